Context: an optimization exercise on an open-source flow, tuned for small area. The choices shown serve that exercise and are no tape-out recipe.
In this exercise RTL edits were held to simulation tests only and were not proved equivalent to the original.
Runs are listed by start time; runs that overlapped did not see each other's results, and the first one shown may already differ from the original design.
The series may have gaps, and a smaller design here may also do less where the tests do not look.

## design.v

```verilog
package calc_pkg;
  localparam int DATA_W  = 16;   
  localparam int DIGIT_W = 4;    
  localparam int KEY_W   = 5;    
  typedef logic [DATA_W-1:0] data_t;
  typedef enum logic [1:0] {
    OP_ADD = 2'd0,
    OP_SUB = 2'd1,
    OP_MUL = 2'd2,
    OP_DIV = 2'd3
  } op_t;
  localparam logic [DIGIT_W-1:0] KEY_NEG = 4'd4;   
  localparam logic [DIGIT_W-1:0] KEY_EQ  = 4'd5;   
  localparam logic [DIGIT_W-1:0] KEY_AC  = 4'd6;   
  typedef struct packed {
    logic               is_func;   
    logic [DIGIT_W-1:0] value;     
  } digit_key_t;
  typedef struct packed {
    logic               is_func;   
    logic [DIGIT_W-1:0] code;      
  } func_key_t;
  typedef union packed {
    digit_key_t digit;
    func_key_t  func;
  } key_code_t;
endpackage
`timescale 1ns/1ns
module calc_alu (
  input  logic            clk,
  input  logic            rst_n,
  input  logic            i_start,
  input  calc_pkg::op_t   i_op,
  input  calc_pkg::data_t i_a,
  input  calc_pkg::data_t i_b,
  input  logic            i_signed,
  output logic            o_done,
  output calc_pkg::data_t o_result,
  output logic            o_div_zero
);
  localparam int MSB = calc_pkg::DATA_W - 1;
  calc_pkg::data_t mag_a;
  calc_pkg::data_t mag_b;
  calc_pkg::data_t quot;
  calc_pkg::data_t div_res;
  calc_pkg::data_t result;
  logic            b_zero;
  assign b_zero = (i_b == '0);
  assign mag_a   = (i_signed && i_a[MSB]) ? -i_a : i_a;
  assign mag_b   = (i_signed && i_b[MSB]) ? -i_b : i_b;
  assign quot    = b_zero ? '0 : (mag_a / mag_b);
  assign div_res = (i_signed && (i_a[MSB] ^ i_b[MSB])) ? -quot : quot;
  always_comb
  begin
    case (i_op)
      calc_pkg::OP_ADD: result = i_a + i_b;
      calc_pkg::OP_SUB: result = i_a - i_b;
      calc_pkg::OP_MUL: result = i_a * i_b;
      default:          result = div_res;
    endcase
  end
  always_ff @(posedge clk or negedge rst_n)
  begin
    if (!rst_n)
    begin
      o_done     <= 1'b0;
      o_div_zero <= 1'b0;
    end
    else
    begin
      o_done     <= i_start;
      o_div_zero <= i_start && (i_op == calc_pkg::OP_DIV) && b_zero;
    end
  end
  always_ff @(posedge clk)
  begin
    if (i_start)
    begin
      o_result <= result;
    end
  end
endmodule
`timescale 1ns/1ns
module operand_datapath (
  input  logic    clk,
  input  logic    rst_n,
  input  logic                         ctrl_clear,
  input  logic                         ctrl_load_digit,
  input  logic [calc_pkg::DIGIT_W-1:0] ctrl_digit,
  input  logic                         ctrl_target_b,
  input  logic                         ctrl_negate,
  input  logic                         ctrl_take_result,
  input  calc_pkg::data_t              ctrl_result,
  input  logic                         ctrl_copy_a_to_b,
  input  logic                         ctrl_clear_b,
  output calc_pkg::data_t              ctrl_reg_a,
  output calc_pkg::data_t              ctrl_reg_b,
  output logic                         ctrl_b_entered
);
  localparam int DATA_W  = calc_pkg::DATA_W;
  localparam int DIGIT_W = calc_pkg::DIGIT_W;
  calc_pkg::data_t reg_a;
  calc_pkg::data_t reg_b;
  logic            neg_a;       
  logic            neg_b;
  logic            b_entered;
  calc_pkg::data_t base;        
  logic            base_neg;
  calc_pkg::data_t digit_ext;
  calc_pkg::data_t add_a;
  calc_pkg::data_t add_b;
  logic            add_cin;
  calc_pkg::data_t add_sum;
  logic            use_a;
  logic            use_b;
  assign use_a = (ctrl_load_digit || ctrl_negate) && !ctrl_target_b;
  assign use_b = (ctrl_load_digit || ctrl_negate) && ctrl_target_b;
  always_comb
  begin
    base      = ctrl_target_b ? reg_b : reg_a;
    base_neg  = ctrl_target_b ? neg_b : neg_a;
    digit_ext = {{(DATA_W - DIGIT_W){1'b0}}, ctrl_digit};
    if (ctrl_clear)
    begin
      base     = '0;   
      base_neg = 1'b0;
    end
    if (ctrl_negate)
    begin
      add_a   = ~base;
      add_b   = '0;
      add_cin = 1'b1;
    end
    else
    begin
      add_a   = {base[DATA_W-DIGIT_W-1:0], {DIGIT_W{1'b0}}};
      add_b   = base_neg ? ~digit_ext : digit_ext;   
      add_cin = base_neg;
    end
  end
  assign add_sum = add_a + add_b + {{(DATA_W - 1){1'b0}}, add_cin};
  always_ff @(posedge clk or negedge rst_n)
  begin
    if (!rst_n)
    begin
      reg_a     <= '0;
      reg_b     <= '0;
      neg_a     <= 1'b0;
      neg_b     <= 1'b0;
      b_entered <= 1'b0;
    end
    else
    begin
      if (use_a)
      begin
        reg_a <= add_sum;
      end
      else if (ctrl_clear)
      begin
        reg_a <= '0;
      end
      else if (ctrl_take_result)
      begin
        reg_a <= ctrl_result;
      end
      if (ctrl_clear || ctrl_clear_b)
      begin
        reg_b     <= '0;
        neg_b     <= 1'b0;
        b_entered <= 1'b0;
      end
      else
      begin
        if (use_b)
        begin
          reg_b <= add_sum;
        end
        else if (ctrl_copy_a_to_b)
        begin
          reg_b <= reg_a;
        end
        if (ctrl_negate && ctrl_target_b)
        begin
          neg_b <= ~neg_b;
        end
        if (ctrl_load_digit && ctrl_target_b)
        begin
          b_entered <= 1'b1;
        end
      end
      if (ctrl_clear)
      begin
        neg_a <= 1'b0;
      end
      else if (ctrl_negate && !ctrl_target_b)
      begin
        neg_a <= ~neg_a;
      end
    end
  end
  assign ctrl_reg_a     = reg_a;
  assign ctrl_reg_b     = reg_b;
  assign ctrl_b_entered = b_entered;
endmodule
`timescale 1ns/1ns
module calc_sequencer (
  input  logic                clk,
  input  logic                rst_n,
  input  calc_pkg::key_code_t i_key,
  input  logic                i_key_valid,
  output logic                o_key_ready,
  input  logic                i_signed_mode,
  output logic                ctrl_clear,
  output logic                ctrl_load_digit,
  output logic [calc_pkg::DIGIT_W-1:0] ctrl_digit,
  output logic                ctrl_target_b,
  output logic                ctrl_negate,
  output logic                ctrl_take_result,
  output calc_pkg::data_t     ctrl_result,
  output logic                ctrl_copy_a_to_b,
  output logic                ctrl_clear_b,
  input  calc_pkg::data_t     ctrl_reg_a,
  input  calc_pkg::data_t     ctrl_reg_b,
  input  logic                ctrl_b_entered,
  output logic                o_alu_start,
  output calc_pkg::op_t       o_alu_op,
  input  logic                i_alu_done,
  input  calc_pkg::data_t     i_alu_result,
  input  logic                i_alu_div_zero,
  output calc_pkg::data_t     o_disp_data,
  output logic                o_disp_valid,
  input  logic                i_disp_ready,
  output logic [3:0]          o_op_lamps,
  output logic                o_error
);
  typedef enum logic [2:0] {
    S_WAIT_A,    
    S_WAIT_B,    
    S_WAIT_EQ,   
    S_CALC,
    S_ALU,
    S_SHOW,
    S_DISP,
    S_ERROR
  } state_t;
  state_t              state;
  state_t              ret_state;   
  logic                pending;
  calc_pkg::op_t       cur_op;
  logic                show_b;
  calc_pkg::key_code_t key_q;       
  calc_pkg::data_t     disp_q;
  logic key_fire;
  logic live;                       
  logic is_op;
  logic do_digit;
  logic do_op;
  logic do_neg;
  logic do_eq;
  logic do_ac;
  logic do_calc;
  logic alu_ok;
  assign o_key_ready = (state == S_WAIT_A) || (state == S_WAIT_B) ||
                       (state == S_WAIT_EQ) || (state == S_ERROR);
  assign key_fire    = i_key_valid && o_key_ready;
  assign live        = key_fire && (state != S_ERROR);
  assign is_op    = i_key.func.is_func && (i_key.func.code[3:2] == 2'b00);
  assign do_digit = live && !i_key.digit.is_func;
  assign do_op    = live && is_op;
  assign do_neg   = live && i_key.func.is_func && (i_key.func.code == calc_pkg::KEY_NEG) &&
                    i_signed_mode;
  assign do_eq    = live && i_key.func.is_func && (i_key.func.code == calc_pkg::KEY_EQ) &&
                    (state == S_WAIT_B);
  assign do_ac    = key_fire && i_key.func.is_func && (i_key.func.code == calc_pkg::KEY_AC);
  assign do_calc  = do_eq || (do_op && (state == S_WAIT_B) && ctrl_b_entered);
  assign alu_ok   = (state == S_ALU) && i_alu_done && !i_alu_div_zero;
  assign ctrl_clear       = do_ac || (do_digit && (state == S_WAIT_EQ));
  assign ctrl_load_digit  = do_digit;
  assign ctrl_digit       = i_key.digit.value;
  assign ctrl_target_b    = (state == S_WAIT_B);
  assign ctrl_negate      = do_neg;
  assign ctrl_copy_a_to_b = do_eq && !ctrl_b_entered;
  assign ctrl_take_result = alu_ok;
  assign ctrl_clear_b     = alu_ok;   
  assign ctrl_result      = i_alu_result;
  assign o_alu_start  = (state == S_CALC);
  assign o_alu_op     = cur_op;
  assign o_disp_data  = disp_q;
  assign o_disp_valid = (state == S_DISP);
  assign o_op_lamps   = pending ? (4'b0001 << cur_op) : 4'b0000;
  assign o_error      = (state == S_ERROR);
  always_ff @(posedge clk or negedge rst_n)
  begin
    if (!rst_n)
    begin
      state     <= S_SHOW;   
      ret_state <= S_WAIT_A;
      pending   <= 1'b0;
      cur_op    <= calc_pkg::OP_ADD;
      show_b    <= 1'b0;
    end
    else
    begin
      case (state)
        S_WAIT_A, S_WAIT_B, S_WAIT_EQ, S_ERROR:
        begin
          if (do_ac)
          begin
            pending   <= 1'b0;
            show_b    <= 1'b0;
            ret_state <= S_WAIT_A;
            state     <= S_SHOW;
          end
          else if (do_calc)
          begin
            state <= S_CALC;
          end
          else if (do_op)
          begin
            pending   <= 1'b1;   
            cur_op    <= calc_pkg::op_t'(i_key.func.code[1:0]);
            show_b    <= 1'b0;
            ret_state <= S_WAIT_B;
            state     <= S_SHOW;
          end
          else if (do_digit)
          begin
            show_b    <= (state == S_WAIT_B);
            ret_state <= (state == S_WAIT_B) ? S_WAIT_B : S_WAIT_A;
            state     <= S_SHOW;
          end
          else if (do_neg)
          begin
            show_b    <= (state == S_WAIT_B);
            ret_state <= state;
            state     <= S_SHOW;
          end
        end
        S_CALC:
        begin
          state <= S_ALU;
        end
        S_ALU:
        begin
          if (i_alu_done && i_alu_div_zero)
          begin
            pending <= 1'b0;
            state   <= S_ERROR;
          end
          else if (i_alu_done)
          begin
            show_b <= 1'b0;
            state  <= S_SHOW;
            if (key_q.func.code == calc_pkg::KEY_EQ)
            begin
              pending   <= 1'b0;
              ret_state <= S_WAIT_EQ;
            end
            else
            begin
              cur_op    <= calc_pkg::op_t'(key_q.func.code[1:0]);   
              ret_state <= S_WAIT_B;
            end
          end
        end
        S_SHOW:
        begin
          state <= S_DISP;
        end
        S_DISP:
        begin
          if (i_disp_ready)
          begin
            state <= ret_state;
          end
        end
        default:
        begin
          state <= S_SHOW;
        end
      endcase
    end
  end
  always_ff @(posedge clk)
  begin
    if (key_fire)
    begin
      key_q <= i_key;
    end
    if (state == S_SHOW)
    begin
      disp_q <= show_b ? ctrl_reg_b : ctrl_reg_a;
    end
  end
endmodule
`timescale 1ns/1ns
module calc_top (
  input  logic                       clk,
  input  logic                       rst_n,
  input  logic [calc_pkg::KEY_W-1:0] i_key,
  input  logic                       i_key_valid,
  output logic                       o_key_ready,
  input  logic                       i_signed_mode,
  output calc_pkg::data_t            o_disp_data,
  output logic                       o_disp_valid,
  input  logic                       i_disp_ready,
  output logic [3:0]                 o_op_lamps,
  output logic                       o_error
);
  logic                          ctrl_clear;
  logic                          ctrl_load_digit;
  logic [calc_pkg::DIGIT_W-1:0]  ctrl_digit;
  logic                          ctrl_target_b;
  logic                          ctrl_negate;
  logic                          ctrl_take_result;
  calc_pkg::data_t               ctrl_result;
  logic                          ctrl_copy_a_to_b;
  logic                          ctrl_clear_b;
  calc_pkg::data_t               ctrl_reg_a;
  calc_pkg::data_t               ctrl_reg_b;
  logic                          ctrl_b_entered;
  logic            alu_start;
  calc_pkg::op_t   alu_op;
  logic            alu_done;
  calc_pkg::data_t alu_result;
  logic            alu_div_zero;
  calc_sequencer i_sequencer (
    .clk            (clk),
    .rst_n          (rst_n),
    .i_key          (i_key),
    .i_key_valid    (i_key_valid),
    .o_key_ready    (o_key_ready),
    .i_signed_mode  (i_signed_mode),
    .ctrl_clear            (ctrl_clear),
    .ctrl_load_digit       (ctrl_load_digit),
    .ctrl_digit            (ctrl_digit),
    .ctrl_target_b         (ctrl_target_b),
    .ctrl_negate           (ctrl_negate),
    .ctrl_take_result      (ctrl_take_result),
    .ctrl_result           (ctrl_result),
    .ctrl_copy_a_to_b      (ctrl_copy_a_to_b),
    .ctrl_clear_b          (ctrl_clear_b),
    .ctrl_reg_a            (ctrl_reg_a),
    .ctrl_reg_b            (ctrl_reg_b),
    .ctrl_b_entered        (ctrl_b_entered),
    .o_alu_start    (alu_start),
    .o_alu_op       (alu_op),
    .i_alu_done     (alu_done),
    .i_alu_result   (alu_result),
    .i_alu_div_zero (alu_div_zero),
    .o_disp_data    (o_disp_data),
    .o_disp_valid   (o_disp_valid),
    .i_disp_ready   (i_disp_ready),
    .o_op_lamps     (o_op_lamps),
    .o_error        (o_error)
  );
  operand_datapath i_datapath (
    .clk   (clk),
    .rst_n (rst_n),
    .ctrl_clear            (ctrl_clear),
    .ctrl_load_digit       (ctrl_load_digit),
    .ctrl_digit            (ctrl_digit),
    .ctrl_target_b         (ctrl_target_b),
    .ctrl_negate           (ctrl_negate),
    .ctrl_take_result      (ctrl_take_result),
    .ctrl_result           (ctrl_result),
    .ctrl_copy_a_to_b      (ctrl_copy_a_to_b),
    .ctrl_clear_b          (ctrl_clear_b),
    .ctrl_reg_a            (ctrl_reg_a),
    .ctrl_reg_b            (ctrl_reg_b),
    .ctrl_b_entered        (ctrl_b_entered)
  );
  calc_alu i_alu (
    .clk        (clk),
    .rst_n      (rst_n),
    .i_start    (alu_start),
    .i_op       (alu_op),
    .i_a        (ctrl_reg_a),
    .i_b        (ctrl_reg_b),
    .i_signed   (i_signed_mode),
    .o_done     (alu_done),
    .o_result   (alu_result),
    .o_div_zero (alu_div_zero)
  );
endmodule
```

## run.sh

```bash
#!/bin/bash
# synth_recipe.tcl (not shown) runs the flow's synth.tcl, then flattens the netlist and writes it again
# the make line also repeats each setting of config.mk as NAME=value (left out here)
make -C /OpenROAD-flow-scripts/flow DESIGN_CONFIG=/design/flow/config.mk WORK_HOME=/design/flow/orfs CLKGATE_MAP_FILE= SYNTH_SCRIPT=/design/flow/synth_recipe.tcl finish
```

## config.mk

```make
export PLATFORM = sky130hd
export DESIGN_NAME = calc_top
export DESIGN_NICKNAME = calc_top
export VERILOG_FILES = /design/flow/design.v
export SDC_FILE = /design/flow/constraint.sdc
export NUM_CORES = 4
export LEC_CHECK = 0
export CAP_MARGIN = 20
export CORE_MARGIN = 2
export CORE_UTILIZATION = 40
export SLEW_MARGIN = 20
```

## constraint.sdc

```tcl
create_clock -name core_clock -period 45.0 [get_ports {clk}]
set_input_delay 9.0000 -clock core_clock [delete_from_list [all_inputs] [get_ports {clk}]]
set_output_delay 9.0000 -clock core_clock [all_outputs]
set_load 0.01 [all_outputs]
```

==> results of run 1 <==
[critical path, delay by kind of cell]
family                     cells  cell delay [ps]
AOI/OAI and AO/OA             71            17140
xor gates and xnor gates       1              420
adders and majority gates     16             4920
buffers and inverters         10             2270
muxes                          7             2280
and+or+nand+nor               29             6860
[cells in the mapped netlist, types with 17 or more instances]
| cell | number |
|---|---|
| or2_2 | 17 |
| xor2_1 | 69 |
| mux2i_1 | 42 |
| edfxtp_1 | 36 |
| o211ai_1 | 19 |
| and2_1 | 76 |
| ha_1 | 217 |
| a21o_1 | 39 |
| inv_1 | 170 |
| dfrtp_1 | 45 |
| nor2_1 | 187 |
| clkbuf_1 | 95 |
| o21a_1 | 35 |
| a31oi_1 | 34 |
| nand2_1 | 270 |
| nand4_1 | 25 |
| nand3_1 | 48 |
| or3_1 | 25 |
| nand2b_1 | 22 |
| nor2b_1 | 18 |
| o21ai_0 | 124 |
| fa_1 | 83 |
| nor3_1 | 61 |
| xnor2_1 | 115 |
| a211oi_1 | 26 |
| o31ai_1 | 24 |
| mux2_2 | 41 |
| a21oi_1 | 159 |
[worst max path at each step]
| stage | start | endpoint | slack (ps) | cells past startpoint |
|---|---|---|---|---|
| floorplan | i_signed_mode | i_alu.o_result[11]$_DFFE_PP_ | 5460 | 137 |
| global placement | i_signed_mode | i_alu.o_result[10]$_DFFE_PP_ | 1280 | 132 |
| detailed placement | i_signed_mode | i_alu.o_result[10]$_DFFE_PP_ | 630 | 131 |
| CTS | i_signed_mode | i_alu.o_result[10]$_DFFE_PP_ | 900 | 131 |
| global route | i_signed_mode | i_alu.o_result[10]$_DFFE_PP_ | 140 | 137 |
| finish | i_signed_mode | i_alu.o_result[10]$_DFFE_PP_ | 2090 | 134 |
[cells by family (layout without fill, tap and decap cells)]
group,count (synthesis),count (layout),share of synthesized area
compound gates,602,602,0.216
xor+xnor,184,184,0.0875
simple gates,833,833,0.224
mux,85,85,0.0496
fa+ha+maj,300,300,0.238
buf+inv,296,276,0.0623
flops,83,83,0.123
[through the flow]
step | worst slack, ps | std cells | hold WS (ps) | area, sq um
4_1_cts | 896 | 2959 | 498 | 19700
3_3_place_gp | 1280 | 2943 | 481 | 19400
2_1_floorplan | 5460 | 2383 | 429 | 18400
5_1_grt | 143 | 2963 | 516 | 19800
6_report | 2090 | 2963 | 508 | 19800
3_5_place_dp | 630 | 2943 | 464 | 19400
[timing repair]
action | in CTS | in global routing
setup buffers | 0 | 3
endpoints found under the setup margin | 0 | 16
gates resized for setup | 0 | 16
hold buffers | 0 | 0
[flip-flops by register name, indices dropped and copies added, names as in the netlist, 2 cells and up]
name	flops
i_datapath.reg_a	16
i_sequencer.key_q	4
i_sequencer.cur_op	2
i_alu.o_result	16
i_datapath.reg_b	16
i_sequencer.disp_q	16
i_sequencer.ret_state	3
i_sequencer.state	3
[cell type report]
type | count | share of cell area
Tap cell | 600 | 0.0379
Sequential cell | 83 | 0.114
Inverter | 170 | 0.0322
Timing Repair Buffer | 90 | 0.0382
Multi-Input combinational cell | 2004 | 0.762
Clock inverter | 6 | 0.00366
Clock buffer | 10 | 0.0116
[per-layer routing]
| layer | global-route usage | vias up | part of all wire |
|---|---|---|---|
| li1 | - | 8428 | - |
| met1 | 0.348 | 8743 | 0.43 |
| met2 | 0.433 | 696 | 0.46 |
| met3 | 0.0381 | 162 | 0.071 |
| met4 | 0.114 | 2 | 0.046 |
| met5 | 0 | - | 0.00020 |
==> metrics.csv, run 1 <==
metric,value,unit
outcome,no timing/DRC/antenna violations,
Ant. Diodes,0,
reg-to-reg endpoint,i_alu.o_result[10]$_DFFE_PP_,
Max Freq,23.3,MHz
reg2reg setup slack,9890,ps
Yosys cell types,105,
footprint of the multi-input gates,15100,sq um
DRT iter0 DRCs,1373,
Slew HR,0.295,
Final Max Slew Viols,0,
initial antenna violation count,1,
largest net degree at the start of global routing,48,
Worst EP arrival,43010,ps
Yosys reg bits,83,
"EDFF count, synth",36,
"commonest non-fill, non-tap cell in the layout",nand2_1,
DP HPWL,47600,microns
RSZ-0062 raised after global routing,false,
Max Cap Violations,0,
most frequent cells in the layout,"nand2_1, ha_1, nor2_1, inv_1, a21oi_1",
number of CTS-inserted buffers,9,
row count,78,
latest clock arrival within the worst-skew pair,360,ps
layout cell share with drive strength beyond 1,0.0813,
Crit Path Category,in2reg,
Routability Congestion,0.964,
Routed Antenna Nets,0,
die height,219,microns
sequential element share of the synthesized area,0.123,
DRT Wirelength,63900,microns
worst r2r src,i_datapath.reg_b[0]$_DFFE_PN0P_,
Least-Margin Pin Slew,1060,ps
clock skew,12.4,ps
dominant cell type by area after synthesis,ha_1,
GRT Total Usage,0.265,
"Net Count, Synth",2693,
synthesized cell area,18400,sq um
Yosys top cell area share,0.147,
"Hold Vio Cnt, Final",0,
Horiz. Die Dim,219,microns
CTS max path bufs,2,
post-DR vias/cell,6.09,
predominant post-synthesis flop cell,dfrtp_1,
vias in the first global route,17400,
Initial Util,0.406,
final worst-path cycle share,0.954,
most numerous cell on the critical path,ha_1,
"Clk pin slew, worst setup/hold paths",80,ps
CP Data Required Time,45100,ps
H-Tree Depth,3,
first drt pass iteration count,6,
async set-reset flop share out of synthesis,0.566,
WHS Path Cells,2,
CORE AREA,45400,sq um
root buffer cell,clkbuf_16,
CTS sink count,83,
CP max stage delay,770,ps
final setup TNS,0,ps
GR Overflow Total,0,
"top cells by area, synth","ha_1, fa_1, dfrtp_1",
NumNets Final,2668,
CTS tree,done,
worst-path fanout max,18,
Die ar.,47800,sq um
Worst Reg-to-Reg Cells,136,
YS warnings,3,
first-pass GRT wire length,98200,microns
Routed WL per cell,21.6,microns
Synth-to-Final Area Change,7.60,%
I/O Buffers,32,
via count,18000,
worst hold start,i_alu.o_result[9]$_DFFE_PP_,
"Setup violations, final",0,
"Core Util, Final",0.436,
Top Ports,33,
Worst Hold Endpoint,i_datapath.reg_a[9]$_DFFE_PN0P_,
CP startpoint kind,input port,
Post-Syn Area per Cell,7.72,sq um
Final min period,42910,ps
HP Class,reg2reg,
"Slowest-stage cell, CP",clkdlybuf4s50_1,
DRC Markers,0,
fillers,4635,
Post-Synthesis Cells,2383,
Worst setup EP type,register,
FF/Latch Area,2260,sq um
Power of run 1 is left out: the tool's default activity adds up to more than one toggle a clock period on the data nets, which glitch-free logic cannot reach.
==> inputs of run 2 (changes only) <==
==> design.v (replaced) <==
package calc_pkg;
  localparam int DATA_W  = 16;   
  localparam int DIGIT_W = 4;    
  localparam int KEY_W   = 5;    
  typedef logic [DATA_W-1:0] data_t;
  typedef enum logic [1:0] {
    OP_ADD = 2'd0,
    OP_SUB = 2'd1,
    OP_MUL = 2'd2,
    OP_DIV = 2'd3
  } op_t;
  localparam logic [DIGIT_W-1:0] KEY_NEG = 4'd4;   
  localparam logic [DIGIT_W-1:0] KEY_EQ  = 4'd5;   
  localparam logic [DIGIT_W-1:0] KEY_AC  = 4'd6;   
  typedef struct packed {
    logic               is_func;   
    logic [DIGIT_W-1:0] value;     
  } digit_key_t;
  typedef struct packed {
    logic               is_func;   
    logic [DIGIT_W-1:0] code;      
  } func_key_t;
  typedef union packed {
    digit_key_t digit;
    func_key_t  func;
  } key_code_t;
endpackage
`timescale 1ns/1ns
module calc_top (
  input  logic                       clk,
  input  logic                       rst_n,
  input  logic [calc_pkg::KEY_W-1:0] i_key,
  input  logic                       i_key_valid,
  output logic                       o_key_ready,
  input  logic                       i_signed_mode,
  output calc_pkg::data_t            o_disp_data,
  output logic                       o_disp_valid,
  input  logic                       i_disp_ready,
  output logic [3:0]                 o_op_lamps,
  output logic                       o_error
);
  localparam logic [3:0] U_IDLE = 4'd0;    
  localparam logic [3:0] U_SHOW = 4'd1;    
  localparam logic [3:0] U_CLRS = 4'd2;    
  localparam logic [3:0] U_PCLR = 4'd3;    
  localparam logic [3:0] U_PMOV = 4'd4;    
  localparam logic [3:0] U_FIX  = 4'd5;    
  localparam logic [3:0] U_NEG  = 4'd6;    
  localparam logic [3:0] U_CPYS = 4'd7;    
  localparam logic [3:0] U_CPYN = 4'd8;    
  localparam logic [3:0] U_CPYC = 4'd9;    
  localparam logic [3:0] U_DA   = 4'd10;   
  localparam logic [3:0] U_DIV  = 4'd11;   
  localparam logic [3:0] U_ADD  = 4'd12;   
  localparam logic [3:0] U_SUB  = 4'd13;
  localparam logic [3:0] U_MUL  = 4'd14;
  localparam logic [3:0] U_DZ   = 4'd15;   
  localparam logic [2:0] M_A   = 3'd0;   
  localparam logic [2:0] M_B0  = 3'd1;   
  localparam logic [2:0] M_B1  = 3'd2;   
  localparam logic [2:0] M_EQ  = 3'd3;   
  localparam logic [2:0] M_ERR = 3'd4;   
  localparam logic [2:0] M_B0M = 3'd5;   
  localparam logic [2:0] M_EQM = 3'd7;   
  logic [3:0]  u;
  logic [3:0]  cnt;
  logic [2:0]  mode;
  logic        neg;     
  logic [1:0]  op;
  logic        negq;    
  logic        nega;    
  logic [15:0] x;
  logic [15:0] y;
  logic [16:0] z;
  logic        p_y, p_z, p_b, p_16, q_g, q_inv, a_cin;
  logic [16:0] p, q, s;
  assign p[15:0] = (p_y ? y : 16'd0) | (p_z ? {z[14:0], 1'b0} : 16'd0) |
                   {11'd0, p_16, 3'd0, p_b};
  assign p[16]   = p_z & z[15];
  assign q       = {q_inv, ({16{q_g}} & x) ^ {16{q_inv}}};
  logic [17:0] c;
  assign c[0] = a_cin;
  for (genvar i = 0; i < 17; i++)
  begin : g_add
    assign s[i]   = p[i] ^ q[i] ^ c[i];
    assign c[i+1] = (p[i] & q[i]) | (p[i] & c[i]) | (q[i] & c[i]);
  end
  logic cnt0, cnt15, sgn;
  assign cnt0  = (cnt == 4'd0);
  assign cnt15 = (cnt == 4'd15);
  assign sgn   = i_signed_mode;
  always_comb
  begin
    p_y   = 1'b0;
    p_z   = 1'b0;
    p_b   = 1'b0;
    p_16  = 1'b0;
    q_g   = 1'b0;
    q_inv = 1'b0;
    a_cin = 1'b0;
    case (u)
      U_PMOV: q_g = 1'b1;
      U_FIX:  begin p_16 = 1'b1; q_g = 1'b1; q_inv = 1'b1; a_cin = 1'b1; end
      U_NEG, U_DZ: begin q_g = 1'b1; q_inv = 1'b1; a_cin = 1'b1; end
      U_CPYS, U_CPYN, U_CPYC: p_y = 1'b1;
      U_ADD:  begin p_y = 1'b1; q_g = 1'b1; end
      U_SUB:  begin p_y = 1'b1; q_g = 1'b1; q_inv = 1'b1; a_cin = 1'b1; end
      U_DA:   begin p_y = 1'b1; q_inv = 1'b1; end
      U_MUL:  begin p_z = !cnt0; q_g = y[15]; end
      U_DIV:
      begin
        p_z   = !cnt0;
        p_b   = y[15] ^ nega;
        q_g   = 1'b1;
        q_inv = cnt0 | !z[16];
        a_cin = cnt0 | !z[16];
      end
      default: ;
    endcase
  end
  logic       kf;
  logic       is_func;
  logic [3:0] code;
  logic [3:0] dd;      
  assign kf      = (u == U_IDLE) && i_key_valid;
  assign is_func = i_key[4];
  assign code    = i_key[3:0];
  assign dd      = neg ? (4'd0 - code) : code;
  logic [3:0] calc_u;
  assign calc_u = {2'b11, op};
  assign o_key_ready  = (u == U_IDLE);
  assign o_disp_valid = (u == U_SHOW);
  assign o_disp_data  = x;
  assign o_error      = (mode == M_ERR);
  assign o_op_lamps   = ((mode == M_B0) || (mode == M_B1) || (mode == M_B0M)) ?
                        (4'b0001 << op) : 4'b0000;
  always_ff @(posedge clk or negedge rst_n)
  begin
    if (!rst_n)
    begin
      u    <= U_CLRS;
      cnt  <= 4'd0;
      mode <= M_A;
      neg  <= 1'b0;
    end
    else
    begin
      case (u)
        U_IDLE:
        begin
          if (kf)
          begin
            if (is_func && code == calc_pkg::KEY_AC)
            begin
              mode <= M_A;
              neg  <= 1'b0;
              u    <= U_CLRS;
            end
            else if (mode != M_ERR)
            begin
              if (!is_func)
              begin
                if (mode == M_EQ)
                  mode <= M_A;
                else if (mode == M_B0)
                  mode <= M_B1;
                u <= (neg && code != 4'd0) ? U_FIX : U_SHOW;
              end
              else if (code == calc_pkg::KEY_NEG)
              begin
                if (sgn)
                begin
                  if (mode == M_EQ)
                  begin
                    mode <= M_EQM;
                    u    <= U_CPYN;
                  end
                  else
                  begin
                    neg <= !neg;
                    u   <= U_NEG;
                  end
                end
              end
              else if (code[3:2] == 2'b00)
              begin
                if (mode == M_B1)
                begin
                  neg  <= 1'b0;
                  mode <= M_B0M;
                  u    <= calc_u;
                end
                else if (mode == M_A)
                begin
                  neg  <= 1'b0;
                  mode <= M_B0M;
                  u    <= U_SHOW;
                end
                else
                begin
                  mode <= M_B0M;
                  u    <= U_CPYS;
                end
              end
              else if (code == calc_pkg::KEY_EQ)
              begin
                if (mode == M_B1)
                begin
                  neg  <= 1'b0;
                  mode <= M_EQM;
                  u    <= calc_u;
                end
                else if (mode == M_B0)
                begin
                  neg  <= 1'b0;
                  mode <= M_EQM;
                  u    <= U_CPYC;
                end
              end
            end
          end
        end
        U_SHOW:
        begin
          if (i_disp_ready)
            u <= (mode == M_B0M || mode == M_EQM) ? U_PMOV : U_IDLE;
        end
        U_CLRS: u <= U_SHOW;
        U_PCLR:
        begin
          mode <= (mode == M_B0M) ? M_B0 : M_EQ;
          u    <= U_IDLE;
        end
        U_PMOV: u <= U_PCLR;
        U_FIX:  u <= U_NEG;
        U_NEG:  u <= U_SHOW;
        U_CPYS: u <= U_SHOW;
        U_CPYN: u <= U_NEG;
        U_CPYC: u <= calc_u;
        U_DA:   u <= U_DIV;
        U_DIV:
        begin
          cnt <= cnt + 4'd1;
          if (cnt15)
            u <= U_CPYN;
        end
        U_ADD:  u <= U_SHOW;
        U_SUB:  u <= U_SHOW;
        U_MUL:
        begin
          cnt <= cnt + 4'd1;
          if (cnt15)
            u <= U_SHOW;
        end
        U_DZ:
        begin
          if (!s[16])
          begin
            mode <= M_ERR;   
            u    <= U_IDLE;
          end
          else
            u <= U_DA;
        end
        default: ;
      endcase
    end
  end
  always_ff @(posedge clk)
  begin
    if (kf && is_func && code[3:2] == 2'b00 && mode != M_ERR)
      op <= code[1:0];
    if (kf && is_func && code == calc_pkg::KEY_NEG)
      negq <= 1'b1;
    if (u == U_FIX)
      negq <= 1'b1;
    if (u == U_DZ)
      negq <= sgn && x[15];
    if (u == U_DA)
    begin
      negq <= negq ^ (sgn && y[15]);
      nega <= sgn && y[15];
    end
  end
  always_ff @(posedge clk)
  begin
    z <= s;
    if (kf && !is_func && mode != M_ERR)
      x <= {x[11:0], dd};
    else if ((u == U_CLRS) || (u == U_PCLR) || (u == U_FIX) || (u == U_ADD) ||
             (u == U_SUB) || (u == U_CPYS) || (u == U_CPYN) || (u == U_CPYC) ||
             (u == U_NEG && negq) || (u == U_DZ && sgn && x[15]) ||
             (u == U_MUL && cnt15))
      x <= s[15:0];
    if ((u == U_PMOV) || (u == U_DA && sgn && y[15]))
      y <= s[15:0];
    else if ((u == U_MUL) || (u == U_DIV))
      y <= {y[14:0], !s[16]};
  end
endmodule
--- a/config.mk
+++ b/config.mk
@@ -7,5 +7,6 @@
 export LEC_CHECK = 0
+export ABC_AREA = 1
 export CAP_MARGIN = 20
 export CORE_MARGIN = 2
-export CORE_UTILIZATION = 40
+export CORE_UTILIZATION = 60
 export SLEW_MARGIN = 20
==> metrics.csv, run 2 <==
metric,value,unit,change
outcome,no timing/DRC/antenna violations,,
Routed WL per cell,15.4,microns,-29%
fillers,545,,-88%
Top reg by flops,z,,
reg2reg setup slack,35290,ps,+25400 ps
Initial Util,0.629,,+0.223
synthesized cell area,4060,sq um,-78%
worst-path fanout max,8,,-10
most frequent cells in the layout,"nand2_1, inv_1, o21ai_0, nor2_1, edfxtp_1",,
Post-Synthesis Cells,483,,-80%
"Clk pin slew, worst setup/hold paths",70,ps,about the same
"commonest non-fill, non-tap cell in the layout",nand2_1,,
"EDFF count, synth",36,,unchanged
"Setup violations, final",0,,unchanged
worst r2r src,u[1]$_DFFE_PN1P_,,
"top cells by area, synth","edfxtp_1, nand2_1, dfxtp_1",,
largest net degree at the start of global routing,33,,-31%
Final WS setup,33870,ps,+31780 ps
row count,29,,-63%
CP max stage delay,570,ps,-200 ps
CTS tree,done,,
Placed Area,4410,sq um,-77%
initial antenna violation count,0,,-1
Routability Congestion,0.951,,-1.4%
Horiz. Die Dim,86.3,microns,-61%
Yosys reg bits,65,,-22%
post-DR vias/cell,5.55,,-8.8%
number of CTS-inserted buffers,9,,unchanged
sequential element share of the synthesized area,0.424,,+0.302
H-Tree Depth,3,,unchanged
NumNets Final,546,,-80%
GR Overflow Total,0,,unchanged
clock skew,10.3,ps,-2.01 ps
"Hold Vio Cnt, Final",0,,unchanged
DP HPWL,6960,microns,-85%
Final Max Slew Viols,0,,unchanged
"Net Count, Synth",514,,-81%
critical path depth in cells,5,,-96%
YS warnings,1,,-2
GRT Total Usage,0.269,,+0.00356
Least-Margin Pin Slew,821,ps,-238 ps
Max Freq,89.9,MHz,+290%
Worst Hold Endpoint,cnt[0]$_DFFE_PN0N_,,
Worst setup EP type,output pin,,
most instantiated cells after synthesis,"nand2_1, inv_1, o21ai_0, edfxtp_1, nor2_1",,
hold_buf cts,0,,unchanged
Yosys cell types,43,,-59%
top-count cell post-synth,nand2_1,,
predominant post-synthesis flop cell,edfxtp_1,,
Synth-to-Final Area Change,12.7,%,
CORE AREA,6460,sq um,-86%
CP Data Required Time,36000,ps,-9100 ps
vias in the first global route,3112,,-82%
final worst-path cycle share,0.247,,-0.706
CP cell instances,inv_1 > nor3_1 > nor2_1 > nor3_1 > clkdlybuf4s50_1,,
Post-Syn Area per Cell,8.41,sq um,+8.8%
DRT iter0 DRCs,359,,-74%
Ant. Diodes,0,,unchanged
I/O Buffers,32,,unchanged
final non-filler cell area,4580,sq um,-77%
WHS Path Cells,1,,-1
Yosys top cell area share,0.266,,+0.119
most numerous cell on the critical path,nor3_1,,
worst hold slack,529,ps,+21.4 ps
HP Class,reg2reg,,
Routed Antenna Nets,0,,unchanged
Max Cap Violations,0,,unchanged
number of flip-flops in the largest register,17,,
latest clock arrival within the worst-skew pair,350,ps,about the same
Worst Reg-to-Reg Cells,31,,-77%
async set-reset flop share out of synthesis,0.185,,-0.382
die height,86.3,microns,-61%
RSZ-0062 raised after global routing,false,,
first drt pass iteration count,5,,-1
CP startpoint kind,register,,
first-pass GRT wire length,15200,microns,-85%
Slew HR,0.452,,+0.158
Crit Path Category,reg2out,,
post-CTS setup buffer count,0,,unchanged
Worst EP arrival,2130,ps,-40880 ps
DRC Markers,0,,unchanged
post-cts sizing count,0,,unchanged
crit path buf inv count,2,,-8
DP Worst Slack,33570,ps,+32940 ps
CTS sink count,65,,-22%
"Slowest-stage cell, CP",clkdlybuf4s50_1,,
root buffer cell,clkbuf_8,,
DRT Wirelength,9180,microns,-86%
Worst path top cell family by delay,buffers and inverters,,
Die ar.,7440,sq um,-84%
final setup TNS,0,ps,unchanged
reg-to-reg endpoint,mode[2]$_DFFE_PN0P_,,
dominant cell type by area after synthesis,edfxtp_1,,
CTS max path bufs,2,,unchanged
layout cell share with drive strength beyond 1,0.0846,,+0.00336
via count,3314,,-82%
Largest regs,"z x17, x x16, y x16",,
worst hold start,cnt[0]$_DFFE_PN0N_,,
Top Ports,33,,unchanged
Final min period,11130,ps,-31780 ps
[run 2: metal layers]
layer | global-route usage | vias up | routed length [microns]
met5 | 0 | - | 0
met4 | 0.0966 | 0 | 116
met3 | 0.0724 | 8 | 779
met2 | 0.376 | 131 | 3810
met1 | 0.402 | 1550 | 4470
li1 | - | 1625 | -
[run 2: area by class of cell]
class	instances	area (sq um)	area share
multi-input cells	341	2020	0.442
flip-flops and latches	65	1720	0.377
repair buffers	32	320	0.0700
inverters	66	249	0.0544
clock buffers	11	131	0.0287
well taps	77	96.3	0.0211
clock inverters	5	32.5	0.00711
[run 2: worst max-delay path by stage]
| stage | start | end | slack [ps] |
|---|---|---|---|
| after global placement | i_key[4] | x[5]$_DFFE_PP_ | 33660 |
| after detailed placement | i_key[4] | x[6]$_DFFE_PP_ | 33570 |
| after floorplan | i_key[4] | x[0]$_DFFE_PP_ | 34510 |
| after CTS | mode[0]$_DFFE_PN0P_ | o_op_lamps[1] | 33900 |
| after global routing | mode[0]$_DFFE_PN0P_ | o_op_lamps[1] | 33740 |
| final | mode[0]$_DFFE_PN0P_ | o_op_lamps[1] | 33870 |
[run 2: cells by family after synthesis]
group	count (synthesis)	synth area share
AOI/OAI and AO/OA	70	0.0971
buffers and inverters	77	0.0773
DFF	65	0.424
xor gates and xnor gates	23	0.0496
and+or+nand+nor	227	0.257
adders and majority gates	21	0.0943
[run 2: metrics by stage]
step / std cells / util
2_1_floorplan: 483 / -
3_3_place_gp: 581 / 0.683
3_5_place_dp: 581 / 0.683
4_1_cts: 597 / 0.708
5_1_grt: 597 / 0.708
6_report: 597 / 0.708
Power of run 2 is not shown: the default activity estimate is doubtful for this run.
==> inputs of run 3 (changes only) <==
--- a/config.mk
+++ b/config.mk
@@ -11,2 +11,4 @@
 export CORE_UTILIZATION = 60
+export CTS_BUF_LIST = sky130_fd_sc_hd__clkbuf_4
+export CTS_CLUSTER_SIZE = 40
 export SLEW_MARGIN = 20
==> metrics.csv, run 3 <==
metric,value,unit,change
simple-gate share of the synthesized area,0.257,,unchanged
Ant. Diodes,0,,unchanged
CP max stage delay,570,ps,about the same
CORE AREA,6460,sq um,unchanged
I/O Buffers,32,,unchanged
post-cts sizing count,0,,unchanged
most instantiated cells after synthesis,"nand2_1, inv_1, o21ai_0, edfxtp_1, nor2_1",,
"Hold Vio Cnt, Final",0,,unchanged
DRC Markers,0,,unchanged
largest family of logic cells by synthesized area,simple AND/OR/NAND/NOR gates,,
final setup TNS,0,ps,unchanged
CTS max path bufs,2,,unchanged
CTS sink count,65,,unchanged
Post-Syn Area per Cell,8.41,sq um,unchanged
Max Freq,89.3,MHz,-0.66%
mux cell area share after synthesis,0,,unchanged
"Net Count, Synth",514,,unchanged
DRT iter0 DRCs,423,,+18%
CP startpoint kind,register,,
hold_buf cts,0,,unchanged
row count,29,,unchanged
Max Cap Violations,0,,unchanged
post-DR vias/cell,5.60,,+0.88%
CP Data Required Time,36000,ps,about the same
Routed Antenna Nets,0,,unchanged
number of flip-flops in the largest register,17,,unchanged
fillers,554,,+1.7%
Final min period,11200,ps,+73.8 ps
Initial Util,0.629,,unchanged
Least-Margin Pin Slew,808,ps,-12.9 ps
"top cells by area, synth","edfxtp_1, nand2_1, dfxtp_1",,
"Slowest-stage cell, CP",clkdlybuf4s50_1,,
DP HPWL,6960,microns,unchanged
final worst-path cycle share,0.249,,+0.00164
layout cell share with drive strength beyond 1,0.0885,,+0.00385
post-CTS setup buffer count,0,,unchanged
Top reg by flops,z,,
number of CTS-inserted buffers,9,,unchanged
Yosys cell types,43,,unchanged
GR Overflow Total,0,,unchanged
largest net degree at the start of global routing,33,,unchanged
"Clk pin slew, worst setup/hold paths",110,ps,+40 ps
"commonest non-fill, non-tap cell in the layout",nand2_1,,
outcome,no timing/DRC/antenna violations,,
Worst EP arrival,2200,ps,+70 ps
"Setup violations, final",0,,unchanged
synthesized cell area,4060,sq um,unchanged
YS warnings,1,,unchanged
most frequent cells in the layout,"nand2_1, inv_1, o21ai_0, nor2_1, edfxtp_1",,
root buffer cell,clkbuf_4,,
Crit Path Category,reg2out,,
DRT Wirelength,9080,microns,-1.2%
post-synthesis adder-cell area fraction,0.0943,,unchanged
predominant post-synthesis flop cell,edfxtp_1,,
HP Class,reg2reg,,
Compound-Gate Fraction of Synth Area,0.0971,,unchanged
FF/Latch Area,1720,sq um,unchanged
RSZ-0062 raised after global routing,false,,
first drt pass iteration count,5,,unchanged
async set-reset flop share out of synthesis,0.185,,unchanged
Yosys top cell area share,0.266,,unchanged
die height,86.3,microns,unchanged
Worst setup EP type,output pin,,
"EDFF count, synth",36,,unchanged
CP cell instances,inv_1 > nor3_1 > nor2_1 > nor3_1 > clkdlybuf4s50_1,,
Worst path top cell family by delay,buffers and inverters,,
GRT Total Usage,0.267,,-0.00143
initial antenna violation count,0,,unchanged
Yosys reg bits,65,,unchanged
most numerous cell on the critical path,nor3_1,,
H-Tree Depth,3,,unchanged
first-pass GRT wire length,15200,microns,about the same
Die ar.,7440,sq um,unchanged
via count,3343,,+0.88%
vias in the first global route,3140,,+0.90%
Routability Congestion,0.951,,unchanged
Final Max Slew Viols,0,,unchanged
CTS tree,done,,
NumNets Final,546,,unchanged
crit path buf inv count,2,,unchanged
Post-Synthesis Cells,483,,unchanged
top-count cell post-synth,nand2_1,,
Routed WL per cell,15.2,microns,-1.2%
worst-path fanout max,8,,unchanged
Slew HR,0.461,,+0.00861
Synth-to-Final Area Change,11.5,%,
Top Ports,33,,unchanged
Largest regs,"z x17, x x16, y x16",,
post-synthesis xor/xnor area fraction,0.0496,,unchanged
sequential element share of the synthesized area,0.424,,unchanged
Horiz. Die Dim,86.3,microns,unchanged
clock skew,14.9,ps,+4.60 ps
dominant cell type by area after synthesis,edfxtp_1,,
footprint of the multi-input gates,2020,sq um,unchanged
latest clock arrival within the worst-skew pair,420,ps,+70 ps
[run 3: stage by stage]
step	cell area, sq um	setup WS (ps)	utilization	hold WS, ps	instances
after floorplan	4060	34510	-	484	483
after global placement	4410	33660	0.683	518	581
after detailed placement	4410	33570	0.683	522	581
after CTS	4530	33810	0.701	540	597
after global routing	4530	33640	0.701	550	597
final	4530	33800	0.701	534	597
[run 3: layout make-up]
| cell class | count | area share |
|---|---|---|
| sequential | 65 | 0.381 |
| clock inverter | 5 | 0.00719 |
| clock buffer | 11 | 0.0182 |
| multi-input combinational | 341 | 0.447 |
| timing repair buffer | 32 | 0.0708 |
| tap | 77 | 0.0213 |
| inverter | 66 | 0.0550 |
[run 3: path summary, 6_finish.rpt]
kind | depth (start not counted) | startpoint | to | slack, ps
worst max-delay path | 5 | mode[0]$_DFFE_PN0P_ | o_op_lamps[1] | 33800
worst min-delay path | 1 | cnt[0]$_DFFE_PN0N_ | cnt[0]$_DFFE_PN0N_ | 530
max in group asynchronous | 1 | rst_n | neg$_DFFE_PN0P_ | 35680
worst max register to register | 31 | u[1]$_DFFE_PN1P_ | mode[2]$_DFFE_PN0P_ | 35240
worst min register to register | 1 | cnt[0]$_DFFE_PN0N_ | cnt[0]$_DFFE_PN0N_ | 530
min in group asynchronous | 1 | rst_n | u[2]$_DFFE_PN0P_ | 8940
[run 3: layer usage]
layer / routed length (microns) / vias up / global-route usage
met5: 0 / - / 0
met4: 102 / 0 / 0.0767
met3: 896 / 11 / 0.0705
met2: 3720 / 147 / 0.377
met1: 4360 / 1562 / 0.407
li1: - / 1623 / -
[run 3: cell families after synthesis]
| kind of cell | Yosys count |
|---|---|
| compound gates | 70 |
| xor+xnor | 23 |
| fa+ha+maj | 21 |
| buf+inv | 77 |
| flops | 65 |
| simple gates | 227 |
[run 3: worst register-to-register path: cells and delay by family, from the launching register on]
kind	cells	cell delay, ps
simple gates	12	1720
xor+xnor	1	110
buf+inv	2	160
fa+ha+maj	16	7090
flops	1	570
Power of run 3 is not shown: the default activity estimate is doubtful for this run.
==> inputs of run 4 (changes only) <==
==> design.v (replaced) <==
package calc_pkg;
  localparam int DATA_W  = 16;   
  localparam int DIGIT_W = 4;    
  localparam int KEY_W   = 5;    
  typedef logic [DATA_W-1:0] data_t;
  typedef enum logic [1:0] {
    OP_ADD = 2'd0,
    OP_SUB = 2'd1,
    OP_MUL = 2'd2,
    OP_DIV = 2'd3
  } op_t;
  localparam logic [DIGIT_W-1:0] KEY_NEG = 4'd4;   
  localparam logic [DIGIT_W-1:0] KEY_EQ  = 4'd5;   
  localparam logic [DIGIT_W-1:0] KEY_AC  = 4'd6;   
  typedef struct packed {
    logic               is_func;   
    logic [DIGIT_W-1:0] value;     
  } digit_key_t;
  typedef struct packed {
    logic               is_func;   
    logic [DIGIT_W-1:0] code;      
  } func_key_t;
  typedef union packed {
    digit_key_t digit;
    func_key_t  func;
  } key_code_t;
endpackage
`timescale 1ns/1ns
module calc_top (
  input  logic                       clk,
  input  logic                       rst_n,
  input  logic [calc_pkg::KEY_W-1:0] i_key,
  input  logic                       i_key_valid,
  output logic                       o_key_ready,
  input  logic                       i_signed_mode,
  output calc_pkg::data_t            o_disp_data,
  output logic                       o_disp_valid,
  input  logic                       i_disp_ready,
  output logic [3:0]                 o_op_lamps,
  output logic                       o_error
);
  localparam logic [3:0] U_IDLE = 4'd0;    
  localparam logic [3:0] U_SHOW = 4'd1;    
  localparam logic [3:0] U_CLRS = 4'd2;    
  localparam logic [3:0] U_SHL  = 4'd4;    
  localparam logic [3:0] U_CPY  = 4'd5;    
  localparam logic [3:0] U_NEG  = 4'd6;    
  localparam logic [3:0] U_DIV  = 4'd8;    
  localparam logic [3:0] U_ADD  = 4'd12;   
  localparam logic [3:0] U_SUB  = 4'd13;
  localparam logic [3:0] U_MUL  = 4'd14;
  localparam logic [3:0] U_DA   = 4'd15;   
  localparam logic [2:0] M_A   = 3'b000;   
  localparam logic [2:0] M_EQ  = 3'b001;   
  localparam logic [2:0] M_B0  = 3'b010;   
  localparam logic [2:0] M_B1  = 3'b011;   
  localparam logic [2:0] M_ERR = 3'b100;   
  localparam logic [2:0] M_B0M = 3'b110;   
  logic [3:0]  u;
  logic [3:0]  cnt;
  logic [2:0]  mode;
  logic        neg;     
  logic [1:0]  op;
  logic        negq;    
  logic        nega;    
  logic [15:0] x;
  logic [15:0] y;
  logic [16:0] z;
  logic        p_y, p_z, p_b, q_g, q_inv, q_16, a_cin;
  logic [16:0] p, q, s;
  assign p[15:0] = (p_y ? y : 16'd0) | (p_z ? {z[14:0], 1'b0} : 16'd0) |
                   {15'd0, p_b};
  assign p[16]   = p_z & z[15];
  assign q       = {q_16, ({16{q_g}} & x) ^ {16{q_inv}}};
  logic [17:0] c;
  assign c[0] = a_cin;
  for (genvar i = 0; i < 17; i++)
  begin : g_add
    assign s[i]   = p[i] ^ q[i] ^ c[i];
    assign c[i+1] = (p[i] & q[i]) | (p[i] & c[i]) | (q[i] & c[i]);
  end
  logic cnt0, cnt15, sgn, negb, sub;
  assign cnt0  = (cnt == 4'd0);
  assign cnt15 = (cnt == 4'd15);
  assign sgn   = i_signed_mode;
  assign negb  = sgn && x[15];
  assign sub   = cnt0 || !z[16];   
  always_comb
  begin
    p_y   = 1'b0;
    p_z   = 1'b0;
    p_b   = 1'b0;
    q_g   = 1'b0;
    q_inv = 1'b0;
    q_16  = 1'b0;
    a_cin = 1'b0;
    case (u)
      U_IDLE: begin q_g = 1'b1; q_inv = neg; a_cin = neg; end
      U_SHOW: q_g = 1'b1;
      U_SHL:  p_z = 1'b1;
      U_CPY:  p_y = 1'b1;
      U_NEG:  begin q_g = 1'b1; q_inv = 1'b1; a_cin = 1'b1; end
      U_ADD:  begin p_y = 1'b1; q_g = 1'b1; end
      U_SUB:  begin p_y = 1'b1; q_g = 1'b1; q_inv = 1'b1; a_cin = 1'b1; end
      U_DA:   begin p_y = 1'b1; q_inv = 1'b1; end
      U_MUL:  begin p_z = !cnt0; q_g = y[15]; end
      U_DIV:
      begin
        p_z   = !cnt0;
        p_b   = y[15];
        q_g   = 1'b1;
        q_16  = sub;
        q_inv = sub ^ negb;
        a_cin = sub ^ negb;
      end
      default: ;
    endcase
  end
  logic       kf;
  logic       is_func;
  logic [3:0] code;
  logic       m_err, m_eq, m_b0, m_b1;
  logic       k_dig, k_neg, k_op, k_eq, k_ac;
  assign kf      = (u == U_IDLE) && i_key_valid;
  assign is_func = i_key[4];
  assign code    = i_key[3:0];
  assign m_err   = mode[2];
  assign m_eq    = !mode[1] && mode[0];
  assign m_b0    = mode[1] && !mode[0];
  assign m_b1    = mode[1] && mode[0];
  assign k_ac    = kf && is_func && (code == calc_pkg::KEY_AC);
  assign k_dig   = kf && !m_err && !is_func;
  assign k_neg   = kf && !m_err && is_func && (code == calc_pkg::KEY_NEG) && sgn;
  assign k_op    = kf && !m_err && is_func && (code[3:2] == 2'b00);
  assign k_eq    = kf && !m_err && is_func && (code == calc_pkg::KEY_EQ);
  logic [3:0] calc_u;
  assign calc_u = {2'b11, op};
  assign o_key_ready  = (u == U_IDLE);
  assign o_disp_valid = (u == U_SHOW);
  assign o_disp_data  = x;
  assign o_error      = mode[2] && !mode[1];
  assign o_op_lamps   = mode[1] ? (4'b0001 << op) : 4'b0000;
  always_ff @(posedge clk or negedge rst_n)
  begin
    if (!rst_n)
    begin
      u    <= U_CLRS;
      cnt  <= 4'd0;
      mode <= M_A;
      neg  <= 1'b0;
    end
    else
    begin
      case (u)
        U_IDLE:
        begin
          if (k_ac)
          begin
            mode <= M_A;
            neg  <= 1'b0;
            u    <= U_CLRS;
          end
          else if (k_dig)
          begin
            if (m_eq)
              mode <= M_A;
            else if (m_b0)
              mode <= M_B1;
            u <= neg ? U_NEG : U_SHOW;
          end
          else if (k_neg)
          begin
            if (!m_eq)
              neg <= !neg;
            u <= m_b0 ? U_CLRS : U_NEG;   
          end
          else if (k_op)
          begin
            mode <= M_B0M;
            if (!m_b0)
              neg <= 1'b0;
            u <= m_b1 ? calc_u : U_SHOW;
          end
          else if (k_eq && mode[1])
          begin
            neg  <= 1'b0;
            mode <= M_EQ;
            u    <= calc_u;
          end
        end
        U_SHOW:
        begin
          if (i_disp_ready)
            u <= (mode == M_B0M) ? U_SHL : ((mode == M_B0) ? U_CPY : U_IDLE);
        end
        U_CLRS: u <= U_SHOW;
        U_SHL:
        begin
          cnt <= cnt + 4'd1;
          if (cnt15)
          begin
            if (nega)
              u <= U_DIV;
            else
            begin
              mode <= M_B0;
              u    <= U_IDLE;
            end
          end
        end
        U_CPY:  u <= (mode == M_B0) ? U_IDLE : U_NEG;
        U_NEG:  u <= U_SHOW;
        U_ADD:  u <= U_SHOW;
        U_SUB:  u <= U_SHOW;
        U_MUL:
        begin
          cnt <= cnt + 4'd1;
          if (cnt15)
            u <= U_SHOW;
        end
        U_DA:
        begin
          if (x == 16'd0)
          begin
            mode <= M_ERR;   
            u    <= U_IDLE;
          end
          else
            u <= (sgn && y[15]) ? U_SHL : U_DIV;
        end
        U_DIV:
        begin
          cnt <= cnt + 4'd1;
          if (cnt15)
            u <= U_CPY;
        end
        default: ;
      endcase
    end
  end
  always_ff @(posedge clk)
  begin
    if (k_op)
      op <= code[1:0];
    if (kf)
      negq <= 1'b1;
    if (u == U_SHOW)
      nega <= 1'b0;
    if (u == U_DA)
    begin
      negq <= negb ^ (sgn && y[15]);
      nega <= sgn && y[15];
    end
  end
  logic x_s, x_dig, x_keep;
  assign x_s    = (u == U_CLRS) || (u == U_ADD) || (u == U_SUB) || (u == U_CPY) ||
                  (u == U_NEG && negq) || (u == U_MUL && cnt15);
  assign x_dig  = k_dig;
  assign x_keep = k_dig && !m_eq && !m_b0;   
  always_ff @(posedge clk)
  begin
    z <= s;
    if (x_s || x_dig)
      x <= ({16{x_s}} & s[15:0]) | ({16{x_keep}} & {s[11:0], 4'd0}) |
           ({16{x_dig}} & {12'd0, code});
    if ((u == U_MUL) || (u == U_DIV) || (u == U_SHL))
      y <= {y[14:0], s[16] ^ (nega || (u == U_DIV))};
  end
endmodule
==> flow/run.sh (new file) <==
#!/bin/bash
# Standard layout, with the smallest buffer on every input and output port.
set -euo pipefail
export BUFFER_PORTS_ARGS="-buffer_cell sky130_fd_sc_hd__buf_1"
bash standard.sh > standard_flow.log 2>&1
==> standard.sh (new file) <==
#!/bin/bash
# synth_recipe.tcl (not shown) runs the flow's synth.tcl, then flattens the netlist and writes it again
# the make line also repeats each setting of config.mk as NAME=value (left out here)
make -C /OpenROAD-flow-scripts/flow DESIGN_CONFIG=/design/flow/config.mk WORK_HOME=/design/flow/orfs CLKGATE_MAP_FILE= SYNTH_SCRIPT=/design/flow/synth_recipe.tcl "${@:-finish}"
--- a/config.mk
+++ b/config.mk
@@ -11,4 +11,2 @@
 export CORE_UTILIZATION = 60
-export CTS_BUF_LIST = sky130_fd_sc_hd__clkbuf_4
-export CTS_CLUSTER_SIZE = 40
 export SLEW_MARGIN = 20
removed: run.sh
==> metrics.csv, run 4 <==
metric,value,unit,change
outcome,no timing/DRC/antenna violations,,
Slew HR,0.497,,+0.0365
DRT iter0 DRCs,205,,-52%
GRT Total Usage,0.272,,+0.00458
I/O Buffers,32,,unchanged
first drt pass iteration count,4,,-1
async set-reset flop share out of synthesis,0.185,,unchanged
layout cell share with drive strength beyond 1,0.0746,,-0.0138
Ant. Diodes,0,,unchanged
worst r2r src,u[1]$_DFFE_PN1P_,,
Crit Path Category,in2reg,,
post-DR vias/cell,5.49,,-1.9%
first-pass GRT wire length,14600,microns,-4.2%
CORE AREA,5960,sq um,-7.8%
via count,2987,,-11%
CP startpoint kind,input port,,
Worst EP arrival,18080,ps,+15880 ps
"commonest non-fill, non-tap cell in the layout",nand2_1,,
YS warnings,1,,unchanged
"Net Count, Synth",454,,-12%
H-Tree Depth,3,,unchanged
most instantiated cells after synthesis,"nand2_1, inv_1, nor2_1, edfxtp_1, o22ai_1",,
Post-Syn Area per Cell,8.75,sq um,+4.1%
DRC Markers,0,,unchanged
"Hold Vio Cnt, Final",0,,unchanged
DP HPWL,6550,microns,-6.0%
dominant cell type by area after synthesis,edfxtp_1,,
Top Ports,33,,unchanged
largest net degree at the start of global routing,24,,-27%
worst hold start,y[2]$_DFFE_PN_,,
Largest regs,"z x17, x x16, y x16",,
Die ar.,6860,sq um,-7.8%
final non-filler cell total,544,,-8.9%
NumNets Final,492,,-9.9%
"EDFF count, synth",36,,unchanged
CTS sink count,65,,unchanged
WL met2,4560,microns,+23%
Yosys top cell area share,0.290,,+0.0238
most frequent cells in the layout,"nand2_1, inv_1, nor2_1, edfxtp_1, o22ai_1",,
Initial Util,0.626,,-0.00279
Max Freq,55.6,MHz,-38%
placed cell count,528,,-9.1%
"top cells by area, synth","edfxtp_1, nand2_1, dfxtp_1",,
number of CTS-inserted buffers,9,,unchanged
CTS max path bufs,2,,unchanged
Met1 Routed Length,3610,microns,-17%
Routability Congestion,0.883,,-7.1%
Worst setup EP type,register,,
CP Data Required Time,45110,ps,+9110 ps
CTS tree,done,,
worst-path fanout max,16,,+8
number of flip-flops in the largest register,17,,unchanged
Yosys cell types,33,,-23%
die height,82.8,microns,-4.0%
fillers,504,,-9.0%
post-CTS setup buffer count,0,,unchanged
post-cts sizing count,0,,unchanged
Final min period,17970,ps,+6770 ps
GR Overflow Total,0,,unchanged
Synth-to-Final Area Change,10.5,%,
Top reg by flops,z,,
"Clk pin slew, worst setup/hold paths",80,ps,-30 ps
Highest Signal Layer,met4,,
predominant post-synthesis flop cell,edfxtp_1,,
root buffer cell,clkbuf_8,,
"Setup violations, final",0,,unchanged
Post-Synthesis Cells,426,,-12%
HP Class,reg2reg,,
initial antenna violation count,0,,unchanged
met3 WL post-DR,448,microns,-50%
Yosys reg bits,65,,unchanged
vias in the first global route,3017,,-3.9%
latest clock arrival within the worst-skew pair,360,ps,-60 ps
row count,28,,-3.4%
Horiz. Die Dim,82.8,microns,-4.0%
final setup TNS,0,ps,unchanged
Routed Antenna Nets,0,,unchanged
top-count cell post-synth,nand2_1,,
DRT Wirelength,8870,microns,-2.2%
RSZ-0062 raised after global routing,false,,
Final Max Slew Viols,0,,unchanged
Max Cap Violations,0,,unchanged
sequential element share of the synthesized area,0.462,,+0.0379
Routed WL per cell,16.3,microns,+7.3%
synthesized cell area,3730,sq um,-8.2%
Critical Path Start,i_signed_mode,,
clock skew,13.6,ps,-1.31 ps
final worst-path cycle share,0.399,,+0.150
Least-Margin Pin Slew,754,ps,-53.8 ps
hold_buf cts,0,,unchanged
==> run 4: changes by cell type in the layout (fill, tap and decap cells not counted), moves of 16 or more <==
cell             change
xnor2_1             +16
nand2_1             -45
o21ai_0             -33
clkdlybuf4s50_1     -32
o22ai_1             +30
xor2_1              -17
buf_1               +32
inv_1               +28
==> run 4: path summary, 6_finish.rpt <==
| path | to | slack [ps] | depth (start not counted) |
|---|---|---|---|
| min reg2reg | y[3]$_DFFE_PN_ | 460 | 0 |
| min | y[3]$_DFFE_PN_ | 460 | 0 |
| max reg2reg | y[0]$_DFFE_PN_ | 34760 | 25 |
| max in group asynchronous | neg$_DFFE_PN0P_ | 35890 | 1 |
| min in group asynchronous | u[0]$_DFFE_PN0P_ | 8650 | 1 |
| max | y[0]$_DFFE_PN_ | 27030 | 25 |
==> run 4: cell families after synthesis <==
| group | after synthesis | share of synthesized area |
|---|---|---|
| adders and majority gates | 18 | 0.0926 |
| and+or+nand+nor | 166 | 0.191 |
| xor gates and xnor gates | 22 | 0.0517 |
| AOI/OAI and AO/OA | 60 | 0.102 |
| buffers and inverters | 95 | 0.100 |
| DFF | 65 | 0.462 |
==> run 4: worst max-delay path, stage by stage <==
cell,delay [ps]
buf_1,120
nand2_1,70
nand3_1,80
nand3_1,150
nand3_2,440
xnor2_1,300
fa_1,440
fa_1,470
fa_1,480
fa_1,470
fa_1,470
fa_1,470
fa_1,480
fa_1,470
fa_1,460
fa_1,480
fa_1,480
fa_1,460
fa_1,460
fa_1,470
fa_1,460
fa_1,410
xnor2_1,150
xnor2_1,220
xor2_1,90
==> run 4: cell type report <==
class | count | area (sq um) | area share
flip-flops and latches | 65 | 1720 | 0.418
multi-input cells | 266 | 1630 | 0.396
inverters | 88 | 330 | 0.0802
repair buffers | 34 | 135 | 0.0328
clock buffers | 9 | 124 | 0.0301
well taps | 75 | 93.8 | 0.0228
clock inverters | 7 | 82.6 | 0.0200
==> run 4: through the flow <==
step	utilization	hold slack, ps	area (sq um)	setup slack [ps]
after floorplan	-	426	3730	27410
after global placement	0.657	435	3910	26900
after detailed placement	0.657	437	3910	26640
after CTS	0.692	457	4120	26970
after global routing	0.692	476	4120	26700
final	0.692	455	4120	27030
==> run 4: layer usage <==
layer	vias to the layer above	track usage
li1	1453	-
met1	1403	0.333
met2	109	0.466
met3	22	0.0497
met4	0	0.127
met5	-	0
Power of run 4 is left out: the tool's default activity adds up to more than one toggle a clock period on the data nets, which glitch-free logic cannot reach.
==> inputs of run 5 (changes only) <==
--- a/design.v
+++ b/design.v
@@ -48,2 +48,3 @@
   localparam logic [3:0] U_DIV  = 4'd8;    
+  localparam logic [3:0] U_DIG  = 4'd9;    
   localparam logic [3:0] U_ADD  = 4'd12;   
@@ -68,3 +69,3 @@
   logic [16:0] z;
-  logic        p_y, p_z, p_b, q_g, q_inv, q_16, a_cin;
+  logic        p_y, p_z, p_b, q_g, q_glo, q_inv, q_16, a_cin;
   logic [16:0] p, q, s;
@@ -73,3 +74,3 @@
   assign p[16]   = p_z & z[15];
-  assign q       = {q_16, ({16{q_g}} & x) ^ {16{q_inv}}};
+  assign q       = {q_16, ({{12{q_g}}, {4{q_glo}}} & x) ^ {16{q_inv}}};
   logic [17:0] c;
@@ -81,4 +82,5 @@
   end
-  logic cnt0, cnt15, sgn, negb, sub;
+  logic cnt0, cnt3, cnt15, sgn, negb, sub;
   assign cnt0  = (cnt == 4'd0);
+  assign cnt3  = cnt[1] && cnt[0];   
   assign cnt15 = (cnt == 4'd15);
@@ -93,2 +95,3 @@
     q_g   = 1'b0;
+    q_glo = 1'b0;
     q_inv = 1'b0;
@@ -97,11 +100,12 @@
     case (u)
-      U_IDLE: begin q_g = 1'b1; q_inv = neg; a_cin = neg; end
-      U_SHOW: q_g = 1'b1;
+      U_IDLE: begin q_g = dig_keep; q_glo = dig_keep; q_inv = neg; a_cin = neg; end
+      U_SHOW: begin q_g = 1'b1; q_glo = 1'b1; end
+      U_DIG:  begin p_z = 1'b1; q_glo = cnt3; end
       U_SHL:  p_z = 1'b1;
       U_CPY:  p_y = 1'b1;
-      U_NEG:  begin q_g = 1'b1; q_inv = 1'b1; a_cin = 1'b1; end
-      U_ADD:  begin p_y = 1'b1; q_g = 1'b1; end
-      U_SUB:  begin p_y = 1'b1; q_g = 1'b1; q_inv = 1'b1; a_cin = 1'b1; end
+      U_NEG:  begin q_g = !m_b0x; q_glo = !m_b0x; q_inv = 1'b1; a_cin = 1'b1; end
+      U_ADD:  begin p_y = 1'b1; q_g = 1'b1; q_glo = 1'b1; end
+      U_SUB:  begin p_y = 1'b1; q_g = 1'b1; q_glo = 1'b1; q_inv = 1'b1; a_cin = 1'b1; end
       U_DA:   begin p_y = 1'b1; q_inv = 1'b1; end
-      U_MUL:  begin p_z = !cnt0; q_g = y[15]; end
+      U_MUL:  begin p_z = !cnt0; q_g = y[15]; q_glo = y[15]; end
       U_DIV:
@@ -111,2 +115,3 @@
         q_g   = 1'b1;
+        q_glo = 1'b1;
         q_16  = sub;
@@ -118,2 +123,6 @@
   end
+  logic m_b0x;
+  assign m_b0x = (mode == M_B0);
+  logic dig_keep;
+  assign dig_keep = !((!mode[1] && mode[0]) || (mode[1] && !mode[0]));
   logic       kf;
@@ -145,8 +154,3 @@
     if (!rst_n)
-    begin
-      u    <= U_CLRS;
-      cnt  <= 4'd0;
-      mode <= M_A;
-      neg  <= 1'b0;
-    end
+      u <= U_CLRS;
     else
@@ -157,34 +161,11 @@
           if (k_ac)
-          begin
-            mode <= M_A;
-            neg  <= 1'b0;
-            u    <= U_CLRS;
-          end
+            u <= U_CLRS;
           else if (k_dig)
-          begin
-            if (m_eq)
-              mode <= M_A;
-            else if (m_b0)
-              mode <= M_B1;
-            u <= neg ? U_NEG : U_SHOW;
-          end
+            u <= U_DIG;
           else if (k_neg)
-          begin
-            if (!m_eq)
-              neg <= !neg;
-            u <= m_b0 ? U_CLRS : U_NEG;   
-          end
+            u <= U_NEG;
           else if (k_op)
-          begin
-            mode <= M_B0M;
-            if (!m_b0)
-              neg <= 1'b0;
             u <= m_b1 ? calc_u : U_SHOW;
-          end
           else if (k_eq && mode[1])
-          begin
-            neg  <= 1'b0;
-            mode <= M_EQ;
-            u    <= calc_u;
-          end
+            u <= calc_u;
         end
@@ -196,15 +177,11 @@
         U_CLRS: u <= U_SHOW;
+        U_DIG:
+        begin
+          if (cnt3)
+            u <= neg ? U_NEG : U_SHOW;
+        end
         U_SHL:
         begin
-          cnt <= cnt + 4'd1;
           if (cnt15)
-          begin
-            if (nega)
-              u <= U_DIV;
-            else
-            begin
-              mode <= M_B0;
-              u    <= U_IDLE;
-            end
-          end
+            u <= nega ? U_DIV : U_IDLE;
         end
@@ -216,3 +193,2 @@
         begin
-          cnt <= cnt + 4'd1;
           if (cnt15)
@@ -223,6 +199,3 @@
           if (x == 16'd0)
-          begin
-            mode <= M_ERR;   
-            u    <= U_IDLE;
-          end
+            u <= U_IDLE;   
           else
@@ -232,3 +205,2 @@
         begin
-          cnt <= cnt + 4'd1;
           if (cnt15)
@@ -242,2 +214,53 @@
   begin
+    case (u)
+      U_IDLE:
+      begin
+        if (k_dig)
+        begin
+          if (m_eq)
+            mode <= M_A;
+          else if (m_b0)
+            mode <= M_B1;
+        end
+        else if (k_neg)
+        begin
+          if (!m_eq)
+            neg <= !neg;
+        end
+        else if (k_op)
+        begin
+          mode <= M_B0M;
+          if (!m_b0)
+            neg <= 1'b0;
+        end
+        else if (k_eq && mode[1])
+        begin
+          neg  <= 1'b0;
+          mode <= M_EQ;
+        end
+      end
+      U_CLRS:
+      begin
+        mode <= M_A;
+        neg  <= 1'b0;
+      end
+      U_SHL:
+      begin
+        if (cnt15 && !nega)
+          mode <= M_B0;
+      end
+      U_DA:
+      begin
+        if (x == 16'd0)
+          mode <= M_ERR;   
+      end
+      default: ;
+    endcase
+  end
+  always_ff @(posedge clk)
+  begin
+    if ((u == U_SHL) || (u == U_MUL) || (u == U_DIV) || (u == U_DIG))
+      cnt <= cnt + 4'd1;
+    else
+      cnt <= 4'd0;
     if (k_op)
@@ -254,7 +277,6 @@
   end
-  logic x_s, x_dig, x_keep;
+  logic x_s, x_dig;
   assign x_s    = (u == U_CLRS) || (u == U_ADD) || (u == U_SUB) || (u == U_CPY) ||
-                  (u == U_NEG && negq) || (u == U_MUL && cnt15);
+                  (u == U_NEG && negq) || (u == U_MUL && cnt15) || (u == U_DIG && cnt3);
   assign x_dig  = k_dig;
-  assign x_keep = k_dig && !m_eq && !m_b0;   
   always_ff @(posedge clk)
@@ -262,5 +284,6 @@
     z <= s;
+    if (x_s)
+      x[15:4] <= s[15:4];
     if (x_s || x_dig)
-      x <= ({16{x_s}} & s[15:0]) | ({16{x_keep}} & {s[11:0], 4'd0}) |
-           ({16{x_dig}} & {12'd0, code});
+      x[3:0] <= x_dig ? code : s[3:0];
     if ((u == U_MUL) || (u == U_DIV) || (u == U_SHL))
==> metrics.csv, run 5 <==
metric,value,unit,change
worst-path fanout max,17,,+1
DRT Wirelength,8290,microns,-6.6%
worst hold slack,445,ps,-9.91 ps
Final Max Slew Viols,0,,unchanged
worst r2r src,u[2]$_DFFE_PN0P_,,
outcome,no timing/DRC/antenna violations,,
Highest Signal Layer,met4,,
met3 WL post-DR,622,microns,+39%
worst hold start,y[4]$_DFFE_PP_,,
YS warnings,1,,unchanged
placed cell count,520,,-1.5%
Horiz. Die Dim,82.5,microns,-0.37%
CP Data Required Time,45100,ps,about the same
via count,2926,,-2.0%
Max Freq,59.4,MHz,+6.7%
final worst-path cycle share,0.374,,-0.0252
Post-Synthesis Cells,420,,-1.4%
CTS tree,done,,
CP startpoint kind,input port,,
DRT iter0 DRCs,196,,-4.4%
Ant. Diodes,0,,unchanged
Top Ports,33,,unchanged
largest net degree at the start of global routing,20,,-17%
CTS sink count,65,,unchanged
I/O Buffers,32,,unchanged
top-count cell post-synth,nand2_1,,
"commonest non-fill, non-tap cell in the layout",nand2_1,,
final non-filler cell total,536,,-1.5%
NumNets Final,487,,-1.0%
WL met2,3630,microns,-21%
reg-to-reg endpoint,y[0]$_DFFE_PP_,,
vias in the first global route,2804,,-7.1%
post-DR vias/cell,5.46,,-0.58%
"EDFF count, synth",40,,+11%
clock skew,8.23,ps,-5.40 ps
CORE AREA,5960,sq um,unchanged
Post-Syn Area per Cell,8.81,sq um,+0.65%
Synth-to-Final Area Change,10.5,%,about the same
H-Tree Depth,3,,unchanged
post-CTS setup buffer count,0,,unchanged
Met1 Routed Length,3910,microns,+8.3%
most instantiated cells after synthesis,"nand2_1, edfxtp_1, inv_1, nor2_1",,
CTS max path bufs,2,,unchanged
Worst Hold Endpoint,y[5]$_DFFE_PP_,,
Worst Reg-to-Reg Cells,27,,+8.0%
Worst EP arrival,16940,ps,-1140 ps
WHS Path Cells,0,,unchanged
number of flip-flops in the largest register,17,,unchanged
most frequent cells in the layout,"nand2_1, edfxtp_1, inv_1, nor2_1, buf_1",,
final setup TNS,0,ps,unchanged
"Setup violations, final",0,,unchanged
"Hold Vio Cnt, Final",0,,unchanged
GRT Total Usage,0.272,,+0.000521
Routed Antenna Nets,0,,unchanged
Top reg by flops,z,,
Crit Path Category,in2reg,,
DRC Markers,0,,unchanged
first-pass GRT wire length,13500,microns,-7.5%
CP max stage delay,430,ps,-50 ps
reg2reg setup slack,36010,ps,+1250 ps
Final min period,16840,ps,-1130 ps
post-cts sizing count,0,,unchanged
Worst setup EP type,register,,
"Clk pin slew, worst setup/hold paths",80,ps,about the same
"Slowest-stage cell, CP",fa_1,,
RSZ-0062 raised after global routing,false,,
DP HPWL,6030,microns,-7.9%
Initial Util,0.621,,-0.00483
HP Class,reg2reg,,
fillers,514,,+2.0%
synthesized cell area,3700,sq um,-0.77%
predominant post-synthesis flop cell,edfxtp_1,,
most numerous cell on the critical path,fa_1,,
hold_buf cts,0,,unchanged
first drt pass iteration count,5,,+1
FF/Latch Area,1720,sq um,unchanged
Max Cap Violations,0,,unchanged
root buffer cell,clkbuf_8,,
async set-reset flop share out of synthesis,0.0615,,-0.123
dominant cell type by area after synthesis,edfxtp_1,,
layout cell share with drive strength beyond 1,0.0889,,+0.0143
die height,82.5,microns,-0.37%
Slew HR,0.404,,-0.0931
Largest regs,"z x17, x x16, y x16",,
latest clock arrival within the worst-skew pair,350,ps,about the same
"Net Count, Synth",451,,-0.66%
initial antenna violation count,0,,unchanged
Yosys top cell area share,0.325,,+0.0347
"top cells by area, synth","edfxtp_1, nand2_1, dfxtp_1",,
GR Overflow Total,0,,unchanged
sequential element share of the synthesized area,0.466,,+0.00360
Routed WL per cell,15.5,microns,-5.2%
number of CTS-inserted buffers,9,,unchanged
Yosys cell types,39,,+18%
Die ar.,6810,sq um,-0.74%
Routability Congestion,0.938,,+6.2%
footprint of the multi-input gates,1750,sq um,+7.5%
row count,28,,unchanged
Yosys reg bits,65,,unchanged
Least-Margin Pin Slew,891,ps,+137 ps
-- run 5: changes by cell type after synthesis, sizes merged, moves of 3 or more --
cell / delta
ha: +3
inv: -45
xnor2: -6
dfxtp: +4
dfrtp: -8
a21oi: -5
nor2: +3
nor3: +3
nand4: +4
nand3: +7
edfxtp: +4
o21ai: +16
nand2: +43
o22ai: -31
-- run 5: per-stage QoR --
| step | utilization | cell area (sq um) | worst slack, ps |
|---|---|---|---|
| finish | 0.686 | 4090 | 28160 |
| global route | 0.686 | 4090 | 27770 |
| CTS | 0.686 | 4090 | 28170 |
| detailed placement | 0.649 | 3860 | 27850 |
| global placement | 0.649 | 3860 | 28000 |
| floorplan | - | 3700 | 28520 |
-- run 5: layer usage --
metal,vias to the layer above,global-route usage
li1,1437,-
met1,1368,0.408
met2,103,0.396
met3,18,0.0489
met4,0,0.100
met5,-,0
-- run 5: worst max-delay path by stage --
stage                              from             end  slack, ps
after floorplan           i_signed_mode  y[0]$_DFFE_PP_      28520
after global placement    i_signed_mode  y[0]$_DFFE_PP_      28000
after detailed placement  i_signed_mode  y[0]$_DFFE_PP_      27850
after CTS                 i_signed_mode  y[0]$_DFFE_PP_      28170
after global routing      i_signed_mode  y[0]$_DFFE_PP_      27770
final                     i_signed_mode  y[0]$_DFFE_PP_      28160
-- run 5: critical path: cells and delay by family --
family / cells / cell delay (ps)
fa+ha+maj: 16 / 6350
simple gates: 10 / 1060
buf+inv: 2 / 340
xor+xnor: 1 / 190
-- run 5: kinds of logic after synthesis --
group                      after synthesis  share of synthesized area
and+or+nand+nor                        230                      0.279
DFF                                     65                      0.466
buffers and inverters                   52                     0.0602
AOI/OAI and AO/OA                       38                     0.0578
adders and majority gates               21                      0.104
xor gates and xnor gates                14                     0.0332
-- run 5: cell type report --
cell class | instances | area share
Multi-Input combinational cell | 303 | 0.429
Sequential cell | 65 | 0.422
Inverter | 44 | 0.0410
Clock buffer | 10 | 0.0312
Timing Repair Buffer | 33 | 0.0312
Tap cell | 75 | 0.0230
Clock inverter | 6 | 0.0227
Power of run 5 is not shown: the default activity estimate is doubtful for this run.
==> inputs of run 6 (changes only) <==
--- a/config.mk
+++ b/config.mk
@@ -10,3 +10,4 @@
 export CORE_MARGIN = 2
-export CORE_UTILIZATION = 60
+export CORE_UTILIZATION = 75
+export CTS_BUF_LIST = sky130_fd_sc_hd__clkbuf_4
 export SLEW_MARGIN = 20
==> metrics.csv, run 6 <==
metric,value,unit,change
Final Max Slew Viols,0,,unchanged
crit path buf inv count,2,,unchanged
sequential element share of the synthesized area,0.466,,unchanged
DP HPWL,6280,microns,+4.1%
most numerous cell on the critical path,fa_1,,
CTS sink count,65,,unchanged
root buffer cell,clkbuf_4,,
Top reg by flops,z,,
CTS tree,done,,
Worst path top cell family by delay,adder cells,,
number of flip-flops in the largest register,17,,unchanged
CP max stage delay,430,ps,about the same
final worst-path cycle share,0.377,,+0.00302
Max Cap Violations,0,,unchanged
post-cts sizing count,0,,unchanged
most instantiated cells after synthesis,"nand2_1, edfxtp_1, inv_1, nor2_1",,
YS warnings,1,,unchanged
"Hold Vio Cnt, Final",0,,unchanged
CP Data Required Time,45210,ps,+110 ps
outcome,no timing/DRC/antenna violations,,
Routed WL per cell,17.0,microns,+10%
Yosys cell types,39,,unchanged
largest net degree at the start of global routing,20,,unchanged
"top cells by area, synth","edfxtp_1, nand2_1, dfxtp_1",,
predominant post-synthesis flop cell,edfxtp_1,,
clock skew,18.6,ps,+10.4 ps
first-pass GRT wire length,14200,microns,+5.4%
Synth-to-Final Area Change,8.59,%,
Max Freq,58.9,MHz,-0.80%
GRT Total Usage,0.355,,+0.0833
I/O Buffers,32,,unchanged
H-Tree Depth,3,,unchanged
GR Overflow Total,0,,unchanged
NumNets Final,487,,unchanged
Top Ports,33,,unchanged
CP startpoint kind,input port,,
"Setup violations, final",0,,unchanged
Ant. Diodes,0,,unchanged
Final min period,16980,ps,+136 ps
Initial Util,0.778,,+0.157
CTS max path bufs,2,,unchanged
Horiz. Die Dim,74.2,microns,-10%
via count,3126,,+6.8%
Routed Antenna Nets,0,,unchanged
post-DR vias/cell,5.92,,+8.5%
synthesized cell area,3700,sq um,unchanged
most frequent cells in the layout,"nand2_1, edfxtp_1, inv_1, nor2_1, buf_1",,
"EDFF count, synth",40,,unchanged
post-CTS setup buffer count,0,,unchanged
CORE AREA,4750,sq um,-20%
Slew HR,0.407,,+0.00248
die height,74.2,microns,-10%
Crit Path Category,in2reg,,
async set-reset flop share out of synthesis,0.0615,,unchanged
Yosys reg bits,65,,unchanged
DRC Markers,0,,unchanged
layout cell share with drive strength beyond 1,0.0889,,unchanged
Worst setup EP type,register,,
hold_buf cts,0,,unchanged
Largest regs,"z x17, x x16, y x16",,
row count,25,,-11%
latest clock arrival within the worst-skew pair,450,ps,+100 ps
Routability Congestion,0.957,,+2.0%
Yosys top cell area share,0.325,,unchanged
first drt pass iteration count,9,,+4
number of CTS-inserted buffers,9,,unchanged
final setup TNS,0,ps,unchanged
"Net Count, Synth",451,,unchanged
Post-Synthesis Cells,420,,unchanged
"commonest non-fill, non-tap cell in the layout",nand2_1,,
"Slowest-stage cell, CP",fa_1,,
RSZ-0062 raised after global routing,false,,
Post-Syn Area per Cell,8.81,sq um,unchanged
Die ar.,5510,sq um,-19%
worst-path fanout max,17,,unchanged
fillers,288,,-44%
"Clk pin slew, worst setup/hold paths",120,ps,+40 ps
DRT Wirelength,8980,microns,+8.3%
Worst EP arrival,17190,ps,+250 ps
Least-Margin Pin Slew,887,ps,-3.70 ps
dominant cell type by area after synthesis,edfxtp_1,,
top-count cell post-synth,nand2_1,,
HP Class,reg2reg,,
vias in the first global route,2978,,+6.2%
DRT iter0 DRCs,575,,+190%
initial antenna violation count,0,,unchanged
## run 6: cell counts after synthesis
No cell type changed its count.
## run 6: per-layer routing
metal,vias to the layer above,GRT usage,share of wire,wire length [microns]
li1,1439,-,-,-
met3,34,0.103,0.11,983
met2,221,0.534,0.45,4080
met1,1432,0.494,0.41,3690
met4,0,0.145,0.026,232
met5,-,0,0,0
## run 6: through the flow
step           worst slack, ps  cells  hold slack, ps  area (sq um)  utilization
3_5_place_dp             27770    512             427          3850        0.811
4_1_cts                  28130    528             440          4020        0.845
5_1_grt                  27710    528             435          4020        0.845
2_1_floorplan            28520    420             420          3700            -
6_report                 28020    528             451          4020        0.845
3_3_place_gp             28080    512             425          3850        0.811
## run 6: cells by family after synthesis
family                   synth area share
AND/OR/NAND/NOR                     0.279
flip-flops                          0.466
XOR/XNOR                           0.0332
buffers and inverters              0.0602
adder cells (fa/ha/maj)             0.104
AO/OA/AOI/OAI                      0.0578
## run 6: worst paths after layout
| kind | from | end | slack [ps] | cells after the start |
|---|---|---|---|---|
| max | i_signed_mode | y[0]$_DFFE_PP_ | 28020 | 28 |
| min | y[2]$_DFFE_PP_ | y[3]$_DFFE_PP_ | 450 | 0 |
| max reg2reg | u[2]$_DFFE_PN0P_ | y[0]$_DFFE_PP_ | 35880 | 26 |
| min reg2reg | y[2]$_DFFE_PP_ | y[3]$_DFFE_PP_ | 450 | 0 |
| max in group asynchronous | rst_n | u[1]$_DFFE_PN1P_ | 36400 | 1 |
| min in group asynchronous | rst_n | u[3]$_DFFE_PN0P_ | 8370 | 1 |
## run 6: layout make-up
class / count / area (sq um) / area share
timing repair buffer: 33 / 128 / 0.0318
clock buffer: 9 / 67.6 / 0.0168
multi-input combinational: 303 / 1750 / 0.436
sequential: 65 / 1720 / 0.429
clock inverter: 7 / 93.8 / 0.0234
tap: 67 / 83.8 / 0.0209
inverter: 44 / 168 / 0.0417
Power of run 6 is not shown: the default activity estimate is doubtful for this run.
==> inputs of run 7 (changes only) <==
--- a/design.v
+++ b/design.v
@@ -64,3 +64,2 @@
   logic [1:0]  op;
-  logic        negq;    
   logic        nega;    
@@ -68,3 +67,3 @@
   logic [15:0] y;
-  logic [16:0] z;
+  logic [15:0] z;
   logic        p_y, p_z, p_b, q_g, q_glo, q_inv, q_16, a_cin;
@@ -83,8 +82,8 @@
   logic cnt0, cnt3, cnt15, sgn, negb, sub;
-  assign cnt0  = (cnt == 4'd0);
-  assign cnt3  = cnt[1] && cnt[0];   
-  assign cnt15 = (cnt == 4'd15);
+  assign cnt0  = (cnt == 4'b0000);
+  assign cnt3  = cnt[2];             
+  assign cnt15 = (cnt == 4'b1000);
   assign sgn   = i_signed_mode;
   assign negb  = sgn && x[15];
-  assign sub   = cnt0 || !z[16];   
+  assign sub   = cnt0 || y[0];
   always_comb
@@ -187,3 +186,3 @@
         end
-        U_CPY:  u <= (mode == M_B0) ? U_IDLE : U_NEG;
+        U_CPY:  u <= (mode == M_B0) ? U_IDLE : ((nega ^ negb) ? U_NEG : U_SHOW);
         U_NEG:  u <= U_SHOW;
@@ -262,3 +261,3 @@
     if ((u == U_SHL) || (u == U_MUL) || (u == U_DIV) || (u == U_DIG))
-      cnt <= cnt + 4'd1;
+      cnt <= {cnt[2:0], cnt[3] ^ cnt[2] ^ (cnt[2:0] == 3'b000)};
     else
@@ -267,4 +266,2 @@
       op <= code[1:0];
-    if (kf)
-      negq <= 1'b1;
     if (u == U_SHOW)
@@ -273,3 +270,2 @@
     begin
-      negq <= negb ^ (sgn && y[15]);
       nega <= sgn && y[15];
@@ -279,3 +275,3 @@
   assign x_s    = (u == U_CLRS) || (u == U_ADD) || (u == U_SUB) || (u == U_CPY) ||
-                  (u == U_NEG && negq) || (u == U_MUL && cnt15) || (u == U_DIG && cnt3);
+                  (u == U_NEG) || (u == U_MUL && cnt15) || (u == U_DIG && cnt3);
   assign x_dig  = k_dig;
@@ -283,3 +279,3 @@
   begin
-    z <= s;
+    z <= s[15:0];
     if (x_s)
--- a/config.mk
+++ b/config.mk
@@ -10,4 +10,3 @@
 export CORE_MARGIN = 2
-export CORE_UTILIZATION = 75
-export CTS_BUF_LIST = sky130_fd_sc_hd__clkbuf_4
+export CORE_UTILIZATION = 60
 export SLEW_MARGIN = 20
==> metrics.csv, run 7 <==
metric,value,unit,change
fillers,462,,+60%
Routability Congestion,0.947,,-1.0%
latest clock arrival within the worst-skew pair,350,ps,-100 ps
worst hold start,cnt[1]$_SDFF_PN0_,,
Largest regs,"x x16, y x16, z x16",,
Max Freq,59.7,MHz,+1.3%
Slew HR,0.433,,+0.0261
dominant cell type by area after synthesis,edfxtp_1,,
Initial Util,0.629,,-0.149
Yosys cell types,38,,-2.6%
worst-path fanout max,16,,-1
Crit Path Category,in2reg,,
Routed WL per cell,15.0,microns,-12%
Synth-to-Final Area Change,11.1,%,
RSZ-0062 raised after global routing,false,,
via count,2664,,-15%
Compound-Gate Fraction of Synth Area,0.0654,,+0.00751
Post-Synthesis Cells,383,,-8.8%
outcome,no timing/DRC/antenna violations,,
first drt pass iteration count,5,,-4
DRT Wirelength,7480,microns,-17%
final setup TNS,0,ps,unchanged
"Clk pin slew, worst setup/hold paths",70,ps,-50 ps
layout cell share with drive strength beyond 1,0.0703,,-0.0187
Yosys top cell area share,0.334,,+0.00952
Worst Reg-to-Reg Cells,26,,unchanged
Least-Margin Pin Slew,849,ps,-38.7 ps
post-synthesis xor/xnor area fraction,0.0475,,+0.0143
reg-to-reg endpoint,y[0]$_DFFE_PP_,,
"Net Count, Synth",414,,-8.2%
simple-gate share of the synthesized area,0.231,,-0.0480
post-DR vias/cell,5.34,,-9.8%
post-synthesis adder-cell area fraction,0.109,,+0.00577
first-pass GRT wire length,12200,microns,-14%
die height,80.4,microns,+8.3%
post-cts sizing count,0,,unchanged
worst r2r src,cnt[2]$_SDFF_PN0_,,
I/O Buffers,32,,unchanged
Routed Antenna Nets,0,,unchanged
"commonest non-fill, non-tap cell in the layout",nand2_1,,
root buffer cell,clkbuf_8,,
post-CTS setup buffer count,0,,unchanged
CTS tree,done,,
async set-reset flop share out of synthesis,0.0635,,+0.00195
CORE AREA,5570,sq um,+17%
Worst setup EP type,register,,
synthesized cell area,3500,sq um,-5.3%
Horiz. Die Dim,80.4,microns,+8.3%
GRT Total Usage,0.258,,-0.0970
CTS max path bufs,2,,unchanged
DRC Markers,0,,unchanged
CTS sink count,63,,-3.1%
CP startpoint kind,input port,,
"Hold Vio Cnt, Final",0,,unchanged
GR Overflow Total,0,,unchanged
YS warnings,1,,unchanged
final worst-path cycle share,0.372,,-0.00492
Worst Hold Endpoint,cnt[2]$_SDFF_PN0_,,
hold_buf cts,0,,unchanged
clock skew,9.62,ps,-8.99 ps
Yosys reg bits,63,,-3.1%
"EDFF count, synth",39,,-2.5%
Worst EP arrival,16850,ps,-340 ps
Post-Syn Area per Cell,9.15,sq um,+3.9%
most frequent cells in the layout,"nand2_1, inv_1, edfxtp_1, nor2_1, buf_1",,
WHS Path Cells,2,,+2
Die ar.,6470,sq um,+17%
Final Max Slew Viols,0,,unchanged
DP HPWL,5620,microns,-10%
initial antenna violation count,0,,unchanged
reg2reg setup slack,36340,ps,+460 ps
largest family of logic cells by synthesized area,simple AND/OR/NAND/NOR gates,,
top-count cell post-synth,nand2_1,,
NumNets Final,453,,-7.0%
most instantiated cells after synthesis,"nand2_1, inv_1, edfxtp_1, nor2_1, o21ai_0",,
Max Cap Violations,0,,unchanged
DRT iter0 DRCs,285,,-50%
number of CTS-inserted buffers,9,,unchanged
row count,27,,+8.0%
vias in the first global route,2504,,-16%
Final min period,16750,ps,-221 ps
predominant post-synthesis flop cell,edfxtp_1,,
Top Ports,33,,unchanged
mux cell area share after synthesis,0.00321,,+0.00321
CP Data Required Time,45100,ps,-110 ps
sequential element share of the synthesized area,0.478,,+0.0117
HP Class,reg2reg,,
largest net degree at the start of global routing,19,,-5.0%
H-Tree Depth,3,,unchanged
"top cells by area, synth","edfxtp_1, dfxtp_1, nand2_1",,
Ant. Diodes,0,,unchanged
"Setup violations, final",0,,unchanged
-- run 7: cell types whose count changed in the layout (fill, tap and decap cells not counted), sizes merged, moves of 2 or more --
cell    previous run  this run
xnor2             12        18
nor2              44        41
clkbuf             9        11
inv               44        51
a21oi              2         6
nand2            137        98
nand3             28        25
a31oi              2         0
nand4              8         4
or2                0         2
o21ai             29        27
-- run 7: area by class of cell --
class / instances / area (sq um) / area share
flip-flops and latches: 63 / 1670 / 0.430
well taps: 72 / 90.1 / 0.0232
repair buffers: 33 / 128 / 0.0328
inverters: 51 / 191 / 0.0492
clock buffers: 11 / 153 / 0.0392
clock inverters: 5 / 56.3 / 0.0145
multi-input cells: 264 / 1600 / 0.411
-- run 7: worst max-delay path by stage --
stage                                 to  cells past startpoint          start  slack [ps]
after CTS                 y[0]$_DFFE_PP_                     24  i_signed_mode       28240
final                     y[0]$_DFFE_PP_                     24  i_signed_mode       28250
after global routing      y[0]$_DFFE_PP_                     24  i_signed_mode       27920
after floorplan           y[0]$_DFFE_PP_                     23  i_signed_mode       28560
after global placement    y[0]$_DFFE_PP_                     24  i_signed_mode       28010
after detailed placement  y[0]$_DFFE_PP_                     24  i_signed_mode       27890
-- run 7: kinds of logic (layout without fill, tap and decap cells) --
family | Yosys count | after routing
AOI/OAI and AO/OA | 41 | 41
xor gates and xnor gates | 19 | 19
adders and majority gates | 21 | 21
buffers and inverters | 56 | 100
DFF | 63 | 63
muxes | 1 | 1
and+or+nand+nor | 182 | 182
-- run 7: metal layers --
| metal | track usage | up-vias | wire length [microns] |
|---|---|---|---|
| li1 | - | 1319 | - |
| met1 | 0.381 | 1229 | 3590 |
| met2 | 0.363 | 104 | 3170 |
| met3 | 0.0730 | 12 | 594 |
| met4 | 0.0932 | 0 | 119 |
| met5 | 0 | - | 0 |
-- run 7: metrics by stage --
stage          setup WS, ps  instances   util  cell area, sq um  hold slack [ps]
4_1_cts               28240        499  0.698              3890              431
3_3_place_gp          28010        483  0.661              3680              418
6_report              28250        499  0.698              3890              429
2_1_floorplan         28560        383      -              3500              408
3_5_place_dp          27890        483  0.661              3680              421
5_1_grt               27920        499  0.698              3890              454
-- run 7: critical path, stage by stage --
cell and delay, ps:
buf_1 120, nand2_1 120, nand3_1 100, nand3_1 160, nand4_4 330, xnor2_1 280
fa_1 440, fa_1 470, fa_1 450, fa_1 390, fa_1 390, fa_1 380
fa_1 390, fa_1 380, fa_1 380, fa_1 380, fa_1 380, fa_1 390
fa_1 390, fa_1 390, fa_1 390, fa_1 390, xor2_1 190, xnor2_1 150
Power of run 7 is not shown: the default activity estimate is doubtful for this run.
==> inputs of run 8 (changes only) <==
--- a/design.v
+++ b/design.v
@@ -53,13 +53,14 @@
   localparam logic [3:0] U_DA   = 4'd15;   
-  localparam logic [2:0] M_A   = 3'b000;   
-  localparam logic [2:0] M_EQ  = 3'b001;   
-  localparam logic [2:0] M_B0  = 3'b010;   
-  localparam logic [2:0] M_B1  = 3'b011;   
-  localparam logic [2:0] M_ERR = 3'b100;   
-  localparam logic [2:0] M_B0M = 3'b110;   
+  localparam logic [1:0] T_B0    = 2'b00;
+  localparam logic [1:0] T_B1    = 2'b01;
+  localparam logic [1:0] T_B0M   = 2'b10;
+  localparam logic [1:0] T_OTHER = 2'b11;
+  localparam logic [1:0] O_A     = 2'b00;
+  localparam logic [1:0] O_EQ    = 2'b01;
+  localparam logic [1:0] O_ERR   = 2'b10;
   logic [3:0]  u;
   logic [3:0]  cnt;
-  logic [2:0]  mode;
+  logic [1:0]  t;
   logic        neg;     
-  logic [1:0]  op;
+  logic [1:0]  op;      
   logic        nega;    
@@ -123,5 +124,5 @@
   logic m_b0x;
-  assign m_b0x = (mode == M_B0);
+  assign m_b0x = (t == T_B0);
   logic dig_keep;
-  assign dig_keep = !((!mode[1] && mode[0]) || (mode[1] && !mode[0]));
+  assign dig_keep = !(m_eq || (t == T_B0));
   logic       kf;
@@ -134,6 +135,8 @@
   assign code    = i_key[3:0];
-  assign m_err   = mode[2];
-  assign m_eq    = !mode[1] && mode[0];
-  assign m_b0    = mode[1] && !mode[0];
-  assign m_b1    = mode[1] && mode[0];
+  logic m_pend;
+  assign m_pend  = (t != T_OTHER);
+  assign m_err   = !m_pend && (op == O_ERR);
+  assign m_eq    = !m_pend && (op == O_EQ);
+  assign m_b0    = (t == T_B0);
+  assign m_b1    = (t == T_B1);
   assign k_ac    = kf && is_func && (code == calc_pkg::KEY_AC);
@@ -148,4 +151,4 @@
   assign o_disp_data  = x;
-  assign o_error      = mode[2] && !mode[1];
-  assign o_op_lamps   = mode[1] ? (4'b0001 << op) : 4'b0000;
+  assign o_error      = m_err;
+  assign o_op_lamps   = m_pend ? (4'b0001 << op) : 4'b0000;
   always_ff @(posedge clk or negedge rst_n)
@@ -167,3 +170,3 @@
             u <= m_b1 ? calc_u : U_SHOW;
-          else if (k_eq && mode[1])
+          else if (k_eq && m_pend)
             u <= calc_u;
@@ -173,3 +176,3 @@
           if (i_disp_ready)
-            u <= (mode == M_B0M) ? U_SHL : ((mode == M_B0) ? U_CPY : U_IDLE);
+            u <= (t == T_B0M) ? U_SHL : ((t == T_B0) ? U_CPY : U_IDLE);
         end
@@ -186,3 +189,3 @@
         end
-        U_CPY:  u <= (mode == M_B0) ? U_IDLE : ((nega ^ negb) ? U_NEG : U_SHOW);
+        U_CPY:  u <= (t == T_B0) ? U_IDLE : ((nega ^ negb) ? U_NEG : U_SHOW);
         U_NEG:  u <= U_SHOW;
@@ -219,5 +222,5 @@
           if (m_eq)
-            mode <= M_A;
+            op <= O_A;
           else if (m_b0)
-            mode <= M_B1;
+            t <= T_B1;
         end
@@ -230,3 +233,4 @@
         begin
-          mode <= M_B0M;
+          t  <= T_B0M;
+          op <= code[1:0];
           if (!m_b0)
@@ -234,6 +238,7 @@
         end
-        else if (k_eq && mode[1])
-        begin
-          neg  <= 1'b0;
-          mode <= M_EQ;
+        else if (k_eq && m_pend)
+        begin
+          neg <= 1'b0;
+          t   <= T_OTHER;
+          op  <= O_EQ;
         end
@@ -242,4 +247,5 @@
       begin
-        mode <= M_A;
-        neg  <= 1'b0;
+        t   <= T_OTHER;
+        op  <= O_A;
+        neg <= 1'b0;
       end
@@ -248,3 +254,3 @@
         if (cnt15 && !nega)
-          mode <= M_B0;
+          t <= T_B0;
       end
@@ -253,3 +259,6 @@
         if (x == 16'd0)
-          mode <= M_ERR;   
+        begin
+          t  <= T_OTHER;   
+          op <= O_ERR;
+        end
       end
@@ -264,4 +273,2 @@
       cnt <= 4'd0;
-    if (k_op)
-      op <= code[1:0];
     if (u == U_SHOW)
==> flow/run.sh (replaced) <==
#!/bin/bash
# Standard layout, with the smallest buffer on every input and output port and a
# clock tree without dummy loads.
set -euo pipefail
export BUFFER_PORTS_ARGS="-buffer_cell sky130_fd_sc_hd__buf_1"
export CTS_ARGS="-sink_clustering_enable -repair_clock_nets -dont_use_dummy_load -buf_list sky130_fd_sc_hd__clkbuf_8"
bash standard.sh > standard_flow.log 2>&1
==> metrics.csv, run 8 <==
metric,value,unit,change
first drt pass iteration count,5,,unchanged
final worst-path cycle share,0.376,,+0.00406
Placed Area,3650,sq um,-0.78%
"top cells by area, synth","edfxtp_1, dfxtp_1, nand2_1",,
post-cts sizing count,0,,unchanged
via count,2713,,+1.8%
RSZ-0062 raised after global routing,false,,
hold_buf cts,0,,unchanged
sequential element share of the synthesized area,0.470,,-0.00773
"Clk pin slew, worst setup/hold paths",60,ps,about the same
predominant post-synthesis flop cell,edfxtp_1,,
post-CTS setup buffer count,0,,unchanged
async set-reset flop share out of synthesis,0.0645,,+0.00102
footprint of the multi-input gates,1610,sq um,+0.55%
Worst setup EP type,register,,
Ant. Diodes,0,,unchanged
Final Max Slew Viols,0,,unchanged
most instantiated cells after synthesis,"nand2_1, inv_1, nor2_1, edfxtp_1, nand3_1",,
worst-path fanout max,17,,+1
"Net Count, Synth",428,,+3.4%
vias in the first global route,2647,,+5.7%
initial antenna violation count,0,,unchanged
DRT iter0 DRCs,244,,-14%
YS warnings,1,,unchanged
"Slowest-stage cell, CP",fa_1,,
number of CTS-inserted buffers,9,,unchanged
first-pass GRT wire length,12600,microns,+3.3%
DRC Markers,0,,unchanged
"Core Util, Final",0.678,,-0.0204
root buffer cell,clkbuf_8,,
CP max stage delay,460,ps,about the same
Die ar.,6460,sq um,-0.16%
Post-Syn Area per Cell,8.74,sq um,-4.4%
"Hold Vio Cnt, Final",0,,unchanged
FF/Latch Area,1640,sq um,-1.8%
Routability Congestion,0.885,,-6.6%
post-DR vias/cell,5.36,,+0.43%
Max Freq,59.0,MHz,-1.1%
CP Data Required Time,45080,ps,-20 ps
NumNets Final,464,,+2.4%
dominant cell type by area after synthesis,edfxtp_1,,
DP Worst Slack,27790,ps,-98.7 ps
most numerous cell on the critical path,fa_1,,
latest clock arrival within the worst-skew pair,340,ps,about the same
"EDFF count, synth",38,,-2.6%
layout cell share with drive strength beyond 1,0.0576,,-0.0127
most frequent cells in the layout,"nand2_1, inv_1, nor2_1, edfxtp_1, nand3_1",,
DRT Wirelength,7560,microns,+1.1%
H-Tree Depth,3,,unchanged
I/O Buffers,32,,unchanged
synthesized cell area,3500,sq um,-0.18%
Worst EP arrival,17020,ps,+170 ps
CP startpoint kind,input port,,
CORE AREA,5570,sq um,unchanged
"Setup violations, final",0,,unchanged
"commonest non-fill, non-tap cell in the layout",nand2_1,,
largest net degree at the start of global routing,19,,unchanged
outcome,no timing/DRC/antenna violations,,
final setup TNS,0,ps,unchanged
Least-Margin Pin Slew,758,ps,-90.4 ps
Max Cap Violations,0,,unchanged
HP Class,reg2reg,,
final non-filler cell area,3780,sq um,-2.9%
Yosys top cell area share,0.326,,-0.00799
clock skew,25.9,ps,+16.3 ps
CTS sink count,62,,-1.6%
Horiz. Die Dim,80.3,microns,about the same
CTS tree,done,,
Routed WL per cell,14.9,microns,-0.34%
crit path buf inv count,2,,+1
Crit Path Category,in2reg,,
Final min period,16940,ps,+183 ps
Yosys reg bits,62,,-1.6%
row count,27,,unchanged
Yosys cell types,35,,-7.9%
Worst path top cell family by delay,adder cells,,
Largest regs,"x x16, y x16, z x16",,
fillers,493,,+6.7%
top-count cell post-synth,nand2_1,,
DP HPWL,5740,microns,+2.1%
Initial Util,0.627,,-0.00112
GRT Total Usage,0.265,,+0.00612
Routed Antenna Nets,0,,unchanged
Slew HR,0.495,,+0.0616
GR Overflow Total,0,,unchanged
Final WS setup,28060,ps,-183 ps
CTS max path bufs,2,,unchanged
die height,80.3,microns,about the same
Synth-to-Final Area Change,8.01,%,
Post-Synthesis Cells,400,,+4.4%
Top Ports,33,,unchanged
## run 8: kinds of logic (layout without fill, tap and decap cells)
family,count (synthesis),count (layout),synth area share
AOI/OAI and AO/OA,38,38,0.0619
and+or+nand+nor,208,208,0.259
buffers and inverters,58,92,0.0701
xor gates and xnor gates,16,16,0.0401
DFF,62,62,0.470
adders and majority gates,18,18,0.0987
## run 8: layout make-up
cell class,instances,share of cell area
Sequential cell,62,0.435
Inverter,51,0.0507
Multi-Input combinational cell,280,0.426
Tap cell,72,0.0238
Clock buffer,9,0.0328
Timing Repair Buffer,32,0.0318
## run 8: path summary, 6_finish.rpt
path	slack, ps	end	from	cells past startpoint
hold reg to reg	420	cnt[1]$_SDFF_PN0_	cnt[0]$_SDFF_PN0_	2
max in group asynchronous	36270	u[1]$_DFFE_PN1P_	rst_n	1
setup reg to reg	36000	y[0]$_DFFE_PP_	u[1]$_DFFE_PN1P_	23
min in group asynchronous	8490	u[0]$_DFFE_PN0P_	rst_n	1
setup / recovery	28060	y[0]$_DFFE_PP_	i_signed_mode	26
hold / removal	420	cnt[1]$_SDFF_PN0_	cnt[0]$_SDFF_PN0_	2
## run 8: through the flow
stage,hold WS (ps),cells
after floorplan,408,400
after global placement,416,497
after detailed placement,422,497
after CTS,429,506
after global routing,447,506
final,425,506
## run 8: per-layer routing
metal / up-vias / part of all wire / track usage
met5: - / 0 / 0
met4: 0 / 0.014 / 0.105
met3: 12 / 0.050 / 0.0494
met2: 78 / 0.43 / 0.378
met1: 1262 / 0.51 / 0.397
li1: 1361 / - / -
## run 8: worst register-to-register path, stage by stage, from the launching register on
cell,delay (ps)
dfstp_2,660
inv_1,110
nand2_1,170
nor2_1,110
a21oi_2,570
o22ai_1,230
fa_1,470
fa_1,460
fa_1,440
fa_1,390
fa_1,390
fa_1,400
fa_1,400
fa_1,390
fa_1,380
fa_1,390
fa_1,420
fa_1,420
fa_1,420
fa_1,400
fa_1,400
fa_1,390
xor2_1,180
xor2_1,180
Power of run 8 is not shown: the default activity estimate is doubtful for this run.
==> inputs of run 9 (changes only) <==
==> flow/run.sh (replaced) <==
#!/bin/bash
set -euo pipefail
export BUFFER_PORTS_ARGS="-buffer_cell sky130_fd_sc_hd__buf_1"
export CTS_ARGS="-repair_clock_nets -dont_use_dummy_load -buf_list sky130_fd_sc_hd__clkbuf_8"
bash standard.sh > standard_flow.log 2>&1
--- a/config.mk
+++ b/config.mk
@@ -10,3 +10,3 @@
 export CORE_MARGIN = 2
-export CORE_UTILIZATION = 60
+export CORE_UTILIZATION = 75
 export SLEW_MARGIN = 20
==> metrics.csv, run 9 <==
metric,value,unit,change
outcome,no timing/DRC/antenna violations,,
"Clk pin slew, worst setup/hold paths",50,ps,about the same
latest clock arrival within the worst-skew pair,340,ps,about the same
Slew HR,0.502,,+0.00721
RSZ-0062 raised after global routing,false,,
"EDFF count, synth",38,,unchanged
"Hold Vio Cnt, Final",0,,unchanged
via count,2906,,+7.1%
Yosys cell types,35,,unchanged
"Setup violations, final",0,,unchanged
first drt pass iteration count,5,,unchanged
GRT Total Usage,0.331,,+0.0667
Largest regs,"x x16, y x16, z x16",,
CTS tree,done,,
CP startpoint kind,input port,,
crit path buf inv count,2,,unchanged
Worst path top cell family by delay,adder cells,,
number of CTS-inserted buffers,9,,unchanged
CP Data Required Time,45080,ps,about the same
vias in the first global route,2682,,+1.3%
Final Max Slew Viols,0,,unchanged
placed cell count,477,,-4.0%
DRC Markers,0,,unchanged
dominant cell type by area after synthesis,edfxtp_1,,
Top Ports,33,,unchanged
final non-filler cell total,486,,-4.0%
"commonest non-fill, non-tap cell in the layout",nand2_1,,
Worst setup EP type,register,,
HP Class,reg2reg,,
Ant. Diodes,0,,unchanged
worst-path fanout max,17,,unchanged
CORE AREA,4410,sq um,-21%
most instantiated cells after synthesis,"nand2_1, inv_1, nor2_1, edfxtp_1, nand3_1",,
sequential element share of the synthesized area,0.470,,unchanged
Routed Antenna Nets,0,,unchanged
Crit Path Category,in2reg,,
Placed Area,3630,sq um,-0.68%
YS warnings,1,,unchanged
CP max stage delay,470,ps,about the same
Least-Margin Pin Slew,747,ps,-10.8 ps
final worst-path cycle share,0.376,,-0.000407
NumNets Final,464,,unchanged
final setup TNS,0,ps,unchanged
predominant post-synthesis flop cell,edfxtp_1,,
layout cell share with drive strength beyond 1,0.0576,,unchanged
"Slowest-stage cell, CP",fa_1,,
GR Overflow Total,0,,unchanged
first-pass GRT wire length,12600,microns,-0.27%
DRT Wirelength,7900,microns,+4.6%
synthesized cell area,3500,sq um,unchanged
post-CTS setup buffer count,0,,unchanged
"top cells by area, synth","edfxtp_1, dfxtp_1, nand2_1",,
root buffer cell,clkbuf_8,,
post-DR vias/cell,5.98,,+12%
Final min period,16920,ps,-18.3 ps
initial antenna violation count,0,,unchanged
post-cts sizing count,0,,unchanged
die height,72.3,microns,-10%
DRT iter0 DRCs,345,,+41%
Die ar.,5230,sq um,-19%
hold_buf cts,0,,unchanged
Post-Synthesis Cells,400,,unchanged
I/O Buffers,32,,unchanged
H-Tree Depth,3,,unchanged
most frequent cells in the layout,"nand2_1, inv_1, nor2_1, edfxtp_1, nand3_1",,
Yosys reg bits,62,,unchanged
final non-filler cell area,3750,sq um,-0.66%
DP HPWL,5980,microns,+4.3%
Routed WL per cell,16.3,microns,+8.9%
Post-Syn Area per Cell,8.74,sq um,unchanged
largest net degree at the start of global routing,19,,unchanged
Max Freq,59.1,MHz,+0.11%
row count,24,,-11%
most numerous cell on the critical path,fa_1,,
worst hold slack,439,ps,+13.9 ps
Worst EP arrival,17000,ps,-20 ps
clock skew,20.8,ps,-5.07 ps
CTS max path bufs,2,,unchanged
Max Cap Violations,0,,unchanged
async set-reset flop share out of synthesis,0.0645,,unchanged
Yosys top cell area share,0.326,,unchanged
Synth-to-Final Area Change,7.30,%,
Initial Util,0.792,,+0.165
Routability Congestion,0.959,,+8.4%
Horiz. Die Dim,72.3,microns,-10%
"Net Count, Synth",428,,unchanged
CTS sink count,62,,unchanged
top-count cell post-synth,nand2_1,,
==> run 9: cell counts in the layout (fill, tap and decap cells not counted) <==
Identical to the previous run, type by type.
==> run 9: layout make-up <==
cell class	instances	area [sq um]
well taps	52	65.1
inverters	51	191
repair buffers	32	120
clock buffers	9	124
flip-flops and latches	62	1640
fillers	274	662
multi-input cells	280	1610
==> run 9: tightest hold or removal path: stages (launching register included) <==
cell and delay [ps]:
dfxtp_1 300, inv_1 50, nor2_1 40
==> run 9: kinds of logic (layout without fill, tap and decap cells) <==
family                     count (synthesis)  in the layout  share of synthesized area
DFF                                       62             62                      0.470
xor gates and xnor gates                  16             16                     0.0401
adders and majority gates                 18             18                     0.0987
and+or+nand+nor                          208            208                      0.259
buffers and inverters                     58             92                     0.0701
AOI/OAI and AO/OA                         38             38                     0.0619
==> run 9: path summary, 6_finish.rpt <==
path                       slack (ps)  cells after the start         startpoint                 to
min in group asynchronous        8480                      1              rst_n   u[2]$_DFFE_PN0P_
max in group asynchronous       36280                      1              rst_n   u[1]$_DFFE_PN1P_
max                             28080                     26      i_signed_mode     y[0]$_DFFE_PP_
min reg2reg                       440                      2  cnt[1]$_SDFF_PN0_  cnt[2]$_SDFF_PN0_
min                               440                      2  cnt[1]$_SDFF_PN0_  cnt[2]$_SDFF_PN0_
max reg2reg                     36000                     25   u[1]$_DFFE_PN1P_     y[0]$_DFFE_PP_
==> run 9: routing by layer <==
metal  wire, microns  track usage
met1            3210        0.462
met4             201        0.136
met2            3690        0.513
met5               0            0
met3             800       0.0694
==> run 9: through the flow <==
step	worst slack, ps	util
after global placement	28020	0.822
after global routing	27770	0.850
after CTS	28120	0.850
after detailed placement	27780	0.822
after floorplan	28420	-
final	28080	0.850
Power of run 9 is not shown: the default activity estimate is doubtful for this run.
==> inputs of run 10 (changes only) <==
==> flow/run.sh (replaced) <==
#!/bin/bash
set -euo pipefail
export BUFFER_PORTS_ARGS="-buffer_cell sky130_fd_sc_hd__buf_1"
export CTS_ARGS="-sink_clustering_enable -sink_clustering_size 30 -sink_clustering_max_diameter 100 -repair_clock_nets -dont_use_dummy_load -buf_list sky130_fd_sc_hd__clkbuf_8"
bash standard.sh > standard_flow.log 2>&1
==> metrics.csv, run 10 <==
metric,value,unit,change
outcome,no timing/DRC/antenna violations,,
async set-reset flop share out of synthesis,0.0645,,unchanged
largest net degree at the start of global routing,19,,unchanged
Worst setup EP type,register,,
final worst-path cycle share,0.376,,unchanged
"Slowest-stage cell, CP",fa_1,,
CP max stage delay,470,ps,about the same
Synth-to-Final Area Change,7.30,%,unchanged
GRT Total Usage,0.331,,unchanged
met2 Usage GRT,0.513,,unchanged
DRT Wirelength,7900,microns,unchanged
root buffer cell,clkbuf_8,,
"commonest non-fill, non-tap cell in the layout",nand2_1,,
Post-Synthesis Cells,400,,unchanged
dominant cell type by area after synthesis,edfxtp_1,,
first-pass GRT wire length,12600,microns,unchanged
clock skew,20.8,ps,unchanged
met1 Use GR,0.462,,unchanged
Ant. Diodes,0,,unchanged
predominant post-synthesis flop cell,edfxtp_1,,
Initial Util,0.792,,unchanged
via count,2906,,unchanged
"Setup violations, final",0,,unchanged
row count,24,,unchanged
Horiz. Die Dim,72.3,microns,unchanged
post-CTS setup buffer count,0,,unchanged
I/O Buffers,32,,unchanged
RSZ-0062 raised after global routing,false,,
Max Freq,59.1,MHz,unchanged
Routed Antenna Nets,0,,unchanged
vias in the first global route,2682,,unchanged
GR Overflow Total,0,,unchanged
first drt pass iteration count,5,,unchanged
hold_buf cts,0,,unchanged
CTS max path bufs,2,,unchanged
"top cells by area, synth","edfxtp_1, dfxtp_1, nand2_1",,
DP HPWL,5980,microns,unchanged
CTS sink count,62,,unchanged
CP Data Required Time,45080,ps,about the same
Routed WL per cell,16.3,microns,unchanged
latest clock arrival within the worst-skew pair,340,ps,about the same
"Clk pin slew, worst setup/hold paths",50,ps,about the same
crit path buf inv count,2,,unchanged
Yosys cell types,35,,unchanged
CP startpoint kind,input port,,
most numerous cell on the critical path,fa_1,,
synthesized cell area,3500,sq um,unchanged
post-cts sizing count,0,,unchanged
"Hold Vio Cnt, Final",0,,unchanged
global-route met3 utilization,0.0694,,unchanged
Least-Margin Pin Slew,747,ps,unchanged
number of CTS-inserted buffers,9,,unchanged
Worst EP arrival,17000,ps,about the same
Final min period,16920,ps,unchanged
DRT iter0 DRCs,345,,unchanged
final setup TNS,0,ps,unchanged
DRC Markers,0,,unchanged
Crit Path Category,in2reg,,
Yosys reg bits,62,,unchanged
CORE AREA,4410,sq um,unchanged
H-Tree Depth,3,,unchanged
Final Max Slew Viols,0,,unchanged
layout cell share with drive strength beyond 1,0.0576,,unchanged
"Net Count, Synth",428,,unchanged
Post-Syn Area per Cell,8.74,sq um,unchanged
Worst path top cell family by delay,adder cells,,
Largest regs,"x x16, y x16, z x16",,
YS warnings,1,,unchanged
most instantiated cells after synthesis,"nand2_1, inv_1, nor2_1, edfxtp_1, nand3_1",,
Placed Area,3630,sq um,unchanged
final non-filler cell area,3750,sq um,unchanged
die height,72.3,microns,unchanged
sequential element share of the synthesized area,0.470,,unchanged
post-DR vias/cell,5.98,,unchanged
"EDFF count, synth",38,,unchanged
Die ar.,5230,sq um,unchanged
Routability Congestion,0.959,,unchanged
top-count cell post-synth,nand2_1,,
initial antenna violation count,0,,unchanged
worst-path fanout max,17,,unchanged
most used routing layer,met2,,
NumNets Final,464,,unchanged
Top Ports,33,,unchanged
Slew HR,0.502,,unchanged
Max Cap Violations,0,,unchanged
most frequent cells in the layout,"nand2_1, inv_1, nor2_1, edfxtp_1, nand3_1",,
Yosys top cell area share,0.326,,unchanged
CTS tree,done,,
HP Class,reg2reg,,
==> run 10: cell counts in the layout (fill, tap and decap cells not counted) <==
No cell type changed its count.
==> run 10: cell families (layout without fill, tap and decap cells) <==
logic type,after synthesis,after routing,share of synthesized area
AO/OA/AOI/OAI,38,38,0.0619
adder cells (fa/ha/maj),18,18,0.0987
flip-flops,62,62,0.470
buffers and inverters,58,92,0.0701
AND/OR/NAND/NOR,208,208,0.259
XOR/XNOR,16,16,0.0401
==> run 10: path summary, 6_finish.rpt <==
path                                        start                 to  slack [ps]  depth (start not counted)
worst min register to register  cnt[1]$_SDFF_PN0_  cnt[2]$_SDFF_PN0_         440                          2
worst max register to register   u[1]$_DFFE_PN1P_     y[0]$_DFFE_PP_       36000                         25
max in group asynchronous                   rst_n   u[1]$_DFFE_PN1P_       36280                          1
min in group asynchronous                   rst_n   u[2]$_DFFE_PN0P_        8480                          1
worst min-delay path            cnt[1]$_SDFF_PN0_  cnt[2]$_SDFF_PN0_         440                          2
worst max-delay path                i_signed_mode     y[0]$_DFFE_PP_       28080                         26
==> run 10: worst register-to-register path, stage by stage (launching register included) <==
cell	delay, ps
dfstp_2	660
inv_1	110
nand3_1	190
nand2_1	80
a211oi_1	280
nand3_1	340
nand3_1	180
nand2_1	90
fa_1	450
fa_1	470
fa_1	450
fa_1	390
fa_1	390
fa_1	400
fa_1	390
fa_1	390
fa_1	390
fa_1	390
fa_1	390
fa_1	420
fa_1	400
fa_1	390
fa_1	390
fa_1	380
xor2_1	180
xor2_1	180
==> run 10: routing by layer <==
layer / share of wire / routed length, microns
met5: 0 / 0
met4: 0.025 / 201
met3: 0.10 / 800
met2: 0.47 / 3690
met1: 0.41 / 3210
==> run 10: cell type report <==
cell class	instances	area, sq um
sequential	62	1640
multi-input combinational	280	1610
fill	274	662
inverter	51	191
clock buffer	9	124
timing repair buffer	32	120
tap	52	65.1
==> run 10: through the flow <==
step,cells,util,hold slack [ps],worst slack [ps]
after CTS,486,0.850,439,28120
after global placement,477,0.822,416,28020
after floorplan,400,-,408,28420
after global routing,486,0.850,447,27770
after detailed placement,477,0.822,432,27780
final,486,0.850,439,28080
Power of run 10 is not shown: the default activity estimate is doubtful for this run.
==> inputs of run 11 (changes only) <==
--- a/design.v
+++ b/design.v
@@ -100,5 +100,5 @@
     case (u)
-      U_IDLE: begin q_g = dig_keep; q_glo = dig_keep; q_inv = neg; a_cin = neg; end
+      U_IDLE: begin q_g = dig_keep; q_glo = dig_keep; end
       U_SHOW: begin q_g = 1'b1; q_glo = 1'b1; end
-      U_DIG:  begin p_z = 1'b1; q_glo = cnt3; end
+      U_DIG:  begin p_z = 1'b1; q_glo = cnt3; q_inv = cnt3 && neg; a_cin = cnt3 && neg; end
       U_SHL:  p_z = 1'b1;
@@ -182,3 +182,3 @@
           if (cnt3)
-            u <= neg ? U_NEG : U_SHOW;
+            u <= U_SHOW;
         end
@@ -233,6 +233,5 @@
         begin
-          t  <= T_B0M;
+          if (!m_b0)
+            t <= T_B0M;
           op <= code[1:0];
-          if (!m_b0)
-            neg <= 1'b0;
         end
@@ -254,3 +253,6 @@
         if (cnt15 && !nega)
-          t <= T_B0;
+        begin
+          t   <= T_B0;
+          neg <= 1'b0;
+        end
       end
==> flow/run.sh (replaced) <==
#!/bin/bash
# Standard layout, with the smallest buffer on every input and output port and a
# clock tree without dummy loads.
set -euo pipefail
export BUFFER_PORTS_ARGS="-buffer_cell sky130_fd_sc_hd__buf_1"
export CTS_ARGS="-sink_clustering_enable -repair_clock_nets -dont_use_dummy_load -buf_list sky130_fd_sc_hd__clkbuf_4"
bash standard.sh > standard_flow.log 2>&1
==> metrics.csv, run 11 <==
metric,value,unit,change
DRT iter0 DRCs,363,,+5.2%
H-Tree Depth,3,,unchanged
worst r2r src,u[3]$_DFFE_PN0P_,,
reg2reg setup slack,36150,ps,+150 ps
reg-to-reg endpoint,y[0]$_DFFE_PP_,,
Max Cap Violations,0,,unchanged
"Hold Vio Cnt, Final",0,,unchanged
post-DR vias/cell,5.86,,-2.0%
worst-path fanout max,16,,-1
Max Freq,59.3,MHz,+0.41%
Worst setup EP type,register,,
Worst Hold Endpoint,y[2]$_DFFE_PP_,,
layout cell share with drive strength beyond 1,0.0739,,+0.0163
fillers,285,,+4.0%
most frequent cells in the layout,"nand2_1, inv_1, nor2_1, edfxtp_1, buf_1",,
first drt pass iteration count,6,,+1
clock skew,30.9,ps,+10.1 ps
CORE AREA,4440,sq um,+0.68%
CP cell instances,buf_1 > nand2_1 > nand3_1 > nand3_1 > nand4_4 > xnor2_1 > fa_1 > fa_1 > fa_1 > fa_1 > fa_1 > fa_1 > fa_1 > fa_1 > fa_1 > fa_1 > fa_1 > fa_1 > fa_1 > fa_1 > fa_1 > fa_1 > xnor2_1 > xor2_1,,
"EDFF count, synth",38,,unchanged
vias in the first global route,2626,,-2.1%
Yosys reg bits,62,,unchanged
Yosys top cell area share,0.324,,-0.00197
HP Class,reg2reg,,
initial antenna violation count,0,,unchanged
CP max stage delay,460,ps,about the same
latest clock arrival within the worst-skew pair,420,ps,+80 ps
CTS tree,done,,
"Setup violations, final",0,,unchanged
WHS Path Cells,0,,-2
footprint of the multi-input gates,1630,sq um,+1.1%
FF/Latch Area,1640,sq um,unchanged
Final Max Slew Viols,0,,unchanged
CTS sink count,62,,unchanged
Routed WL per cell,15.6,microns,-4.1%
Post-Syn Area per Cell,8.84,sq um,+1.1%
GR Overflow Total,0,,unchanged
"Slowest-stage cell, CP",fa_1,,
first-pass GRT wire length,12200,microns,-3.3%
CP Data Required Time,45140,ps,+60 ps
Crit Path Category,in2reg,,
row count,24,,unchanged
"top cells by area, synth","edfxtp_1, dfxtp_1, nand2_1",,
number of CTS-inserted buffers,9,,unchanged
most instantiated cells after synthesis,"nand2_1, inv_1, nor2_1, edfxtp_1, o21ai_0",,
most numerous cell on the critical path,fa_1,,
Ant. Diodes,0,,unchanged
largest net degree at the start of global routing,19,,unchanged
Routed Antenna Nets,0,,unchanged
Worst Reg-to-Reg Cells,23,,-8.0%
dominant cell type by area after synthesis,edfxtp_1,,
Worst path top cell family by delay,adder cells,,
Post-Synthesis Cells,398,,-0.50%
NumNets Final,463,,-0.22%
post-cts sizing count,0,,unchanged
worst hold start,y[1]$_DFFE_PP_,,
Initial Util,0.792,,about the same
DRC Markers,0,,unchanged
GRT Total Usage,0.316,,-0.0154
RSZ-0062 raised after global routing,false,,
Slew HR,0.429,,-0.0725
DRT Wirelength,7560,microns,-4.3%
synthesized cell area,3520,sq um,+0.61%
final setup TNS,0,ps,unchanged
"Net Count, Synth",426,,-0.47%
sequential element share of the synthesized area,0.467,,-0.00284
outcome,no timing/DRC/antenna violations,,
Largest regs,"x x16, y x16, z x16",,
CTS max path bufs,2,,unchanged
die height,72.5,microns,+0.28%
Die ar.,5250,sq um,+0.57%
Least-Margin Pin Slew,854,ps,+106 ps
via count,2841,,-2.2%
CP startpoint kind,input port,,
"Clk pin slew, worst setup/hold paths",100,ps,+50 ps
Top Ports,33,,unchanged
root buffer cell,clkbuf_4,,
"commonest non-fill, non-tap cell in the layout",nand2_1,,
hold_buf cts,0,,unchanged
crit path buf inv count,1,,-1
DP HPWL,5690,microns,-4.8%
async set-reset flop share out of synthesis,0.0645,,unchanged
post-CTS setup buffer count,0,,unchanged
Synth-to-Final Area Change,5.97,%,
Yosys cell types,36,,+2.9%
Final min period,16850,ps,-68.7 ps
Horiz. Die Dim,72.5,microns,+0.28%
Routability Congestion,0.954,,-0.52%
YS warnings,1,,unchanged
I/O Buffers,32,,unchanged
final worst-path cycle share,0.374,,-0.00153
predominant post-synthesis flop cell,edfxtp_1,,
Worst EP arrival,16990,ps,about the same
top-count cell post-synth,nand2_1,,
## run 11: worst max-delay path by stage
stage                          end  cells past startpoint     startpoint  slack [ps]
global placement    y[0]$_DFFE_PP_                     24  i_signed_mode       28070
CTS                 y[0]$_DFFE_PP_                     24  i_signed_mode       28180
floorplan           y[0]$_DFFE_PP_                     24  i_signed_mode       28440
finish              y[0]$_DFFE_PP_                     24  i_signed_mode       28150
detailed placement  y[0]$_DFFE_PP_                     24  i_signed_mode       27800
global route        y[0]$_DFFE_PP_                     24  i_signed_mode       27850
## run 11: per-layer routing
layer  wire length, microns  global-route usage
met2                   3340               0.474
met4                    194               0.154
met5                      0                   0
met1                   3300               0.435
met3                    723              0.0792
## run 11: cell type report
type,instances,share of cell area
inverter,55,0.0554
tap,52,0.0174
sequential,62,0.441
multi-input combinational,275,0.436
clock buffer,9,0.0181
timing repair buffer,32,0.0322
## run 11: through the flow
step / instances / util / setup WS [ps] / instance area, sq um / hold WS [ps]
finish: 485 / 0.839 / 28150 / 3730 / 424
global route: 485 / 0.839 / 27850 / 3730 / 446
CTS: 485 / 0.839 / 28180 / 3730 / 427
detailed placement: 476 / 0.824 / 27800 / 3660 / 421
global placement: 476 / 0.824 / 28070 / 3660 / 415
floorplan: 398 / - / 28440 / 3520 / 408
## run 11: kinds of logic after synthesis
group / after synthesis / share of synthesized area
fa+ha+maj: 18 / 0.0982
compound gates: 41 / 0.0661
flops: 62 / 0.467
simple gates: 196 / 0.248
buf+inv: 61 / 0.0708
xor+xnor: 20 / 0.0498
Power of run 11 is not shown: the default activity estimate is doubtful for this run.
==> inputs of run 12 (changes only) <==
--- a/design.v
+++ b/design.v
@@ -100,5 +100,5 @@
     case (u)
-      U_IDLE: begin q_g = dig_keep; q_glo = dig_keep; end
+      U_IDLE: begin q_g = dig_keep; q_glo = dig_keep; q_inv = neg; a_cin = neg; end
       U_SHOW: begin q_g = 1'b1; q_glo = 1'b1; end
-      U_DIG:  begin p_z = 1'b1; q_glo = cnt3; q_inv = cnt3 && neg; a_cin = cnt3 && neg; end
+      U_DIG:  begin p_z = 1'b1; q_glo = cnt3; end
       U_SHL:  p_z = 1'b1;
@@ -182,3 +182,3 @@
           if (cnt3)
-            u <= U_SHOW;
+            u <= neg ? U_NEG : U_SHOW;
         end
@@ -233,5 +233,6 @@
         begin
+          t  <= T_B0M;
+          op <= code[1:0];
           if (!m_b0)
-            t <= T_B0M;
-          op <= code[1:0];
+            neg <= 1'b0;
         end
@@ -253,6 +254,3 @@
         if (cnt15 && !nega)
-        begin
-          t   <= T_B0;
-          neg <= 1'b0;
-        end
+          t <= T_B0;
       end
==> metrics.csv, run 12 <==
metric,value,unit,change
Ant. Diodes,0,,unchanged
H-Tree Depth,3,,unchanged
met1 Use GR,0.457,,+0.0221
placed cell count,477,,+0.21%
Routability Congestion,0.959,,+0.52%
DP HPWL,5980,microns,+5.1%
largest family of logic cells by synthesized area,simple AND/OR/NAND/NOR gates,,
post-CTS setup buffer count,0,,unchanged
CP startpoint kind,input port,,
Max Cap Violations,0,,unchanged
Worst Hold Endpoint,cnt[2]$_SDFF_PN0_,,
I/O Buffers,32,,unchanged
"commonest non-fill, non-tap cell in the layout",nand2_1,,
Routed WL per cell,15.9,microns,+2.2%
Max Freq,59.4,MHz,+0.12%
final worst-path cycle share,0.374,,-0.000442
Yosys cell types,35,,-2.8%
DRC Markers,0,,unchanged
Horiz. Die Dim,72.3,microns,-0.28%
row count,24,,unchanged
Placed Area,3630,sq um,-0.89%
clock skew,33.6,ps,+2.70 ps
CTS max path bufs,2,,unchanged
most frequent cells in the layout,"nand2_1, inv_1, nor2_1, edfxtp_1, nand3_1",,
met2 Usage GRT,0.494,,+0.0204
"Clk pin slew, worst setup/hold paths",70,ps,-30 ps
Largest regs,"x x16, y x16, z x16",,
Final min period,16830,ps,-19.9 ps
GR Overflow Total,0,,unchanged
post-synthesis xor/xnor area fraction,0.0401,,-0.00972
"Core Util, Final",0.837,,-0.00166
post-DR vias/cell,5.88,,+0.43%
Routed Antenna Nets,0,,unchanged
post-synthesis adder-cell area fraction,0.0987,,+0.000597
GRT Total Usage,0.323,,+0.00694
global-route met3 utilization,0.0611,,-0.0181
die height,72.3,microns,-0.28%
RSZ-0062 raised after global routing,false,,
Slew HR,0.496,,+0.0672
largest net degree at the start of global routing,19,,unchanged
Die ar.,5230,sq um,-0.56%
HP Class,reg2reg,,
reg2reg setup slack,36010,ps,-140 ps
vias in the first global route,2663,,+1.4%
post-cts sizing count,0,,unchanged
Worst Reg-to-Reg Cells,25,,+8.7%
Worst EP arrival,16980,ps,about the same
synthesized cell area,3500,sq um,-0.60%
first-pass GRT wire length,12400,microns,+1.8%
"top cells by area, synth","edfxtp_1, dfxtp_1, nand2_1",,
simple-gate share of the synthesized area,0.259,,+0.0112
final setup TNS,0,ps,unchanged
worst-path fanout max,17,,+1
DRT iter0 DRCs,325,,-10%
Crit Path Category,in2reg,,
Least-Margin Pin Slew,755,ps,-98.4 ps
final non-filler cell total,486,,+0.21%
WHS Path Cells,2,,+2
CORE AREA,4410,sq um,-0.68%
"Setup violations, final",0,,unchanged
YS warnings,1,,unchanged
initial antenna violation count,0,,unchanged
CTS sink count,62,,unchanged
worst r2r src,u[1]$_DFFE_PN1P_,,
"Hold Vio Cnt, Final",0,,unchanged
Post-Synthesis Cells,400,,+0.50%
number of CTS-inserted buffers,9,,unchanged
most instantiated cells after synthesis,"nand2_1, inv_1, nor2_1, edfxtp_1, nand3_1",,
Worst setup EP type,register,,
outcome,no timing/DRC/antenna violations,,
predominant post-synthesis flop cell,edfxtp_1,,
hold_buf cts,0,,unchanged
NumNets Final,464,,+0.22%
Synth-to-Final Area Change,5.69,%,
top-count cell post-synth,nand2_1,,
Post-Syn Area per Cell,8.74,sq um,-1.1%
Yosys top cell area share,0.326,,+0.00197
CTS tree,done,,
sequential element share of the synthesized area,0.470,,+0.00284
latest clock arrival within the worst-skew pair,410,ps,about the same
first drt pass iteration count,5,,-1
worst hold start,cnt[1]$_SDFF_PN0_,,
via count,2859,,+0.63%
root buffer cell,clkbuf_4,,
Final Max Slew Viols,0,,unchanged
"EDFF count, synth",38,,unchanged
dominant cell type by area after synthesis,edfxtp_1,,
Yosys reg bits,62,,unchanged
"Net Count, Synth",428,,+0.47%
Initial Util,0.792,,about the same
CP Data Required Time,45150,ps,about the same
layout cell share with drive strength beyond 1,0.0576,,-0.0163
most used routing layer,met2,,
reg-to-reg endpoint,y[0]$_DFFE_PP_,,
Top Ports,33,,unchanged
final non-filler cell area,3700,sq um,-0.87%
async set-reset flop share out of synthesis,0.0645,,unchanged
DRT Wirelength,7750,microns,+2.4%
Compound-Gate Fraction of Synth Area,0.0619,,-0.00425
mux cell area share after synthesis,0,,unchanged
## run 12: cell types whose count changed in the layout (fill, tap and decap cells not counted), moves of 3 or more
cell	previous run	this run
inv_2	5	0
nand3_1	22	35
o21ai_0	30	23
nor2_1	41	44
nor3_1	11	7
xnor2_1	18	13
## run 12: through the flow
step | worst slack, ps | hold WS (ps)
3_3_place_gp | 28020 | 416
4_1_cts | 28210 | 443
3_5_place_dp | 27780 | 432
5_1_grt | 27870 | 451
6_report | 28170 | 441
2_1_floorplan | 28420 | 408
## run 12: worst max-delay path by stage
stage | startpoint | endpoint | slack (ps)
global placement | i_signed_mode | y[0]$_DFFE_PP_ | 28020
floorplan | i_signed_mode | y[0]$_DFFE_PP_ | 28420
CTS | i_signed_mode | y[0]$_DFFE_PP_ | 28210
finish | i_signed_mode | y[0]$_DFFE_PP_ | 28170
detailed placement | i_signed_mode | y[0]$_DFFE_PP_ | 27780
global route | i_signed_mode | y[0]$_DFFE_PP_ | 27870
## run 12: final cells by class
class / instances / area [sq um]
Sequential cell: 62 / 1640
Fill cell: 292 / 718
Tap cell: 52 / 65.1
Multi-Input combinational cell: 280 / 1610
Clock buffer: 9 / 67.6
Inverter: 51 / 191
Timing Repair Buffer: 32 / 120
## run 12: metal layers
layer,vias to the layer above,wire length (microns)
li1,1361,-
met1,1330,3210
met2,149,3640
met3,19,749
met4,0,144
met5,-,0
## run 12: critical path, cell delays in order
cell     delay (ps)
buf_1           190
nand2_1         130
nand3_1         100
nand3_1         140
nand4_4         270
inv_1           150
nand3_1         100
nand2_1          90
fa_1            440
fa_1            460
fa_1            450
fa_1            390
fa_1            390
fa_1            390
fa_1            390
fa_1            390
fa_1            390
fa_1            390
fa_1            390
fa_1            410
fa_1            390
fa_1            390
fa_1            390
fa_1            380
xor2_1          180
xor2_1          190
## run 12: cell families after synthesis
family                   Yosys count
AO/OA/AOI/OAI                     38
adder cells (fa/ha/maj)           18
XOR/XNOR                          16
AND/OR/NAND/NOR                  208
flip-flops                        62
buffers and inverters             58
Power of run 12 is not shown: the default activity estimate is doubtful for this run.
==> inputs of run 13 (changes only) <==
--- a/design.v
+++ b/design.v
@@ -100,5 +100,5 @@
     case (u)
-      U_IDLE: begin q_g = dig_keep; q_glo = dig_keep; q_inv = neg; a_cin = neg; end
+      U_IDLE: begin q_g = dig_keep; q_glo = dig_keep; end
       U_SHOW: begin q_g = 1'b1; q_glo = 1'b1; end
-      U_DIG:  begin p_z = 1'b1; q_glo = cnt3; end
+      U_DIG:  begin p_z = 1'b1; q_glo = cnt3; q_inv = cnt3 && neg; a_cin = cnt3 && neg; end
       U_SHL:  p_z = 1'b1;
@@ -182,3 +182,3 @@
           if (cnt3)
-            u <= neg ? U_NEG : U_SHOW;
+            u <= U_SHOW;
         end
@@ -233,6 +233,5 @@
         begin
-          t  <= T_B0M;
+          if (!m_b0)
+            t <= T_B0M;
           op <= code[1:0];
-          if (!m_b0)
-            neg <= 1'b0;
         end
@@ -254,3 +253,6 @@
         if (cnt15 && !nega)
-          t <= T_B0;
+        begin
+          t   <= T_B0;
+          neg <= 1'b0;
+        end
       end
==> flow/run.sh (replaced) <==
#!/bin/bash
# Standard layout (standard.sh) with three changes:
#  - synthesis maps the logic with an area-oriented abc script (flow/abc_area.script);
#    everything else in synthesis, registers included, is the standard flow's,
#  - the smallest buffer (buf_1) on every input and output port,
#  - a clock tree of clkbuf_4 without dummy loads.
set -euo pipefail
rm -rf scripts_abc
cp -r "$FLOW_HOME/scripts" scripts_abc
cp flow/abc_area.script scripts_abc/abc_area.script
export SCRIPTS_DIR="$PWD/scripts_abc"
export BUFFER_PORTS_ARGS="-buffer_cell sky130_fd_sc_hd__buf_1"
export CTS_ARGS="-sink_clustering_enable -repair_clock_nets -dont_use_dummy_load -buf_list sky130_fd_sc_hd__clkbuf_4"
bash standard.sh > standard_flow.log 2>&1
==> flow/abc_area.script (new file) <==
&get -n
&st
&dch -f
&nf -R 1000 -p
&st
&dch -f
&nf -R 1000 -p
&put
topo
stime -c
==> metrics.csv, run 13 <==
metric,value,unit,change
FF/Latch Area,1640,sq um,unchanged
top-count cell post-synth,nand2_1,,
HP Class,reg2reg,,
Top Ports,33,,unchanged
post-DR vias/cell,6.69,,+14%
initial antenna violation count,0,,unchanged
clock skew,26.5,ps,-7.16 ps
Max Freq,58.7,MHz,-1.2%
"Setup violations, final",0,,unchanged
Least-Margin Pin Slew,1040,ps,+284 ps
sequential element share of the synthesized area,0.517,,+0.0468
most numerous cell on the critical path,fa_1,,
Worst setup EP type,register,,
root buffer cell,clkbuf_4,,
async set-reset flop share out of synthesis,0.0645,,unchanged
Worst EP arrival,17220,ps,+240 ps
latest clock arrival within the worst-skew pair,430,ps,+20 ps
DRT iter0 DRCs,341,,+4.9%
CTS max path bufs,2,,unchanged
Horiz. Die Dim,69.1,microns,-4.4%
row count,23,,-4.2%
Final min period,17040,ps,+210 ps
H-Tree Depth,3,,unchanged
final worst-path cycle share,0.379,,+0.00467
Yosys reg bits,62,,unchanged
"Hold Vio Cnt, Final",0,,unchanged
Post-Synthesis Cells,288,,-28%
Yosys top cell area share,0.359,,+0.0325
GR Overflow Total,0,,unchanged
Routed WL per cell,20.7,microns,+30%
number of CTS-inserted buffers,9,,unchanged
crit path buf inv count,2,,unchanged
most instantiated cells after synthesis,"nand2_1, edfxtp_1, nor2_1, dfxtp_1, a22o_1",,
Crit Path Category,in2reg,,
I/O Buffers,32,,unchanged
NumNets Final,363,,-22%
Post-Syn Area per Cell,11.0,sq um,+26%
layout cell share with drive strength beyond 1,0.0420,,-0.0156
CORE AREA,4030,sq um,-8.7%
Routability Congestion,0.932,,-2.8%
DP HPWL,5620,microns,-6.0%
Final Max Slew Viols,0,,unchanged
"Core Util, Final",0.859,,+0.0217
Die ar.,4780,sq um,-8.6%
"EDFF count, synth",38,,unchanged
post-CTS setup buffer count,0,,unchanged
Slew HR,0.307,,-0.189
predominant post-synthesis flop cell,edfxtp_1,,
via count,2564,,-10%
post-cts sizing count,0,,unchanged
CP Data Required Time,45180,ps,+30 ps
Routed Antenna Nets,0,,unchanged
"Clk pin slew, worst setup/hold paths",90,ps,+20 ps
most frequent cells in the layout,"nand2_1, edfxtp_1, buf_1, nor2_1, dfxtp_1",,
DRC Markers,0,,unchanged
outcome,no timing/DRC/antenna violations,,
final setup TNS,0,ps,unchanged
Ant. Diodes,0,,unchanged
Initial Util,0.789,,-0.00279
RSZ-0062 raised after global routing,false,,
largest net degree at the start of global routing,19,,unchanged
die height,69.1,microns,-4.4%
first drt pass iteration count,5,,unchanged
DRT Wirelength,7940,microns,+2.6%
synthesized cell area,3180,sq um,-9.1%
"commonest non-fill, non-tap cell in the layout",nand2_1,,
CTS sink count,62,,unchanged
dominant cell type by area after synthesis,edfxtp_1,,
final non-filler cell area,3460,sq um,-6.4%
CTS tree,done,,
"top cells by area, synth","edfxtp_1, dfxtp_1, fa_1",,
first-pass GRT wire length,12600,microns,+1.4%
vias in the first global route,2495,,-6.3%
GRT Total Usage,0.352,,+0.0296
Max Cap Violations,0,,unchanged
Worst path top cell family by delay,adder cells,,
Largest regs,"x x16, y x16, z x16",,
YS warnings,1,,unchanged
Synth-to-Final Area Change,8.81,%,
"Net Count, Synth",316,,-26%
footprint of the multi-input gates,1510,sq um,-6.3%
fillers,207,,-29%
CP max stage delay,470,ps,about the same
worst-path fanout max,16,,-1
"Slowest-stage cell, CP",fa_1,,
Yosys cell types,39,,+11%
Placed Area,3390,sq um,-6.5%
hold_buf cts,0,,unchanged
CP startpoint kind,input port,,
==> run 13: cell count changes in the layout (fill, tap and decap cells not counted), moves of 5 or more <==
cell,change
a21oi_1,+9
a22o_1,+17
clkinv_1,+8
inv_1,-51
nand2_1,-51
nand3_1,-30
nor2_1,-22
nor2_2,-6
nor4_1,+5
o21ai_0,-15
xnor2_1,-8
xor2_1,+13
==> run 13: area by class of cell <==
type                       count  area share
clock buffer                   9      0.0195
inverter                       8     0.00868
multi-input combinational    218       0.436
sequential                    62       0.475
tap                           50      0.0181
timing repair buffer          36      0.0434
==> run 13: cell families after synthesis <==
kind of cell,count (synthesis),share of synthesized area
AO/OA/AOI/OAI,51,0.114
XOR/XNOR,21,0.0578
adder cells (fa/ha/maj),18,0.109
buffers and inverters,8,0.00944
flip-flops,62,0.517
multiplexers,3,0.0102
AND/OR/NAND/NOR,125,0.184
==> run 13: routing by layer <==
layer,vias up,wire length [microns],share of wire,GRT usage
met4,0,332,0.042,0.168
met3,39,804,0.10,0.120
met1,1179,2910,0.37,0.449
met2,206,3900,0.49,0.546
met5,-,0,0,0
li1,1140,-,-,-
==> run 13: worst paths after layout <==
path | startpoint | to | slack (ps) | cells past startpoint
setup / recovery | i_signed_mode | y[0]$_DFFE_PP_ | 27960 | 25
hold / removal | y[6]$_DFFE_PP_ | y[7]$_DFFE_PP_ | 460 | 0
setup reg to reg | u[1]$_DFFE_PN1P_ | y[0]$_DFFE_PP_ | 35540 | 25
hold reg to reg | y[6]$_DFFE_PP_ | y[7]$_DFFE_PP_ | 460 | 0
max in group asynchronous | rst_n | u[1]$_DFFE_PN1P_ | 36340 | 1
min in group asynchronous | rst_n | u[3]$_DFFE_PN0P_ | 8400 | 1
==> run 13: stage by stage <==
stage          setup slack, ps  instances  hold WS, ps
6_report                 27960        383          464
3_5_place_dp             27680        374          436
2_1_floorplan            27690        288          427
4_1_cts                  28030        383          459
3_3_place_gp             27880        374          441
5_1_grt                  27680        383          483
Power of run 13 is left out: the tool's default activity adds up to more than one toggle a clock period on the data nets, which glitch-free logic cannot reach.
==> inputs of run 14 (changes only) <==
==> flow/abc_area.script (replaced) <==
&get -n
&st
&dc2
&dch -f
&nf -R 1000 -p
&st
&dc2
&dch -f
&nf -R 1000 -p
&put
topo
stime -c
==> metrics.csv, run 14 <==
metric,value,unit,change
post-cts sizing count,0,,unchanged
sequential element share of the synthesized area,0.520,,+0.00307
die height,68.9,microns,-0.27%
footprint of the multi-input gates,1490,sq um,-1.5%
Worst EP arrival,17080,ps,-140 ps
most instantiated cells after synthesis,"nand2_1, edfxtp_1, nor2_1, dfxtp_1, xor2_1",,
I/O Buffers,32,,unchanged
number of CTS-inserted buffers,9,,unchanged
"Setup violations, final",0,,unchanged
YS warnings,1,,unchanged
root buffer cell,clkbuf_4,,
row count,23,,unchanged
DRC Markers,0,,unchanged
hold_buf cts,0,,unchanged
"commonest non-fill, non-tap cell in the layout",nand2_1,,
Post-Synthesis Cells,291,,+1.0%
Synth-to-Final Area Change,8.63,%,
latest clock arrival within the worst-skew pair,410,ps,-20 ps
DRT Wirelength,7970,microns,+0.29%
Initial Util,0.785,,-0.00466
Ant. Diodes,0,,unchanged
final setup TNS,0,ps,unchanged
largest family of logic cells by synthesized area,simple AND/OR/NAND/NOR gates,,
Largest regs,"x x16, y x16, z x16",,
CTS tree,done,,
synthesized cell area,3160,sq um,-0.59%
Final Max Slew Viols,0,,unchanged
placed cell count,376,,+0.53%
CORE AREA,4030,sq um,unchanged
async set-reset flop share out of synthesis,0.0645,,unchanged
"top cells by area, synth","edfxtp_1, dfxtp_1, fa_1",,
most frequent cells in the layout,"nand2_1, edfxtp_1, buf_1, nor2_1, dfxtp_1",,
Routed Antenna Nets,0,,unchanged
NumNets Final,365,,+0.55%
fillers,226,,+9.2%
"Hold Vio Cnt, Final",0,,unchanged
"Clk pin slew, worst setup/hold paths",100,ps,about the same
Yosys top cell area share,0.361,,+0.00213
final worst-path cycle share,0.376,,-0.00263
first-pass GRT wire length,12600,microns,+0.44%
Yosys cell types,32,,-18%
GRT Total Usage,0.386,,+0.0336
worst-path fanout max,16,,unchanged
Slew HR,0.353,,+0.0461
DP Worst Slack,27750,ps,+69.8 ps
first drt pass iteration count,5,,unchanged
Routability Congestion,0.958,,+2.7%
DRT iter0 DRCs,386,,+13%
final non-filler cell total,385,,+0.52%
"Net Count, Synth",319,,+0.95%
Die ar.,4750,sq um,-0.55%
final non-filler cell area,3430,sq um,-0.76%
initial antenna violation count,0,,unchanged
RSZ-0062 raised after global routing,false,,
Compound-Gate Fraction of Synth Area,0.114,,+0.000675
largest net degree at the start of global routing,19,,unchanged
FF/Latch Area,1640,sq um,unchanged
Max Cap Violations,0,,unchanged
outcome,no timing/DRC/antenna violations,,
post-synthesis xor/xnor area fraction,0.0582,,+0.000343
CTS sink count,62,,unchanged
Least-Margin Pin Slew,963,ps,-76.6 ps
post-CTS setup buffer count,0,,unchanged
predominant post-synthesis flop cell,edfxtp_1,,
layout cell share with drive strength beyond 1,0.0388,,-0.00324
simple-gate share of the synthesized area,0.178,,-0.00603
Max Freq,59.1,MHz,+0.70%
post-synthesis adder-cell area fraction,0.109,,+0.000644
"EDFF count, synth",38,,unchanged
CTS max path bufs,2,,unchanged
Routed WL per cell,20.7,microns,-0.23%
dominant cell type by area after synthesis,edfxtp_1,,
Crit Path Category,in2reg,,
Worst setup EP type,register,,
vias in the first global route,2548,,+2.1%
DP HPWL,5610,microns,-0.22%
CP Data Required Time,45160,ps,-20 ps
Horiz. Die Dim,68.9,microns,-0.27%
H-Tree Depth,3,,unchanged
clock skew,23.6,ps,-2.85 ps
Final WS setup,28080,ps,+118 ps
Final min period,16920,ps,-118 ps
GR Overflow Total,0,,unchanged
Yosys reg bits,62,,unchanged
via count,2653,,+3.5%
top-count cell post-synth,nand2_1,,
HP Class,reg2reg,,
mux cell area share after synthesis,0.0103,,+0.0000607
post-DR vias/cell,6.89,,+2.9%
Placed Area,3370,sq um,-0.77%
CP startpoint kind,input port,,
Top Ports,33,,unchanged
Post-Syn Area per Cell,10.9,sq um,-1.6%
## run 14: cells by family after synthesis
group                    after synthesis
XOR/XNOR                              21
flip-flops                            62
AND/OR/NAND/NOR                      126
adder cells (fa/ha/maj)               18
buffers and inverters                  9
AO/OA/AOI/OAI                         52
multiplexers                           3
## run 14: metal layers
| metal | wire length [microns] | GRT usage | vias to the layer above |
|---|---|---|---|
| li1 | - | - | 1133 |
| met1 | 2840 | 0.477 | 1215 |
| met2 | 3710 | 0.581 | 246 |
| met4 | 359 | 0.213 | 0 |
| met3 | 1050 | 0.154 | 59 |
| met5 | 0 | 0 | - |
## run 14: per-stage QoR
| stage | utilization | hold slack [ps] |
|---|---|---|
| global placement | 0.836 | 437 |
| detailed placement | 0.836 | 438 |
| CTS | 0.852 | 467 |
| floorplan | - | 427 |
| finish | 0.852 | 469 |
| global route | 0.852 | 479 |
## run 14: path summary, 6_finish.rpt
kind / start / end / slack [ps] / depth (start not counted)
min in group asynchronous: rst_n / u[0]$_DFFE_PN0P_ / 8410 / 1
setup / recovery: i_signed_mode / y[0]$_DFFE_PP_ / 28080 / 26
setup reg to reg: u[3]$_DFFE_PN0P_ / y[0]$_DFFE_PP_ / 35790 / 24
max in group asynchronous: rst_n / u[1]$_DFFE_PN1P_ / 36350 / 1
hold / removal: y[7]$_DFFE_PP_ / y[8]$_DFFE_PP_ / 470 / 0
hold reg to reg: y[7]$_DFFE_PP_ / y[8]$_DFFE_PP_ / 470 / 0
## run 14: critical path, cell delays in order
cell and delay [ps]:
buf_1 150, nand2_1 120, xor2_1 180, nand2_1 80, nand3_1 130, nor2_1 120, buf_4 270, xor2_1 130
fa_1 450, fa_1 500, fa_1 470, fa_1 420, fa_1 410, fa_1 400, fa_1 390, fa_1 390
fa_1 390, fa_1 380, fa_1 400, fa_1 410, fa_1 390, fa_1 400, fa_1 390, fa_1 380
xnor2_1 200, xnor2_1 90
## run 14: layout make-up
type                       instances  area share
inverter                           9     0.00984
sequential                        62       0.478
multi-input combinational        220       0.432
tap                               50      0.0182
timing repair buffer              35      0.0415
clock buffer                       9      0.0197
Power of run 14 is left out for the same reason.
==> inputs of run 15 (changes only) <==
--- a/config.mk
+++ b/config.mk
@@ -11,2 +11,3 @@
 export CORE_UTILIZATION = 75
+export GPL_TIMING_DRIVEN = 0
 export SLEW_MARGIN = 20
==> metrics.csv, run 15 <==
metric,value,unit,change
final worst-path cycle share,0.381,,+0.00485
Max Cap Violations,0,,unchanged
row count,23,,unchanged
most numerous cell on the critical path,fa_1,,
most frequent cells in the layout,"nand2_1, edfxtp_1, buf_1, nor2_1, dfxtp_1",,
final setup TNS,0,ps,unchanged
number of CTS-inserted buffers,9,,unchanged
GR Overflow Total,0,,unchanged
worst-path fanout max,11,,-5
Max Freq,58.3,MHz,-1.3%
Routed WL per cell,19.6,microns,-5.2%
Least-Margin Pin Slew,977,ps,+14.6 ps
Ant. Diodes,0,,unchanged
I/O Buffers,32,,unchanged
CTS sink count,62,,unchanged
CTS tree,done,,
sequential element share of the synthesized area,0.520,,unchanged
layout cell share with drive strength beyond 1,0.0390,,+0.000233
Routability Congestion,0.956,,-0.16%
Placed Area,3370,sq um,about the same
HP Class,reg2reg,,
Final Max Slew Viols,0,,unchanged
CP max stage delay,480,ps,-20 ps
fillers,227,,+0.44%
Yosys top cell area share,0.361,,unchanged
worst hold slack,463,ps,-6.42 ps
"Hold Vio Cnt, Final",0,,unchanged
clock skew,37.5,ps,+13.8 ps
"EDFF count, synth",38,,unchanged
CP startpoint kind,input port,,
Synth-to-Final Area Change,8.67,%,about the same
met2 Usage GRT,0.578,,-0.00240
GRT Total Usage,0.356,,-0.0300
dominant cell type by area after synthesis,edfxtp_1,,
initial antenna violation count,0,,unchanged
DRT iter0 DRCs,417,,+8.0%
top-count cell post-synth,nand2_1,,
post-cts sizing count,0,,unchanged
DRC Markers,0,,unchanged
synthesized cell area,3160,sq um,unchanged
most used routing layer,met2,,
met1 Use GR,0.451,,-0.0258
CORE AREA,4030,sq um,unchanged
"Setup violations, final",0,,unchanged
CTS max path bufs,2,,unchanged
post-CTS setup buffer count,0,,unchanged
die height,68.9,microns,unchanged
Post-Synthesis Cells,291,,unchanged
global-route met3 utilization,0.110,,-0.0438
Top Ports,33,,unchanged
async set-reset flop share out of synthesis,0.0645,,unchanged
DRT Wirelength,7510,microns,-5.7%
Yosys cell types,32,,unchanged
"Slowest-stage cell, CP",fa_1,,
Worst setup EP type,register,,
first drt pass iteration count,8,,+3
Largest regs,"x x16, y x16, z x16",,
via count,2549,,-3.9%
"Clk pin slew, worst setup/hold paths",90,ps,about the same
Horiz. Die Dim,68.9,microns,unchanged
YS warnings,1,,unchanged
predominant post-synthesis flop cell,edfxtp_1,,
"Net Count, Synth",319,,unchanged
H-Tree Depth,3,,unchanged
"commonest non-fill, non-tap cell in the layout",nand2_1,,
Slew HR,0.344,,-0.00916
Routed Antenna Nets,0,,unchanged
latest clock arrival within the worst-skew pair,430,ps,+20 ps
Yosys reg bits,62,,unchanged
Final min period,17140,ps,+218 ps
Initial Util,0.785,,unchanged
CP Data Required Time,45170,ps,about the same
DP HPWL,5620,microns,+0.12%
"top cells by area, synth","edfxtp_1, dfxtp_1, fa_1",,
post-DR vias/cell,6.66,,-3.4%
vias in the first global route,2368,,-7.1%
largest net degree at the start of global routing,19,,unchanged
Die ar.,4750,sq um,unchanged
NumNets Final,363,,-0.55%
Crit Path Category,in2reg,,
first-pass GRT wire length,11500,microns,-8.8%
Worst EP arrival,17310,ps,+230 ps
outcome,no timing/DRC/antenna violations,,
hold_buf cts,0,,unchanged
final non-filler cell area,3440,sq um,about the same
Post-Syn Area per Cell,10.9,sq um,unchanged
root buffer cell,clkbuf_4,,
RSZ-0062 raised after global routing,false,,
most instantiated cells after synthesis,"nand2_1, edfxtp_1, nor2_1, dfxtp_1, xor2_1",,
-- run 15: metal layers --
layer / share of wire / up-vias
met5: 0 / -
met4: 0.032 / 0
met3: 0.099 / 38
met2: 0.49 / 187
met1: 0.38 / 1196
li1: - / 1128
-- run 15: layout make-up --
cell class / count / area, sq um / area share
multi-input cells: 220 / 1490 / 0.435
inverters: 9 / 33.8 / 0.00983
clock buffers: 9 / 67.6 / 0.0197
flip-flops and latches: 62 / 1640 / 0.478
repair buffers: 33 / 135 / 0.0393
well taps: 50 / 62.6 / 0.0182
-- run 15: path summary, 6_finish.rpt --
check	from	end	slack, ps	depth (start not counted)
hold / removal	y[5]$_DFFE_PP_	y[6]$_DFFE_PP_	460	0
setup / recovery	i_signed_mode	y[0]$_DFFE_PP_	27860	26
min in group asynchronous	rst_n	u[0]$_DFFE_PN0P_	8400	1
hold reg to reg	y[5]$_DFFE_PP_	y[6]$_DFFE_PP_	460	0
setup reg to reg	u[0]$_DFFE_PN0P_	y[0]$_DFFE_PP_	35500	26
max in group asynchronous	rst_n	u[1]$_DFFE_PN1P_	36360	1
-- run 15: stage by stage --
stage	util	std cells	worst slack, ps
2_1_floorplan	-	291	27640
3_3_place_gp	0.830	373	26810
5_1_grt	0.853	383	27580
4_1_cts	0.853	383	27870
6_report	0.853	383	27860
3_5_place_dp	0.836	374	27450
-- run 15: worst max-delay path: cells and delay by family --
| family | cells | cell delay (ps) |
|---|---|---|
| buf+inv | 2 | 400 |
| fa+ha+maj | 16 | 6550 |
| simple gates | 4 | 740 |
| xor+xnor | 4 | 600 |
-- run 15: kinds of logic after synthesis --
kind of cell,count (synthesis),synth area share
muxes,3,0.0103
and+or+nand+nor,126,0.178
adders and majority gates,18,0.109
xor gates and xnor gates,21,0.0582
AOI/OAI and AO/OA,52,0.114
DFF,62,0.520
buffers and inverters,9,0.0107
Power of run 15 is not shown: the default activity estimate is doubtful for this run.
==> inputs of run 16 (changes only) <==
--- a/config.mk
+++ b/config.mk
@@ -8,6 +8,5 @@
 export ABC_AREA = 1
-export CAP_MARGIN = 20
+export CAP_MARGIN = 0
 export CORE_MARGIN = 2
 export CORE_UTILIZATION = 75
-export GPL_TIMING_DRIVEN = 0
-export SLEW_MARGIN = 20
+export SLEW_MARGIN = 0
==> metrics.csv, run 16 <==
metric,value,unit,change
CP Data Required Time,45160,ps,about the same
"top cells by area, synth","edfxtp_1, dfxtp_1, fa_1",,
final setup TNS,0,ps,unchanged
Slew HR,0.353,,+0.00916
"Net Count, Synth",319,,unchanged
initial antenna violation count,0,,unchanged
CP startpoint kind,input port,,
layout cell share with drive strength beyond 1,0.0388,,-0.000233
HP Class,reg2reg,,
GRT Total Usage,0.386,,+0.0300
Post-Synthesis Cells,291,,unchanged
Post-Syn Area per Cell,10.9,sq um,unchanged
Routed Antenna Nets,0,,unchanged
YS warnings,1,,unchanged
latest clock arrival within the worst-skew pair,410,ps,-20 ps
post-CTS setup buffer count,0,,unchanged
CTS tree,done,,
first drt pass iteration count,5,,-3
DRT iter0 DRCs,386,,-7.4%
CORE AREA,4030,sq um,unchanged
Final Max Slew Viols,0,,unchanged
Least-Margin Pin Slew,963,ps,-14.6 ps
dominant cell type by area after synthesis,edfxtp_1,,
Worst setup EP type,register,,
Yosys reg bits,62,,unchanged
sequential element share of the synthesized area,0.520,,unchanged
Top Ports,33,,unchanged
Ant. Diodes,0,,unchanged
I/O Buffers,32,,unchanged
"Hold Vio Cnt, Final",0,,unchanged
DP HPWL,5610,microns,-0.12%
Die ar.,4750,sq um,unchanged
Setup crit end,y[0]$_DFFE_PP_,,
Horiz. Die Dim,68.9,microns,unchanged
number of CTS-inserted buffers,9,,unchanged
CTS max path bufs,2,,unchanged
Routability Congestion,0.958,,+0.16%
DRT Wirelength,7970,microns,+6.1%
worst r2r src,u[3]$_DFFE_PN0P_,,
DRC Markers,0,,unchanged
most used routing layer,met2,,
Yosys top cell area share,0.361,,unchanged
fillers,226,,-0.44%
Worst Reg-to-Reg Cells,24,,-7.7%
first-pass GRT wire length,12600,microns,+9.7%
most instantiated cells after synthesis,"nand2_1, edfxtp_1, nor2_1, dfxtp_1, xor2_1",,
"Setup violations, final",0,,unchanged
synthesized cell area,3160,sq um,unchanged
"commonest non-fill, non-tap cell in the layout",nand2_1,,
outcome,no timing/DRC/antenna violations,,
met1 Use GR,0.477,,+0.0258
largest net degree at the start of global routing,19,,unchanged
clock skew,23.6,ps,-13.8 ps
Max Freq,59.1,MHz,+1.3%
"EDFF count, synth",38,,unchanged
Critical Path Start,i_signed_mode,,
footprint of the multi-input gates,1490,sq um,-0.59%
post-DR vias/cell,6.89,,+3.5%
via count,2653,,+4.1%
predominant post-synthesis flop cell,edfxtp_1,,
RSZ-0062 raised after global routing,false,,
CTS sink count,62,,unchanged
met2 Usage GRT,0.581,,+0.00240
Largest regs,"x x16, y x16, z x16",,
Synth-to-Final Area Change,8.63,%,about the same
NumNets Final,365,,+0.55%
root buffer cell,clkbuf_4,,
post-cts sizing count,0,,unchanged
Yosys cell types,32,,unchanged
Worst EP arrival,17080,ps,-230 ps
H-Tree Depth,3,,unchanged
Routed WL per cell,20.7,microns,+5.5%
final worst-path cycle share,0.376,,-0.00485
hold_buf cts,0,,unchanged
Max Cap Violations,0,,unchanged
reg2reg setup slack,35790,ps,+290 ps
Final min period,16920,ps,-218 ps
"Clk pin slew, worst setup/hold paths",100,ps,about the same
Crit Path Category,in2reg,,
row count,23,,unchanged
FF/Latch Area,1640,sq um,unchanged
global-route met3 utilization,0.154,,+0.0438
GR Overflow Total,0,,unchanged
vias in the first global route,2548,,+7.6%
async set-reset flop share out of synthesis,0.0645,,unchanged
top-count cell post-synth,nand2_1,,
reg-to-reg endpoint,y[0]$_DFFE_PP_,,
die height,68.9,microns,unchanged
Initial Util,0.785,,unchanged
worst-path fanout max,16,,+5
most frequent cells in the layout,"nand2_1, edfxtp_1, buf_1, nor2_1, dfxtp_1",,
run 16: layer usage:
layer | up-vias | wire, microns | part of all wire
met3 | 59 | 1050 | 0.13
met5 | - | 0 | 0
met2 | 246 | 3710 | 0.47
met4 | 0 | 359 | 0.045
li1 | 1133 | - | -
met1 | 1215 | 2840 | 0.36
run 16: cell families (layout without fill, tap and decap cells):
logic type                 after synthesis  count (layout)  synth area share
xor gates and xnor gates                21              21            0.0582
and+or+nand+nor                        126             126             0.178
adders and majority gates               18              18             0.109
DFF                                     62              62             0.520
AOI/OAI and AO/OA                       52              52             0.114
muxes                                    3               3            0.0103
buffers and inverters                    9              53            0.0107
run 16: worst min path at each step:
stage               cells after the start  slack [ps]            from               to
detailed placement                      0         440  y[2]$_DFFE_PP_   y[3]$_DFFE_PP_
global placement                        0         440  y[2]$_DFFE_PP_   y[3]$_DFFE_PP_
finish                                  0         470  y[7]$_DFFE_PP_   y[8]$_DFFE_PP_
global route                            0         480  y[7]$_DFFE_PP_   y[8]$_DFFE_PP_
CTS                                     0         470  y[7]$_DFFE_PP_   y[8]$_DFFE_PP_
floorplan                               0         430  y[9]$_DFFE_PP_  y[10]$_DFFE_PP_
run 16: layout make-up:
type | instances | area share
timing repair buffer | 35 | 0.0415
clock buffer | 9 | 0.0197
inverter | 9 | 0.00984
tap | 50 | 0.0182
multi-input combinational | 220 | 0.432
sequential | 62 | 0.478
run 16: critical path, cell delays in order:
cell,delay [ps]
buf_1,150
nand2_1,120
xor2_1,180
nand2_1,80
nand3_1,130
nor2_1,120
buf_4,270
xor2_1,130
fa_1,450
fa_1,500
fa_1,470
fa_1,420
fa_1,410
fa_1,400
fa_1,390
fa_1,390
fa_1,390
fa_1,380
fa_1,400
fa_1,410
fa_1,390
fa_1,400
fa_1,390
fa_1,380
xnor2_1,200
xnor2_1,90
run 16: metrics by stage:
stage,instances,setup WS [ps],instance area [sq um],hold WS (ps),util
2_1_floorplan,291,27640,3160,427,-
3_3_place_gp,376,28020,3370,437,0.836
3_5_place_dp,376,27750,3370,438,0.836
5_1_grt,385,27830,3430,479,0.852
4_1_cts,385,28110,3430,467,0.852
6_report,385,28080,3430,469,0.852
Power of run 16 is not shown: default switching activity piles up to over one toggle a cycle in this logic, so the estimate is an artifact.
==> inputs of run 17 (changes only) <==
--- a/design.v
+++ b/design.v
@@ -74,3 +74,10 @@
   assign p[16]   = p_z & z[15];
-  assign q       = {q_16, ({{12{q_g}}, {4{q_glo}}} & x) ^ {16{q_inv}}};
+  logic q_hi1, q_lo1;
+  assign q_hi1 = q_g ^ q_inv;
+  assign q_lo1 = q_glo ^ q_inv;
+  assign q[16] = q_16;
+  for (genvar i = 0; i < 16; i++)
+  begin : g_q
+    assign q[i] = x[i] ? ((i < 4) ? q_lo1 : q_hi1) : q_inv;
+  end
   logic [17:0] c;
--- a/config.mk
+++ b/config.mk
@@ -8,5 +8,5 @@
 export ABC_AREA = 1
-export CAP_MARGIN = 0
+export CAP_MARGIN = 20
 export CORE_MARGIN = 2
 export CORE_UTILIZATION = 75
-export SLEW_MARGIN = 0
+export SLEW_MARGIN = 20
==> metrics.csv, run 17 <==
metric,value,unit,change
"EDFF count, synth",38,,unchanged
most frequent cells in the layout,"nor2_1, edfxtp_1, nand2_1, buf_1",,
CTS max path bufs,2,,unchanged
Horiz. Die Dim,68.5,microns,-0.64%
"Net Count, Synth",313,,-1.9%
CP Data Required Time,45140,ps,-20 ps
Die ar.,4690,sq um,-1.3%
Yosys cell types,41,,+28%
worst r2r src,u[1]$_DFFE_PN1P_,,
via count,2617,,-1.4%
predominant post-synthesis flop cell,edfxtp_1,,
top-count cell post-synth,nor2_1,,
Worst setup EP type,register,,
Routed WL per cell,20.8,microns,+0.59%
Final min period,17580,ps,+656 ps
Post-Synthesis Cells,285,,-2.1%
first-pass GRT wire length,11900,microns,-5.9%
outcome,no timing/DRC/antenna violations,,
CTS tree,done,,
crit path buf inv count,1,,-1
final setup TNS,0,ps,unchanged
WHS Path Cells,0,,unchanged
post-DR vias/cell,6.92,,+0.47%
placed cell count,369,,-1.9%
vias in the first global route,2422,,-4.9%
Max Cap Violations,0,,unchanged
worst-path fanout max,18,,+2
Worst path top cell family by delay,adder cells,,
GR Overflow Total,0,,unchanged
CTS sink count,62,,unchanged
Max Freq,56.9,MHz,-3.7%
root buffer cell,clkbuf_4,,
RSZ-0062 raised after global routing,false,,
Yosys top cell area share,0.366,,+0.00492
post-cts sizing count,0,,unchanged
Largest regs,"x x16, y x16, z x16",,
I/O Buffers,32,,unchanged
first drt pass iteration count,5,,unchanged
dominant cell type by area after synthesis,edfxtp_1,,
largest net degree at the start of global routing,19,,unchanged
final non-filler cell total,378,,-1.8%
latest clock arrival within the worst-skew pair,420,ps,about the same
DRT Wirelength,7870,microns,-1.2%
NumNets Final,358,,-1.9%
Worst Hold Endpoint,y[6]$_DFFE_PP_,,
hold_buf cts,0,,unchanged
"top cells by area, synth","edfxtp_1, dfxtp_1, fa_1",,
post-CTS setup buffer count,0,,unchanged
number of CTS-inserted buffers,9,,unchanged
Final Max Slew Viols,0,,unchanged
CORE AREA,4000,sq um,-0.71%
async set-reset flop share out of synthesis,0.0645,,unchanged
Initial Util,0.780,,-0.00499
"Slowest-stage cell, CP",nand4_1,,
Worst Reg-to-Reg Cells,24,,unchanged
H-Tree Depth,3,,unchanged
clock skew,48.4,ps,+24.8 ps
reg2reg setup slack,35200,ps,-590 ps
row count,23,,unchanged
Worst EP arrival,17720,ps,+640 ps
"Hold Vio Cnt, Final",0,,unchanged
Yosys reg bits,62,,unchanged
Ant. Diodes,0,,unchanged
final worst-path cycle share,0.391,,+0.0146
DRC Markers,0,,unchanged
DP HPWL,5670,microns,+1.0%
HP Class,reg2reg,,
Routability Congestion,0.995,,+3.9%
Post-Syn Area per Cell,10.9,sq um,+0.73%
"Setup violations, final",0,,unchanged
Synth-to-Final Area Change,8.50,%,
YS warnings,1,,unchanged
CP max stage delay,590,ps,+90 ps
initial antenna violation count,0,,unchanged
"Clk pin slew, worst setup/hold paths",120,ps,+20 ps
DRT iter0 DRCs,574,,+49%
worst hold start,y[5]$_DFFE_PP_,,
most numerous cell on the critical path,fa_1,,
CP startpoint kind,input port,,
Crit Path Category,in2reg,,
Top Ports,33,,unchanged
Slew HR,0.337,,-0.0158
Routed Antenna Nets,0,,unchanged
worst hold slack,449,ps,-19.6 ps
synthesized cell area,3120,sq um,-1.3%
reg-to-reg endpoint,y[0]$_DFFE_PP_,,
"commonest non-fill, non-tap cell in the layout",nor2_1,,
layout cell share with drive strength beyond 1,0.0366,,-0.00222
GRT Total Usage,0.368,,-0.0179
sequential element share of the synthesized area,0.527,,+0.00709
Least-Margin Pin Slew,986,ps,+23.5 ps
die height,68.5,microns,-0.64%
most instantiated cells after synthesis,"nor2_1, edfxtp_1, nand2_1, a21oi_1, dfxtp_1",,
[run 17: cell types whose count changed in the layout (fill, tap and decap cells not counted), moves of 5 or more]
cell,change
nand2_1,-21
xor2_1,-15
a21oi_1,+13
nor2_1,+10
nor3_1,+7
a31oi_1,-5
[run 17: routing by layer]
metal,track usage,wire length (microns),up-vias
met1,0.483,3080,1215
met5,0,0,-
met4,0.218,334,0
li1,-,-,1158
met3,0.0990,768,44
met2,0.553,3680,200
[run 17: layout make-up]
type                    count  area [sq um]
clock buffers               9          67.6
multi-input cells         216          1450
flip-flops and latches     62          1640
repair buffers             34           135
fillers                   203           616
well taps                  50          62.6
inverters                   7          26.3
[run 17: worst max path at each step]
stage,startpoint,endpoint,cells after the start
global route,i_signed_mode,y[0]$_DFFE_PP_,25
detailed placement,i_signed_mode,y[0]$_DFFE_PP_,25
finish,i_signed_mode,y[0]$_DFFE_PP_,25
CTS,i_signed_mode,y[0]$_DFFE_PP_,25
global placement,i_signed_mode,y[0]$_DFFE_PP_,25
floorplan,i_signed_mode,y[0]$_DFFE_PP_,24
[run 17: metrics by stage]
stage / area, sq um / util / worst slack [ps]
after detailed placement: 3320 / 0.829 / 27070
after global routing: 3380 / 0.846 / 27120
final: 3380 / 0.846 / 27420
after global placement: 3320 / 0.829 / 27500
after floorplan: 3120 / - / 27940
after CTS: 3380 / 0.846 / 27490
[run 17: logic make-up after synthesis]
kind of cell / after synthesis / synth area share
AO/OA/AOI/OAI: 65 / 0.144
AND/OR/NAND/NOR: 124 / 0.184
multiplexers: 2 / 0.00682
XOR/XNOR: 7 / 0.0197
adder cells (fa/ha/maj): 18 / 0.111
buffers and inverters: 7 / 0.00843
flip-flops: 62 / 0.527
Power of run 17 is left out for the same reason.
==> inputs of run 18 (changes only) <==
--- a/flow/run.sh
+++ b/flow/run.sh
@@ -12,3 +12,3 @@
 export BUFFER_PORTS_ARGS="-buffer_cell sky130_fd_sc_hd__buf_1"
-export CTS_ARGS="-sink_clustering_enable -repair_clock_nets -dont_use_dummy_load -buf_list sky130_fd_sc_hd__clkbuf_4"
+export CTS_ARGS="-sink_clustering_enable -repair_clock_nets -dont_use_dummy_load -sink_buffer_max_cap_derate 0.6 -buf_list sky130_fd_sc_hd__clkbuf_4"
 bash standard.sh > standard_flow.log 2>&1
==> metrics.csv, run 18 <==
metric,value,unit,change
CTS sink count,62,,unchanged
Largest regs,"x x16, y x16, z x16",,
worst r2r src,u[1]$_DFFE_PN1P_,,
final worst-path cycle share,0.391,,unchanged
most numerous cell on the critical path,fa_1,,
post-DR vias/cell,6.92,,unchanged
WHS Path Cells,0,,unchanged
synthesized cell area,3120,sq um,unchanged
Crit Path Category,in2reg,,
layout cell share with drive strength beyond 1,0.0366,,unchanged
Yosys reg bits,62,,unchanged
clock skew,48.4,ps,unchanged
dominant cell type by area after synthesis,edfxtp_1,,
final non-filler cell area,3380,sq um,unchanged
Max Freq,56.9,MHz,unchanged
CTS max path bufs,2,,unchanged
Critical Path Start,i_signed_mode,,
first-pass GRT wire length,11900,microns,unchanged
root buffer cell,clkbuf_4,,
post-CTS setup buffer count,0,,unchanged
predominant post-synthesis flop cell,edfxtp_1,,
CP startpoint kind,input port,,
Routability Congestion,0.995,,unchanged
Ant. Diodes,0,,unchanged
Die ar.,4690,sq um,unchanged
"Clk pin slew, worst setup/hold paths",120,ps,about the same
Worst path top cell family by delay,adder cells,,
most instantiated cells after synthesis,"nor2_1, edfxtp_1, nand2_1, a21oi_1, dfxtp_1",,
number of CTS-inserted buffers,9,,unchanged
"Slowest-stage cell, CP",nand4_1,,
met1 Use GR,0.483,,unchanged
die height,68.5,microns,unchanged
largest net degree at the start of global routing,19,,unchanged
YS warnings,1,,unchanged
Yosys cell types,41,,unchanged
final non-filler cell total,378,,unchanged
DRC Markers,0,,unchanged
top-count cell post-synth,nor2_1,,
via count,2617,,unchanged
Placed Area,3320,sq um,unchanged
sequential element share of the synthesized area,0.527,,unchanged
"Setup violations, final",0,,unchanged
most frequent cells in the layout,"nor2_1, edfxtp_1, nand2_1, buf_1",,
reg2reg setup slack,35200,ps,about the same
DP Worst Slack,27070,ps,unchanged
final setup TNS,0,ps,unchanged
Final min period,17580,ps,unchanged
worst-path fanout max,18,,unchanged
HP Class,reg2reg,,
first drt pass iteration count,5,,unchanged
Worst setup EP type,register,,
I/O Buffers,32,,unchanged
CTS tree,done,,
Yosys top cell area share,0.366,,unchanged
RSZ-0062 raised after global routing,false,,
Routed Antenna Nets,0,,unchanged
"Hold Vio Cnt, Final",0,,unchanged
DRT iter0 DRCs,574,,unchanged
Worst EP arrival,17720,ps,about the same
post-cts sizing count,0,,unchanged
latest clock arrival within the worst-skew pair,420,ps,about the same
Slew HR,0.337,,unchanged
CORE AREA,4000,sq um,unchanged
critical path depth in cells,25,,unchanged
CP max stage delay,590,ps,about the same
H-Tree Depth,3,,unchanged
GRT Total Usage,0.368,,unchanged
GR Overflow Total,0,,unchanged
Synth-to-Final Area Change,8.50,%,unchanged
NumNets Final,358,,unchanged
Routed WL per cell,20.8,microns,unchanged
"Net Count, Synth",313,,unchanged
initial antenna violation count,0,,unchanged
Post-Synthesis Cells,285,,unchanged
reg-to-reg endpoint,y[0]$_DFFE_PP_,,
DP HPWL,5670,microns,unchanged
Initial Util,0.780,,unchanged
async set-reset flop share out of synthesis,0.0645,,unchanged
fillers,203,,unchanged
Max Cap Violations,0,,unchanged
hold_buf cts,0,,unchanged
Setup crit end,y[0]$_DFFE_PP_,,
outcome,no timing/DRC/antenna violations,,
Final WS setup,27420,ps,unchanged
Worst Reg-to-Reg Cells,24,,unchanged
vias in the first global route,2422,,unchanged
met2 Usage GRT,0.553,,unchanged
row count,23,,unchanged
most used routing layer,met2,,
Top Ports,33,,unchanged
"EDFF count, synth",38,,unchanged
CP Data Required Time,45140,ps,about the same
DRT Wirelength,7870,microns,unchanged
Final Max Slew Viols,0,,unchanged
global-route met3 utilization,0.0990,,unchanged
"top cells by area, synth","edfxtp_1, dfxtp_1, fa_1",,
Horiz. Die Dim,68.5,microns,unchanged
Least-Margin Pin Slew,986,ps,unchanged
Post-Syn Area per Cell,10.9,sq um,unchanged
"commonest non-fill, non-tap cell in the layout",nor2_1,,
placed cell count,369,,unchanged
crit path buf inv count,1,,unchanged
==> run 18: cell counts after synthesis <==
No cell type changed its count.
==> run 18: worst min-delay path by stage <==
| stage | startpoint | endpoint | slack, ps |
|---|---|---|---|
| 2_1_floorplan | y[9]$_DFFE_PP_ | y[10]$_DFFE_PP_ | 430 |
| 3_3_place_gp | y[2]$_DFFE_PP_ | y[3]$_DFFE_PP_ | 450 |
| 3_5_place_dp | y[12]$_DFFE_PP_ | y[13]$_DFFE_PP_ | 440 |
| 4_1_cts | y[5]$_DFFE_PP_ | y[6]$_DFFE_PP_ | 460 |
| 5_1_grt | y[5]$_DFFE_PP_ | y[6]$_DFFE_PP_ | 460 |
| 6_report | y[5]$_DFFE_PP_ | y[6]$_DFFE_PP_ | 450 |
==> run 18: cell type report <==
type,instances,area [sq um],area share
Clock buffer,9,67.6,0.0200
Inverter,7,26.3,0.00776
Multi-Input combinational cell,216,1450,0.428
Sequential cell,62,1640,0.485
Tap cell,50,62.6,0.0185
Timing Repair Buffer,34,135,0.0399
==> run 18: worst reg2reg max path, stage by stage (launching register included) <==
cell	delay, ps
dfstp_2	660
nand2b_1	250
nor2_1	160
a32oi_1	270
nand4_1	630
xor2_1	580
a21oi_1	160
fa_1	460
fa_1	490
fa_1	460
fa_1	390
fa_1	400
fa_1	400
fa_1	390
fa_1	400
fa_1	400
fa_1	390
fa_1	390
fa_1	390
fa_1	420
fa_1	410
fa_1	390
fa_1	380
xnor2_1	210
xnor2_1	90
==> run 18: through the flow <==
step | hold WS [ps] | util
after floorplan | 427 | -
after global placement | 446 | 0.829
after detailed placement | 438 | 0.829
after CTS | 458 | 0.846
after global routing | 456 | 0.846
final | 449 | 0.846
==> run 18: kinds of logic (layout without fill, tap and decap cells) <==
| logic type | after synthesis | after routing | share of synthesized area |
|---|---|---|---|
| AND/OR/NAND/NOR | 124 | 124 | 0.184 |
| XOR/XNOR | 7 | 7 | 0.0197 |
| flip-flops | 62 | 62 | 0.527 |
| buffers and inverters | 7 | 50 | 0.00843 |
| AO/OA/AOI/OAI | 65 | 65 | 0.144 |
| multiplexers | 2 | 2 | 0.00682 |
| adder cells (fa/ha/maj) | 18 | 18 | 0.111 |
==> run 18: layer usage <==
metal,vias to the layer above,wire [microns]
met5,-,0
met4,0,334
met3,44,768
met1,1215,3080
li1,1158,-
met2,200,3680
Power of run 18 is left out for the same reason.
==> inputs of run 19 (changes only) <==
--- a/flow/run.sh
+++ b/flow/run.sh
@@ -12,3 +12,3 @@
 export BUFFER_PORTS_ARGS="-buffer_cell sky130_fd_sc_hd__buf_1"
-export CTS_ARGS="-sink_clustering_enable -repair_clock_nets -dont_use_dummy_load -sink_buffer_max_cap_derate 0.6 -buf_list sky130_fd_sc_hd__clkbuf_4"
+export CTS_ARGS="-sink_clustering_enable -repair_clock_nets -dont_use_dummy_load -buf_list sky130_fd_sc_hd__clkbuf_4"
 bash standard.sh > standard_flow.log 2>&1
--- a/config.mk
+++ b/config.mk
@@ -10,3 +10,3 @@
 export CORE_MARGIN = 2
-export CORE_UTILIZATION = 75
+export CORE_UTILIZATION = 85
 export SLEW_MARGIN = 20
==> metrics.csv, run 19 <==
metric,value,unit,change
reg2reg setup slack,34910,ps,-290 ps
most instantiated cells after synthesis,"nor2_1, edfxtp_1, nand2_1, a21oi_1, dfxtp_1",,
Crit Path Category,in2reg,,
Worst setup EP type,register,,
met2 Usage GRT,0.706,,+0.153
Largest regs,"x x16, y x16, z x16",,
Top Ports,33,,unchanged
Yosys top cell area share,0.366,,unchanged
Yosys cell types,41,,unchanged
Worst path top cell family by delay,adder cells,,
synthesized cell area,3120,sq um,unchanged
critical path depth in cells,25,,unchanged
CORE AREA,3610,sq um,-9.9%
post-CTS setup buffer count,0,,unchanged
Setup crit end,y[0]$_DFFE_PP_,,
Worst Reg-to-Reg Cells,26,,+8.3%
post-cts sizing count,0,,unchanged
Slew HR,0.298,,-0.0398
Post-Synthesis Cells,285,,unchanged
"Hold Vio Cnt, Final",0,,unchanged
CP Data Required Time,45160,ps,+20 ps
root buffer cell,clkbuf_4,,
dominant cell type by area after synthesis,edfxtp_1,,
Critical Path Start,i_signed_mode,,
DRT Wirelength,9060,microns,+15%
DP HPWL,6160,microns,+8.8%
Max Cap Violations,0,,unchanged
post-DR vias/cell,7.80,,+13%
Max Freq,56.0,MHz,-1.6%
row count,22,,-4.3%
"Clk pin slew, worst setup/hold paths",80,ps,-40 ps
latest clock arrival within the worst-skew pair,430,ps,about the same
most numerous cell on the critical path,fa_1,,
die height,64.6,microns,-5.7%
Routability Congestion,0.934,,-6.1%
Post-Syn Area per Cell,10.9,sq um,unchanged
CTS tree,done,,
reg-to-reg endpoint,y[0]$_DFFE_PP_,,
Ant. Diodes,0,,unchanged
met1 Use GR,0.628,,+0.145
number of CTS-inserted buffers,9,,unchanged
final worst-path cycle share,0.397,,+0.00641
DRT iter0 DRCs,694,,+21%
first drt pass iteration count,8,,+3
Yosys reg bits,62,,unchanged
CP startpoint kind,input port,,
Die ar.,4170,sq um,-11%
sequential element share of the synthesized area,0.527,,unchanged
"Setup violations, final",0,,unchanged
YS warnings,1,,unchanged
Synth-to-Final Area Change,8.42,%,about the same
Horiz. Die Dim,64.6,microns,-5.7%
first-pass GRT wire length,14000,microns,+18%
final setup TNS,0,ps,unchanged
GRT Total Usage,0.481,,+0.112
CTS sink count,62,,unchanged
most used routing layer,met2,,
NumNets Final,358,,unchanged
Worst EP arrival,18030,ps,+310 ps
top-count cell post-synth,nor2_1,,
CP max stage delay,660,ps,+70 ps
initial antenna violation count,0,,unchanged
I/O Buffers,32,,unchanged
worst r2r src,u[1]$_DFFE_PN1P_,,
fillers,105,,-48%
"EDFF count, synth",38,,unchanged
CTS max path bufs,2,,unchanged
"Slowest-stage cell, CP",xor2_1,,
worst-path fanout max,18,,unchanged
HP Class,reg2reg,,
H-Tree Depth,3,,unchanged
worst hold start,y[2]$_DFFE_PP_,,
via count,2934,,+12%
Routed WL per cell,24.1,microns,+16%
largest net degree at the start of global routing,19,,unchanged
"commonest non-fill, non-tap cell in the layout",nor2_1,,
global-route met3 utilization,0.186,,+0.0867
DRC Markers,0,,unchanged
GR Overflow Total,0,,unchanged
crit path buf inv count,1,,unchanged
Routed Antenna Nets,0,,unchanged
hold_buf cts,0,,unchanged
RSZ-0062 raised after global routing,false,,
predominant post-synthesis flop cell,edfxtp_1,,
layout cell share with drive strength beyond 1,0.0366,,unchanged
vias in the first global route,2689,,+11%
Final Max Slew Viols,0,,unchanged
"Net Count, Synth",313,,unchanged
outcome,no timing/DRC/antenna violations,,
Final min period,17870,ps,+288 ps
Least-Margin Pin Slew,1050,ps,+59.8 ps
"top cells by area, synth","edfxtp_1, dfxtp_1, fa_1",,
clock skew,45.9,ps,-2.54 ps
most frequent cells in the layout,"nor2_1, edfxtp_1, nand2_1, buf_1",,
Initial Util,0.865,,+0.0852
async set-reset flop share out of synthesis,0.0645,,unchanged
-- run 19: cell counts in the layout (fill, tap and decap cells not counted) --
Identical to the previous run, type by type.
-- run 19: how the worst min path moves through the flow --
stage | end | slack, ps | depth (start not counted)
floorplan | y[10]$_DFFE_PP_ | 430 | 0
global placement | y[3]$_DFFE_PP_ | 430 | 0
detailed placement | y[4]$_DFFE_PP_ | 440 | 0
CTS | y[3]$_DFFE_PP_ | 460 | 0
global route | y[6]$_DFFE_PP_ | 480 | 0
finish | y[3]$_DFFE_PP_ | 460 | 0
-- run 19: final cells by class --
cell class                      count  area (sq um)  share of cell area
Clock buffer                        9          67.6              0.0200
Inverter                            7          26.3             0.00777
Multi-Input combinational cell    216          1450               0.429
Sequential cell                    62          1640               0.486
Tap cell                           48          60.1              0.0178
Timing Repair Buffer               34           135              0.0400
-- run 19: stage by stage --
| stage | hold slack [ps] | setup WS (ps) | cells | utilization | instance area (sq um) |
|---|---|---|---|---|---|
| after floorplan | 427 | 27940 | 285 | - | 3120 |
| after global placement | 435 | 27510 | 367 | 0.919 | 3310 |
| after detailed placement | 439 | 27000 | 367 | 0.919 | 3310 |
| after CTS | 459 | 27350 | 376 | 0.938 | 3380 |
| after global routing | 478 | 26850 | 376 | 0.938 | 3380 |
| final | 460 | 27130 | 376 | 0.938 | 3380 |
-- run 19: kinds of logic (layout without fill, tap and decap cells) --
| kind of cell | count (synthesis) | after routing | synth area share |
|---|---|---|---|
| and+or+nand+nor | 124 | 124 | 0.184 |
| AOI/OAI and AO/OA | 65 | 65 | 0.144 |
| xor gates and xnor gates | 7 | 7 | 0.0197 |
| buffers and inverters | 7 | 50 | 0.00843 |
| muxes | 2 | 2 | 0.00682 |
| adders and majority gates | 18 | 18 | 0.111 |
| DFF | 62 | 62 | 0.527 |
-- run 19: routing by layer --
layer,vias to the layer above,wire (microns)
li1,1155,-
met1,1296,2920
met2,380,4020
met3,103,1430
met4,0,690
met5,-,0
Power of run 19 is left out for the same reason.
==> inputs of run 20 (changes only) <==
--- a/flow/run.sh
+++ b/flow/run.sh
@@ -12,3 +12,3 @@
 export BUFFER_PORTS_ARGS="-buffer_cell sky130_fd_sc_hd__buf_1"
-export CTS_ARGS="-sink_clustering_enable -repair_clock_nets -dont_use_dummy_load -buf_list sky130_fd_sc_hd__clkbuf_4"
+export CTS_ARGS="-sink_clustering_enable -repair_clock_nets -dont_use_dummy_load -buf_list \"sky130_fd_sc_hd__clkbuf_4 sky130_fd_sc_hd__clkbuf_8\""
 bash standard.sh > standard_flow.log 2>&1
--- a/config.mk
+++ b/config.mk
@@ -10,3 +10,3 @@
 export CORE_MARGIN = 2
-export CORE_UTILIZATION = 85
+export CORE_UTILIZATION = 75
 export SLEW_MARGIN = 20
==> metrics.csv, run 20 <==
metric,value,unit,change
Largest regs,"x x16, y x16, z x16",,
CTS max path bufs,2,,unchanged
Initial Util,0.780,,-0.0852
async set-reset flop share out of synthesis,0.0645,,unchanged
CTS tree,done,,
"Hold Vio Cnt, Final",0,,unchanged
CP max stage delay,600,ps,-60 ps
vias in the first global route,2468,,-8.2%
Least-Margin Pin Slew,1050,ps,+7.88 ps
dominant cell type by area after synthesis,edfxtp_1,,
Horiz. Die Dim,68.5,microns,+6.1%
final worst-path cycle share,0.394,,-0.00287
DRT iter0 DRCs,547,,-21%
initial antenna violation count,0,,unchanged
via count,2640,,-10%
worst-path fanout max,18,,unchanged
sequential element share of the synthesized area,0.527,,unchanged
Final Max Slew Viols,0,,unchanged
Ant. Diodes,0,,unchanged
RSZ-0062 raised after global routing,false,,
"Clk pin slew, worst setup/hold paths",80,ps,about the same
NumNets Final,358,,unchanged
CP Data Required Time,45070,ps,-90 ps
Worst EP arrival,17810,ps,-220 ps
layout cell share with drive strength beyond 1,0.0366,,unchanged
most numerous cell on the critical path,fa_1,,
hold_buf cts,0,,unchanged
Max Freq,56.4,MHz,+0.73%
GRT Total Usage,0.378,,-0.103
Routed WL per cell,21.1,microns,-12%
Post-Syn Area per Cell,10.9,sq um,unchanged
Worst setup EP type,register,,
Final min period,17740,ps,-129 ps
GR Overflow Total,0,,unchanged
Top Ports,33,,unchanged
Worst path top cell family by delay,adder cells,,
first-pass GRT wire length,12100,microns,-13%
"EDFF count, synth",38,,unchanged
Max Cap Violations,0,,unchanged
"Slowest-stage cell, CP",nand4_1,,
DRC Markers,0,,unchanged
Placed Area,3320,sq um,about the same
die height,68.5,microns,+6.1%
H-Tree Depth,3,,unchanged
"commonest non-fill, non-tap cell in the layout",nor2_1,,
row count,23,,+4.5%
Die ar.,4690,sq um,+12%
"Setup violations, final",0,,unchanged
clock skew,29.8,ps,-16.1 ps
Slew HR,0.292,,-0.00564
Yosys reg bits,62,,unchanged
HP Class,reg2reg,,
DP HPWL,5670,microns,-8.1%
post-CTS setup buffer count,0,,unchanged
final non-filler cell area,3440,sq um,+1.7%
Synth-to-Final Area Change,10.3,%,
Crit Path Category,in2reg,,
most instantiated cells after synthesis,"nor2_1, edfxtp_1, nand2_1, a21oi_1, dfxtp_1",,
Routability Congestion,0.995,,+6.5%
most frequent cells in the layout,"nor2_1, edfxtp_1, nand2_1, buf_1",,
top-count cell post-synth,nor2_1,,
post-cts sizing count,0,,unchanged
CP startpoint kind,input port,,
DRT Wirelength,7980,microns,-12%
Post-Synthesis Cells,285,,unchanged
latest clock arrival within the worst-skew pair,340,ps,-90 ps
Yosys top cell area share,0.366,,unchanged
CTS sink count,62,,unchanged
first drt pass iteration count,5,,-3
number of CTS-inserted buffers,9,,unchanged
"top cells by area, synth","edfxtp_1, dfxtp_1, fa_1",,
"Net Count, Synth",313,,unchanged
post-DR vias/cell,6.98,,-10%
CORE AREA,4000,sq um,+11%
I/O Buffers,32,,unchanged
synthesized cell area,3120,sq um,unchanged
largest net degree at the start of global routing,19,,unchanged
outcome,no timing/DRC/antenna violations,,
final setup TNS,0,ps,unchanged
predominant post-synthesis flop cell,edfxtp_1,,
root buffer cell,clkbuf_8,,
Yosys cell types,41,,unchanged
Routed Antenna Nets,0,,unchanged
YS warnings,1,,unchanged
crit path buf inv count,1,,unchanged
[run 20: cell count changes in the layout (fill, tap and decap cells not counted)]
cell	change
clkbuf_8	+9
clkbuf_4	-9
[run 20: area by class of cell]
cell class / count / area [sq um]
flip-flops and latches: 62 / 1640
multi-input cells: 216 / 1450
fillers: 202 / 559
repair buffers: 34 / 135
clock buffers: 9 / 124
well taps: 50 / 62.6
inverters: 7 / 26.3
[run 20: per-stage QoR]
step,setup slack [ps],cells,util,hold WS (ps)
CTS,27400,378,0.860,461
detailed placement,27070,369,0.829,438
finish,27260,378,0.860,460
global placement,27500,369,0.829,446
global route,26970,378,0.860,463
floorplan,27940,285,-,427
[run 20: final timing paths]
check | from | end | slack [ps] | cells after the start
setup / recovery | i_signed_mode | y[0]$_DFFE_PP_ | 27260 | 25
hold / removal | y[5]$_DFFE_PP_ | y[6]$_DFFE_PP_ | 460 | 0
setup reg to reg | u[1]$_DFFE_PN1P_ | y[0]$_DFFE_PP_ | 35100 | 24
hold reg to reg | y[5]$_DFFE_PP_ | y[6]$_DFFE_PP_ | 460 | 0
max in group asynchronous | rst_n | u[1]$_DFFE_PN1P_ | 36250 | 1
min in group asynchronous | rst_n | u[2]$_DFFE_PN0P_ | 8500 | 1
[run 20: logic make-up (layout without fill, tap and decap cells)]
| kind of cell | count (synthesis) | in the layout | synth area share |
|---|---|---|---|
| AND/OR/NAND/NOR | 124 | 124 | 0.184 |
| AO/OA/AOI/OAI | 65 | 65 | 0.144 |
| buffers and inverters | 7 | 50 | 0.00843 |
| multiplexers | 2 | 2 | 0.00682 |
| adder cells (fa/ha/maj) | 18 | 18 | 0.111 |
| XOR/XNOR | 7 | 7 | 0.0197 |
| flip-flops | 62 | 62 | 0.527 |
[run 20: metal layers]
metal,vias to the layer above,global-route usage,share of wire
li1,1152,-,-
met1,1209,0.479,0.37
met2,233,0.587,0.48
met3,46,0.0909,0.11
met4,0,0.238,0.044
met5,-,0,0
Power of run 20 is left out for the same reason.
==> inputs of run 21 (changes only) <==
--- a/design.v
+++ b/design.v
@@ -66,2 +66,16 @@
   logic        nega;    
+  logic st_idle, st_show, st_clrs, st_shl, st_cpy, st_neg;
+  logic st_div, st_dig, st_add, st_sub, st_mul, st_da;
+  assign st_idle = (u == U_IDLE);
+  assign st_show = !u[3] && !u[2] && u[0];
+  assign st_clrs = !u[3] && !u[2] && u[1];
+  assign st_shl  = (u == U_SHL);
+  assign st_cpy  = !u[3] && u[2] && u[0];
+  assign st_neg  = !u[3] && u[2] && u[1];
+  assign st_div  = u[3] && !u[2] && !u[0];
+  assign st_dig  = u[3] && !u[2] && u[0];
+  assign st_add  = (u == U_ADD);
+  assign st_sub  = (u == U_SUB);
+  assign st_mul  = u[3] && u[1] && !u[0];
+  assign st_da   = u[3] && u[1] && u[0];
   logic [15:0] x;
@@ -106,25 +120,59 @@
     a_cin = 1'b0;
-    case (u)
-      U_IDLE: begin q_g = dig_keep; q_glo = dig_keep; end
-      U_SHOW: begin q_g = 1'b1; q_glo = 1'b1; end
-      U_DIG:  begin p_z = 1'b1; q_glo = cnt3; q_inv = cnt3 && neg; a_cin = cnt3 && neg; end
-      U_SHL:  p_z = 1'b1;
-      U_CPY:  p_y = 1'b1;
-      U_NEG:  begin q_g = !m_b0x; q_glo = !m_b0x; q_inv = 1'b1; a_cin = 1'b1; end
-      U_ADD:  begin p_y = 1'b1; q_g = 1'b1; q_glo = 1'b1; end
-      U_SUB:  begin p_y = 1'b1; q_g = 1'b1; q_glo = 1'b1; q_inv = 1'b1; a_cin = 1'b1; end
-      U_DA:   begin p_y = 1'b1; q_inv = 1'b1; end
-      U_MUL:  begin p_z = !cnt0; q_g = y[15]; q_glo = y[15]; end
-      U_DIV:
-      begin
-        p_z   = !cnt0;
-        p_b   = y[15];
-        q_g   = 1'b1;
-        q_glo = 1'b1;
-        q_16  = sub;
-        q_inv = sub ^ negb;
-        a_cin = sub ^ negb;
-      end
-      default: ;
-    endcase
+    if (st_idle)
+    begin
+      q_g   = dig_keep;
+      q_glo = dig_keep;
+    end
+    if (st_show)
+    begin
+      q_g   = 1'b1;
+      q_glo = 1'b1;
+    end
+    if (st_dig)
+    begin
+      p_z   = 1'b1;
+      q_glo = cnt3;
+      q_inv = cnt3 && neg;
+      a_cin = cnt3 && neg;
+    end
+    if (st_shl)
+      p_z = 1'b1;
+    if (st_cpy)
+      p_y = 1'b1;
+    if (st_neg)
+    begin
+      q_g   = !m_b0x;
+      q_glo = !m_b0x;
+      q_inv = 1'b1;
+      a_cin = 1'b1;
+    end
+    if (st_add || st_sub)
+    begin
+      p_y   = 1'b1;
+      q_g   = 1'b1;
+      q_glo = 1'b1;
+      q_inv = st_sub;
+      a_cin = st_sub;
+    end
+    if (st_da)
+    begin
+      p_y   = 1'b1;
+      q_inv = 1'b1;
+    end
+    if (st_mul)
+    begin
+      p_z   = !cnt0;
+      q_g   = y[15];
+      q_glo = y[15];
+    end
+    if (st_div)
+    begin
+      p_z   = !cnt0;
+      p_b   = y[15];
+      q_g   = 1'b1;
+      q_glo = 1'b1;
+      q_16  = sub;
+      q_inv = sub ^ negb;
+      a_cin = sub ^ negb;
+    end
   end
@@ -139,3 +187,3 @@
   logic       k_dig, k_neg, k_op, k_eq, k_ac;
-  assign kf      = (u == U_IDLE) && i_key_valid;
+  assign kf      = st_idle && i_key_valid;
   assign is_func = i_key[4];
@@ -155,4 +203,4 @@
   assign calc_u = {2'b11, op};
-  assign o_key_ready  = (u == U_IDLE);
-  assign o_disp_valid = (u == U_SHOW);
+  assign o_key_ready  = st_idle;
+  assign o_disp_valid = st_show;
   assign o_disp_data  = x;
@@ -166,55 +214,36 @@
     begin
-      case (u)
-        U_IDLE:
-        begin
-          if (k_ac)
-            u <= U_CLRS;
-          else if (k_dig)
-            u <= U_DIG;
-          else if (k_neg)
-            u <= U_NEG;
-          else if (k_op)
-            u <= m_b1 ? calc_u : U_SHOW;
-          else if (k_eq && m_pend)
-            u <= calc_u;
-        end
-        U_SHOW:
-        begin
-          if (i_disp_ready)
-            u <= (t == T_B0M) ? U_SHL : ((t == T_B0) ? U_CPY : U_IDLE);
-        end
-        U_CLRS: u <= U_SHOW;
-        U_DIG:
-        begin
-          if (cnt3)
-            u <= U_SHOW;
-        end
-        U_SHL:
-        begin
-          if (cnt15)
-            u <= nega ? U_DIV : U_IDLE;
-        end
-        U_CPY:  u <= (t == T_B0) ? U_IDLE : ((nega ^ negb) ? U_NEG : U_SHOW);
-        U_NEG:  u <= U_SHOW;
-        U_ADD:  u <= U_SHOW;
-        U_SUB:  u <= U_SHOW;
-        U_MUL:
-        begin
-          if (cnt15)
-            u <= U_SHOW;
-        end
-        U_DA:
-        begin
-          if (x == 16'd0)
-            u <= U_IDLE;   
-          else
-            u <= (sgn && y[15]) ? U_SHL : U_DIV;
-        end
-        U_DIV:
-        begin
-          if (cnt15)
-            u <= U_CPY;
-        end
-        default: ;
-      endcase
+      if (st_idle)
+      begin
+        if (k_ac)
+          u <= U_CLRS;
+        else if (k_dig)
+          u <= U_DIG;
+        else if (k_neg)
+          u <= U_NEG;
+        else if (k_op)
+          u <= m_b1 ? calc_u : U_SHOW;
+        else if (k_eq && m_pend)
+          u <= calc_u;
+      end
+      if (st_show && i_disp_ready)
+        u <= (t == T_B0M) ? U_SHL : ((t == T_B0) ? U_CPY : U_IDLE);
+      if (st_clrs || st_neg || st_add || st_sub)
+        u <= U_SHOW;
+      if (st_dig && cnt3)
+        u <= U_SHOW;
+      if (st_shl && cnt15)
+        u <= nega ? U_DIV : U_IDLE;
+      if (st_cpy)
+        u <= (t == T_B0) ? U_IDLE : ((nega ^ negb) ? U_NEG : U_SHOW);
+      if (st_mul && cnt15)
+        u <= U_SHOW;
+      if (st_da)
+      begin
+        if (x == 16'd0)
+          u <= U_IDLE;   
+        else
+          u <= (sgn && y[15]) ? U_SHL : U_DIV;
+      end
+      if (st_div && cnt15)
+        u <= U_CPY;
     end
@@ -223,54 +252,45 @@
   begin
-    case (u)
-      U_IDLE:
+    if (st_idle)
+    begin
+      if (k_dig)
       begin
-        if (k_dig)
-        begin
-          if (m_eq)
-            op <= O_A;
-          else if (m_b0)
-            t <= T_B1;
-        end
-        else if (k_neg)
-        begin
-          if (!m_eq)
-            neg <= !neg;
-        end
-        else if (k_op)
-        begin
-          if (!m_b0)
-            t <= T_B0M;
-          op <= code[1:0];
-        end
-        else if (k_eq && m_pend)
-        begin
-          neg <= 1'b0;
-          t   <= T_OTHER;
-          op  <= O_EQ;
-        end
+        if (m_eq)
+          op <= O_A;
+        else if (m_b0)
+          t <= T_B1;
       end
-      U_CLRS:
+      else if (k_neg)
       begin
-        t   <= T_OTHER;
-        op  <= O_A;
-        neg <= 1'b0;
+        if (!m_eq)
+          neg <= !neg;
       end
-      U_SHL:
+      else if (k_op)
       begin
-        if (cnt15 && !nega)
-        begin
-          t   <= T_B0;
-          neg <= 1'b0;
-        end
+        if (!m_b0)
+          t <= T_B0M;
+        op <= code[1:0];
       end
-      U_DA:
+      else if (k_eq && m_pend)
       begin
-        if (x == 16'd0)
-        begin
-          t  <= T_OTHER;   
-          op <= O_ERR;
-        end
+        neg <= 1'b0;
+        t   <= T_OTHER;
+        op  <= O_EQ;
       end
-      default: ;
-    endcase
+    end
+    if (st_clrs)
+    begin
+      t   <= T_OTHER;
+      op  <= O_A;
+      neg <= 1'b0;
+    end
+    if (st_shl && cnt15 && !nega)
+    begin
+      t   <= T_B0;
+      neg <= 1'b0;
+    end
+    if (st_da && (x == 16'd0))
+    begin
+      t  <= T_OTHER;   
+      op <= O_ERR;
+    end
   end
@@ -278,3 +298,3 @@
   begin
-    if ((u == U_SHL) || (u == U_MUL) || (u == U_DIV) || (u == U_DIG))
+    if (st_shl || st_mul || st_div || st_dig)
       cnt <= {cnt[2:0], cnt[3] ^ cnt[2] ^ (cnt[2:0] == 3'b000)};
@@ -282,5 +302,5 @@
       cnt <= 4'd0;
-    if (u == U_SHOW)
+    if (st_show)
       nega <= 1'b0;
-    if (u == U_DA)
+    if (st_da)
     begin
@@ -290,4 +310,4 @@
   logic x_s, x_dig;
-  assign x_s    = (u == U_CLRS) || (u == U_ADD) || (u == U_SUB) || (u == U_CPY) ||
-                  (u == U_NEG) || (u == U_MUL && cnt15) || (u == U_DIG && cnt3);
+  assign x_s    = st_clrs || st_add || st_sub || st_cpy || st_neg || (st_mul && cnt15) ||
+                  (st_dig && cnt3);
   assign x_dig  = k_dig;
@@ -300,4 +320,4 @@
       x[3:0] <= x_dig ? code : s[3:0];
-    if ((u == U_MUL) || (u == U_DIV) || (u == U_SHL))
-      y <= {y[14:0], s[16] ^ (nega || (u == U_DIV))};
+    if (st_mul || st_div || st_shl)
+      y <= {y[14:0], s[16] ^ (nega || st_div)};
   end
--- a/flow/run.sh
+++ b/flow/run.sh
@@ -12,3 +12,3 @@
 export BUFFER_PORTS_ARGS="-buffer_cell sky130_fd_sc_hd__buf_1"
-export CTS_ARGS="-sink_clustering_enable -repair_clock_nets -dont_use_dummy_load -buf_list \"sky130_fd_sc_hd__clkbuf_4 sky130_fd_sc_hd__clkbuf_8\""
+export CTS_ARGS="-sink_clustering_enable -repair_clock_nets -dont_use_dummy_load -buf_list sky130_fd_sc_hd__clkbuf_4"
 bash standard.sh > standard_flow.log 2>&1
==> metrics.csv, run 21 <==
metric,value,unit,change
"Clk pin slew, worst setup/hold paths",80,ps,about the same
Crit Path Category,in2reg,,
I/O Buffers,32,,unchanged
Worst Hold Endpoint,y[2]$_DFFE_PP_,,
post-CTS setup buffer count,0,,unchanged
most frequent cells in the layout,"nor2_1, edfxtp_1, buf_1, nand2_1, a21oi_1",,
Worst Reg-to-Reg Cells,25,,+4.2%
CTS sink count,62,,unchanged
via count,2397,,-9.2%
GR Overflow Total,0,,unchanged
Yosys top cell area share,0.322,,-0.0440
Worst path top cell family by delay,adder cells,,
Routed Antenna Nets,0,,unchanged
vias in the first global route,2264,,-8.3%
Ant. Diodes,0,,unchanged
top-count cell post-synth,nor2_1,,
CP max stage delay,510,ps,-90 ps
die height,68.1,microns,-0.61%
Yosys cell types,43,,+4.9%
clock skew,30.9,ps,+1.09 ps
CP Data Required Time,45140,ps,+70 ps
first drt pass iteration count,5,,unchanged
post-cts sizing count,0,,unchanged
dominant cell type by area after synthesis,edfxtp_1,,
Yosys reg bits,62,,unchanged
reg2reg setup slack,35060,ps,-40 ps
Worst EP arrival,17680,ps,-130 ps
HP Class,reg2reg,,
Final Max Slew Viols,0,,unchanged
CTS tree,done,,
CTS max path bufs,2,,unchanged
predominant post-synthesis flop cell,edfxtp_1,,
CP startpoint kind,input port,,
worst-path fanout max,18,,unchanged
Routability Congestion,0.942,,-5.3%
Slew HR,0.416,,+0.124
row count,23,,unchanged
Max Freq,57.0,MHz,+1.1%
Final min period,17540,ps,-194 ps
Post-Syn Area per Cell,11.0,sq um,+0.48%
sequential element share of the synthesized area,0.517,,-0.00941
final worst-path cycle share,0.390,,-0.00431
"commonest non-fill, non-tap cell in the layout",nor2_1,,
final setup TNS,0,ps,unchanged
CORE AREA,3970,sq um,-0.72%
"Setup violations, final",0,,unchanged
YS warnings,1,,unchanged
Post-Synthesis Cells,280,,-1.8%
Least-Margin Pin Slew,868,ps,-186 ps
WHS Path Cells,0,,unchanged
Synth-to-Final Area Change,8.37,%,
"EDFF count, synth",33,,-13%
Top Ports,33,,unchanged
FF/Latch Area,1590,sq um,-3.0%
DRT Wirelength,6910,microns,-14%
H-Tree Depth,3,,unchanged
DRC Markers,0,,unchanged
async set-reset flop share out of synthesis,0.0645,,unchanged
root buffer cell,clkbuf_4,,
Max Cap Violations,0,,unchanged
hold_buf cts,0,,unchanged
"Slowest-stage cell, CP",xnor2_1,,
Initial Util,0.775,,-0.00443
fillers,235,,+16%
latest clock arrival within the worst-skew pair,390,ps,+50 ps
most numerous cell on the critical path,fa_1,,
"Hold Vio Cnt, Final",0,,unchanged
GRT Total Usage,0.340,,-0.0383
"Net Count, Synth",308,,-1.6%
footprint of the multi-input gates,1460,sq um,+0.95%
layout cell share with drive strength beyond 1,0.0342,,-0.00242
worst r2r src,u[1]$_DFFE_PN1P_,,
NumNets Final,352,,-1.7%
crit path buf inv count,1,,unchanged
outcome,no timing/DRC/antenna violations,,
DP HPWL,5280,microns,-6.8%
DRT iter0 DRCs,268,,-51%
number of CTS-inserted buffers,9,,unchanged
worst hold start,y[1]$_DFFE_PP_,,
first-pass GRT wire length,11000,microns,-9.3%
RSZ-0062 raised after global routing,false,,
initial antenna violation count,0,,unchanged
"top cells by area, synth","edfxtp_1, dfxtp_1, fa_1",,
synthesized cell area,3080,sq um,-1.3%
Worst setup EP type,register,,
most instantiated cells after synthesis,"nor2_1, edfxtp_1, a21oi_1, nand2_1, dfxtp_1",,
largest net degree at the start of global routing,19,,unchanged
Routed WL per cell,18.6,microns,-12%
post-DR vias/cell,6.44,,-7.7%
Die ar.,4630,sq um,-1.2%
reg-to-reg endpoint,y[0]$_DFFE_PP_,,
Largest regs,"x x16, y x16, z x16",,
Horiz. Die Dim,68.1,microns,-0.61%
## run 21: cell count changes after synthesis, sizes merged, moves of 4 or more
cell | before | now
nor2 | 41 | 37
mux2 | 1 | 5
a31oi | 0 | 4
nand2 | 33 | 29
dfxtp | 20 | 25
a21oi | 20 | 29
nor3 | 14 | 5
o21ai | 9 | 5
edfxtp | 38 | 33
## run 21: area by class of cell
class                           count  share of cell area
Timing Repair Buffer               33              0.0382
Inverter                            6             0.00675
Tap cell                           50              0.0187
Clock buffer                        9              0.0202
Multi-Input combinational cell    212               0.439
Sequential cell                    62               0.477
## run 21: how the worst max path moves through the flow
stage,start,end,slack (ps),cells past startpoint
6_report,i_signed_mode,y[0]$_DFFE_PP_,27460,25
5_1_grt,i_signed_mode,y[0]$_DFFE_PP_,27050,25
4_1_cts,i_signed_mode,y[0]$_DFFE_PP_,27500,25
3_5_place_dp,i_signed_mode,y[0]$_DFFE_PP_,27090,25
3_3_place_gp,i_signed_mode,y[0]$_DFFE_PP_,27480,25
2_1_floorplan,i_signed_mode,y[0]$_DFFE_PP_,27880,24
## run 21: metal layers
layer / part of all wire / up-vias / global-route usage
li1: - / 1136 / -
met1: 0.44 / 1114 / 0.462
met2: 0.47 / 131 / 0.534
met3: 0.073 / 16 / 0.0757
met4: 0.021 / 0 / 0.138
met5: 0 / - / 0
## run 21: per-stage QoR
| stage | setup WS, ps | hold slack, ps | utilization | instance area, sq um | cells |
|---|---|---|---|---|---|
| final | 27460 | 468 | 0.840 | 3340 | 372 |
| after detailed placement | 27090 | 449 | 0.823 | 3270 | 363 |
| after CTS | 27500 | 459 | 0.840 | 3340 | 372 |
| after floorplan | 27880 | 427 | - | 3080 | 280 |
| after global routing | 27050 | 473 | 0.840 | 3340 | 372 |
| after global placement | 27480 | 439 | 0.823 | 3270 | 363 |
## run 21: cell families (layout without fill, tap and decap cells)
kind of cell | count (synthesis) | in the layout | share of synthesized area
and+or+nand+nor | 112 | 112 | 0.174
AOI/OAI and AO/OA | 69 | 69 | 0.147
DFF | 62 | 62 | 0.517
adders and majority gates | 18 | 18 | 0.112
xor gates and xnor gates | 7 | 7 | 0.0199
muxes | 6 | 6 | 0.0215
buffers and inverters | 6 | 48 | 0.00731
Power of run 21 is left out for the same reason.
==> inputs of run 22 (changes only) <==
--- a/flow/run.sh
+++ b/flow/run.sh
@@ -12,3 +12,3 @@
 export BUFFER_PORTS_ARGS="-buffer_cell sky130_fd_sc_hd__buf_1"
-export CTS_ARGS="-sink_clustering_enable -repair_clock_nets -dont_use_dummy_load -buf_list sky130_fd_sc_hd__clkbuf_4"
+export CTS_ARGS="-sink_clustering_enable -repair_clock_nets -dont_use_dummy_load -buf_list \"sky130_fd_sc_hd__clkbuf_2 sky130_fd_sc_hd__clkbuf_4\""
 bash standard.sh > standard_flow.log 2>&1
==> metrics.csv, run 22 <==
metric,value,unit,change
Yosys reg bits,62,,unchanged
post-DR vias/cell,6.44,,unchanged
HP Class,reg2reg,,
first-pass GRT wire length,11000,microns,unchanged
"Setup violations, final",0,,unchanged
hold_buf cts,0,,unchanged
via count,2397,,unchanged
Max Cap Violations,0,,unchanged
clock skew,30.9,ps,unchanged
initial antenna violation count,0,,unchanged
"Hold Vio Cnt, Final",0,,unchanged
Worst Hold Endpoint,y[2]$_DFFE_PP_,,
Worst EP arrival,17680,ps,about the same
dominant cell type by area after synthesis,edfxtp_1,,
"EDFF count, synth",33,,unchanged
CP startpoint kind,input port,,
DRT iter0 DRCs,268,,unchanged
"Net Count, Synth",308,,unchanged
first drt pass iteration count,5,,unchanged
number of CTS-inserted buffers,9,,unchanged
YS warnings,1,,unchanged
GRT Total Usage,0.340,,unchanged
"top cells by area, synth","edfxtp_1, dfxtp_1, fa_1",,
Largest regs,"x x16, y x16, z x16",,
most used routing layer,met2,,
final setup TNS,0,ps,unchanged
Initial Util,0.775,,unchanged
DRC Markers,0,,unchanged
RSZ-0062 raised after global routing,false,,
Routed WL per cell,18.6,microns,unchanged
Post-Syn Area per Cell,11.0,sq um,unchanged
CTS sink count,62,,unchanged
DRT Wirelength,6910,microns,unchanged
Die ar.,4630,sq um,unchanged
DP HPWL,5280,microns,unchanged
final worst-path cycle share,0.390,,unchanged
sequential element share of the synthesized area,0.517,,unchanged
worst-path fanout max,18,,unchanged
Ant. Diodes,0,,unchanged
layout cell share with drive strength beyond 1,0.0342,,unchanged
reg2reg setup slack,35060,ps,about the same
reg-to-reg endpoint,y[0]$_DFFE_PP_,,
Slew HR,0.416,,unchanged
WHS Path Cells,0,,unchanged
met2 Usage GRT,0.534,,unchanged
DP Worst Slack,27090,ps,unchanged
Final WS setup,27460,ps,unchanged
die height,68.1,microns,unchanged
most instantiated cells after synthesis,"nor2_1, edfxtp_1, a21oi_1, nand2_1, dfxtp_1",,
root buffer cell,clkbuf_4,,
outcome,no timing/DRC/antenna violations,,
Worst setup EP type,register,,
met1 Use GR,0.462,,unchanged
Worst Reg-to-Reg Cells,25,,unchanged
top-count cell post-synth,nor2_1,,
Yosys top cell area share,0.322,,unchanged
worst hold start,y[1]$_DFFE_PP_,,
Top Ports,33,,unchanged
Max Freq,57.0,MHz,unchanged
Crit Path Category,in2reg,,
post-CTS setup buffer count,0,,unchanged
most frequent cells in the layout,"nor2_1, edfxtp_1, buf_1, nand2_1, a21oi_1",,
CORE AREA,3970,sq um,unchanged
Synth-to-Final Area Change,8.37,%,unchanged
vias in the first global route,2264,,unchanged
synthesized cell area,3080,sq um,unchanged
CP Data Required Time,45140,ps,about the same
Final min period,17540,ps,unchanged
Routed Antenna Nets,0,,unchanged
largest net degree at the start of global routing,19,,unchanged
CTS max path bufs,2,,unchanged
latest clock arrival within the worst-skew pair,390,ps,about the same
Post-Synthesis Cells,280,,unchanged
"Clk pin slew, worst setup/hold paths",80,ps,about the same
"commonest non-fill, non-tap cell in the layout",nor2_1,,
CTS tree,done,,
Routability Congestion,0.942,,unchanged
GR Overflow Total,0,,unchanged
predominant post-synthesis flop cell,edfxtp_1,,
post-cts sizing count,0,,unchanged
I/O Buffers,32,,unchanged
Final Max Slew Viols,0,,unchanged
Yosys cell types,43,,unchanged
row count,23,,unchanged
async set-reset flop share out of synthesis,0.0645,,unchanged
Horiz. Die Dim,68.1,microns,unchanged
H-Tree Depth,3,,unchanged
Least-Margin Pin Slew,868,ps,unchanged
global-route met3 utilization,0.0757,,unchanged
worst r2r src,u[1]$_DFFE_PN1P_,,
NumNets Final,352,,unchanged
-- run 22: cell counts after synthesis --
Identical to the previous run, type by type.
-- run 22: area by class of cell --
cell class,instances,area (sq um)
flip-flops and latches,62,1590
fillers,235,634
well taps,50,62.6
inverters,6,22.5
clock buffers,9,67.6
multi-input cells,212,1460
repair buffers,33,128
-- run 22: worst max path at each step --
stage                       start             end  depth (start not counted)
floorplan           i_signed_mode  y[0]$_DFFE_PP_                         24
global placement    i_signed_mode  y[0]$_DFFE_PP_                         25
detailed placement  i_signed_mode  y[0]$_DFFE_PP_                         25
CTS                 i_signed_mode  y[0]$_DFFE_PP_                         25
global route        i_signed_mode  y[0]$_DFFE_PP_                         25
finish              i_signed_mode  y[0]$_DFFE_PP_                         25
-- run 22: kinds of logic (layout without fill, tap and decap cells) --
family / Yosys count / count (layout) / share of synthesized area
flops: 62 / 62 / 0.517
xor+xnor: 7 / 7 / 0.0199
mux: 6 / 6 / 0.0215
buf+inv: 6 / 48 / 0.00731
compound gates: 69 / 69 / 0.147
simple gates: 112 / 112 / 0.174
fa+ha+maj: 18 / 18 / 0.112
-- run 22: critical path: stages --
cell and delay (ps):
buf_1 150, nand2_1 120, xnor2_1 160, a21oi_1 120, nand2b_1 500, xnor2_1 510, a21oi_1 160, fa_1 450
fa_1 470, fa_1 470, fa_1 460, fa_1 430, fa_1 390, fa_1 400, fa_1 400, fa_1 400
fa_1 390, fa_1 390, fa_1 420, fa_1 430, fa_1 420, fa_1 400, fa_1 390, xnor2_1 200
xnor2_1 90
-- run 22: stage by stage --
step / cells / hold slack, ps / util / instance area (sq um)
finish: 372 / 468 / 0.840 / 3340
CTS: 372 / 459 / 0.840 / 3340
detailed placement: 363 / 449 / 0.823 / 3270
global route: 372 / 473 / 0.840 / 3340
floorplan: 280 / 427 / - / 3080
global placement: 363 / 439 / 0.823 / 3270
-- run 22: per-layer routing --
| metal | up-vias | wire length [microns] |
|---|---|---|
| li1 | 1136 | - |
| met1 | 1114 | 3020 |
| met2 | 131 | 3240 |
| met3 | 16 | 507 |
| met4 | 0 | 142 |
| met5 | - | 0 |
Power of run 22 is left out for the same reason.

[what the ideal ports hide]
No port has a modelled driver above. Below, the same layouts with a new extraction and two added sets of constraints. Step 1 assumes that a clkbuf_16 drives the clock port and a buf_2 every other input. Step 2, shift: input delay + t, output delay - t, t = (earliest + latest rising clock arrival at the registers) / 2. This alone moves slack from input paths to output paths. a / b / c = no drivers / after step 1 / after step 2; a / b = the first two.
| run | t (ns) | slack for setup (ns) | worst setup path after step 2 | slew at the worst register clock pin (ns) | worst slew at a driven data input, ns |
|---|---|---|---|---|---|
| run 1 | 0.401 | 2.086 / 2.112 / 1.711 | input to register | 0.08 / 0.08 | 0.03 |
| run 2 | 0.373 | 33.870 / 33.838 / 33.581 | input to register | 0.07 / 0.07 | 0.03 |
| run 3 | 0.441 | 33.797 / 33.770 / 33.585 | input to register | 0.11 / 0.11 | 0.03 |
| run 4 | 0.383 | 27.029 / 27.033 / 26.650 | input to register | 0.09 / 0.09 | 0.03 |
| run 5 | 0.371 | 28.161 / 28.165 / 27.793 | input to register | 0.08 / 0.08 | 0.03 |
| run 6 | 0.465 | 28.025 / 28.016 / 27.551 | input to register | 0.12 / 0.12 | 0.04 |
| run 7 | 0.372 | 28.246 / 28.249 / 27.877 | input to register | 0.08 / 0.08 | 0.03 |
| run 8 | 0.355 | 28.063 / 28.070 / 27.715 | input to register | 0.07 / 0.07 | 0.03 |
| run 9 | 0.362 | 28.082 / 28.086 / 27.724 | input to register | 0.06 / 0.06 | 0.03 |
| run 10 | 0.362 | 28.082 / 28.086 / 27.724 | input to register | 0.06 / 0.06 | 0.03 |
| run 11 | 0.429 | 28.150 / 28.158 / 27.728 | input to register | 0.10 / 0.10 | 0.03 |
| run 12 | 0.422 | 28.170 / 28.174 / 27.752 | input to register | 0.09 / 0.09 | 0.03 |
| run 13 | 0.444 | 27.960 / 27.965 / 27.521 | input to register | 0.11 / 0.11 | 0.03 |
| run 14 | 0.428 | 28.078 / 28.084 / 27.656 | input to register | 0.10 / 0.10 | 0.03 |
| run 15 | 0.445 | 27.860 / 27.869 / 27.425 | input to register | 0.11 / 0.11 | 0.04 |
| run 16 | 0.428 | 28.078 / 28.084 / 27.656 | input to register | 0.10 / 0.10 | 0.03 |
| run 17 | 0.419 | 27.422 / 27.424 / 27.005 | input to register | 0.12 / 0.12 | 0.04 |
| run 18 | 0.419 | 27.422 / 27.424 / 27.005 | input to register | 0.12 / 0.12 | 0.04 |
| run 19 | 0.432 | 27.134 / 27.139 / 26.707 | input to register | 0.11 / 0.11 | 0.03 |
| run 20 | 0.356 | 27.263 / 27.269 / 26.914 | input to register | 0.08 / 0.08 | 0.04 |
| run 21 | 0.405 | 27.456 / 27.460 / 27.054 | input to register | 0.10 / 0.10 | 0.04 |
| run 22 | 0.405 | 27.456 / 27.460 / 27.054 | input to register | 0.10 / 0.10 | 0.04 |
After both steps every run listed still meets setup and hold. For run 6, which loses most, drivers alone change the setup slack by -0.009 ns; drivers and shift together by -0.474 ns.
